This is an optimization exercise on Yosys and OpenROAD, whose aim is small area, a short achievable clock period and few clock cycles per item, not a production implementation.
At most, simulation tests tie the RTL to the original design; equivalence was not proved.
Order is by start time. A run may have started before the one above it ended, and the first run may already hold edits.
Not every run is shown, and edits may drop behaviour that the tests do not exercise.
For runs 3 to 7, only the layout was checked, not whether the RTL still works.
Power figures rest on the tool's default switching activity, not on a simulated workload.

$ cat config.mk
export PLATFORM = sky130hd
export DESIGN_NAME = cache_access_controller
export DESIGN_NICKNAME = cache_access_controller
export VERILOG_FILES = /design/flow/design.v
export SDC_FILE = /design/flow/constraint.sdc
export NUM_CORES = 4
export LEC_CHECK = 0
export CAP_MARGIN = 20
export CORE_MARGIN = 2
export CORE_UTILIZATION = 40
export PLACE_DENSITY = 0.6
export SLEW_MARGIN = 20
$ cat design.v
package cache_ctrl_pkg;
  localparam int ADDR_WIDTH   = 16;
  localparam int BLOCK_SIZE   = 16;
  localparam int CACHE_LINES  = 16;
  localparam int OFFSET_WIDTH = $clog2(BLOCK_SIZE);
  localparam int INDEX_WIDTH  = $clog2(CACHE_LINES);
  localparam int TAG_WIDTH    = ADDR_WIDTH - OFFSET_WIDTH - INDEX_WIDTH;
  localparam int LINE_BITS    = BLOCK_SIZE * 8;
  typedef logic [ADDR_WIDTH-1:0]  addr_t;
  typedef logic [INDEX_WIDTH-1:0] index_t;
  typedef logic [TAG_WIDTH-1:0]   tag_t;
  typedef logic [LINE_BITS-1:0]   line_t;
  typedef enum logic [2:0] {
    S_IDLE,
    S_LOOKUP,
    S_WB_REQ,
    S_RF_REQ,
    S_RF_WAIT,
    S_RESP
  } state_e;
endpackage
import cache_ctrl_pkg::*;
module cache_line_store (
  input  logic   clk,
  input  logic   reset_n,
  input  logic [INDEX_WIDTH-1:0] rd_index,
  output logic   rd_valid,
  output logic   rd_dirty,
  output logic [TAG_WIDTH-1:0]   rd_tag,
  output logic [LINE_BITS-1:0]  rd_data,
  input  logic [INDEX_WIDTH-1:0] wr_index,
  input  logic   wr_valid_en,
  input  logic   wr_dirty_en,
  input  logic   wr_tag_en,
  input  logic   wr_data_en,
  input  logic   wr_valid,
  input  logic   wr_dirty,
  input  logic [TAG_WIDTH-1:0]   wr_tag,
  input  logic [LINE_BITS-1:0]  wr_data
);
  logic [CACHE_LINES-1:0] valid_q, valid_d;
  logic [CACHE_LINES-1:0] dirty_q, dirty_d;
  logic [TAG_WIDTH-1:0]                   tag_q  [CACHE_LINES];
  logic [LINE_BITS-1:0]                  data_q [CACHE_LINES];
  always_comb begin
    valid_d = valid_q;
    dirty_d = dirty_q;
    if (wr_valid_en) valid_d[wr_index] = wr_valid;
    if (wr_dirty_en) dirty_d[wr_index] = wr_dirty;
  end
  always_ff @(posedge clk or negedge reset_n) begin
    if (!reset_n) begin
      valid_q <= '0;
      dirty_q <= '0;
    end else begin
      valid_q <= valid_d;
      dirty_q <= dirty_d;
    end
  end
  always_ff @(posedge clk) begin
    if (wr_tag_en)  tag_q[wr_index]  <= wr_tag;
    if (wr_data_en) data_q[wr_index] <= wr_data;
  end
  assign rd_valid = valid_q[rd_index];
  assign rd_dirty = dirty_q[rd_index];
  assign rd_tag   = tag_q[rd_index];
  assign rd_data  = data_q[rd_index];
endmodule
import cache_ctrl_pkg::*;
module cache_access_controller (
  input  logic                  clk,
  input  logic                  reset_n,
  input  logic                  cpu_req_valid,
  output logic                  cpu_req_ready,
  input  logic                  cpu_req_write,
  input  logic [ADDR_WIDTH-1:0] cpu_req_addr,
  input  logic [LINE_BITS-1:0]  cpu_req_wdata,
  output logic                  cpu_resp_valid,
  output logic                  cpu_resp_hit,
  output logic [LINE_BITS-1:0]  cpu_resp_rdata,
  output logic                  mem_req_valid,
  input  logic                  mem_req_ready,
  output logic                  mem_req_write,
  output logic [ADDR_WIDTH-1:0] mem_req_addr,
  output logic [LINE_BITS-1:0]  mem_req_wdata,
  input  logic                  mem_resp_valid,
  input  logic [LINE_BITS-1:0]  mem_resp_rdata,
  output logic [15:0]           stat_requests,
  output logic [15:0]           stat_hits,
  output logic [15:0]           stat_misses,
  output logic [15:0]           stat_writebacks
);
  logic [2:0]  state_q, state_d;
  logic [ADDR_WIDTH-1:0]       req_addr_q, req_addr_d;
  logic        req_write_q, req_write_d;
  logic [LINE_BITS-1:0]       req_wdata_q, req_wdata_d;
  logic        resp_valid_q, resp_valid_d;
  logic        resp_hit_q, resp_hit_d;
  logic [LINE_BITS-1:0]       resp_rdata_q, resp_rdata_d;
  logic        mreq_valid_q, mreq_valid_d;
  logic        mreq_write_q, mreq_write_d;
  logic [ADDR_WIDTH-1:0]       mreq_addr_q, mreq_addr_d;
  logic [LINE_BITS-1:0]       mreq_wdata_q, mreq_wdata_d;
  logic [15:0] st_req_q, st_req_d;
  logic [15:0] st_hit_q, st_hit_d;
  logic [15:0] st_miss_q, st_miss_d;
  logic [15:0] st_wb_q, st_wb_d;
  logic   rd_valid, rd_dirty;
  logic [TAG_WIDTH-1:0]   rd_tag;
  logic [LINE_BITS-1:0]  rd_data;
  logic   wr_valid_en, wr_dirty_en, wr_tag_en, wr_data_en;
  logic   wr_valid, wr_dirty;
  logic [LINE_BITS-1:0]  wr_data;
  logic [INDEX_WIDTH-1:0] req_index;
  logic [TAG_WIDTH-1:0]   req_tag;
  logic   lookup_hit;
  logic [LINE_BITS-1:0]  fill_data;
  assign req_index  = req_addr_q[OFFSET_WIDTH +: INDEX_WIDTH];
  assign req_tag    = req_addr_q[ADDR_WIDTH-1 -: TAG_WIDTH];
  assign lookup_hit = rd_valid && (rd_tag == req_tag);
  assign fill_data  = req_write_q ? req_wdata_q : mem_resp_rdata;
  cache_line_store u_store (
    .clk         (clk),
    .reset_n     (reset_n),
    .rd_index    (req_index),
    .rd_valid    (rd_valid),
    .rd_dirty    (rd_dirty),
    .rd_tag      (rd_tag),
    .rd_data     (rd_data),
    .wr_index    (req_index),
    .wr_valid_en (wr_valid_en),
    .wr_dirty_en (wr_dirty_en),
    .wr_tag_en   (wr_tag_en),
    .wr_data_en  (wr_data_en),
    .wr_valid    (wr_valid),
    .wr_dirty    (wr_dirty),
    .wr_tag      (req_tag),
    .wr_data     (wr_data)
  );
  always_comb begin
    state_d      = state_q;
    req_addr_d   = req_addr_q;
    req_write_d  = req_write_q;
    req_wdata_d  = req_wdata_q;
    resp_valid_d = 1'b0;
    resp_hit_d   = resp_hit_q;
    resp_rdata_d = resp_rdata_q;
    mreq_valid_d = mreq_valid_q;
    mreq_write_d = mreq_write_q;
    mreq_addr_d  = mreq_addr_q;
    mreq_wdata_d = mreq_wdata_q;
    st_req_d     = st_req_q;
    st_hit_d     = st_hit_q;
    st_miss_d    = st_miss_q;
    st_wb_d      = st_wb_q;
    wr_valid_en  = 1'b0;
    wr_dirty_en  = 1'b0;
    wr_tag_en    = 1'b0;
    wr_data_en   = 1'b0;
    wr_valid     = 1'b0;
    wr_dirty     = 1'b0;
    wr_data      = req_wdata_q;
    unique case (state_q)
      S_IDLE: begin
        if (cpu_req_valid) begin
          req_addr_d  = cpu_req_addr;
          req_write_d = cpu_req_write;
          req_wdata_d = cpu_req_wdata;
          st_req_d    = st_req_q + 16'd1;
          state_d     = S_LOOKUP;
        end
      end
      S_LOOKUP: begin
        if (lookup_hit) begin
          st_hit_d     = st_hit_q + 16'd1;
          wr_data_en   = req_write_q;
          wr_dirty_en  = req_write_q;
          wr_dirty     = 1'b1;
          resp_rdata_d = req_write_q ? req_wdata_q : rd_data;
          resp_hit_d   = 1'b1;
          resp_valid_d = 1'b1;
          state_d      = S_RESP;
        end else begin
          st_miss_d    = st_miss_q + 16'd1;
          mreq_valid_d = 1'b1;
          if (rd_valid && rd_dirty) begin
            mreq_write_d = 1'b1;
            mreq_addr_d  = {rd_tag, req_index, {OFFSET_WIDTH{1'b0}}};
            mreq_wdata_d = rd_data;
            state_d      = S_WB_REQ;
          end else begin
            mreq_write_d = 1'b0;
            mreq_addr_d  = {req_tag, req_index, {OFFSET_WIDTH{1'b0}}};
            state_d      = S_RF_REQ;
          end
        end
      end
      S_WB_REQ: begin
        if (mem_req_ready) begin
          st_wb_d      = st_wb_q + 16'd1;
          wr_dirty_en  = 1'b1;
          wr_dirty     = 1'b0;
          mreq_write_d = 1'b0;
          mreq_addr_d  = {req_tag, req_index, {OFFSET_WIDTH{1'b0}}};
          state_d      = S_RF_REQ;
        end
      end
      S_RF_REQ: begin
        if (mem_req_ready) begin
          mreq_valid_d = 1'b0;
          state_d      = S_RF_WAIT;
        end
      end
      S_RF_WAIT: begin
        if (mem_resp_valid) begin
          wr_valid_en  = 1'b1;
          wr_dirty_en  = 1'b1;
          wr_tag_en    = 1'b1;
          wr_data_en   = 1'b1;
          wr_valid     = 1'b1;
          wr_dirty     = req_write_q;
          wr_data      = fill_data;
          resp_rdata_d = fill_data;
          resp_hit_d   = 1'b0;
          resp_valid_d = 1'b1;
          state_d      = S_RESP;
        end
      end
      S_RESP: begin
        state_d = S_IDLE;
      end
      default: begin
        state_d = S_IDLE;
      end
    endcase
  end
  always_ff @(posedge clk or negedge reset_n) begin
    if (!reset_n) begin
      state_q      <= S_IDLE;
      req_addr_q   <= '0;
      req_write_q  <= 1'b0;
      req_wdata_q  <= '0;
      resp_valid_q <= 1'b0;
      resp_hit_q   <= 1'b0;
      resp_rdata_q <= '0;
      mreq_valid_q <= 1'b0;
      mreq_write_q <= 1'b0;
      mreq_addr_q  <= '0;
      mreq_wdata_q <= '0;
      st_req_q     <= '0;
      st_hit_q     <= '0;
      st_miss_q    <= '0;
      st_wb_q      <= '0;
    end else begin
      state_q      <= state_d;
      req_addr_q   <= req_addr_d;
      req_write_q  <= req_write_d;
      req_wdata_q  <= req_wdata_d;
      resp_valid_q <= resp_valid_d;
      resp_hit_q   <= resp_hit_d;
      resp_rdata_q <= resp_rdata_d;
      mreq_valid_q <= mreq_valid_d;
      mreq_write_q <= mreq_write_d;
      mreq_addr_q  <= mreq_addr_d;
      mreq_wdata_q <= mreq_wdata_d;
      st_req_q     <= st_req_d;
      st_hit_q     <= st_hit_d;
      st_miss_q    <= st_miss_d;
      st_wb_q      <= st_wb_d;
    end
  end
  assign cpu_req_ready   = (state_q == S_IDLE);
  assign cpu_resp_valid  = resp_valid_q;
  assign cpu_resp_hit    = resp_hit_q;
  assign cpu_resp_rdata  = resp_rdata_q;
  assign mem_req_valid   = mreq_valid_q;
  assign mem_req_write   = mreq_write_q;
  assign mem_req_addr    = mreq_addr_q;
  assign mem_req_wdata   = mreq_wdata_q;
  assign stat_requests   = st_req_q;
  assign stat_hits       = st_hit_q;
  assign stat_misses     = st_miss_q;
  assign stat_writebacks = st_wb_q;
endmodule
$ cat constraint.sdc
create_clock -name core_clock -period 5.0 [get_ports {clk}]
set_input_delay 1.0000 -clock core_clock [delete_from_list [all_inputs] [get_ports {clk}]]
set_output_delay 1.0000 -clock core_clock [all_outputs]
set_load 0.01 [all_outputs]
$ cat run.sh
#!/bin/bash
# synth_recipe.tcl (not shown) runs the flow's synth.tcl, then flattens the netlist and writes it again
# the make line also repeats each setting of config.mk as NAME=value (left out here)
make -C /OpenROAD-flow-scripts/flow DESIGN_CONFIG=/design/flow/config.mk WORK_HOME=/design/flow/orfs CLKGATE_MAP_FILE= SYNTH_SCRIPT=/design/flow/synth_recipe.tcl finish
==> results of run 1 <==
-- kinds of logic after synthesis --
family | synth area share, %
DFF | 73.9
buffers and inverters | 1.24
other | 0.00355
muxes | 20.2
adders and majority gates | 0.107
and+or+nand+nor | 2.30
AOI/OAI and AO/OA | 1.65
xor gates and xnor gates | 0.572
-- cell type report --
class                   instances  area, um2
fillers                     21536     136000
flip-flops and latches       2688      78200
multi-input cells            2194      26400
repair buffers                813       8910
clock buffers                 377       7880
well taps                    3515       4400
clock inverters               142       1160
inverters                      17       68.8
diodes                          6       15.0
-- final timing paths --
| path | from | to | cells past startpoint |
|---|---|---|---|
| max in group asynchronous | reset_n | resp_rdata_q[65] | 2 |
| setup reg to reg | req_addr_q[5] | u_store.data_q[7][104] | 11 |
| setup / recovery | req_addr_q[5] | u_store.data_q[7][104] | 11 |
| min in group core_clock | u_store.valid_q[12] | u_store.valid_q[12] | 1 |
| hold / removal | reset_n | resp_rdata_q[14] | 1 |
| hold reg to reg | u_store.valid_q[12] | u_store.valid_q[12] | 1 |
-- Yosys cell counts, drive strengths merged, types with 9 or more instances --
cell    number
o21ai      156
ha           9
clkbuf     181
nand2      275
nand3       26
buf        111
and3        22
mux2i      150
a22oi       12
a21oi      114
nor2       153
edfxtp    2176
o31ai       13
dfrtp      512
xor2        21
nor3        22
inv         15
mux2       405
xnor2       48
nand4       25
mux4       678
-- sequential cells by signal (all words and copies together), names as in the netlist --
name,flops
mreq_addr_q,12
mreq_valid_q,1
mreq_wdata_q,128
mreq_write_q,1
req_addr_q,12
req_wdata_q,128
req_write_q,1
resp_hit_q,1
resp_rdata_q,128
resp_valid_q,1
st_hit_q,16
st_miss_q,16
st_req_q,16
st_wb_q,16
state_q,3
u_store.data_q,2048
u_store.dirty_q,16
u_store.tag_q,128
u_store.valid_q,16
-- critical path, stage by stage, from the launching register on --
cell and delay, ns:
dfrtp_4 0.68, buf_12 0.28, mux4_2 0.53, mux2i_1 0.34
mux2i_1 0.18, xor2_1 0.17, nor2_1 0.37, nand4_4 0.17
o21ai_4 0.44, nor3b_4 0.40, buf_12 0.30, buf_4 0.35
-- per-stage QoR --
stage / utilization [%] / instances
after detailed placement: 44.9 / 9227
after global routing: 48.4 / 9749
final: 48.4 / 9752
after CTS: 48.4 / 9746
after floorplan: - / 5191
after global placement: 44.9 / 9227
-- power groups by stage --
stage	sequential, mW	clock (mW)	combinational (mW)
after detailed placement	30.4	0	21.6
after global placement	30.3	0	21.3
after floorplan	30.1	0	13.8
final	30.0	20.4	21.2
after CTS	30.0	20.9	21.7
after global routing	30.2	21.8	23.0
-- metal layers --
layer	share of wire, %	global-route usage [%]	up-vias
li1	-	-	22691
met1	44	26.9	28374
met2	48	30.8	1507
met3	5.6	3.06	364
met4	2.6	5.30	0
met5	0	0	-
==> impl_metrics.env, run 1 <==
export IMPL_grt_overflow=0
export IMPL_ys_flop_type="edfxtp_1"
export IMPL_fin_worst_skew_ns=0.0896
export IMPL_drv_cap=0
export IMPL_cts_tree="built"
export IMPL_via_count=52936
export IMPL_criticalPathCategory="reg2reg"
export IMPL_grt_pass1_wl_mm=381
export IMPL_vdd_drop_max_uv=557
export IMPL_cts_sinks=2688
export IMPL_netlist_top_cells_area="edfxtp_1 (62%), mux4_2 (14%), dfrtp_1 (12%)"
export IMPL_p_int_mw=49.7
export IMPL_vias_per_cell=5.43
export IMPL_final_cell_area_um2=127000
export IMPL_max_slew_margin_rel_pct=25.3
export IMPL_finalSetupTns_ns=0
export IMPL_ioPinCount=619
export IMPL_synth_edf_count=2176
export IMPL_cts_clk_slew_worst_paths_ns=0.06
export IMPL_root_buffer="clkbuf_16"
export IMPL_synth_seq_cells=2688
export IMPL_final_cell_mix="edfxtp_1 (2,176), mux4_2 (678), clkdlybuf4s50_1 (609)"
export IMPL_end_kind="flop"
export IMPL_yosysWarnings=2
export IMPL_ctsHoldBuffers=0
export IMPL_start_kind="flop"
export IMPL_ant_nets=0
export IMPL_post_cts_buffers=0
export IMPL_synth_top_area_share_pct=61.8
export IMPL_numCtsBuffers=295
export IMPL_h_tree_depth=5
export IMPL_p_sw_mw=21.9
export IMPL_die_height_um=518
export IMPL_power_density_nw_per_um2=564
export IMPL_rsz0062_at_grt="no"
export IMPL_period_share_pct=91.5
export IMPL_rrSetupSlack_ns=0.43
export IMPL_setup_viol_count_final=0
export IMPL_path_max_fanout=28
export IMPL_final_hold_violation_count=0
export IMPL_wire_per_inst_um=26.6
export IMPL_synth_area_um2=106000
export IMPL_drt_wl_total_mm=259
export IMPL_synthArstFlopShare_pct=19.0
export IMPL_cp_data_arrival_time_ns=5.09
export IMPL_syn_inst=5188
export IMPL_layout_commonest_cell="edfxtp_1"
export IMPL_preCtsSetupSlack_ns=0.316
export IMPL_syn_avg_cell_area_um2=20.4
export IMPL_synth_top_area_cell="edfxtp_1"
export IMPL_clkPwrFrac_pct=28.5
export IMPL_antenna_found_initial=11
export IMPL_seqPwrFrac_pct=41.8
export IMPL_hpwl_mm=154
export IMPL_start_util_pct=40.3
export IMPL_std_cell_rows=188
export IMPL_first_global_vias=55511
export IMPL_clk_path_buf_depth=4
export IMPL_max_freq_mhz=219
export IMPL_drc=0
export IMPL_ys_seq_area_share_pct=73.9
export IMPL_grt_use_total_pct=19.1
export IMPL_drt_iter0_drc=4372
export IMPL_fp_coreArea_um2=263000
export IMPL_dieArea_um2=268000
export IMPL_min_path_type="in2async"
export IMPL_timing_hold_ws_ns=0.270
export IMPL_status="complete, no violations"
export IMPL_cts_resized=0
export IMPL_tightest_slew_ns=1.12
export IMPL_p_total_mw=71.6
export IMPL_area_growth_syn_to_layout_pct=20.2
export IMPL_slew_viol_final=0
export IMPL_firstDrtPassIters=5
export IMPL_drive_gt1_share_pct=27.7
export IMPL_power_frac_comb_pct=29.6
export IMPL_dpl_cell_area_um2=118000
export IMPL_grt_max_degree=123
export IMPL_fp_dieW_um=518
export IMPL_synth_distinct_cells=59
export IMPL_swShare_pct=30.6
export IMPL_gp_congestion=0.777
export IMPL_clock_latency_ns=0.87
export IMPL_worstPathRequired_ns=5.52
export IMPL_finalWorstPathRequiredPeriod_ns=4.57
export IMPL_port_buffers=610
export IMPL_finalNetCount=6296
export IMPL_leakage_nw=42.5
export IMPL_setup_ws_ns=0.427
Testbench counts, summed over its fixed seeds: cycles 29,274, items 4,800.
==> run 2, diff against run 1 <==
==> design.v (replaced) <==
package cache_ctrl_pkg;
  localparam int ADDR_WIDTH   = 16;
  localparam int BLOCK_SIZE   = 16;
  localparam int CACHE_LINES  = 16;
  localparam int OFFSET_WIDTH = $clog2(BLOCK_SIZE);
  localparam int INDEX_WIDTH  = $clog2(CACHE_LINES);
  localparam int TAG_WIDTH    = ADDR_WIDTH - OFFSET_WIDTH - INDEX_WIDTH;
  localparam int LINE_BITS    = BLOCK_SIZE * 8;
  typedef logic [ADDR_WIDTH-1:0]  addr_t;
  typedef logic [INDEX_WIDTH-1:0] index_t;
  typedef logic [TAG_WIDTH-1:0]   tag_t;
  typedef logic [LINE_BITS-1:0]   line_t;
  typedef enum logic [2:0] {
    S_IDLE,
    S_LOOKUP,
    S_WB_REQ,
    S_RF_REQ,
    S_RF_WAIT,
    S_RESP
  } state_e;
endpackage
import cache_ctrl_pkg::*;
module cache_line_store (
  input  logic                   clk,
  input  logic                   reset_n,
  input  logic [INDEX_WIDTH-1:0] lk_index,
  output logic                   lk_valid,
  output logic                   lk_dirty,
  output logic [TAG_WIDTH-1:0]   lk_tag,
  input  logic [INDEX_WIDTH-1:0] rd_index,
  output logic [LINE_BITS-1:0]   rd_data,
  input  logic [INDEX_WIDTH-1:0] meta_index,
  input  logic                   wr_meta_en,
  input  logic                   wr_dirty,
  input  logic [TAG_WIDTH-1:0]   wr_tag,
  input  logic [INDEX_WIDTH-1:0] wr_index,
  input  logic                   wr_data_en,
  input  logic [LINE_BITS-1:0]   wr_data
);
  logic [CACHE_LINES-1:0] valid_q;
  logic [CACHE_LINES-1:0] dirty_q;
  logic [TAG_WIDTH-1:0]   tag_q  [CACHE_LINES];
  logic [LINE_BITS-1:0]   data_q [CACHE_LINES];
  always_ff @(posedge clk or negedge reset_n) begin
    if (!reset_n) begin
      valid_q <= '0;
      dirty_q <= '0;
    end else if (wr_meta_en) begin
      valid_q[meta_index] <= 1'b1;
      dirty_q[meta_index] <= wr_dirty;
    end
  end
  always_ff @(posedge clk) begin
    if (wr_meta_en) tag_q[meta_index]  <= wr_tag;
    if (wr_data_en) data_q[wr_index] <= wr_data;
  end
  assign lk_valid = valid_q[lk_index];
  assign lk_dirty = dirty_q[lk_index];
  assign lk_tag   = tag_q[lk_index];
  assign rd_data  = data_q[rd_index];
endmodule
import cache_ctrl_pkg::*;
module cache_access_controller (
  input  logic                  clk,
  input  logic                  reset_n,
  input  logic                  cpu_req_valid,
  output logic                  cpu_req_ready,
  input  logic                  cpu_req_write,
  input  logic [ADDR_WIDTH-1:0] cpu_req_addr,
  input  logic [LINE_BITS-1:0]  cpu_req_wdata,
  output logic                  cpu_resp_valid,
  output logic                  cpu_resp_hit,
  output logic [LINE_BITS-1:0]  cpu_resp_rdata,
  output logic                  mem_req_valid,
  input  logic                  mem_req_ready,
  output logic                  mem_req_write,
  output logic [ADDR_WIDTH-1:0] mem_req_addr,
  output logic [LINE_BITS-1:0]  mem_req_wdata,
  input  logic                  mem_resp_valid,
  input  logic [LINE_BITS-1:0]  mem_resp_rdata,
  output logic [15:0]           stat_requests,
  output logic [15:0]           stat_hits,
  output logic [15:0]           stat_misses,
  output logic [15:0]           stat_writebacks
);
  localparam logic [2:0] S_IDLE = 3'd0, S_RREQ = 3'd1, S_RWAIT = 3'd2,
                         S_VWR  = 3'd3, S_PWB  = 3'd4;
  logic [2:0]             st_q, st_d;
  logic                   vict_q, vict_d;
  logic [INDEX_WIDTH-1:0] idx_q, idx_d;
  logic [TAG_WIDTH-1:0]   ntag_q, ntag_d;
  logic [TAG_WIDTH-1:0]   vtag_q, vtag_d;
  logic                   resp_q, resp_d;
  logic                   hit_q, hit_d;
  logic [15:0]            st_req_q, st_hit_q, st_wb_q;
  logic [INDEX_WIDTH-1:0] in_idx;
  logic [TAG_WIDTH-1:0]   in_tag;
  logic                   lk_valid, lk_dirty;
  logic [TAG_WIDTH-1:0]   lk_tag;
  logic [LINE_BITS-1:0]   rd_data;
  logic                   lk_hit, lk_dvict;
  logic                   idle_port;    
  logic                   refill;       
  logic                   accept;
  logic                   comb_read;
  logic                   wr_meta_en, wr_data_en, wr_dirty;
  logic [INDEX_WIDTH-1:0] wr_index;
  logic [LINE_BITS-1:0]   wr_data;
  assign in_idx = cpu_req_addr[OFFSET_WIDTH +: INDEX_WIDTH];
  assign in_tag = cpu_req_addr[ADDR_WIDTH-1 -: TAG_WIDTH];
  cache_line_store u_store (
    .clk        (clk),
    .reset_n    (reset_n),
    .lk_index   (in_idx),
    .lk_valid   (lk_valid),
    .lk_dirty   (lk_dirty),
    .lk_tag     (lk_tag),
    .rd_index   (idx_q),
    .rd_data    (rd_data),
    .meta_index (in_idx),
    .wr_meta_en (wr_meta_en),
    .wr_dirty   (wr_dirty),
    .wr_tag     (in_tag),
    .wr_index   (wr_index),
    .wr_data_en (wr_data_en),
    .wr_data    (wr_data)
  );
  assign lk_hit   = lk_valid && (lk_tag == in_tag);
  assign lk_dvict = lk_valid && lk_dirty && !lk_hit;
  assign refill    = (st_q == S_RWAIT) && mem_resp_valid && !(vict_q && !mem_req_ready);
  assign idle_port = (st_q == S_IDLE) || ((st_q == S_RWAIT) && mem_resp_valid && !vict_q);
  always_comb begin
    cpu_req_ready = 1'b0;
    unique case (st_q)
      S_IDLE:  cpu_req_ready = !(cpu_req_write && lk_dvict);
      S_PWB:   cpu_req_ready = mem_req_ready;
      S_RWAIT: cpu_req_ready = mem_resp_valid && !vict_q && !cpu_req_write;
      default: cpu_req_ready = 1'b0;
    endcase
  end
  assign accept    = cpu_req_valid && cpu_req_ready;
  assign comb_read = idle_port && accept && !cpu_req_write && !lk_hit;
  assign wr_data_en = refill || (accept && cpu_req_write);
  assign wr_index   = refill ? idx_q : in_idx;
  assign wr_data    = (st_q == S_RWAIT) ? mem_resp_rdata : cpu_req_wdata;
  assign wr_meta_en = accept && (cpu_req_write || !lk_hit);
  assign wr_dirty   = cpu_req_write;
  always_comb begin
    st_d   = st_q;
    vict_d = vict_q;
    idx_d  = idx_q;
    ntag_d = ntag_q;
    vtag_d = vtag_q;
    resp_d = 1'b0;
    hit_d  = hit_q;
    unique case (st_q)
      S_RREQ: begin
        if (mem_req_ready) st_d = S_RWAIT;
      end
      S_RWAIT: begin
        if (vict_q && mem_req_ready) vict_d = 1'b0;
        if (mem_resp_valid) begin
          if (vict_q && !mem_req_ready) st_d = S_VWR;
          else begin
            st_d   = S_IDLE;
            vict_d = 1'b0;
          end
        end
      end
      S_VWR: begin
        if (mem_req_ready) begin
          vict_d = 1'b0;
          st_d   = S_RREQ;
        end
      end
      S_PWB: begin
        if (mem_req_ready) st_d = S_IDLE;
      end
      default: ;
    endcase
    if (idle_port && cpu_req_valid) begin
      idx_d  = in_idx;
      ntag_d = in_tag;
      vtag_d = lk_tag;
    end
    if (accept) begin
      hit_d = (st_q != S_PWB) && lk_hit;
      if (cpu_req_write || lk_hit) resp_d = 1'b1;
      else begin
        vict_d = lk_dvict;
        st_d   = mem_req_ready ? S_RWAIT : S_RREQ;
      end
    end else if ((st_q == S_IDLE) && cpu_req_valid) begin
      st_d = S_PWB;
    end
  end
  always_ff @(posedge clk or negedge reset_n) begin
    if (!reset_n) begin
      st_q     <= S_IDLE;
      vict_q   <= 1'b0;
      resp_q   <= 1'b0;
      st_req_q <= '0;
      st_hit_q <= '0;
      st_wb_q  <= '0;
    end else begin
      st_q   <= st_d;
      vict_q <= vict_d;
      resp_q <= resp_d;
      if (accept) begin
        st_req_q <= st_req_q + 16'd1;
        if ((st_q != S_PWB) && lk_hit) st_hit_q <= st_hit_q + 16'd1;
        if ((st_q == S_PWB) || lk_dvict) st_wb_q <= st_wb_q + 16'd1;
      end
    end
  end
  always_ff @(posedge clk) begin
    idx_q  <= idx_d;
    ntag_q <= ntag_d;
    vtag_q <= vtag_d;
    hit_q  <= hit_d;
  end
  assign cpu_resp_valid  = resp_q || refill;
  assign cpu_resp_hit    = hit_q;
  assign cpu_resp_rdata  = (st_q == S_RWAIT) ? mem_resp_rdata : rd_data;
  assign mem_req_valid   = comb_read || (st_q == S_RREQ) || (st_q == S_VWR) || (st_q == S_PWB) ||
                           ((st_q == S_RWAIT) && vict_q);
  assign mem_req_write   = (st_q == S_VWR) || (st_q == S_PWB) || ((st_q == S_RWAIT) && vict_q);
  assign mem_req_addr    = {mem_req_write ? vtag_q : (st_q == S_RREQ) ? ntag_q : in_tag,
                            (st_q == S_IDLE || st_q == S_RWAIT) && !mem_req_write ? in_idx : idx_q,
                            {OFFSET_WIDTH{1'b0}}};
  assign mem_req_wdata   = rd_data;
  assign stat_requests   = st_req_q;
  assign stat_hits       = st_hit_q;
  assign stat_misses     = st_req_q - st_hit_q;
  assign stat_writebacks = st_wb_q;
endmodule
==> run 2 against run 1 <==
  * Still clean
  * Via count shrank 13%
  * Sequential share of layout area shrank 0.37 points
  * Flip-flop and latch count shrank 402
  * Wire length shrank 16%
  * Die area shrank 14%
  * Final area shrank 12%
  * Highest routed layer unchanged
==> impl_metrics.env, run 2 <==
export IMPL_yosysWarnings=2
export IMPL_synth_area_um2=90500
export IMPL_critical_path_top_delay_family="buffers and inverters"
export IMPL_critPathSlowestCell="mux4_2"
export IMPL_start_util_pct=40.2
export IMPL_ant_nets=0
export IMPL_synth_edf_count=2197
export IMPL_final_util_pct=49.6
export IMPL_first_global_vias=46868
export IMPL_max_freq_mhz=206
export IMPL_fin_cells=8561
export IMPL_drt_wl_total_mm=216
export IMPL_synth_top_area_cell="edfxtp_1"
export IMPL_ys_flop_type="edfxtp_1"
export IMPL_synth_top_area_share_pct=72.9
export IMPL_post_place_cells=8132
export IMPL_slew_viol_final=0
export IMPL_cts_clk_slew_worst_paths_ns=0.06
export IMPL_finalSetupTns_ns=0
export IMPL_gp_congestion=0.816
export IMPL_fillerInstances=18154
export IMPL_worstPathCellList="buf_2, buf_12, buf_16, mux4_2, mux2i_2, buf_4, xor2_1, nand4_1, a211o_1, and2_1, nand2_1, a21oi_1, dlygate4sd2_1"
export IMPL_netlist_top_cells_area="edfxtp_1 (73%), mux4_2 (16%), nand2_1 (2.9%)"
export IMPL_drv_cap=0
export IMPL_numCtsBuffers=226
export IMPL_die_height_um=480
export IMPL_leakage_nw=37.1
export IMPL_drt_iter0_drc=4141
export IMPL_clock_latency_ns=0.87
export IMPL_hpwl_mm=137
export IMPL_period_share_pct=97.0
export IMPL_max_slew_margin_rel_pct=23.2
export IMPL_synthArstFlopShare_pct=3.72
export IMPL_ctsHoldBuffers=0
export IMPL_finalWorstPathRequiredPeriod_ns=4.85
export IMPL_synth_common_cells="edfxtp_1 (2,197), nand2_1 (701), mux4_2 (657)"
export IMPL_cp_data_arrival_time_ns=3.85
export IMPL_grt_overflow=0
export IMPL_layout_commonest_cell="edfxtp_1"
export IMPL_port_buffers=610
export IMPL_power_density_nw_per_um2=542
export IMPL_syn_avg_cell_area_um2=20.4
export IMPL_grt_use_total_pct=18.6
export IMPL_cts_tree="built"
export IMPL_crit_buf_inv=5
export IMPL_drc=0
export IMPL_finalNetCount=5677
export IMPL_firstDrtPassIters=5
export IMPL_dieArea_um2=230000
export IMPL_min_path_type="in2async"
export IMPL_tightest_slew_ns=1.12
export IMPL_antenna_found_initial=2
export IMPL_via_count=45853
export IMPL_final_hold_violation_count=0
export IMPL_final_cell_mix="edfxtp_1 (2,197), nand2_1 (700), mux4_2 (657)"
export IMPL_vdd_drop_max_uv=455
export IMPL_grt_pass1_wl_mm=319
export IMPL_regMostFlops="u_store.data_q"
export IMPL_rsz0062_at_grt="yes"
export IMPL_status="complete, no violations"
export IMPL_vias_per_cell=5.36
export IMPL_ioPinCount=619
export IMPL_p_total_mw=60.4
export IMPL_root_buffer="clkbuf_16"
export IMPL_criticalPathCategory="in2out"
export IMPL_path_max_fanout=16
export IMPL_grt_max_degree=86
export IMPL_cts_sinks=2286
export IMPL_fin_worst_skew_ns=0.0496
export IMPL_critical_path_max_stage_delay_ns=0.53
export IMPL_start_kind="input pin"
export IMPL_drive_gt1_share_pct=24.7
export IMPL_fp_dieW_um=480
export IMPL_synth_seq_cells=2286
export IMPL_synth_distinct_cells=70
export IMPL_wire_per_inst_um=25.3
export IMPL_largest_reg_flops=2048
export IMPL_area_growth_syn_to_layout_pct=23.2
export IMPL_clk_path_buf_depth=3
export IMPL_syn_inst=4442
export IMPL_setup_viol_count_final=0
export IMPL_yosysMostFrequentCell="edfxtp_1"
export IMPL_h_tree_depth=4
export IMPL_fp_coreArea_um2=225000
export IMPL_worstPathRequired_ns=4.00
export IMPL_timing_hold_ws_ns=0.255
export IMPL_ys_seq_area_share_pct=75.3
export IMPL_end_kind="primary output"
export IMPL_top_regs="u_store.data_q x2048, u_store.tag_q x128"
export IMPL_std_cell_rows=174
-- run 2: final timing paths --
kind | start | end | slack, ns | cells after the start
worst min-delay path | reset_n | u_store.valid_q[15] | 0.26 | 1
worst min register to register | u_store.valid_q[11] | u_store.valid_q[11] | 0.46 | 1
worst max register to register | u_store.tag_q[14][7] | u_store.valid_q[5] | 0.99 | 11
max in group asynchronous | reset_n | st_hit_q[1] | 4.16 | 1
worst max-delay path | cpu_req_addr[5] | mem_req_valid | 0.15 | 13
min in group core_clock | u_store.valid_q[11] | u_store.valid_q[11] | 0.46 | 1
-- run 2: cell type report --
| cell class | count | area [um2] | area share, % |
|---|---|---|---|
| diodes | 1 | 2.50 | 0.00225 |
| clock buffers | 268 | 5830 | 5.23 |
| clock inverters | 153 | 1710 | 1.53 |
| inverters | 34 | 128 | 0.114 |
| multi-input cells | 1897 | 21500 | 19.3 |
| flip-flops and latches | 2286 | 68200 | 61.2 |
| well taps | 2992 | 3740 | 3.36 |
| repair buffers | 930 | 10300 | 9.28 |
-- run 2: cell families after synthesis --
kind of cell / after synthesis / share of synthesized area, %
adder cells (fa/ha/maj): 24 / 0.340
other: 1 / 0.00414
AO/OA/AOI/OAI: 158 / 1.18
AND/OR/NAND/NOR: 919 / 4.21
flip-flops: 2286 / 75.3
multiplexers: 720 / 17.1
XOR/XNOR: 72 / 0.697
buffers and inverters: 262 / 1.17
-- run 2: metrics by stage --
stage,cell area (um2),worst slack [ns]
floorplan,90700,-0.953
global placement,104000,-0.178
finish,111000,0.149
detailed placement,104000,-0.198
CTS,111000,-0.0259
global route,111000,0.00142
-- run 2: layer usage --
layer | track usage [%] | wire [um] | vias up
met3 | 2.98 | 11000 | 201
met4 | 4.16 | 3690 | 0
met5 | 0 | 0 | -
met1 | 26.3 | 93800 | 24376
li1 | - | - | 19934
met2 | 30.6 | 108000 | 1342
-- run 2: repair_timing --
item | CTS | global route
gates resized for setup | 10 | 25
setup endpoints to repair | 14 | 28
cloned | 1 | 1
setup buffers | 0 | 5
pin swaps | 2 | 0
-- run 2: worst reg2reg max path: cells and delay by family (launching register included) --
kind                   cells  cell delay (ns)
buffers and inverters      2             0.39
multiplexers               2             0.78
XOR/XNOR                   1             0.19
AO/OA/AOI/OAI              4             1.61
AND/OR/NAND/NOR            2             0.52
flip-flops                 1             0.37
-- run 2: power by group --
part           internal (mW)  total, mW  switching, mW
registers               23.7       24.1          0.435
logic                   8.93       19.2           10.3
clock network           9.86       17.1           7.26
total                   42.4       60.4           18.0
Testbench counts for the RTL of run 2, summed over its fixed seeds: cycles 11,215, items 4,800.
==> run 3, diff against run 2 <==
--- a/design.v
+++ b/design.v
@@ -25,14 +25,14 @@
   input  logic                   reset_n,
-  input  logic [INDEX_WIDTH-1:0] lk_index,
-  output logic                   lk_valid,
-  output logic                   lk_dirty,
-  output logic [TAG_WIDTH-1:0]   lk_tag,
+  input  logic [TAG_WIDTH-1:0]   lk_tag_in,
+  output logic [CACHE_LINES-1:0] line_valid,
+  output logic [CACHE_LINES-1:0] line_dirty,
+  output logic [CACHE_LINES-1:0] line_match,
+  input  logic [INDEX_WIDTH-1:0] vt_index,
+  output logic [TAG_WIDTH-1:0]   vt_tag,
   input  logic [INDEX_WIDTH-1:0] rd_index,
   output logic [LINE_BITS-1:0]   rd_data,
-  input  logic [INDEX_WIDTH-1:0] meta_index,
-  input  logic                   wr_meta_en,
+  input  logic [CACHE_LINES-1:0] meta_we,
   input  logic                   wr_dirty,
   input  logic [TAG_WIDTH-1:0]   wr_tag,
-  input  logic [INDEX_WIDTH-1:0] wr_index,
-  input  logic                   wr_data_en,
+  input  logic [CACHE_LINES-1:0] data_we,
   input  logic [LINE_BITS-1:0]   wr_data
@@ -47,5 +47,9 @@
       dirty_q <= '0;
-    end else if (wr_meta_en) begin
-      valid_q[meta_index] <= 1'b1;
-      dirty_q[meta_index] <= wr_dirty;
+    end else begin
+      for (int i = 0; i < CACHE_LINES; i++) begin
+        if (meta_we[i]) begin
+          valid_q[i] <= 1'b1;
+          dirty_q[i] <= wr_dirty;
+        end
+      end
     end
@@ -53,9 +57,18 @@
   always_ff @(posedge clk) begin
-    if (wr_meta_en) tag_q[meta_index]  <= wr_tag;
-    if (wr_data_en) data_q[wr_index] <= wr_data;
-  end
-  assign lk_valid = valid_q[lk_index];
-  assign lk_dirty = dirty_q[lk_index];
-  assign lk_tag   = tag_q[lk_index];
-  assign rd_data  = data_q[rd_index];
+    for (int i = 0; i < CACHE_LINES; i++) begin
+      if (meta_we[i]) tag_q[i]  <= wr_tag;
+      if (data_we[i]) data_q[i] <= wr_data;
+    end
+  end
+  always_comb begin
+    for (int i = 0; i < CACHE_LINES; i++) line_match[i] = (tag_q[i] == lk_tag_in);
+  end
+  assign line_valid = valid_q;
+  assign line_dirty = dirty_q;
+  assign vt_tag     = tag_q[vt_index];
+  always_comb begin
+    rd_data = '0;
+    for (int i = 0; i < CACHE_LINES; i++)
+      rd_data = rd_data | (data_q[i] & {LINE_BITS{rd_index == i}});
+  end
 endmodule
@@ -97,6 +110,9 @@
   logic [TAG_WIDTH-1:0]   in_tag;
-  logic                   lk_valid, lk_dirty;
-  logic [TAG_WIDTH-1:0]   lk_tag;
+  logic [CACHE_LINES-1:0] in_sel, fill_sel;
+  logic [CACHE_LINES-1:0] line_valid, line_dirty, line_match;
+  logic [CACHE_LINES-1:0] line_hit, line_dvict;
+  logic [TAG_WIDTH-1:0]   vt_tag;
   logic [LINE_BITS-1:0]   rd_data;
   logic                   lk_hit, lk_dvict;
+  logic                   st_idle, st_pwb, st_rwait;
   logic                   idle_port;    
@@ -105,4 +121,4 @@
   logic                   comb_read;
-  logic                   wr_meta_en, wr_data_en, wr_dirty;
-  logic [INDEX_WIDTH-1:0] wr_index;
+  logic                   wr_ok;        
+  logic [CACHE_LINES-1:0] meta_we, data_we;
   logic [LINE_BITS-1:0]   wr_data;
@@ -113,20 +129,32 @@
     .reset_n    (reset_n),
-    .lk_index   (in_idx),
-    .lk_valid   (lk_valid),
-    .lk_dirty   (lk_dirty),
-    .lk_tag     (lk_tag),
+    .lk_tag_in  (in_tag),
+    .line_valid (line_valid),
+    .line_dirty (line_dirty),
+    .line_match (line_match),
+    .vt_index   (in_idx),
+    .vt_tag     (vt_tag),
     .rd_index   (idx_q),
     .rd_data    (rd_data),
-    .meta_index (in_idx),
-    .wr_meta_en (wr_meta_en),
-    .wr_dirty   (wr_dirty),
+    .meta_we    (meta_we),
+    .wr_dirty   (cpu_req_write),
     .wr_tag     (in_tag),
-    .wr_index   (wr_index),
-    .wr_data_en (wr_data_en),
+    .data_we    (data_we),
     .wr_data    (wr_data)
   );
-  assign lk_hit   = lk_valid && (lk_tag == in_tag);
-  assign lk_dvict = lk_valid && lk_dirty && !lk_hit;
-  assign refill    = (st_q == S_RWAIT) && mem_resp_valid && !(vict_q && !mem_req_ready);
-  assign idle_port = (st_q == S_IDLE) || ((st_q == S_RWAIT) && mem_resp_valid && !vict_q);
+  assign st_idle  = (st_q == S_IDLE);
+  assign st_pwb   = (st_q == S_PWB);
+  assign st_rwait = (st_q == S_RWAIT);
+  always_comb begin
+    for (int i = 0; i < CACHE_LINES; i++) begin
+      in_sel[i]   = (in_idx == i);
+      fill_sel[i] = (idx_q == i);
+    end
+  end
+  assign line_hit   = line_valid & line_match;
+  assign line_dvict = line_valid & line_dirty & ~line_match;
+  assign lk_hit     = |(in_sel & line_hit);
+  assign lk_dvict   = |(in_sel & line_dvict);
+  assign refill    = st_rwait && mem_resp_valid && !(vict_q && !mem_req_ready);
+  assign idle_port = st_idle || (st_rwait && mem_resp_valid && !vict_q);
+  assign wr_ok     = st_pwb ? mem_req_ready : st_idle;
   always_comb begin
@@ -141,8 +169,14 @@
   assign accept    = cpu_req_valid && cpu_req_ready;
-  assign comb_read = idle_port && accept && !cpu_req_write && !lk_hit;
-  assign wr_data_en = refill || (accept && cpu_req_write);
-  assign wr_index   = refill ? idx_q : in_idx;
-  assign wr_data    = (st_q == S_RWAIT) ? mem_resp_rdata : cpu_req_wdata;
-  assign wr_meta_en = accept && (cpu_req_write || !lk_hit);
-  assign wr_dirty   = cpu_req_write;
+  assign comb_read = idle_port && cpu_req_valid && !cpu_req_write && !lk_hit;
+  always_comb begin
+    for (int i = 0; i < CACHE_LINES; i++) begin
+      data_we[i] = (refill && fill_sel[i]) ||
+                   (cpu_req_valid && cpu_req_write && in_sel[i] &&
+                    (st_pwb ? mem_req_ready : (st_idle && !line_dvict[i])));
+      meta_we[i] = cpu_req_valid && in_sel[i] &&
+                   (cpu_req_write ? (st_pwb ? mem_req_ready : (st_idle && !line_dvict[i]))
+                                  : (idle_port && !line_hit[i]));
+    end
+  end
+  assign wr_data = st_rwait ? mem_resp_rdata : cpu_req_wdata;
   always_comb begin
@@ -183,6 +217,6 @@
       ntag_d = in_tag;
-      vtag_d = lk_tag;
+      vtag_d = vt_tag;
     end
     if (accept) begin
-      hit_d = (st_q != S_PWB) && lk_hit;
+      hit_d = !st_pwb && lk_hit;
       if (cpu_req_write || lk_hit) resp_d = 1'b1;
@@ -192,3 +226,3 @@
       end
-    end else if ((st_q == S_IDLE) && cpu_req_valid) begin
+    end else if (st_idle && cpu_req_valid) begin
       st_d = S_PWB;
@@ -210,4 +244,4 @@
         st_req_q <= st_req_q + 16'd1;
-        if ((st_q != S_PWB) && lk_hit) st_hit_q <= st_hit_q + 16'd1;
-        if ((st_q == S_PWB) || lk_dvict) st_wb_q <= st_wb_q + 16'd1;
+        if (!st_pwb && lk_hit) st_hit_q <= st_hit_q + 16'd1;
+        if (st_pwb || lk_dvict) st_wb_q <= st_wb_q + 16'd1;
       end
@@ -223,8 +257,8 @@
   assign cpu_resp_hit    = hit_q;
-  assign cpu_resp_rdata  = (st_q == S_RWAIT) ? mem_resp_rdata : rd_data;
-  assign mem_req_valid   = comb_read || (st_q == S_RREQ) || (st_q == S_VWR) || (st_q == S_PWB) ||
-                           ((st_q == S_RWAIT) && vict_q);
-  assign mem_req_write   = (st_q == S_VWR) || (st_q == S_PWB) || ((st_q == S_RWAIT) && vict_q);
+  assign cpu_resp_rdata  = st_rwait ? mem_resp_rdata : rd_data;
+  assign mem_req_valid   = comb_read || (st_q == S_RREQ) || (st_q == S_VWR) || st_pwb ||
+                           (st_rwait && vict_q);
+  assign mem_req_write   = (st_q == S_VWR) || st_pwb || (st_rwait && vict_q);
   assign mem_req_addr    = {mem_req_write ? vtag_q : (st_q == S_RREQ) ? ntag_q : in_tag,
-                            (st_q == S_IDLE || st_q == S_RWAIT) && !mem_req_write ? in_idx : idx_q,
+                            (st_idle || st_rwait) && !mem_req_write ? in_idx : idx_q,
                             {OFFSET_WIDTH{1'b0}}};
--- a/config.mk
+++ b/config.mk
@@ -10,2 +10,3 @@
 export CORE_UTILIZATION = 40
+export CTS_BUF_LIST = sky130_fd_sc_hd__clkbuf_4 sky130_fd_sc_hd__clkbuf_8
 export PLACE_DENSITY = 0.6
==> run 3 against run 2 <==
  * Synthesized cell count up 22%
  * Critical path depth fell by 1
  * Maximum frequency is 1.7% lower
  * Final area about the same
  * Combinational power shrank 34%
  * Critical endpoint is now mem_req_wdata[105]
==> impl_metrics.env, run 3 <==
export IMPL_status="complete, no violations"
export IMPL_tightest_slew_ns=1.11
export IMPL_critical_path_max_stage_delay_ns=0.49
export IMPL_min_path_type="reg2reg"
export IMPL_drt_wl_total_mm=286
export IMPL_crit_buf_inv=7
export IMPL_setup_viol_count_final=0
export IMPL_via_count=56875
export IMPL_cp_data_arrival_time_ns=3.93
export IMPL_firstDrtPassIters=9
export IMPL_power_density_nw_per_um2=466
export IMPL_synth_top_area_cell="edfxtp_1"
export IMPL_top_regs="u_store.data_q x2048, u_store.tag_q x128"
export IMPL_yosysWarnings=4
export IMPL_yosysMostFrequentCell="edfxtp_1"
export IMPL_ys_flop_type="edfxtp_1"
export IMPL_syn_inst=5433
export IMPL_numCtsBuffers=383
export IMPL_slew_viol_final=0
export IMPL_grt_pass1_wl_mm=398
export IMPL_preCtsSetupSlack_ns=-0.448
export IMPL_std_cell_rows=172
export IMPL_drc=0
export IMPL_layout_commonest_cell="edfxtp_1"
export IMPL_setup_ws_ns=0.0667
export IMPL_first_global_vias=55322
export IMPL_final_hold_violation_count=0
export IMPL_area_growth_syn_to_layout_pct=26.3
export IMPL_end_kind="primary output"
export IMPL_yosys_area_share_simple_pct=7.00
export IMPL_synth_adder_area_share_pct=0.278
export IMPL_synthArstFlopShare_pct=3.72
export IMPL_start_kind="flop"
export IMPL_hpwl_mm=156
export IMPL_wire_per_inst_um=29.2
export IMPL_synth_xor_area_share_pct=1.85
export IMPL_path_max_fanout=6
export IMPL_fin_cells=9769
export IMPL_rsz0062_at_grt="yes"
export IMPL_crit_path_frequent_cell="buf_4"
export IMPL_p_int_mw=36.8
export IMPL_period_share_pct=98.7
export IMPL_leakage_nw=37.8
export IMPL_clkPwrFrac_pct=29.8
export IMPL_drive_gt1_share_pct=19.1
export IMPL_port_buffers=610
export IMPL_synth_mux_area_share_pct=0.972
export IMPL_antenna_found_initial=4
export IMPL_timing_hold_ws_ns=0.480
export IMPL_post_place_cells=8914
export IMPL_finalNetCount=6925
export IMPL_final_cell_mix="edfxtp_1 (2,197), a22oi_1 (592), clkdlybuf4s50_1 (529)"
export IMPL_fp_coreArea_um2=220000
export IMPL_power_frac_comb_pct=24.4
export IMPL_drt_iter0_drc=6992
export IMPL_cts_tree="built"
export IMPL_synth_distinct_cells=70
export IMPL_regMostFlops="u_store.data_q"
export IMPL_dieArea_um2=224000
export IMPL_vdd_drop_max_uv=322
export IMPL_ys_seq_area_share_pct=77.2
export IMPL_h_tree_depth=5
export IMPL_drv_cap=0
export IMPL_critPathSlowestCell="clkdlybuf4s50_1"
export IMPL_synth_compound_area_share_pct=10.9
export IMPL_max_slew_margin_rel_pct=26.2
export IMPL_worstPathCellList="buf_4, nand2b_4, buf_12, nor2_4, buf_12, buf_4, clkbuf_16, a22o_1, a221oi_2, nand4_1, buf_4, clkdlybuf4s50_1"
export IMPL_critical_path_top_delay_family="buffers and inverters"
export IMPL_ioPinCount=619
export IMPL_fin_worst_skew_ns=0.111
export IMPL_syn_avg_cell_area_um2=16.2
export IMPL_synth_common_cells="edfxtp_1 (2,197), a22oi_1 (595), nand2_1 (515)"
export IMPL_ant_nets=0
export IMPL_synth_top_area_share_pct=74.8
export IMPL_synth_seq_cells=2282
export IMPL_largest_reg_flops=2048
export IMPL_root_buffer="clkbuf_8"
export IMPL_start_util_pct=40.2
export IMPL_synth_area_um2=88200
export IMPL_fp_dieW_um=474
export IMPL_min_from="u_store.dirty_q[11]"
export IMPL_grt_use_total_pct=24.5
export IMPL_cts_sinks=2282
export IMPL_finalSetupTns_ns=0
export IMPL_p_sw_mw=15.1
export IMPL_synth_edf_count=2197
export IMPL_gp_congestion=0.888
export IMPL_r2r_start="st_q[0]"
export IMPL_netlist_top_cells_area="edfxtp_1 (75%), a22oi_1 (5.1%), a221oi_1 (2.4%)"
export IMPL_grt_overflow=0
export IMPL_crit_start="idx_q[2]"
export IMPL_clk_path_buf_depth=4
export IMPL_synth_comb_area_leader="compound AO/OA/AOI/OAI gates"
export IMPL_die_height_um=474
export IMPL_seqPwrFrac_pct=45.8
export IMPL_worstPathRequired_ns=4.00
export IMPL_swShare_pct=29.2
export IMPL_finalWorstPathRequiredPeriod_ns=4.93
export IMPL_criticalPathCategory="reg2out"
export IMPL_max_freq_mhz=203
export IMPL_grt_max_degree=92
export IMPL_clock_latency_ns=1.09
export IMPL_cts_clk_slew_worst_paths_ns=0.05
export IMPL_final_util_pct=50.7
export IMPL_vias_per_cell=5.82
## run 3: cell count changes after synthesis, moves of 27 or more
cell,delta
a221oi_1,+244
xnor2_1,+94
a22oi_1,+591
mux4_2,-657
mux2_2,+54
nand4_1,+153
nand2_1,-186
nor2_1,+187
and3_1,+107
nand3_1,+41
a22o_1,+240
mux2i_1,-40
buf_1,-27
clkbuf_1,+126
## run 3: repair_timing
item,CTS,global route
setup buffers,112,52
gates resized for setup,186,136
hold buffers,1,0
endpoints found under the hold margin,45,0
pin swaps,51,71
endpoints found under the setup margin,263,122
gates cloned,26,13
## run 3: cells by family after synthesis
| family | count (synthesis) |
|---|---|
| AND/OR/NAND/NOR | 1286 |
| other | 1 |
| multiplexers | 77 |
| XOR/XNOR | 186 |
| AO/OA/AOI/OAI | 1208 |
| flip-flops | 2282 |
| adder cells (fa/ha/maj) | 19 |
| buffers and inverters | 374 |
## run 3: power by group through the flow
stage	Combinational, mW	Clock (mW)	Sequential (mW)
finish	12.7	15.5	23.8
detailed placement	11.7	0	24.1
global route	13.5	16.5	23.8
global placement	11.5	0	24.1
CTS	12.4	15.7	23.7
floorplan	5.46	0	24.0
## run 3: final cells by class
type	count	area, um2
multi-input combinational	2780	19600
clock inverter	133	661
clock buffer	517	6300
inverter	37	151
timing repair buffer	1144	12900
antenna	5	12.5
fill	18038	108000
tap	2871	3590
sequential	2282	68100
## run 3: stage by stage
step / total power [mW] / cell area [um2]
after floorplan: 29.5 / 88500
after global placement: 35.6 / 101000
after detailed placement: 35.8 / 101000
after CTS: 51.8 / 110000
after global routing: 53.8 / 111000
final: 51.9 / 111000
## run 3: worst paths after layout
kind	endpoint	slack [ns]	depth (start not counted)
max	mem_req_wdata[105]	0.07	12
min	u_store.dirty_q[11]	0.48	2
max reg2reg	u_store.data_q[10][71]	1.16	5
min reg2reg	u_store.dirty_q[11]	0.48	2
max in group asynchronous	st_req_q[0]	3.37	3
min in group asynchronous	u_store.valid_q[1]	0.54	2
## run 3: metal layers
metal  global-route usage (%)  vias to the layer above  share of wire [%]
met3                     4.80                      393                9.3
li1                         -                    24383                  -
met2                     39.0                     2992                 47
met4                     6.39                        4                2.3
met1                     34.4                    29103                 41
met5                        0                        -             0.0095
## run 3: worst reg2reg max path, cell delays in order (launching register included)
cell and delay (ns):
dfrtp_1 0.53, nor2_1 0.31, and2_4 0.55, nand3_4 0.49, o31ai_4 1.07, buf_4 0.53
==> run 4, diff against run 3 <==
--- a/config.mk
+++ b/config.mk
@@ -10,3 +10,2 @@
 export CORE_UTILIZATION = 40
-export CTS_BUF_LIST = sky130_fd_sc_hd__clkbuf_4 sky130_fd_sc_hd__clkbuf_8
 export PLACE_DENSITY = 0.6
==> run 4 against run 3 <==
  * Global-route usage decreased by 1.1 points
  * Utilization down 1.1 points
  * Still clean
  * Critical endpoint is now cpu_resp_rdata[14]
  * Non-clock buffer count is 137 lower
  * Flip-flop and latch count stayed put
  * First-iteration DRC count is 6.6% lower
  * Sequential share of layout area grew 1.3 points
==> impl_metrics.env, run 4 <==
export IMPL_status="complete, no violations"
export IMPL_max_slew_margin_rel_pct=25.4
export IMPL_synth_xor_area_share_pct=1.85
export IMPL_grt_max_degree=92
export IMPL_tightest_slew_ns=1.12
export IMPL_period_share_pct=98.9
export IMPL_cp_data_arrival_time_ns=3.95
export IMPL_leakage_nw=35.9
export IMPL_netlist_top_cells_area="edfxtp_1 (75%), a22oi_1 (5.1%), a221oi_1 (2.4%)"
export IMPL_synthArstFlopShare_pct=3.72
export IMPL_drc=0
export IMPL_syn_avg_cell_area_um2=16.2
export IMPL_synth_top_area_share_pct=74.8
export IMPL_synth_mux_area_share_pct=0.972
export IMPL_slew_viol_final=0
export IMPL_finalWorstPathRequiredPeriod_ns=4.95
export IMPL_dieArea_um2=224000
export IMPL_max_freq_mhz=202
export IMPL_critical_path_max_stage_delay_ns=0.48
export IMPL_worstPathRequired_ns=4.00
export IMPL_die_height_um=474
export IMPL_final_cell_mix="edfxtp_1 (2,197), clkdlybuf4s50_1 (605), a22oi_1 (594)"
export IMPL_synth_comb_area_leader="compound AO/OA/AOI/OAI gates"
export IMPL_ioPinCount=619
export IMPL_synth_distinct_cells=70
export IMPL_largest_reg_flops=2048
export IMPL_root_buffer="clkbuf_16"
export IMPL_vdd_drop_max_uv=379
export IMPL_synth_common_cells="edfxtp_1 (2,197), a22oi_1 (595), nand2_1 (515)"
export IMPL_fin_worst_skew_ns=0.0760
export IMPL_power_density_nw_per_um2=479
export IMPL_crit_path_frequent_cell="buf_12"
export IMPL_ant_nets=0
export IMPL_synth_top_area_cell="edfxtp_1"
export IMPL_setup_ws_ns=0.0537
export IMPL_wire_per_inst_um=28.8
export IMPL_firstDrtPassIters=5
export IMPL_std_cell_rows=172
export IMPL_hpwl_mm=156
export IMPL_clk_path_buf_depth=3
export IMPL_layout_commonest_cell="edfxtp_1"
export IMPL_final_hold_violation_count=0
export IMPL_final_util_pct=49.7
export IMPL_ys_seq_area_share_pct=77.2
export IMPL_drt_iter0_drc=6528
export IMPL_yosysWarnings=4
export IMPL_start_kind="flop"
export IMPL_numCtsBuffers=221
export IMPL_antenna_found_initial=3
export IMPL_grt_overflow=0
export IMPL_start_util_pct=40.2
export IMPL_synth_adder_area_share_pct=0.278
export IMPL_min_path_type="in2async"
export IMPL_port_buffers=610
export IMPL_cts_sinks=2282
export IMPL_fp_dieW_um=474
export IMPL_grt_use_total_pct=23.4
export IMPL_h_tree_depth=4
export IMPL_path_max_fanout=39
export IMPL_yosys_area_share_simple_pct=7.00
export IMPL_top_regs="u_store.data_q x2048, u_store.tag_q x128"
export IMPL_clock_latency_ns=0.90
export IMPL_synth_area_um2=88200
export IMPL_via_count=54806
export IMPL_synth_compound_area_share_pct=10.9
export IMPL_setup_viol_count_final=0
export IMPL_first_global_vias=53061
export IMPL_drt_wl_total_mm=270
export IMPL_area_growth_syn_to_layout_pct=23.6
export IMPL_drive_gt1_share_pct=13.3
export IMPL_critPathSlowestCell="edfxtp_1"
export IMPL_cts_clk_slew_worst_paths_ns=0.06
export IMPL_fillerInstances=18210
export IMPL_ys_flop_type="edfxtp_1"
export IMPL_criticalPathCategory="reg2out"
export IMPL_synth_edf_count=2197
export IMPL_cts_tree="built"
export IMPL_worstPathCellList="buf_6, nand2b_4, nor3_4, buf_12, buf_12, a22o_1, a221oi_1, and3_1, nand4_1, mux2_2, clkdlybuf4s50_1"
export IMPL_end_kind="primary output"
export IMPL_preCtsSetupSlack_ns=-0.448
export IMPL_vias_per_cell=5.84
export IMPL_regMostFlops="u_store.data_q"
export IMPL_ctsHoldBuffers=0
export IMPL_gp_congestion=0.888
export IMPL_syn_inst=5433
export IMPL_grt_pass1_wl_mm=381
export IMPL_rsz0062_at_grt="yes"
export IMPL_fp_coreArea_um2=220000
export IMPL_drv_cap=0
export IMPL_finalNetCount=6626
export IMPL_worstRegToRegCells=5
export IMPL_yosysMostFrequentCell="edfxtp_1"
export IMPL_synth_seq_cells=2282
-- run 4: cell counts after synthesis --
No cell type changed its count.
-- run 4: logic make-up after synthesis --
logic type / after synthesis
compound gates: 1208
other cells: 1
xor+xnor: 186
simple gates: 1286
buf+inv: 374
fa+ha+maj: 19
flops: 2282
mux: 77
-- run 4: layout make-up --
type	count	area [um2]	area share (%)
Antenna cell	3	7.51	0.00689
Clock buffer	270	5710	5.24
Clock inverter	139	1440	1.32
Inverter	37	151	0.139
Multi-Input combinational cell	2780	19200	17.6
Sequential cell	2282	68100	62.5
Tap cell	2871	3590	3.30
Timing Repair Buffer	1007	10800	9.90
-- run 4: through the flow --
step	area [um2]	instances	hold slack [ns]	power (mW)	setup TNS, ns
after floorplan	88500	5436	0.446	29.5	-913.57
after global placement	101000	8914	0.463	35.6	-0.614
after detailed placement	101000	8914	0.463	35.8	-0.628
after CTS	109000	9358	0.141	52.3	-0.138
after global routing	109000	9388	0.200	54.1	-0.359
final	109000	9389	0.172	52.2	0
-- run 4: where the power goes --
group          leakage [nW]  total, mW  switching [mW]  internal [mW]
clock network          3.45       16.4            7.27           9.15
logic                  11.6       12.0            7.33           4.71
registers              20.8       23.8           0.330           23.4
total                  35.9       52.2            14.9           37.3
-- run 4: path summary, 6_finish.rpt --
check | startpoint | endpoint | slack, ns
worst max-delay path | idx_q[0] | cpu_resp_rdata[14] | 0.05
worst min-delay path | reset_n | st_wb_q[14] | 0.17
worst max register to register | st_q[0] | u_store.data_q[10][81] | 1.16
worst min register to register | u_store.dirty_q[11] | u_store.dirty_q[11] | 0.48
max in group asynchronous | reset_n | st_req_q[0] | 3.78
min in group core_clock | u_store.dirty_q[11] | u_store.dirty_q[11] | 0.48
-- run 4: critical path: cells and delay by family, from the launching register on --
family	cells	cell delay, ns
AO/OA/AOI/OAI	2	0.47
flip-flops	1	0.48
multiplexers	1	0.36
AND/OR/NAND/NOR	4	0.75
buffers and inverters	4	1.05
-- run 4: routing by layer --
layer | part of all wire, % | vias up | track usage [%]
met1 | 42 | 28303 | 33.6
met5 | 0 | - | 0
met3 | 8.1 | 282 | 3.45
met2 | 48 | 2515 | 37.9
li1 | - | 23706 | -
met4 | 1.8 | 0 | 4.77
-- run 4: timing repair --
item | 4_1_cts | 5_1_grt
gates cloned | 4 | 2
pin swaps | 13 | 13
endpoints found under the setup margin | 234 | 97
gates resized for setup | 48 | 43
setup buffers | 31 | 26
==> run 5, diff against run 4 <==
--- a/design.v
+++ b/design.v
@@ -31,3 +31,5 @@
   output logic [TAG_WIDTH-1:0]   vt_tag,
-  input  logic [INDEX_WIDTH-1:0] rd_index,
+  input  logic [CACHE_LINES-1:0] rd_sel,
+  input  logic                   rd_mem_sel,
+  input  logic [LINE_BITS-1:0]   rd_mem_data,
   output logic [LINE_BITS-1:0]   rd_data,
@@ -69,5 +71,5 @@
   always_comb begin
-    rd_data = '0;
+    rd_data = rd_mem_data & {LINE_BITS{rd_mem_sel}};
     for (int i = 0; i < CACHE_LINES; i++)
-      rd_data = rd_data | (data_q[i] & {LINE_BITS{rd_index == i}});
+      rd_data = rd_data | (data_q[i] & {LINE_BITS{rd_sel[i]}});
   end
@@ -107,3 +109,7 @@
   logic                   hit_q, hit_d;
+  logic                   prew_q, prew_d;       
+  logic                   prew_hit_q, prew_hit_d;
   logic [15:0]            st_req_q, st_hit_q, st_wb_q;
+  logic [CACHE_LINES-1:0] rsel_q, rsel_d;
+  logic                   msel_q, msel_d;
   logic [INDEX_WIDTH-1:0] in_idx;
@@ -121,3 +127,5 @@
   logic                   comb_read;
-  logic                   wr_ok;        
+  logic                   waiting;      
+  logic                   prew_go;      
+  logic                   req_hit;      
   logic [CACHE_LINES-1:0] meta_we, data_we;
@@ -135,3 +143,5 @@
     .vt_tag     (vt_tag),
-    .rd_index   (idx_q),
+    .rd_sel     (rsel_q),
+    .rd_mem_sel (msel_q),
+    .rd_mem_data(mem_resp_rdata),
     .rd_data    (rd_data),
@@ -156,5 +166,8 @@
   assign lk_dvict   = |(in_sel & line_dvict);
-  assign refill    = st_rwait && mem_resp_valid && !(vict_q && !mem_req_ready);
+  assign refill    = st_rwait && mem_resp_valid && !vict_q;
   assign idle_port = st_idle || (st_rwait && mem_resp_valid && !vict_q);
-  assign wr_ok     = st_pwb ? mem_req_ready : st_idle;
+  assign waiting   = (st_q == S_RREQ) || (st_q == S_VWR) || (st_rwait && !mem_resp_valid);
+  assign prew_go   = waiting && !prew_q && cpu_req_valid && cpu_req_write &&
+                     (in_idx != idx_q) && !lk_dvict;
+  assign req_hit   = prew_q ? prew_hit_q : (!st_pwb && lk_hit);
   always_comb begin
@@ -162,5 +175,5 @@
     unique case (st_q)
-      S_IDLE:  cpu_req_ready = !(cpu_req_write && lk_dvict);
+      S_IDLE:  cpu_req_ready = prew_q || !(cpu_req_write && lk_dvict);
       S_PWB:   cpu_req_ready = mem_req_ready;
-      S_RWAIT: cpu_req_ready = mem_resp_valid && !vict_q && !cpu_req_write;
+      S_RWAIT: cpu_req_ready = mem_resp_valid && !vict_q && (!cpu_req_write || prew_q);
       default: cpu_req_ready = 1'b0;
@@ -174,5 +187,5 @@
                    (cpu_req_valid && cpu_req_write && in_sel[i] &&
-                    (st_pwb ? mem_req_ready : (st_idle && !line_dvict[i])));
+                    (st_pwb ? mem_req_ready : ((st_idle || prew_go) && !line_dvict[i])));
       meta_we[i] = cpu_req_valid && in_sel[i] &&
-                   (cpu_req_write ? (st_pwb ? mem_req_ready : (st_idle && !line_dvict[i]))
+                   (cpu_req_write ? (st_pwb ? mem_req_ready : ((st_idle || prew_go) && !line_dvict[i]))
                                   : (idle_port && !line_hit[i]));
@@ -180,3 +193,3 @@
   end
-  assign wr_data = st_rwait ? mem_resp_rdata : cpu_req_wdata;
+  assign wr_data = (st_rwait && mem_resp_valid) ? mem_resp_rdata : cpu_req_wdata;
   always_comb begin
@@ -189,2 +202,4 @@
     hit_d  = hit_q;
+    prew_d     = prew_q;
+    prew_hit_d = prew_hit_q;
     unique case (st_q)
@@ -196,3 +211,3 @@
         if (mem_resp_valid) begin
-          if (vict_q && !mem_req_ready) st_d = S_VWR;
+          if (vict_q) st_d = mem_req_ready ? S_RREQ : S_VWR;
           else begin
@@ -219,4 +234,9 @@
     end
+    if (prew_go) begin
+      prew_d     = 1'b1;
+      prew_hit_d = lk_hit;
+    end
     if (accept) begin
-      hit_d = !st_pwb && lk_hit;
+      hit_d  = req_hit;
+      prew_d = 1'b0;
       if (cpu_req_write || lk_hit) resp_d = 1'b1;
@@ -235,2 +255,3 @@
       resp_q   <= 1'b0;
+      prew_q   <= 1'b0;
       st_req_q <= '0;
@@ -242,5 +263,6 @@
       resp_q <= resp_d;
+      prew_q <= prew_d;
       if (accept) begin
         st_req_q <= st_req_q + 16'd1;
-        if (!st_pwb && lk_hit) st_hit_q <= st_hit_q + 16'd1;
+        if (req_hit) st_hit_q <= st_hit_q + 16'd1;
         if (st_pwb || lk_dvict) st_wb_q <= st_wb_q + 16'd1;
@@ -249,3 +271,9 @@
   end
+  always_comb begin
+    msel_d = (st_d == S_RWAIT) && !vict_d;
+    for (int i = 0; i < CACHE_LINES; i++) rsel_d[i] = !msel_d && (idx_d == i);
+  end
   always_ff @(posedge clk) begin
+    rsel_q <= rsel_d;
+    msel_q <= msel_d;
     idx_q  <= idx_d;
@@ -254,2 +282,3 @@
     hit_q  <= hit_d;
+    prew_hit_q <= prew_hit_d;
   end
@@ -257,3 +286,3 @@
   assign cpu_resp_hit    = hit_q;
-  assign cpu_resp_rdata  = st_rwait ? mem_resp_rdata : rd_data;
+  assign cpu_resp_rdata  = rd_data;
   assign mem_req_valid   = comb_read || (st_q == S_RREQ) || (st_q == S_VWR) || st_pwb ||
==> flow/run.sh (new file) <==
#!/bin/bash
# Standard ORFS layout, with plain buf_1 cells (not delay buffers) as the
# port buffers; placement repair resizes them as timing needs.
set -euo pipefail
export BUFFER_PORTS_ARGS="-buffer_cell sky130_fd_sc_hd__buf_1"
bash standard.sh > standard.log 2>&1
==> standard.sh (new file) <==
#!/bin/bash
# synth_recipe.tcl (not shown) runs the flow's synth.tcl, then flattens the netlist and writes it again
# the make line also repeats each setting of config.mk as NAME=value (left out here)
make -C /OpenROAD-flow-scripts/flow DESIGN_CONFIG=/design/flow/config.mk WORK_HOME=/design/flow/orfs CLKGATE_MAP_FILE= SYNTH_SCRIPT=/design/flow/synth_recipe.tcl "${@:-finish}"
--- a/config.mk
+++ b/config.mk
@@ -10,3 +10,6 @@
 export CORE_UTILIZATION = 40
+export CTS_CLUSTER_DIAMETER = 100
+export CTS_CLUSTER_SIZE = 30
 export PLACE_DENSITY = 0.6
+export SETUP_SLACK_MARGIN = 0.8
 export SLEW_MARGIN = 20
removed: run.sh
==> run 5 against run 4 <==
  * Via count shrank 2.1%
  * Largest cell class unchanged
  * Still clean
  * Worst setup slack gained 0.65 ns
  * Critical path depth grew 2
  * First-iteration DRC count grew 7.9%
  * Highest routed layer is now met5
==> impl_metrics.env, run 5 <==
export IMPL_tightest_slew_ns=0.934
export IMPL_clock_latency_ns=0.80
export IMPL_port_buffers=610
export IMPL_synth_area_um2=88900
export IMPL_ant_nets=0
export IMPL_ys_flop_type="edfxtp_1"
export IMPL_p_total_mw=53.0
export IMPL_rrSetupSlack_ns=0.89
export IMPL_criticalPathCategory="in2out"
export IMPL_synth_top_area_cell="edfxtp_1"
export IMPL_ff_latch_area_um2=68500
export IMPL_netlist_top_cells_area="edfxtp_1 (74%), a22oi_1 (6.6%), dfrtp_1 (2.4%)"
export IMPL_max_freq_mhz=233
export IMPL_yosysWarnings=4
export IMPL_dieArea_um2=226000
export IMPL_max_slew_margin_rel_pct=37.7
export IMPL_rsz0062_at_grt="yes"
export IMPL_grt_pass1_wl_mm=373
export IMPL_h_tree_depth=3
export IMPL_path_max_fanout=6
export IMPL_synth_top_area_share_pct=74.1
export IMPL_syn_inst=5319
export IMPL_drt_wl_total_mm=270
export IMPL_largest_reg_flops=2048
export IMPL_worstRegToRegCells=13
export IMPL_grt_use_total_pct=22.8
export IMPL_std_cell_rows=173
export IMPL_seqPwrFrac_pct=45.8
export IMPL_top_regs="u_store.data_q x2048, u_store.tag_q x128"
export IMPL_finalNetCount=6312
export IMPL_drive_gt1_share_pct=14.1
export IMPL_wire_per_inst_um=29.9
export IMPL_start_kind="input pin"
export IMPL_drt_iter0_drc=7046
export IMPL_status="complete, no violations"
export IMPL_multi_input_area_um2=18700
export IMPL_ys_seq_area_share_pct=77.0
export IMPL_p_sw_mw=20.2
export IMPL_leakage_nw=31.7
export IMPL_via_count=53633
export IMPL_cts_clk_slew_worst_paths_ns=0.12
export IMPL_cp_data_arrival_time_ns=3.29
export IMPL_die_height_um=475
export IMPL_min_path_type="in2async"
export IMPL_drc=0
export IMPL_r2r_start="u_store.tag_q[5][1]"
export IMPL_antenna_found_initial=19
export IMPL_synth_seq_cells=2301
export IMPL_swShare_pct=38.1
export IMPL_r2r_end="u_store.data_q[7][20]"
export IMPL_critPathSlowestCell="nor4_4"
export IMPL_cts_tree="built"
export IMPL_first_global_vias=51258
export IMPL_clk_path_buf_depth=3
export IMPL_power_frac_comb_pct=36.1
export IMPL_vdd_drop_max_uv=457
export IMPL_clkPwrFrac_pct=18.1
export IMPL_crit_buf_inv=6
export IMPL_fp_dieW_um=475
export IMPL_fin_worst_skew_ns=0.0664
export IMPL_root_buffer="clkbuf_16"
export IMPL_ioPinCount=619
export IMPL_p_int_mw=32.8
export IMPL_finalWorstPathRequiredPeriod_ns=4.29
export IMPL_grt_overflow=0
export IMPL_fp_coreArea_um2=222000
export IMPL_synth_distinct_cells=76
export IMPL_preCtsSetupSlack_ns=-0.241
export IMPL_setup_viol_count_final=0
export IMPL_slew_viol_final=0
export IMPL_drv_cap=0
export IMPL_syn_avg_cell_area_um2=16.7
export IMPL_worstPathCellList="buf_8, buf_12, buf_12, xnor2_1, nand4_1, nor2_2, o22ai_2, buf_4, nor4_4, nand3_2, o21ai_4, buf_6, buf_6"
export IMPL_critical_path_max_stage_delay_ns=0.33
export IMPL_regMostFlops="u_store.data_q"
export IMPL_gp_congestion=0.880
export IMPL_end_kind="primary output"
export IMPL_vias_per_cell=5.95
export IMPL_final_util_pct=45.8
export IMPL_setup_ws_ns=0.707
export IMPL_ctsHoldBuffers=0
export IMPL_final_cell_mix="edfxtp_1 (2,194), a22oi_1 (783), buf_1 (591)"
export IMPL_firstDrtPassIters=8
export IMPL_final_hold_violation_count=0
export IMPL_hpwl_mm=164
export IMPL_yosysMostFrequentCell="edfxtp_1"
export IMPL_period_share_pct=85.9
export IMPL_layout_commonest_cell="edfxtp_1"
export IMPL_worstPathRequired_ns=4.00
export IMPL_synthArstFlopShare_pct=3.74
export IMPL_start_util_pct=40.1
export IMPL_numCtsBuffers=93
export IMPL_fillerInstances=19092
export IMPL_synth_common_cells="edfxtp_1 (2,194), a22oi_1 (783), clkbuf_1 (267)"
export IMPL_area_growth_syn_to_layout_pct=14.3
export IMPL_critical_path_top_delay_family="simple AND/OR/NAND/NOR gates"
export IMPL_synth_edf_count=2194
export IMPL_cts_sinks=2301
export IMPL_power_density_nw_per_um2=521
export IMPL_grt_max_degree=85
## run 5: cell count changes after synthesis, sizes merged, moves of 113 or more
cell    delta
nand3    +113
a222oi   +127
nand2    -270
a221oi   -135
a22oi    +188
nor2     -126
buf      +114
a22o     -184
## run 5: logic make-up after synthesis
group | count (synthesis) | share of synthesized area [%]
compound gates | 1315 | 11.5
flops | 2301 | 77.0
mux | 146 | 1.83
xor+xnor | 190 | 1.90
buf+inv | 498 | 2.79
other cells | 1 | 0.00422
simple gates | 849 | 4.72
fa+ha+maj | 19 | 0.276
## run 5: worst max path at each step
stage	cells past startpoint	slack [ns]	from	endpoint
5_1_grt	13	0.60	cpu_req_addr[14]	cpu_req_ready
3_5_place_dp	12	-0.24	cpu_req_addr[12]	cpu_req_ready
3_3_place_gp	10	-0.23	cpu_req_addr[7]	cpu_req_ready
2_1_floorplan	10	-0.67	cpu_req_addr[10]	u_store.data_q[0][0]
6_report	13	0.71	cpu_req_addr[14]	cpu_req_ready
4_1_cts	12	0.65	cpu_req_addr[9]	cpu_req_ready
## run 5: through the flow
stage	TNS (ns)	hold WS, ns	std cells	area (um2)
5_1_grt	0	0.327	9019	102000
6_report	0	0.311	9019	102000
3_3_place_gp	-15.59	0.460	8815	97500
2_1_floorplan	-1330.40	0.442	5322	89200
4_1_cts	0	0.262	8969	101000
3_5_place_dp	-15.62	0.470	8816	97500
## run 5: per-layer routing
layer	GRT usage, %	part of all wire [%]
met5	0	0.013
met4	6.44	2.7
met3	3.94	9.2
met2	36.3	47
met1	32.4	41
## run 5: layout make-up
type / count / share of cell area (%)
Sequential cell: 2301 / 67.4
Multi-Input combinational cell: 2523 / 18.4
Timing Repair Buffer: 1048 / 7.58
Tap cell: 2975 / 3.66
Clock buffer: 101 / 2.43
Clock inverter: 20 / 0.312
Inverter: 48 / 0.177
Antenna cell: 3 / 0.00739
## run 5: timing repair
action | 4_1_cts | 5_1_grt
setup buffers | 32 | 46
endpoints found under the hold margin | 0 | 0
setup endpoints to repair | 197 | 18
pin swaps | 31 | 27
gates resized for setup | 96 | 49
gates cloned | 0 | 1
## run 5: power groups by stage
stage	Combinational (mW)	Sequential [mW]	Clock [mW]
finish	19.1	24.3	9.59
global route	20.8	24.3	10.3
CTS	19.0	24.3	9.75
detailed placement	18.4	24.8	0
global placement	18.4	24.8	0
floorplan	12.6	23.7	0
## run 5: worst reg2reg max path, cell delays in order, from the launching register on
cell and delay (ns):
edfxtp_1 0.44, xnor2_1 0.21, nand4_1 0.26, o211ai_1 0.34, o221ai_2 0.21, buf_4 0.17, or4_4 0.54, o41ai_4 0.35
buf_12 0.23, a21oi_1 0.10, buf_4 0.17, o21ai_4 0.28, buf_12 0.27, buf_4 0.22
==> run 6, diff against run 5 <==
--- a/design.v
+++ b/design.v
@@ -131,2 +131,3 @@
   logic [CACHE_LINES-1:0] meta_we, data_we;
+  logic [CACHE_LINES-1:0] wr_take;      
   logic [LINE_BITS-1:0]   wr_data;
@@ -185,8 +186,8 @@
     for (int i = 0; i < CACHE_LINES; i++) begin
-      data_we[i] = (refill && fill_sel[i]) ||
-                   (cpu_req_valid && cpu_req_write && in_sel[i] &&
-                    (st_pwb ? mem_req_ready : ((st_idle || prew_go) && !line_dvict[i])));
-      meta_we[i] = cpu_req_valid && in_sel[i] &&
-                   (cpu_req_write ? (st_pwb ? mem_req_ready : ((st_idle || prew_go) && !line_dvict[i]))
-                                  : (idle_port && !line_hit[i]));
+      wr_take[i] = cpu_req_valid && cpu_req_write && in_sel[i] &&
+                   (st_pwb ? mem_req_ready
+                           : ((st_idle || (waiting && !prew_q && !fill_sel[i])) && !line_dvict[i]));
+      data_we[i] = (refill && fill_sel[i]) || wr_take[i];
+      meta_we[i] = wr_take[i] ||
+                   (cpu_req_valid && !cpu_req_write && in_sel[i] && idle_port && !line_hit[i]);
     end
--- a/config.mk
+++ b/config.mk
@@ -11,5 +11,5 @@
 export CTS_CLUSTER_DIAMETER = 100
-export CTS_CLUSTER_SIZE = 30
+export CTS_CLUSTER_SIZE = 24
 export PLACE_DENSITY = 0.6
-export SETUP_SLACK_MARGIN = 0.8
+export SETUP_SLACK_MARGIN = 1.2
 export SLEW_MARGIN = 20
==> run 6 against run 5 <==
  * Still clean on timing, DRC and antenna
  * Synthesized cell count shrank 0.79%
  * Final area hardly changed
  * Synthesized area fell by 0.34%
  * First-iteration DRC count up 9.4%
  * Clock skew fell by 0.027 ns
  * Combinational power increased by 6%
  * Wire length up 4.9%
  * Critical path type is now reg2out
  * Largest cell class unchanged
==> impl_metrics.env, run 6 <==
export IMPL_critical_path_max_stage_delay_ns=0.44
export IMPL_grt_overflow=0
export IMPL_synth_mux_area_share_pct=1.85
export IMPL_gp_congestion=0.883
export IMPL_firstDrtPassIters=9
export IMPL_worstPathRequired_ns=4.00
export IMPL_dieArea_um2=225000
export IMPL_p_sw_mw=20.8
export IMPL_cts_tree="built"
export IMPL_seqPwrFrac_pct=43.8
export IMPL_period_share_pct=84.7
export IMPL_vias_per_cell=6.03
export IMPL_wire_per_inst_um=31.6
export IMPL_critical_path_top_delay_family="compound AO/OA/AOI/OAI gates"
export IMPL_final_cell_area_um2=102000
export IMPL_first_global_vias=51858
export IMPL_crit_buf_inv=1
export IMPL_end_kind="primary output"
export IMPL_die_height_um=475
export IMPL_ys_seq_area_share_pct=77.2
export IMPL_cp_data_arrival_time_ns=3.24
export IMPL_ioPinCount=619
export IMPL_cts_sinks=2301
export IMPL_start_util_pct=40.3
export IMPL_clkPwrFrac_pct=19.2
export IMPL_drv_cap=0
export IMPL_leakage_nw=31.9
export IMPL_worstRegToRegCells=15
export IMPL_slew_viol_final=0
export IMPL_top_regs="u_store.data_q x2048, u_store.tag_q x128"
export IMPL_area_growth_syn_to_layout_pct=14.6
export IMPL_ant_nets=0
export IMPL_grt_use_total_pct=24.3
export IMPL_synth_top_area_cell="edfxtp_1"
export IMPL_finalWorstPathRequiredPeriod_ns=4.24
export IMPL_std_cell_rows=172
export IMPL_drc=0
export IMPL_finalNetCount=6242
export IMPL_final_cell_mix="edfxtp_1 (2,194), a22oi_1 (815), buf_1 (584)"
export IMPL_max_freq_mhz=236
export IMPL_tightest_slew_ns=1.13
export IMPL_ys_flop_type="edfxtp_1"
export IMPL_antenna_found_initial=8
export IMPL_worstPathCellList="ha_4, fa_2, nor2b_2, o21ai_2, a21boi_2, o21ai_2, a211oi_2, o31ai_2, o21bai_1, a21oi_2, xnor2_1, buf_2"
export IMPL_cts_clk_slew_worst_paths_ns=0.10
export IMPL_synth_top_area_share_pct=74.3
export IMPL_crit_path_frequent_cell="o21ai_2"
export IMPL_syn_avg_cell_area_um2=16.8
export IMPL_synth_comb_area_leader="compound AO/OA/AOI/OAI gates"
export IMPL_fin_worst_skew_ns=0.0396
export IMPL_clock_latency_ns=0.82
export IMPL_finalSetupTns_ns=0
export IMPL_swShare_pct=38.1
export IMPL_yosysMostFrequentCell="edfxtp_1"
export IMPL_synth_distinct_cells=75
export IMPL_synth_seq_cells=2301
export IMPL_netlist_top_cells_area="edfxtp_1 (74%), a22oi_1 (6.9%), dfrtp_1 (2.4%)"
export IMPL_syn_inst=5277
export IMPL_regMostFlops="u_store.data_q"
export IMPL_synth_compound_area_share_pct=11.1
export IMPL_synth_adder_area_share_pct=0.277
export IMPL_criticalPathCategory="reg2out"
export IMPL_grt_pass1_wl_mm=393
export IMPL_yosys_area_share_simple_pct=4.81
export IMPL_final_hold_violation_count=0
export IMPL_synth_xor_area_share_pct=1.90
export IMPL_synthArstFlopShare_pct=3.74
export IMPL_synth_common_cells="edfxtp_1 (2,194), a22oi_1 (818), clkbuf_1 (269)"
export IMPL_drt_wl_total_mm=283
export IMPL_root_buffer="clkbuf_16"
export IMPL_min_path_type="in2async"
export IMPL_start_kind="flop"
export IMPL_clk_path_buf_depth=3
export IMPL_synth_edf_count=2194
export IMPL_p_int_mw=33.7
export IMPL_status="complete, no violations"
export IMPL_power_frac_comb_pct=37.0
export IMPL_hpwl_mm=158
export IMPL_grt_max_degree=83
export IMPL_vdd_drop_max_uv=493
export IMPL_fp_coreArea_um2=220000
export IMPL_port_buffers=610
export IMPL_max_slew_margin_rel_pct=24.3
export IMPL_via_count=53915
export IMPL_synth_area_um2=88600
export IMPL_dpl_cell_area_um2=95800
export IMPL_rsz0062_at_grt="yes"
export IMPL_yosysWarnings=4
export IMPL_drive_gt1_share_pct=14.1
export IMPL_path_max_fanout=3
export IMPL_numCtsBuffers=114
export IMPL_critPathSlowestCell="dfrtp_2"
export IMPL_setup_viol_count_final=0
export IMPL_drt_iter0_drc=7708
export IMPL_layout_commonest_cell="edfxtp_1"
export IMPL_fp_dieW_um=475
export IMPL_h_tree_depth=3
export IMPL_largest_reg_flops=2048
export IMPL_power_density_nw_per_um2=536
export IMPL_cp_depth=12
## run 6: final timing paths
path                                     start                   to  slack (ns)
setup / recovery                   st_hit_q[0]      stat_misses[14]        0.76
hold / removal                         reset_n           st_wb_q[9]        0.29
setup reg to reg           u_store.tag_q[3][4]          st_hit_q[7]        1.53
hold reg to reg                    st_wb_q[15]          st_wb_q[15]        0.48
max in group asynchronous              reset_n          st_hit_q[0]        3.69
min in group core_clock       cpu_req_addr[11]  u_store.tag_q[9][3]        0.42
## run 6: what timing repair did
item,4_1_cts,5_1_grt
hold buffers,0,0
pin swaps,49,26
setup endpoints to repair,334,42
cloned,3,3
setup buffers,101,28
resized for setup,137,42
## run 6: kinds of logic (layout without fill, tap and decap cells)
family / count (synthesis) / count (layout)
XOR/XNOR: 191 / 191
adder cells (fa/ha/maj): 19 / 19
AND/OR/NAND/NOR: 855 / 855
buffers and inverters: 504 / 1208
multiplexers: 147 / 147
AO/OA/AOI/OAI: 1259 / 1259
other: 1 / 9
flip-flops: 2301 / 2301
## run 6: per-layer routing
metal,vias up,part of all wire [%],GRT usage (%)
met1,28070,41,34.4
met5,-,0.012,0
li1,22602,-,-
met4,6,3.0,6.84
met2,2881,47,39.2
met3,356,8.6,3.38
## run 6: through the flow
step           hold WS [ns]  total power [mW]  setup slack, ns  utilization, %  std cells
2_1_floorplan         0.440              36.3            0.879               -       5280
3_3_place_gp          0.457              42.9           0.0691            43.5       8650
3_5_place_dp          0.466              43.0          0.00870            43.6       8652
4_1_cts               0.235              54.4            0.600            45.9       8911
5_1_grt               0.298              56.8            0.596            46.2       8943
6_report              0.291              54.4            0.764            46.2       8947
## run 6: layout make-up
class	instances	area (um2)
sequential	2301	68500
tap	2958	3700
fill	18859	118000
inverter	64	240
timing repair buffer	989	7380
clock buffer	132	2950
clock inverter	23	327
antenna	5	12.5
multi-input combinational	2475	18400
## run 6: power groups by stage
stage                     clock [mW]  sequential [mW]  combinational (mW)
after floorplan                    0             23.9                12.5
after global placement             0             24.8                18.1
after detailed placement           0             24.9                18.1
after CTS                       10.6             23.9                19.9
after global routing            11.2             24.0                21.6
final                           10.4             23.9                20.2
==> run 7, diff against run 6 <==
--- a/config.mk
+++ b/config.mk
@@ -13,3 +13,3 @@
 export PLACE_DENSITY = 0.6
-export SETUP_SLACK_MARGIN = 1.2
+export SETUP_SLACK_MARGIN = 1.6
 export SLEW_MARGIN = 20
==> run 7 against run 6 <==
  * Non-clock buffer count up 272
  * Worst setup slack worse by 0.012 ns
  * First-iteration DRC count up 22%
  * Register-to-register slack better by 0.14 ns
  * Cell count up 3.0%
  * Final area up 9.2%
  * Global-route usage up 2.5 points
  * Total power up 17%
  * Via count up 5.9%
  * Clock power about the same
==> impl_metrics.env, run 7 <==
export IMPL_status="complete, no violations"
export IMPL_tightest_slew_ns=1.04
export IMPL_synth_top_area_share_pct=74.3
export IMPL_final_hold_violation_count=0
export IMPL_die_height_um=475
export IMPL_drive_gt1_share_pct=30.1
export IMPL_h_tree_depth=3
export IMPL_root_buffer="clkbuf_16"
export IMPL_std_cell_rows=172
export IMPL_syn_inst=5277
export IMPL_max_freq_mhz=235
export IMPL_fp_dieW_um=475
export IMPL_numCtsBuffers=114
export IMPL_antenna_found_initial=13
export IMPL_grt_met3_usage_pct=4.77
export IMPL_drt_wl_total_mm=315
export IMPL_layout_commonest_cell="edfxtp_1"
export IMPL_hpwl_mm=158
export IMPL_vdd_drop_max_uv=581
export IMPL_power_density_nw_per_um2=575
export IMPL_port_buffers=610
export IMPL_period_share_pct=85.0
export IMPL_synthArstFlopShare_pct=3.74
export IMPL_cts_clk_slew_worst_paths_ns=0.10
export IMPL_finalWorstPathRequiredPeriod_ns=4.25
export IMPL_cp_data_arrival_time_ns=3.25
export IMPL_final_cell_mix="edfxtp_1 (2,194), a22oi_1 (540), buf_1 (352)"
export IMPL_drt_iter0_drc=9422
export IMPL_fin_worst_skew_ns=0.0470
export IMPL_cts_sinks=2301
export IMPL_synth_top_area_cell="edfxtp_1"
export IMPL_first_global_vias=53918
export IMPL_yosysMostFrequentCell="edfxtp_1"
export IMPL_grt_use_total_pct=26.8
export IMPL_end_kind="primary output"
export IMPL_start_util_pct=40.3
export IMPL_largest_reg_flops=2048
export IMPL_firstDrtPassIters=8
export IMPL_min_path_type="in2async"
export IMPL_slew_viol_final=0
export IMPL_clk_path_buf_depth=3
export IMPL_grt_max_degree=83
export IMPL_synth_seq_cells=2301
export IMPL_ioPinCount=619
export IMPL_criticalPathCategory="reg2out"
export IMPL_grt_use_met1_pct=38.2
export IMPL_drc=0
export IMPL_yosysWarnings=4
export IMPL_via_count=57080
export IMPL_fillerInstances=17855
export IMPL_dieArea_um2=225000
export IMPL_synth_area_um2=88600
export IMPL_ctsHoldBuffers=0
export IMPL_max_slew_margin_rel_pct=30.1
export IMPL_ys_flop_type="edfxtp_1"
export IMPL_path_max_fanout=3
export IMPL_vias_per_cell=6.19
export IMPL_finalNetCount=6515
export IMPL_use_met2_pct=41.9
export IMPL_ys_seq_area_share_pct=77.2
export IMPL_start_kind="flop"
export IMPL_synth_distinct_cells=75
export IMPL_ant_nets=0
export IMPL_wire_per_inst_um=34.2
export IMPL_worstPathRequired_ns=4.00
export IMPL_p_total_mw=63.8
export IMPL_netlist_top_cells_area="edfxtp_1 (74%), a22oi_1 (6.9%), dfrtp_1 (2.4%)"
export IMPL_area_growth_syn_to_layout_pct=25.1
export IMPL_synth_edf_count=2194
export IMPL_rsz0062_at_grt="yes"
export IMPL_fp_coreArea_um2=220000
export IMPL_syn_avg_cell_area_um2=16.8
export IMPL_clock_latency_ns=0.82
export IMPL_drv_cap=0
export IMPL_grt_overflow=0
export IMPL_grt_pass1_wl_mm=426
export IMPL_busiest_layer="met2"
export IMPL_gp_congestion=0.883
export IMPL_setup_viol_count_final=0
export IMPL_synth_common_cells="edfxtp_1 (2,194), a22oi_1 (818), clkbuf_1 (269)"
export IMPL_finalSetupTns_ns=0
export IMPL_regMostFlops="u_store.data_q"
export IMPL_cts_tree="built"
export IMPL_leakage_nw=35.9
export IMPL_timing_hold_ws_ns=0.282
export IMPL_top_regs="u_store.data_q x2048, u_store.tag_q x128"
-- run 7: worst max-delay path, stage by stage (launching register included) --
cell and delay (ns):
dfrtp_2 0.44, ha_4 0.17, fa_2 0.34, nor2b_2 0.13, o21ai_2 0.07, a21boi_2 0.19, o21ai_2 0.10, a211oi_2 0.29
o31ai_2 0.14, o21bai_1 0.19, a21oi_2 0.09, xnor2_1 0.13, buf_2 0.15
-- run 7: kinds of logic (layout without fill, tap and decap cells) --
kind of cell    Yosys count  count (layout)  synth area share [%]
fa+ha+maj                19              19                 0.277
buf+inv                 504            1480                  2.83
mux                     147             147                  1.85
xor+xnor                191             191                  1.90
simple gates            855             856                  4.81
compound gates         1259            1259                  11.1
other cells               1               7               0.00423
flops                  2301            2301                  77.2
-- run 7: area by class of cell --
cell class / instances / area (um2) / area share, %
repair buffers: 1261 / 13800 / 12.5
clock buffers: 132 / 2950 / 2.66
flip-flops and latches: 2301 / 68500 / 61.8
inverters: 64 / 240 / 0.217
diodes: 3 / 7.51 / 0.00677
clock inverters: 23 / 327 / 0.295
well taps: 2958 / 3700 / 3.34
multi-input cells: 2476 / 21300 / 19.2
-- run 7: path summary, 6_finish.rpt --
check                                         start             endpoint  slack [ns]  cells past startpoint
worst max-delay path                    st_hit_q[0]      stat_misses[14]        0.75                     12
worst min-delay path                        reset_n           st_wb_q[9]        0.28                      1
max in group asynchronous                   reset_n          st_hit_q[0]        3.71                      2
min in group core_clock            cpu_req_addr[11]  u_store.tag_q[9][3]        0.42                      1
worst min register to register          st_wb_q[15]          st_wb_q[15]        0.49                      1
worst max register to register  u_store.tag_q[3][7]            rsel_q[6]        1.67                     14
-- run 7: power breakdown --
group	leakage (nW)	total (mW)	switching [mW]	internal, mW
clock	1.60	10.5	6.16	4.33
sequential	20.9	23.8	0.705	23.1
combinational	13.4	29.5	16.9	12.6
total	35.9	63.8	23.8	40.0
-- run 7: timing repair --
item / in CTS / in global routing
setup endpoints to repair: 662 / 335
pin swaps: 308 / 243
resized for setup: 951 / 510
cloned: 79 / 13
setup buffers: 250 / 66
hold endpoints to repair: 0 / 0
-- run 7: metal layers --
layer	up-vias	wire length (um)
met3	440	34800
met1	29555	123000
met5	-	57
li1	23219	-
met4	10	10300
met2	3856	146000
-- run 7: metrics by stage --
stage	worst slack, ns	cell area [um2]	util [%]	std cells
global placement	0.0691	95700	43.5	8650
floorplan	0.879	88800	-	5280
finish	0.752	111000	50.4	9218
detailed placement	0.00870	95800	43.6	8652
global route	0.569	111000	50.4	9216
CTS	0.618	108000	49.1	9136
==> run 8, diff against run 7 <==
--- a/design.v
+++ b/design.v
@@ -37,2 +37,3 @@
   input  logic                   wr_dirty,
+  input  logic [CACHE_LINES-1:0] dirty_clr,
   input  logic [TAG_WIDTH-1:0]   wr_tag,
@@ -54,2 +55,4 @@
           dirty_q[i] <= wr_dirty;
+        end else if (dirty_clr[i]) begin
+          dirty_q[i] <= 1'b0;
         end
@@ -104,3 +107,6 @@
   logic                   vict_q, vict_d;
-  logic [INDEX_WIDTH-1:0] idx_q, idx_d;
+  logic                   pwk_q, pwk_d;         
+  logic                   credit_q, credit_d;   
+  logic [INDEX_WIDTH-1:0] idx_q, idx_d;         
+  logic [INDEX_WIDTH-1:0] widx_q, widx_d;       
   logic [TAG_WIDTH-1:0]   ntag_q, ntag_d;
@@ -111,3 +117,3 @@
   logic                   prew_hit_q, prew_hit_d;
-  logic [15:0]            st_req_q, st_hit_q, st_wb_q;
+  logic [15:0]            st_req_q, st_hit_q, st_miss_q, st_wb_q;
   logic [CACHE_LINES-1:0] rsel_q, rsel_d;
@@ -116,3 +122,3 @@
   logic [TAG_WIDTH-1:0]   in_tag;
-  logic [CACHE_LINES-1:0] in_sel, fill_sel;
+  logic [CACHE_LINES-1:0] in_sel, fill_sel, vsel;
   logic [CACHE_LINES-1:0] line_valid, line_dirty, line_match;
@@ -125,9 +131,13 @@
   logic                   refill;       
-  logic                   accept;
-  logic                   comb_read;
+  logic                   same_wr;      
   logic                   waiting;      
-  logic                   prew_go;      
+  logic                   vict_take;    
+  logic                   pw_take;      
+  logic                   pw_go;        
   logic                   req_hit;      
-  logic [CACHE_LINES-1:0] meta_we, data_we;
+  logic                   req_wb;       
+  logic                   accept;
+  logic                   comb_read;
   logic [CACHE_LINES-1:0] wr_take;      
+  logic [CACHE_LINES-1:0] meta_we, data_we, dirty_clr;
   logic [LINE_BITS-1:0]   wr_data;
@@ -150,2 +160,3 @@
     .wr_dirty   (cpu_req_write),
+    .dirty_clr  (dirty_clr),
     .wr_tag     (in_tag),
@@ -161,2 +172,3 @@
       fill_sel[i] = (idx_q == i);
+      vsel[i]     = (widx_q == i);
     end
@@ -168,7 +180,11 @@
   assign refill    = st_rwait && mem_resp_valid && !vict_q;
-  assign idle_port = st_idle || (st_rwait && mem_resp_valid && !vict_q);
+  assign same_wr   = refill && cpu_req_valid && cpu_req_write && (in_idx == idx_q);
+  assign idle_port = st_idle || refill;
   assign waiting   = (st_q == S_RREQ) || (st_q == S_VWR) || (st_rwait && !mem_resp_valid);
-  assign prew_go   = waiting && !prew_q && cpu_req_valid && cpu_req_write &&
-                     (in_idx != idx_q) && !lk_dvict;
+  assign vict_take = vict_q && mem_req_ready && (st_rwait || (st_q == S_VWR));
+  assign pw_take   = vict_take && pwk_q;
+  assign pw_go     = st_rwait && !mem_resp_valid && !vict_q && cpu_req_valid && cpu_req_write &&
+                     !prew_q && !credit_q && lk_dvict && (in_idx != idx_q);
   assign req_hit   = prew_q ? prew_hit_q : (!st_pwb && lk_hit);
+  assign req_wb    = st_pwb || credit_q || lk_dvict;
   always_comb begin
@@ -178,3 +194,3 @@
       S_PWB:   cpu_req_ready = mem_req_ready;
-      S_RWAIT: cpu_req_ready = mem_resp_valid && !vict_q && (!cpu_req_write || prew_q);
+      S_RWAIT: cpu_req_ready = refill && (!cpu_req_write || prew_q || (in_idx == idx_q));
       default: cpu_req_ready = 1'b0;
@@ -186,21 +202,31 @@
     for (int i = 0; i < CACHE_LINES; i++) begin
-      wr_take[i] = cpu_req_valid && cpu_req_write && in_sel[i] &&
-                   (st_pwb ? mem_req_ready
-                           : ((st_idle || (waiting && !prew_q && !fill_sel[i])) && !line_dvict[i]));
-      data_we[i] = (refill && fill_sel[i]) || wr_take[i];
-      meta_we[i] = wr_take[i] ||
-                   (cpu_req_valid && !cpu_req_write && in_sel[i] && idle_port && !line_hit[i]);
+      wr_take[i]   = cpu_req_valid && cpu_req_write && in_sel[i] &&
+                     (st_pwb ? mem_req_ready :
+                      ((st_idle || (waiting && !prew_q && !fill_sel[i])) &&
+                       (!line_dvict[i] || (pw_take && vsel[i]))) ||
+                      (refill && fill_sel[i]));
+      data_we[i]   = (refill && fill_sel[i]) || wr_take[i];
+      meta_we[i]   = wr_take[i] ||
+                     (cpu_req_valid && !cpu_req_write && in_sel[i] && idle_port && !line_hit[i]);
+      dirty_clr[i] = pw_take && vsel[i];
     end
   end
-  assign wr_data = (st_rwait && mem_resp_valid) ? mem_resp_rdata : cpu_req_wdata;
+  assign wr_data = (st_rwait && mem_resp_valid && !same_wr) ? mem_resp_rdata : cpu_req_wdata;
   always_comb begin
-    st_d   = st_q;
-    vict_d = vict_q;
-    idx_d  = idx_q;
-    ntag_d = ntag_q;
-    vtag_d = vtag_q;
-    resp_d = 1'b0;
-    hit_d  = hit_q;
+    st_d       = st_q;
+    vict_d     = vict_q;
+    pwk_d      = pwk_q;
+    credit_d   = credit_q;
+    idx_d      = idx_q;
+    widx_d     = widx_q;
+    ntag_d     = ntag_q;
+    vtag_d     = vtag_q;
+    resp_d     = 1'b0;
+    hit_d      = hit_q;
     prew_d     = prew_q;
     prew_hit_d = prew_hit_q;
+    if (vict_take) begin
+      vict_d = 1'b0;
+      if (pwk_q) credit_d = 1'b1;
+    end
     unique case (st_q)
@@ -210,9 +236,5 @@
       S_RWAIT: begin
-        if (vict_q && mem_req_ready) vict_d = 1'b0;
         if (mem_resp_valid) begin
           if (vict_q) st_d = mem_req_ready ? S_RREQ : S_VWR;
-          else begin
-            st_d   = S_IDLE;
-            vict_d = 1'b0;
-          end
+          else        st_d = S_IDLE;
         end
@@ -220,6 +242,3 @@
       S_VWR: begin
-        if (mem_req_ready) begin
-          vict_d = 1'b0;
-          st_d   = S_RREQ;
-        end
+        if (mem_req_ready) st_d = S_RREQ;
       end
@@ -232,2 +251,3 @@
       idx_d  = in_idx;
+      widx_d = in_idx;
       ntag_d = in_tag;
@@ -235,3 +255,9 @@
     end
-    if (prew_go) begin
+    if (pw_go) begin
+      vict_d = 1'b1;
+      pwk_d  = 1'b1;
+      widx_d = in_idx;
+      vtag_d = vt_tag;
+    end
+    if (|wr_take && !accept) begin
       prew_d     = 1'b1;
@@ -240,4 +266,5 @@
     if (accept) begin
-      hit_d  = req_hit;
-      prew_d = 1'b0;
+      hit_d    = req_hit;
+      prew_d   = 1'b0;
+      credit_d = 1'b0;
       if (cpu_req_write || lk_hit) resp_d = 1'b1;
@@ -245,2 +272,3 @@
         vict_d = lk_dvict;
+        pwk_d  = 1'b0;
         st_d   = mem_req_ready ? S_RWAIT : S_RREQ;
@@ -255,2 +283,3 @@
       vict_q   <= 1'b0;
+      credit_q <= 1'b0;
       resp_q   <= 1'b0;
@@ -259,12 +288,15 @@
       st_hit_q <= '0;
+      st_miss_q <= '0;
       st_wb_q  <= '0;
     end else begin
-      st_q   <= st_d;
-      vict_q <= vict_d;
-      resp_q <= resp_d;
-      prew_q <= prew_d;
+      st_q     <= st_d;
+      vict_q   <= vict_d;
+      credit_q <= credit_d;
+      resp_q   <= resp_d;
+      prew_q   <= prew_d;
       if (accept) begin
         st_req_q <= st_req_q + 16'd1;
-        if (req_hit) st_hit_q <= st_hit_q + 16'd1;
-        if (st_pwb || lk_dvict) st_wb_q <= st_wb_q + 16'd1;
+        if (req_hit) st_hit_q  <= st_hit_q + 16'd1;
+        else         st_miss_q <= st_miss_q + 16'd1;
+        if (req_wb)  st_wb_q  <= st_wb_q + 16'd1;
       end
@@ -274,11 +306,14 @@
     msel_d = (st_d == S_RWAIT) && !vict_d;
-    for (int i = 0; i < CACHE_LINES; i++) rsel_d[i] = !msel_d && (idx_d == i);
+    for (int i = 0; i < CACHE_LINES; i++)
+      rsel_d[i] = !msel_d && (((vict_d || st_d == S_PWB) ? widx_d : idx_d) == i);
   end
   always_ff @(posedge clk) begin
-    rsel_q <= rsel_d;
-    msel_q <= msel_d;
-    idx_q  <= idx_d;
-    ntag_q <= ntag_d;
-    vtag_q <= vtag_d;
-    hit_q  <= hit_d;
+    rsel_q     <= rsel_d;
+    msel_q     <= msel_d;
+    pwk_q      <= pwk_d;
+    idx_q      <= idx_d;
+    widx_q     <= widx_d;
+    ntag_q     <= ntag_d;
+    vtag_q     <= vtag_d;
+    hit_q      <= hit_d;
     prew_hit_q <= prew_hit_d;
@@ -292,3 +327,3 @@
   assign mem_req_addr    = {mem_req_write ? vtag_q : (st_q == S_RREQ) ? ntag_q : in_tag,
-                            (st_idle || st_rwait) && !mem_req_write ? in_idx : idx_q,
+                            mem_req_write ? widx_q : (st_q == S_RREQ) ? idx_q : in_idx,
                             {OFFSET_WIDTH{1'b0}}};
@@ -297,3 +332,3 @@
   assign stat_hits       = st_hit_q;
-  assign stat_misses     = st_req_q - st_hit_q;
+  assign stat_misses     = st_miss_q;
   assign stat_writebacks = st_wb_q;
--- a/config.mk
+++ b/config.mk
@@ -9,7 +9,7 @@
 export CORE_MARGIN = 2
-export CORE_UTILIZATION = 40
+export CORE_UTILIZATION = 60
 export CTS_CLUSTER_DIAMETER = 100
 export CTS_CLUSTER_SIZE = 24
-export PLACE_DENSITY = 0.6
-export SETUP_SLACK_MARGIN = 1.6
+export PLACE_DENSITY = 0.8
+export SETUP_SLACK_MARGIN = 1.2
 export SLEW_MARGIN = 20
==> run 8 against run 7 <==
  * Worst setup slack got worse by 0.027 ns
  * Total power decreased by 16%
  * First-iteration DRC count increased by 6.2%
  * Global-route usage increased by 7.1 points
  * Final area decreased by 10%
  * Clock skew increased by 0.033 ns
  * Clock-buffer cell count increased by 1
  * Clock power decreased by 7%
  * Via count decreased by 0.94%
  * Still clean
==> impl_metrics.env, run 8 <==
export IMPL_status="complete, no violations"
export IMPL_root_buffer="clkbuf_16"
export IMPL_critPathSlowestCell="or4_4"
export IMPL_grt_max_degree=75
export IMPL_rsz0062_at_grt="yes"
export IMPL_ys_flop_type="edfxtp_1"
export IMPL_dpl_cell_area_um2=95200
export IMPL_end_kind="primary output"
export IMPL_drive_gt1_share_pct=11.0
export IMPL_final_cell_mix="edfxtp_1 (2,194), a22oi_1 (862), buf_1 (597)"
export IMPL_drt_iter0_drc=10005
export IMPL_final_hold_violation_count=0
export IMPL_first_global_vias=54538
export IMPL_cts_sinks=2323
export IMPL_p_total_mw=53.3
export IMPL_synth_common_cells="edfxtp_1 (2,194), a22oi_1 (863), clkbuf_1 (280)"
export IMPL_critical_path_max_stage_delay_ns=0.50
export IMPL_clock_latency_ns=0.81
export IMPL_start_kind="input pin"
export IMPL_ctsHoldBuffers=0
export IMPL_drv_cap=0
export IMPL_final_util_pct=66.7
export IMPL_largest_reg_flops=2048
export IMPL_finalSetupTns_ns=0
export IMPL_leakage_nw=31.4
export IMPL_path_max_fanout=8
export IMPL_synth_top_area_share_pct=73.2
export IMPL_fillerInstances=9700
export IMPL_gp_congestion=0.943
export IMPL_vias_per_cell=7.05
export IMPL_cts_clk_slew_worst_paths_ns=0.09
export IMPL_yosysWarnings=4
export IMPL_ioPinCount=619
export IMPL_r2r_start="st_q[2]"
export IMPL_dieArea_um2=153000
export IMPL_max_slew_margin_rel_pct=35.5
export IMPL_finalNetCount=6255
export IMPL_grt_use_total_pct=33.9
export IMPL_synth_distinct_cells=82
export IMPL_top_regs="u_store.data_q x2048, u_store.tag_q x128"
export IMPL_setup_ws_ns=0.725
export IMPL_tightest_slew_ns=0.967
export IMPL_syn_inst=5435
export IMPL_numCtsBuffers=108
export IMPL_rrSetupSlack_ns=1.28
export IMPL_cp_data_arrival_time_ns=3.27
export IMPL_top_layer="met5"
export IMPL_synth_area_um2=90000
export IMPL_yosysMostFrequentCell="edfxtp_1"
export IMPL_synth_seq_cells=2323
export IMPL_slew_viol_final=0
export IMPL_preCtsSetupSlack_ns=0.354
export IMPL_criticalPathCategory="in2out"
export IMPL_fp_coreArea_um2=149000
export IMPL_clk_path_buf_depth=3
export IMPL_wl_met3_mm=33.5
export IMPL_die_height_um=391
export IMPL_drc=0
export IMPL_via_count=56542
export IMPL_dr_wl_met2_mm=126
export IMPL_synth_edf_count=2194
export IMPL_met1_length_mm=94.4
export IMPL_period_share_pct=85.5
export IMPL_multi_input_area_um2=18900
export IMPL_power_density_nw_per_um2=535
export IMPL_netlist_top_cells_area="edfxtp_1 (73%), a22oi_1 (7.2%), dfrtp_1 (2.9%)"
export IMPL_final_cell_area_um2=99700
export IMPL_finalWorstPathRequiredPeriod_ns=4.27
export IMPL_worstRegToRegCells=7
export IMPL_r2r_end="u_store.data_q[10][20]"
export IMPL_setup_viol_count_final=0
export IMPL_ant_nets=0
export IMPL_worstPathCellList="clkbuf_8, buf_4, xnor2_1, nand4_1, o2111ai_2, o221ai_1, or4_4, o21a_4, o21ai_2, buf_2"
export IMPL_fp_dieW_um=391
export IMPL_layout_commonest_cell="edfxtp_1"
export IMPL_grt_overflow=0
export IMPL_vdd_drop_max_uv=486
export IMPL_ys_seq_area_share_pct=76.7
export IMPL_ff_latch_area_um2=69000
export IMPL_syn_avg_cell_area_um2=16.6
export IMPL_min_path_type="in2async"
export IMPL_port_buffers=610
export IMPL_antenna_found_initial=2
export IMPL_cts_tree="built"
export IMPL_worstPathRequired_ns=4.00
export IMPL_synth_top_area_cell="edfxtp_1"
export IMPL_area_growth_syn_to_layout_pct=10.8
export IMPL_regMostFlops="u_store.data_q"
export IMPL_std_cell_rows=142
export IMPL_firstDrtPassIters=9
export IMPL_start_util_pct=60.2
export IMPL_grt_pass1_wl_mm=374
export IMPL_fin_worst_skew_ns=0.0797
export IMPL_synthArstFlopShare_pct=4.43
export IMPL_hpwl_mm=148
export IMPL_max_freq_mhz=234
export IMPL_wire_per_inst_um=33.2
export IMPL_drt_wl_total_mm=266
export IMPL_h_tree_depth=3
-- run 8: cell types whose count changed after synthesis, sizes merged, moves of 29 or more --
cell    previous run  this run
mux2i             13        48
xor2              55        26
nand4            126       171
a221oi            88        58
xnor2            136       166
inv               64        21
a22oi            818       863
-- run 8: report_power, final --
group	leakage [nW]	internal (mW)	switching [mW]
clock	1.43	3.99	5.79
combinational	8.62	5.88	13.3
sequential	21.3	23.1	1.14
total	31.4	33.0	20.3
-- run 8: layer usage --
metal	GRT usage (%)	up-vias
li1	-	22932
met2	53.6	4628
met1	46.6	28386
met4	15.1	4
met5	0	-
met3	6.01	592
-- run 8: metrics by stage --
stage	hold slack, ns	instances
final	0.320	8024
after global routing	0.406	8021
after CTS	0.390	8008
after detailed placement	0.460	7810
after global placement	0.455	7810
after floorplan	0.441	5438
-- run 8: area by class of cell --
cell class	count	area share, %
Timing Repair Buffer	895	6.17
Antenna cell	3	0.00753
Inverter	21	0.0791
Clock inverter	9	0.176
Clock buffer	133	2.81
Multi-Input combinational cell	2624	18.9
Sequential cell	2323	69.3
Tap cell	2016	2.53
-- run 8: kinds of logic after synthesis --
kind of cell	share of synthesized area [%]
DFF	76.7
other	0.00417
AOI/OAI and AO/OA	11.2
xor gates and xnor gates	1.92
and+or+nand+nor	5.18
buffers and inverters	2.76
adders and majority gates	0.0556
muxes	2.22
-- run 8: worst max-delay path by stage --
stage	from	end	slack (ns)
final	cpu_req_addr[8]	cpu_req_ready	0.73
after detailed placement	cpu_req_addr[14]	cpu_req_ready	0.35
after CTS	u_store.tag_q[5][3]	cpu_req_ready	0.73
after global routing	u_store.tag_q[5][0]	cpu_req_ready	0.72
after floorplan	mem_req_ready	u_store.data_q[7][0]	0.74
after global placement	cpu_req_addr[14]	cpu_req_ready	0.33
-- run 8: critical path, delay by kind of cell --
family / cells / cell delay, ns
xor gates and xnor gates: 1 / 0.15
AOI/OAI and AO/OA: 4 / 0.84
and+or+nand+nor: 2 / 0.80
buffers and inverters: 3 / 0.47
-- run 8: what timing repair did --
| action | in CTS | in global routing |
|---|---|---|
| gates cloned | 8 | 0 |
| setup buffers | 48 | 13 |
| resized for setup | 58 | 22 |
| endpoints found under the setup margin | 318 | 167 |
| pin swaps | 16 | 5 |
Testbench counts for the RTL of run 8, summed over its fixed seeds: cycles 10,412, items 4,800.
==> run 9, diff against run 8 <==
--- a/config.mk
+++ b/config.mk
@@ -9,6 +9,6 @@
 export CORE_MARGIN = 2
-export CORE_UTILIZATION = 60
+export CORE_UTILIZATION = 40
 export CTS_CLUSTER_DIAMETER = 100
 export CTS_CLUSTER_SIZE = 24
-export PLACE_DENSITY = 0.8
+export PLACE_DENSITY = 0.6
 export SETUP_SLACK_MARGIN = 1.2
==> run 9 against run 8 <==
  * Still clean on timing, DRC and antenna
  * First-iteration DRC count shrank 23%
  * Flip-flop and latch count did not move
  * Synthesized area did not move
  * Worst hold slack lost 0.0066 ns
==> impl_metrics.env, run 9 <==
export IMPL_cts_sinks=2323
export IMPL_timing_hold_ws_ns=0.313
export IMPL_drt_wl_total_mm=279
export IMPL_start_util_pct=40.1
export IMPL_fp_coreArea_um2=224000
export IMPL_rrSetupSlack_ns=1.29
export IMPL_p_int_mw=33.4
export IMPL_top_regs="u_store.data_q x2048, u_store.tag_q x128"
export IMPL_hpwl_mm=161
export IMPL_clk_path_buf_depth=3
export IMPL_max_freq_mhz=232
export IMPL_root_buffer="clkbuf_16"
export IMPL_final_cell_mix="edfxtp_1 (2,194), a22oi_1 (863), buf_1 (596)"
export IMPL_ys_flop_type="edfxtp_1"
export IMPL_syn_avg_cell_area_um2=16.6
export IMPL_yosysWarnings=4
export IMPL_crit_path_end="cpu_req_ready"
export IMPL_p_sw_mw=20.5
export IMPL_dieArea_um2=229000
export IMPL_final_cell_area_um2=102000
export IMPL_grt_use_total_pct=23.4
export IMPL_finalNetCount=6357
export IMPL_end_kind="primary output"
export IMPL_setup_ws_ns=0.689
export IMPL_finalWorstPathRequiredPeriod_ns=4.31
export IMPL_syn_inst=5435
export IMPL_synth_area_um2=90000
export IMPL_slew_viol_final=0
export IMPL_fp_dieW_um=478
export IMPL_clock_latency_ns=0.82
export IMPL_via_count=54706
export IMPL_final_hold_violation_count=0
export IMPL_post_place_cells=8857
export IMPL_finalSetupTns_ns=0
export IMPL_r2r_end="u_store.data_q[0][18]"
export IMPL_fin_worst_skew_ns=0.0588
export IMPL_layout_commonest_cell="edfxtp_1"
export IMPL_gp_congestion=0.894
export IMPL_h_tree_depth=3
export IMPL_status="complete, no violations"
export IMPL_yosysMostFrequentCell="edfxtp_1"
export IMPL_synth_top_area_cell="edfxtp_1"
export IMPL_ant_nets=0
export IMPL_ioPinCount=619
export IMPL_synthArstFlopShare_pct=4.43
export IMPL_crit_start="cpu_req_addr[9]"
export IMPL_min_path_type="in2async"
export IMPL_firstDrtPassIters=7
export IMPL_leakage_nw=32.0
export IMPL_synth_distinct_cells=82
export IMPL_ys_seq_area_share_pct=76.7
export IMPL_area_growth_syn_to_layout_pct=13.5
export IMPL_r2r_start="st_q[2]"
export IMPL_power_density_nw_per_um2=528
export IMPL_max_slew_margin_rel_pct=27.8
export IMPL_synth_top_area_share_pct=73.2
export IMPL_synth_common_cells="edfxtp_1 (2,194), a22oi_1 (863), clkbuf_1 (280)"
export IMPL_port_buffers=610
export IMPL_clkPwrFrac_pct=18.8
export IMPL_drt_iter0_drc=7657
export IMPL_synth_edf_count=2194
export IMPL_worstRegToRegCells=7
export IMPL_worstPathRequired_ns=4.00
export IMPL_netlist_top_cells_area="edfxtp_1 (73%), a22oi_1 (7.2%), dfrtp_1 (2.9%)"
export IMPL_std_cell_rows=174
export IMPL_wire_per_inst_um=30.6
export IMPL_dpl_cell_area_um2=97400
export IMPL_period_share_pct=86.2
export IMPL_grt_max_degree=73
export IMPL_cts_clk_slew_worst_paths_ns=0.09
export IMPL_grt_pass1_wl_mm=389
export IMPL_setup_viol_count_final=0
export IMPL_path_max_fanout=9
export IMPL_synth_seq_cells=2323
export IMPL_tightest_slew_ns=1.08
export IMPL_drc=0
export IMPL_grt_overflow=0
export IMPL_cp_data_arrival_time_ns=3.31
export IMPL_antenna_found_initial=10
export IMPL_seqPwrFrac_pct=44.7
export IMPL_ctsHoldBuffers=0
export IMPL_power_frac_comb_pct=36.4
export IMPL_vdd_drop_max_uv=405
export IMPL_first_global_vias=52405
export IMPL_swShare_pct=38.0
export IMPL_start_kind="input pin"
export IMPL_rsz0062_at_grt="yes"
export IMPL_largest_reg_flops=2048
export IMPL_fin_cells=9108
export IMPL_cts_tree="built"
export IMPL_drv_cap=0
export IMPL_criticalPathCategory="in2out"
export IMPL_preCtsSetupSlack_ns=0.246
export IMPL_numCtsBuffers=110
export IMPL_die_height_um=478
export IMPL_regMostFlops="u_store.data_q"
export IMPL_drive_gt1_share_pct=12.7
export IMPL_vias_per_cell=6.01
[run 9: cells by family (layout without fill, tap and decap cells)]
logic type | Yosys count | count (layout) | share of synthesized area, %
flip-flops | 2323 | 2323 | 76.7
AO/OA/AOI/OAI | 1301 | 1301 | 11.2
AND/OR/NAND/NOR | 940 | 942 | 5.18
buffers and inverters | 491 | 1165 | 2.76
XOR/XNOR | 192 | 192 | 1.92
multiplexers | 183 | 183 | 2.22
adder cells (fa/ha/maj) | 4 | 4 | 0.0556
other | 1 | 6 | 0.00417
[run 9: routing by layer]
layer	share of wire, %	track usage [%]
met1	41	33.2
met2	48	38.5
met3	8.3	3.00
met4	2.1	5.12
met5	0.013	0
[run 9: how the worst min path moves through the flow]
| stage | startpoint | to | slack, ns | depth (start not counted) |
|---|---|---|---|---|
| floorplan | pwk_q | pwk_q | 0.44 | 2 |
| global placement | st_req_q[15] | st_req_q[15] | 0.45 | 1 |
| detailed placement | st_req_q[15] | st_req_q[15] | 0.46 | 1 |
| CTS | reset_n | u_store.dirty_q[14] | 0.35 | 1 |
| global route | reset_n | st_hit_q[3] | 0.33 | 1 |
| finish | reset_n | st_hit_q[12] | 0.31 | 1 |
[run 9: per-stage QoR]
step	total power, mW	util, %
2_1_floorplan	36.6	-
5_1_grt	56.2	45.5
3_5_place_dp	43.4	43.4
3_3_place_gp	43.3	43.4
6_report	53.9	45.5
4_1_cts	54.1	45.3
[run 9: final cells by class]
| type | count | area, um2 |
|---|---|---|
| inverter | 21 | 78.8 |
| fill | 19489 | 122000 |
| sequential | 2323 | 69000 |
| multi-input combinational | 2626 | 18900 |
| clock inverter | 14 | 208 |
| antenna | 2 | 5.00 |
| clock buffer | 137 | 2880 |
| timing repair buffer | 993 | 7180 |
| tap | 2992 | 3740 |
[run 9: power by group through the flow]
stage	Clock (mW)	Sequential [mW]	Combinational, mW
2_1_floorplan	0	24.0	12.7
3_3_place_gp	0	25.0	18.3
3_5_place_dp	0	25.0	18.4
4_1_cts	10.3	24.1	19.7
5_1_grt	10.9	24.2	21.1
6_report	10.2	24.1	19.6
[run 9: critical path: stages]
cell and delay (ns):
clkbuf_16 0.15, buf_12 0.15, xor2_1 0.17, nor4_2 0.31
buf_4 0.21, a21oi_4 0.06, o21bai_1 0.16, or4_4 0.57
o21a_4 0.24, o21ai_2 0.14, buf_6 0.12
[run 9: timing repair]
action,4_1_cts,5_1_grt
endpoints found under the setup margin,489,358
cloned,5,2
hold endpoints to repair,0,0
resized for setup,58,23
setup buffers,69,22
pin swaps,27,18
==> run 10, diff against run 9 <==
--- a/design.v
+++ b/design.v
@@ -177,4 +177,4 @@
   assign line_dvict = line_valid & line_dirty & ~line_match;
-  assign lk_hit     = |(in_sel & line_hit);
-  assign lk_dvict   = |(in_sel & line_dvict);
+  assign lk_hit     = line_hit[in_idx];
+  assign lk_dvict   = line_dvict[in_idx];
   assign refill    = st_rwait && mem_resp_valid && !vict_q;
--- a/config.mk
+++ b/config.mk
@@ -9,6 +9,6 @@
 export CORE_MARGIN = 2
-export CORE_UTILIZATION = 40
+export CORE_UTILIZATION = 60
 export CTS_CLUSTER_DIAMETER = 100
 export CTS_CLUSTER_SIZE = 24
-export PLACE_DENSITY = 0.6
+export PLACE_DENSITY = 0.8
 export SETUP_SLACK_MARGIN = 1.2
==> run 10 against run 9 <==
  * Clock power fell by 5%
  * Worst setup slack improved by 0.19 ns
  * Synthesized cell count fell by 0.42%
  * Critical path type unchanged
  * Largest power group unchanged
  * Combinational power rose by 7%
  * Clock skew fell by 0.016 ns
  * Highest routed layer unchanged
  * Maximum frequency rose by 4.7%
  * Total power rose by 2.1%
==> impl_metrics.env, run 10 <==
export IMPL_status="complete, no violations"
export IMPL_ff_latch_area_um2=69000
export IMPL_fillerInstances=9444
export IMPL_drive_gt1_share_pct=11.2
export IMPL_synth_area_um2=89700
export IMPL_drc=0
export IMPL_grt_overflow=0
export IMPL_gp_congestion=0.967
export IMPL_drt_iter0_drc=9622
export IMPL_max_freq_mhz=243
export IMPL_p_sw_mw=21.4
export IMPL_period_share_pct=82.3
export IMPL_tightest_slew_ns=0.846
export IMPL_std_cell_rows=141
export IMPL_fin_worst_skew_ns=0.0428
export IMPL_worstPathRequired_ns=4.00
export IMPL_hpwl_mm=147
export IMPL_slew_viol_final=0
export IMPL_first_global_vias=54618
export IMPL_post_place_cells=7724
export IMPL_crit_buf_inv=5
export IMPL_final_hold_violation_count=0
export IMPL_largest_reg_flops=2048
export IMPL_yosysWarnings=4
export IMPL_ctsHoldBuffers=0
export IMPL_fin_cells=7931
export IMPL_synth_seq_cells=2323
export IMPL_busiest_layer="met2"
export IMPL_wire_per_inst_um=33.3
export IMPL_grt_use_total_pct=33.4
export IMPL_synth_edf_count=2194
export IMPL_drv_cap=0
export IMPL_cts_tree="built"
export IMPL_setup_viol_count_final=0
export IMPL_cts_clk_slew_worst_paths_ns=0.09
export IMPL_fp_coreArea_um2=148000
export IMPL_critPathSlowestCell="o41ai_2"
export IMPL_min_path_type="in2async"
export IMPL_dieArea_um2=153000
export IMPL_grt_max_degree=70
export IMPL_clock_latency_ns=0.79
export IMPL_cts_sinks=2323
export IMPL_yosysMostFrequentCell="edfxtp_1"
export IMPL_port_buffers=610
export IMPL_h_tree_depth=3
export IMPL_start_util_pct=60.6
export IMPL_die_height_um=391
export IMPL_rsz0062_at_grt="yes"
export IMPL_synth_common_cells="edfxtp_1 (2,194), a22oi_1 (826), nand2_1 (305)"
export IMPL_area_growth_syn_to_layout_pct=10.8
export IMPL_via_count=56530
export IMPL_finalSetupTns_ns=0
export IMPL_finalWorstPathRequiredPeriod_ns=4.12
export IMPL_power_frac_comb_pct=38.2
export IMPL_synth_distinct_cells=84
export IMPL_critical_path_top_delay_family="compound AO/OA/AOI/OAI gates"
export IMPL_grt_pass1_wl_mm=369
export IMPL_criticalPathCategory="in2out"
export IMPL_syn_inst=5412
export IMPL_vias_per_cell=7.13
export IMPL_synthArstFlopShare_pct=4.43
export IMPL_end_kind="primary output"
export IMPL_max_slew_margin_rel_pct=43.6
export IMPL_crit_path_frequent_cell="buf_2"
export IMPL_multi_input_area_um2=18700
export IMPL_p_int_mw=33.7
export IMPL_cp_data_arrival_time_ns=3.12
export IMPL_leakage_nw=31.5
export IMPL_ys_seq_area_share_pct=76.9
export IMPL_top_regs="u_store.data_q x2048, u_store.tag_q x128"
export IMPL_ys_flop_type="edfxtp_1"
export IMPL_final_cell_mix="edfxtp_1 (2,194), a22oi_1 (826), buf_1 (597)"
export IMPL_synth_top_area_cell="edfxtp_1"
export IMPL_vdd_drop_max_uv=418
export IMPL_worstPathCellList="buf_2, buf_12, buf_4, xnor2_1, nand4_1, nor4_2, o41ai_2, o2111ai_4, buf_6, o221ai_2, buf_2"
export IMPL_grt_met3_usage_pct=6.29
export IMPL_seqPwrFrac_pct=44.2
export IMPL_clkPwrFrac_pct=17.6
export IMPL_synth_top_area_share_pct=73.5
export IMPL_start_kind="input pin"
export IMPL_regMostFlops="u_store.data_q"
export IMPL_netlist_top_cells_area="edfxtp_1 (73%), a22oi_1 (6.9%), dfrtp_1 (2.9%)"
export IMPL_critical_path_max_stage_delay_ns=0.53
export IMPL_ant_nets=0
export IMPL_grt_use_met1_pct=44.6
export IMPL_firstDrtPassIters=7
export IMPL_swShare_pct=38.8
export IMPL_finalNetCount=6257
export IMPL_root_buffer="clkbuf_16"
export IMPL_syn_avg_cell_area_um2=16.6
export IMPL_drt_wl_total_mm=264
export IMPL_use_met2_pct=54.1
export IMPL_clk_path_buf_depth=3
export IMPL_path_max_fanout=12
export IMPL_fp_dieW_um=391
export IMPL_power_density_nw_per_um2=554
export IMPL_antenna_found_initial=6
export IMPL_ioPinCount=619
export IMPL_numCtsBuffers=107
export IMPL_layout_commonest_cell="edfxtp_1"
-- run 10: path summary, 6_finish.rpt --
kind,start,endpoint,slack [ns],depth (start not counted)
worst max-delay path,cpu_req_addr[13],mem_req_valid,0.88,11
worst min-delay path,reset_n,st_wb_q[8],0.34,1
worst max register to register,st_q[2],u_store.data_q[13][52],1.34,9
worst min register to register,pwk_q,pwk_q,0.45,2
max in group asynchronous,reset_n,u_store.valid_q[10],3.55,2
min in group core_clock,pwk_q,pwk_q,0.45,2
-- run 10: cells by family after synthesis --
logic type / count (synthesis) / share of synthesized area [%]
and+or+nand+nor: 998 / 5.45
adders and majority gates: 4 / 0.0558
DFF: 2323 / 76.9
buffers and inverters: 495 / 2.81
AOI/OAI and AO/OA: 1231 / 10.8
xor gates and xnor gates: 192 / 1.88
other: 1 / 0.00418
muxes: 168 / 2.06
-- run 10: metal layers --
layer / share of wire (%) / routed length, um
met1: 34 / 91000
met2: 48 / 126000
met3: 13 / 33300
met4: 5.2 / 13600
met5: 0.012 / 32
-- run 10: per-stage QoR --
step / setup WS, ns / area [um2] / hold slack [ns] / util (%) / power (mW)
CTS: 0.918 / 98800 / 0.329 / 66.8 / 54.5
floorplan: 0.767 / 89800 / 0.426 / - / 37.9
global route: 0.859 / 99400 / 0.385 / 67.1 / 56.9
detailed placement: 0.474 / 95100 / 0.440 / 64.2 / 44.4
global placement: 0.464 / 95100 / 0.437 / 64.2 / 44.1
finish: 0.883 / 99400 / 0.339 / 67.1 / 55.1
-- run 10: final cells by class --
cell class              instances  area share (%)
well taps                    1930            2.43
repair buffers                908            6.23
inverters                      36           0.141
clock inverters                 8           0.126
clock buffers                 125            2.78
flip-flops and latches       2323            69.5
diodes                          2         0.00504
multi-input cells            2599            18.8
-- run 10: what timing repair did --
action                     4_1_cts  5_1_grt
setup buffers                   39       26
resized for setup               46       48
cloned                           2        5
pin swaps                       12       27
setup endpoints to repair      266      591
-- run 10: power by group through the flow --
stage	Sequential, mW	Combinational (mW)	Clock [mW]
after detailed placement	25.2	19.2	0
after global placement	25.2	18.9	0
after floorplan	24.0	13.9	0
after CTS	24.3	20.5	9.68
final	24.3	21.0	9.70
after global routing	24.4	22.2	10.3
Testbench counts for the RTL of run 10, summed over its fixed seeds: cycles 10,412, items 4,800.
==> run 11, diff against run 10 <==
--- a/config.mk
+++ b/config.mk
@@ -9,6 +9,6 @@
 export CORE_MARGIN = 2
-export CORE_UTILIZATION = 60
+export CORE_UTILIZATION = 70
 export CTS_CLUSTER_DIAMETER = 100
 export CTS_CLUSTER_SIZE = 24
-export PLACE_DENSITY = 0.8
+export PLACE_DENSITY = 0.85
 export SETUP_SLACK_MARGIN = 1.2
==> run 11 against run 10 <==
  * Cell count fell by 3.5%
  * Worst hold slack got worse by 0.048 ns
  * Synthesized area stayed put
  * Wire length rose by 0.15%
  * Critical path depth increased by 1
  * Maximum frequency grew 0.75%
  * Die area decreased by 14%
  * Sequential share of layout area increased by 0.41 points
  * Sequential power hardly changed
  * Critical endpoint is now cpu_req_ready
  * Largest cell class unchanged
  * Largest power group unchanged
==> impl_metrics.env, run 11 <==
export IMPL_fp_dieW_um=362
export IMPL_cp_data_arrival_time_ns=3.09
export IMPL_slew_viol_final=0
export IMPL_drive_gt1_share_pct=10.9
export IMPL_numCtsBuffers=107
export IMPL_end_kind="primary output"
export IMPL_netlist_top_cells_area="edfxtp_1 (73%), a22oi_1 (6.9%), dfrtp_1 (2.9%)"
export IMPL_area_growth_syn_to_layout_pct=10.2
export IMPL_max_freq_mhz=245
export IMPL_dieArea_um2=131000
export IMPL_fin_worst_skew_ns=0.0380
export IMPL_final_cell_area_um2=98800
export IMPL_drc=0
export IMPL_synth_top_area_cell="edfxtp_1"
export IMPL_max_slew_margin_rel_pct=21.9
export IMPL_drv_cap=0
export IMPL_dpl_cell_area_um2=94400
export IMPL_finalNetCount=6234
export IMPL_top_regs="u_store.data_q x2048, u_store.tag_q x128"
export IMPL_ctsHoldBuffers=0
export IMPL_critical_path_max_stage_delay_ns=0.33
export IMPL_cts_clk_slew_worst_paths_ns=0.10
export IMPL_setup_viol_count_final=0
export IMPL_start_kind="input pin"
export IMPL_via_count=57378
export IMPL_finalWorstPathRequiredPeriod_ns=4.09
export IMPL_crit_path_frequent_cell="buf_12"
export IMPL_synth_xor_area_share_pct=1.88
export IMPL_synth_distinct_cells=84
export IMPL_syn_avg_cell_area_um2=16.6
export IMPL_rsz0062_at_grt="yes"
export IMPL_drt_wl_total_mm=265
export IMPL_synth_comb_area_leader="compound AO/OA/AOI/OAI gates"
export IMPL_ys_seq_area_share_pct=76.9
export IMPL_hpwl_mm=147
export IMPL_die_height_um=362
export IMPL_min_path_type="in2async"
export IMPL_period_share_pct=81.7
export IMPL_cts_tree="built"
export IMPL_syn_inst=5412
export IMPL_finalSetupTns_ns=0
export IMPL_first_global_vias=56181
export IMPL_synth_top_area_share_pct=73.5
export IMPL_timing_hold_ws_ns=0.290
export IMPL_firstDrtPassIters=9
export IMPL_critical_path_top_delay_family="simple AND/OR/NAND/NOR gates"
export IMPL_final_cell_mix="edfxtp_1 (2,194), a22oi_1 (825), buf_1 (596)"
export IMPL_wire_per_inst_um=34.6
export IMPL_synth_mux_area_share_pct=2.06
export IMPL_drt_iter0_drc=11450
export IMPL_grt_overflow=0
export IMPL_synth_area_um2=89700
export IMPL_leakage_nw=31.3
export IMPL_clk_path_buf_depth=3
export IMPL_synth_common_cells="edfxtp_1 (2,194), a22oi_1 (826), nand2_1 (305)"
export IMPL_criticalPathCategory="in2out"
export IMPL_yosysMostFrequentCell="edfxtp_1"
export IMPL_port_buffers=610
export IMPL_critPathSlowestCell="nor4_4"
export IMPL_std_cell_rows=131
export IMPL_h_tree_depth=3
export IMPL_synth_edf_count=2194
export IMPL_grt_use_total_pct=39.6
export IMPL_synthArstFlopShare_pct=4.43
export IMPL_path_max_fanout=7
export IMPL_clock_latency_ns=0.78
export IMPL_fp_coreArea_um2=127000
export IMPL_yosysWarnings=4
export IMPL_cts_sinks=2323
export IMPL_grt_max_degree=69
export IMPL_status="complete, no violations"
export IMPL_vias_per_cell=7.50
export IMPL_ant_nets=0
export IMPL_crit_buf_inv=4
export IMPL_worstPathRequired_ns=4.00
export IMPL_vdd_drop_max_uv=494
export IMPL_root_buffer="clkbuf_16"
export IMPL_largest_reg_flops=2048
export IMPL_start_util_pct=70.4
export IMPL_antenna_found_initial=8
export IMPL_synth_compound_area_share_pct=10.8
export IMPL_synth_seq_cells=2323
export IMPL_synth_adder_area_share_pct=0.0558
export IMPL_worstPathCellList="buf_8, buf_12, buf_12, xnor2_4, nand4_1, nor2_4, o32ai_2, o2111a_2, nor4_4, o21ai_1, nand2b_1, buf_6"
export IMPL_power_density_nw_per_um2=559
export IMPL_final_hold_violation_count=0
export IMPL_gp_congestion=0.975
export IMPL_regMostFlops="u_store.data_q"
export IMPL_yosys_area_share_simple_pct=5.45
export IMPL_ys_flop_type="edfxtp_1"
export IMPL_grt_pass1_wl_mm=373
export IMPL_layout_commonest_cell="edfxtp_1"
export IMPL_tightest_slew_ns=1.17
export IMPL_ioPinCount=619
run 11: final cells by class:
type / count / area (um2)
multi-input combinational: 2597 / 18700
inverter: 36 / 140
sequential: 2323 / 69000
clock buffer: 134 / 2800
fill: 6664 / 28600
antenna: 5 / 12.5
timing repair buffer: 887 / 5900
tap: 1662 / 2080
clock inverter: 6 / 106
run 11: path summary, 6_finish.rpt:
path / startpoint / end / slack (ns) / cells past startpoint
worst max-delay path: cpu_req_addr[8] / cpu_req_ready / 0.91 / 12
worst min-delay path: reset_n / st_wb_q[8] / 0.29 / 1
worst max register to register: st_q[2] / u_store.data_q[1][61] / 1.25 / 9
worst min register to register: st_wb_q[15] / st_wb_q[15] / 0.48 / 1
max in group asynchronous: reset_n / st_req_q[15] / 3.77 / 2
min in group core_clock: st_wb_q[15] / st_wb_q[15] / 0.48 / 1
run 11: report_power, final:
part	switching (mW)	total (mW)	internal (mW)	leakage (nW)
registers	1.16	24.4	23.2	21.3
clock network	5.72	9.68	3.97	1.41
logic	14.7	21.2	6.45	8.67
run 11: cell families (layout without fill, tap and decap cells):
kind of cell             Yosys count  count (layout)
flip-flops                      2323            2323
AO/OA/AOI/OAI                   1231            1231
AND/OR/NAND/NOR                  998             998
buffers and inverters            495            1063
XOR/XNOR                         192             192
multiplexers                     168             168
adder cells (fa/ha/maj)            4               4
other                              1               9
run 11: metal layers:
metal  track usage, %  share of wire, %  wire length [um]
met1             52.1                32             85300
met2             63.5                48            126000
met3             8.31                14             38100
met4             20.1               5.6             14900
met5                0             0.022                57
run 11: worst reg2reg max path, delay by kind of cell, from the launching register on:
family                 cells  cell delay [ns]
AO/OA/AOI/OAI              3             1.22
AND/OR/NAND/NOR            4             1.11
flip-flops                 1             0.59
buffers and inverters      2             0.56
run 11: stage by stage:
step	utilization (%)	cells	setup WS [ns]	power, mW
after floorplan	-	5415	0.767	37.9
after detailed placement	74.1	7437	0.508	44.3
after global placement	74.1	7437	0.513	43.8
after CTS	77.3	7633	0.992	54.4
after global routing	77.6	7648	0.844	56.7
final	77.6	7650	0.914	55.2
run 11: timing repair:
item                                   4_1_cts  5_1_grt
gates cloned                                 5        0
setup endpoints to repair                  270      164
endpoints found under the hold margin        0        0
pin swaps                                   19       18
setup buffers                               51       12
gates resized for setup                     60       30
==> run 12, diff against run 11 <==
--- a/config.mk
+++ b/config.mk
@@ -13,3 +13,3 @@
 export PLACE_DENSITY = 0.85
-export SETUP_SLACK_MARGIN = 1.2
+export SETUP_SLACK_MARGIN = 0.6
 export SLEW_MARGIN = 20
==> run 12 against run 11 <==
  * Maximum frequency shrank 7.0%
  * Worst setup slack got worse by 0.31 ns
  * Cell count decreased by 1.2%
  * Utilization is 1.3 points lower
  * Clock skew increased by 0.0068 ns
  * Wire length decreased by 5.4%
  * Non-clock buffer count shrank 85
  * Synthesized area unchanged
  * Sequential power up 3%
  * Die area unchanged
  * Critical path type unchanged
  * Largest cell class unchanged
==> impl_metrics.env, run 12 <==
export IMPL_syn_avg_cell_area_um2=16.6
export IMPL_layout_commonest_cell="edfxtp_1"
export IMPL_wl_met3_mm=34.6
export IMPL_area_growth_syn_to_layout_pct=8.38
export IMPL_largest_reg_flops=2048
export IMPL_yosysMostFrequentCell="edfxtp_1"
export IMPL_root_buffer="clkbuf_16"
export IMPL_firstDrtPassIters=9
export IMPL_ys_seq_area_share_pct=76.9
export IMPL_synth_area_um2=89700
export IMPL_drive_gt1_share_pct=8.80
export IMPL_drt_iter0_drc=10971
export IMPL_min_path_type="in2async"
export IMPL_critPathSlowestCell="nor4_4"
export IMPL_p_sw_mw=20.8
export IMPL_std_cell_rows=131
export IMPL_clock_latency_ns=0.76
export IMPL_syn_inst=5412
export IMPL_max_freq_mhz=228
export IMPL_rsz0062_at_grt="yes"
export IMPL_fp_coreArea_um2=127000
export IMPL_wire_per_inst_um=33.1
export IMPL_cts_tree="built"
export IMPL_top_regs="u_store.data_q x2048, u_store.tag_q x128"
export IMPL_grt_pass1_wl_mm=358
export IMPL_final_hold_violation_count=0
export IMPL_synth_distinct_cells=84
export IMPL_grt_use_total_pct=37.6
export IMPL_cp_data_arrival_time_ns=3.40
export IMPL_seqPwrFrac_pct=46.5
export IMPL_criticalPathCategory="in2out"
export IMPL_preCtsSetupSlack_ns=0.483
export IMPL_ant_nets=0
export IMPL_numCtsBuffers=106
export IMPL_fillerInstances=6882
export IMPL_crit_buf_inv=3
export IMPL_timing_hold_ws_ns=0.398
export IMPL_first_global_vias=54899
export IMPL_synth_top_area_cell="edfxtp_1"
export IMPL_grt_max_degree=72
export IMPL_fp_dieW_um=362
export IMPL_met1_length_mm=84.0
export IMPL_swShare_pct=38.6
export IMPL_yosysWarnings=4
export IMPL_max_slew_margin_rel_pct=16.4
export IMPL_path_max_fanout=18
export IMPL_port_buffers=610
export IMPL_tightest_slew_ns=1.25
export IMPL_h_tree_depth=3
export IMPL_critical_path_max_stage_delay_ns=0.35
export IMPL_via_count=56363
export IMPL_ioPinCount=619
export IMPL_start_kind="input pin"
export IMPL_final_cell_mix="edfxtp_1 (2,194), a22oi_1 (826), buf_1 (602)"
export IMPL_hpwl_mm=146
export IMPL_die_height_um=362
export IMPL_antenna_found_initial=4
export IMPL_finalNetCount=6148
export IMPL_finalSetupTns_ns=0
export IMPL_dr_wl_met2_mm=119
export IMPL_netlist_top_cells_area="edfxtp_1 (73%), a22oi_1 (6.9%), dfrtp_1 (2.9%)"
export IMPL_cts_sinks=2323
export IMPL_power_frac_comb_pct=35.8
export IMPL_setup_viol_count_final=0
export IMPL_p_int_mw=33.1
export IMPL_drc=0
export IMPL_top_layer="met5"
export IMPL_synth_top_area_share_pct=73.5
export IMPL_fin_worst_skew_ns=0.0448
export IMPL_dpl_cell_area_um2=94300
export IMPL_critical_path_top_delay_family="simple AND/OR/NAND/NOR gates"
export IMPL_synthArstFlopShare_pct=4.43
export IMPL_finalWorstPathRequiredPeriod_ns=4.40
export IMPL_drt_wl_total_mm=251
export IMPL_ctsHoldBuffers=0
export IMPL_synth_seq_cells=2323
export IMPL_worstPathCellList="clkbuf_2, buf_12, xnor2_1, nand4_1, nor2_2, o32ai_1, o2111a_1, nor4_4, o21ai_0, nand2b_1, buf_1"
export IMPL_status="complete, no violations"
export IMPL_grt_overflow=0
export IMPL_vdd_drop_max_uv=451
export IMPL_period_share_pct=87.9
export IMPL_start_util_pct=70.4
export IMPL_worstPathRequired_ns=4.00
export IMPL_vias_per_cell=7.45
export IMPL_dieArea_um2=131000
export IMPL_final_cell_area_um2=97200
export IMPL_setup_ws_ns=0.605
export IMPL_slew_viol_final=0
export IMPL_cts_clk_slew_worst_paths_ns=0.11
export IMPL_drv_cap=0
export IMPL_clk_path_buf_depth=3
export IMPL_power_density_nw_per_um2=555
export IMPL_gp_congestion=0.983
export IMPL_regMostFlops="u_store.data_q"
export IMPL_synth_common_cells="edfxtp_1 (2,194), a22oi_1 (826), nand2_1 (305)"
export IMPL_end_kind="primary output"
export IMPL_leakage_nw=30.6
export IMPL_ys_flop_type="edfxtp_1"
export IMPL_p_total_mw=54.0
export IMPL_clkPwrFrac_pct=17.8
export IMPL_synth_edf_count=2194
[run 12: what timing repair did]
action | in CTS | in global routing
endpoints found under the setup margin | 1 | 2
gates cloned | 0 | 0
setup buffers | 0 | 0
resized for setup | 1 | 3
[run 12: logic make-up (layout without fill, tap and decap cells)]
family / Yosys count / after routing / share of synthesized area, %
mux: 168 / 168 / 2.06
xor+xnor: 192 / 192 / 1.88
fa+ha+maj: 4 / 4 / 0.0558
other cells: 1 / 5 / 0.00418
buf+inv: 495 / 979 / 2.81
simple gates: 998 / 998 / 5.45
flops: 2323 / 2323 / 76.9
compound gates: 1231 / 1231 / 10.8
[run 12: power groups by stage]
stage                     Combinational, mW  Clock, mW  Sequential (mW)
after global routing                   20.4       10.2             25.1
after detailed placement               18.8          0             25.4
after global placement                 18.4          0             25.3
after floorplan                        13.9          0             24.0
final                                  19.3       9.59             25.1
after CTS                              19.0       9.55             25.0
[run 12: worst paths after layout]
path	endpoint	start	slack, ns	depth (start not counted)
max	cpu_req_ready	cpu_req_addr[14]	0.60	11
min	u_store.valid_q[15]	reset_n	0.40	1
max reg2reg	u_store.data_q[15][119]	st_q[0]	1.20	8
min reg2reg	pwk_q	pwk_q	0.46	2
max in group asynchronous	st_hit_q[11]	reset_n	3.51	2
min in group core_clock	pwk_q	pwk_q	0.46	2
[run 12: cell type report]
type,count,area (um2),share of cell area [%]
repair buffers,802,4570,4.71
clock inverters,5,73.8,0.0760
clock buffers,136,2810,2.89
well taps,1662,2080,2.14
diodes,1,2.50,0.00258
inverters,36,140,0.144
multi-input cells,2597,18400,19.0
flip-flops and latches,2323,69000,71.1
[run 12: worst reg2reg max path: stages, from the launching register on]
cell      delay (ns)
dfrtp_1         0.54
nor4b_1         0.39
nand2_1         0.32
nor2_1          0.30
nand3_1         0.24
nand2_1         0.17
o211ai_1        0.30
nand2_8         0.28
buf_4           0.82
[run 12: through the flow]
step / util [%] / cells
final: 76.3 / 7562
after global placement: 74.0 / 7420
after global routing: 76.3 / 7562
after floorplan: - / 5415
after detailed placement: 74.0 / 7420
after CTS: 76.3 / 7561
[run 12: layer usage]
layer	global-route usage, %	vias up
met5	0.777	-
met4	17.0	4
met3	7.32	755
met2	59.9	5194
met1	51.1	27792
li1	-	22618
==> run 13, diff against run 12 <==
--- a/config.mk
+++ b/config.mk
@@ -10,6 +10,6 @@
 export CORE_UTILIZATION = 70
-export CTS_CLUSTER_DIAMETER = 100
-export CTS_CLUSTER_SIZE = 24
+export CTS_CLUSTER_DIAMETER = 90
+export CTS_CLUSTER_SIZE = 27
 export PLACE_DENSITY = 0.85
-export SETUP_SLACK_MARGIN = 0.6
+export SETUP_SLACK_MARGIN = 1.2
 export SLEW_MARGIN = 20
==> run 13 against run 12 <==
  * First-iteration DRC count is 5.2% higher
  * Worst setup slack improved by 0.33 ns
  * Total power grew 1.7%
  * Wire length increased by 6.2%
  * Clock-buffer cell count shrank 16
  * Die area did not move
  * Sequential share of layout area decreased by 1.1 points
  * Utilization increased by 1.2 points
  * Clock skew is 0.0047 ns higher
  * Critical path depth grew 1
  * Critical endpoint is now mem_req_valid
  * Largest power group unchanged
  * Highest routed layer unchanged
==> impl_metrics.env, run 13 <==
export IMPL_synth_xor_area_share_pct=1.88
export IMPL_area_growth_syn_to_layout_pct=10.1
export IMPL_power_frac_comb_pct=38.6
export IMPL_netlist_top_cells_area="edfxtp_1 (73%), a22oi_1 (6.9%), dfrtp_1 (2.9%)"
export IMPL_ys_flop_type="edfxtp_1"
export IMPL_yosysWarnings=4
export IMPL_first_global_vias=56214
export IMPL_grt_max_degree=69
export IMPL_layout_commonest_cell="edfxtp_1"
export IMPL_drive_gt1_share_pct=10.8
export IMPL_via_count=57365
export IMPL_ys_seq_area_share_pct=76.9
export IMPL_yosysMostFrequentCell="edfxtp_1"
export IMPL_firstDrtPassIters=10
export IMPL_setup_viol_count_final=0
export IMPL_swShare_pct=39.2
export IMPL_syn_inst=5412
export IMPL_status="complete, no violations"
export IMPL_crit_path_frequent_cell="buf_4"
export IMPL_die_height_um=362
export IMPL_hpwl_mm=147
export IMPL_root_buffer="clkbuf_16"
export IMPL_fin_worst_skew_ns=0.0495
export IMPL_post_place_cells=7437
export IMPL_cts_tree="built"
export IMPL_antenna_found_initial=4
export IMPL_slew_viol_final=0
export IMPL_top_regs="u_store.data_q x2048, u_store.tag_q x128"
export IMPL_synth_adder_area_share_pct=0.0558
export IMPL_dieArea_um2=131000
export IMPL_ioPinCount=619
export IMPL_clock_latency_ns=0.78
export IMPL_synth_edf_count=2194
export IMPL_start_util_pct=70.4
export IMPL_fp_dieW_um=362
export IMPL_ctsHoldBuffers=0
export IMPL_clkPwrFrac_pct=17.0
export IMPL_gp_congestion=0.975
export IMPL_synth_mux_area_share_pct=2.06
export IMPL_grt_overflow=0
export IMPL_drv_cap=0
export IMPL_min_path_type="in2async"
export IMPL_yosys_area_share_simple_pct=5.45
export IMPL_grt_pass1_wl_mm=374
export IMPL_fin_cells=7635
export IMPL_port_buffers=610
export IMPL_largest_reg_flops=2048
export IMPL_h_tree_depth=3
export IMPL_crit_buf_inv=6
export IMPL_std_cell_rows=131
export IMPL_end_kind="primary output"
export IMPL_leakage_nw=31.3
export IMPL_grt_use_total_pct=39.7
export IMPL_synth_compound_area_share_pct=10.8
export IMPL_synth_distinct_cells=84
export IMPL_final_cell_area_um2=98700
export IMPL_synth_common_cells="edfxtp_1 (2,194), a22oi_1 (826), nand2_1 (305)"
export IMPL_finalSetupTns_ns=0
export IMPL_synth_top_area_share_pct=73.5
export IMPL_drt_wl_total_mm=266
export IMPL_preCtsSetupSlack_ns=0.508
export IMPL_path_max_fanout=16
export IMPL_p_int_mw=33.4
export IMPL_finalNetCount=6224
export IMPL_worstPathCellList="clkbuf_2, buf_12, xnor2_2, nand4_1, buf_4, nor4_2, a2111oi_4, buf_4, o2111ai_4, buf_6, o221ai_2, buf_2"
export IMPL_synth_seq_cells=2323
export IMPL_regMostFlops="u_store.data_q"
export IMPL_ant_nets=0
export IMPL_fp_coreArea_um2=127000
export IMPL_start_kind="input pin"
export IMPL_vias_per_cell=7.51
export IMPL_p_sw_mw=21.5
export IMPL_power_density_nw_per_um2=556
export IMPL_period_share_pct=81.3
export IMPL_critical_path_top_delay_family="buffers and inverters"
export IMPL_clk_path_buf_depth=3
export IMPL_finalWorstPathRequiredPeriod_ns=4.06
export IMPL_dpl_cell_area_um2=94400
export IMPL_numCtsBuffers=96
export IMPL_final_cell_mix="edfxtp_1 (2,194), a22oi_1 (824), buf_1 (598)"
export IMPL_max_freq_mhz=246
export IMPL_synth_top_area_cell="edfxtp_1"
export IMPL_seqPwrFrac_pct=44.4
export IMPL_rsz0062_at_grt="yes"
export IMPL_synth_comb_area_leader="compound AO/OA/AOI/OAI gates"
export IMPL_wire_per_inst_um=34.8
export IMPL_synth_area_um2=89700
export IMPL_final_hold_violation_count=0
export IMPL_worstPathRequired_ns=4.00
export IMPL_syn_avg_cell_area_um2=16.6
export IMPL_critical_path_max_stage_delay_ns=0.36
export IMPL_criticalPathCategory="in2out"
export IMPL_max_slew_margin_rel_pct=50.9
export IMPL_setup_ws_ns=0.937
export IMPL_tightest_slew_ns=0.737
export IMPL_cts_sinks=2323
export IMPL_timing_hold_ws_ns=0.288
export IMPL_cts_clk_slew_worst_paths_ns=0.11
export IMPL_synthArstFlopShare_pct=4.43
export IMPL_cp_data_arrival_time_ns=3.06
export IMPL_critPathSlowestCell="nor4_2"
export IMPL_drt_iter0_drc=11544
export IMPL_vdd_drop_max_uv=626
export IMPL_drc=0
[run 13: cell count changes in the layout (fill, tap and decap cells not counted), moves of 5 or more]
cell       previous run  this run
buf_6                 0        13
buf_16                0        10
clkbuf_16           108       100
nor2_1              161       152
xnor2_2               1        12
clkbuf_1             28        22
buf_12               66        92
nor2_2                3         8
xnor2_1             165       154
buf_4               126       159
[run 13: per-stage QoR]
step	utilization (%)	total power, mW
after global placement	74.1	43.8
after detailed placement	74.1	44.3
after floorplan	-	37.9
after CTS	77.2	54.1
after global routing	77.5	56.4
final	77.5	54.9
[run 13: area by class of cell]
type	instances	area, um2
Sequential cell	2323	69000
Antenna cell	2	5.00
Clock inverter	7	138
Fill cell	6655	28700
Multi-Input combinational cell	2597	18700
Inverter	36	140
Tap cell	1662	2080
Clock buffer	120	2530
Timing Repair Buffer	888	5970
[run 13: power by group through the flow]
stage	sequential, mW	combinational [mW]	clock, mW
6_report	24.4	21.2	9.32
5_1_grt	24.4	22.1	9.82
4_1_cts	24.4	20.4	9.25
3_5_place_dp	25.3	19.0	0
3_3_place_gp	25.3	18.5	0
2_1_floorplan	24.0	13.9	0
[run 13: final timing paths]
| path | cells after the start | end | slack, ns | startpoint |
|---|---|---|---|---|
| worst max-delay path | 12 | mem_req_valid | 0.94 | cpu_req_addr[14] |
| worst min-delay path | 1 | st_wb_q[8] | 0.29 | reset_n |
| worst max register to register | 9 | u_store.data_q[13][56] | 1.40 | st_q[2] |
| worst min register to register | 1 | st_wb_q[15] | 0.48 | st_wb_q[15] |
| max in group asynchronous | 2 | st_req_q[14] | 3.75 | reset_n |
| min in group core_clock | 1 | st_wb_q[15] | 0.48 | st_wb_q[15] |
[run 13: cells by family after synthesis]
logic type               after synthesis
AO/OA/AOI/OAI                       1231
XOR/XNOR                             192
adder cells (fa/ha/maj)                4
buffers and inverters                495
flip-flops                          2323
multiplexers                         168
other                                  1
AND/OR/NAND/NOR                      998
[run 13: what timing repair did]
action / in CTS / in global routing
setup buffers: 43 / 18
pin swaps: 22 / 18
resized for setup: 79 / 16
endpoints found under the setup margin: 267 / 262
cloned: 7 / 0
[run 13: layer usage]
metal / vias to the layer above / GRT usage [%] / wire length, um
li1: 22781 / - / -
met1: 27998 / 52.1 / 86400
met2: 5668 / 63.7 / 127000
met3: 914 / 8.33 / 37400
met4: 4 / 20.6 / 15300
met5: - / 0 / 50
==> run 14, diff against run 13 <==
--- a/config.mk
+++ b/config.mk
@@ -13,3 +13,3 @@
 export PLACE_DENSITY = 0.85
-export SETUP_SLACK_MARGIN = 1.2
+export SETUP_SLACK_MARGIN = 1.4
 export SLEW_MARGIN = 20
==> run 14 against run 13 <==
  * Still clean
  * Final area is 1.5% higher
  * Utilization increased by 1.1 points
  * Clock-buffer cell count rose by 11
  * Global-route usage grew 0.56 points
  * Register-to-register slack improved by 0.06 ns
  * Clock power rose by 0.4%
  * Synthesized cell count did not move
  * Wire length up 3.2%
  * Worst hold slack improved by 0.14 ns
  * Sequential power hardly changed
  * Die area did not move
  * Cell count up 1.3%
  * Critical path type is now reg2out
  * Largest power group unchanged
  * Highest routed layer unchanged
==> impl_metrics.env, run 14 <==
export IMPL_status="complete, no violations"
export IMPL_post_place_cells=7417
export IMPL_r2r_start="st_q[2]"
export IMPL_fin_worst_skew_ns=0.0332
export IMPL_grt_max_degree=73
export IMPL_slew_viol_final=0
export IMPL_grt_pass1_wl_mm=379
export IMPL_end_kind="primary output"
export IMPL_top_regs="u_store.data_q x2048, u_store.tag_q x128"
export IMPL_via_count=58509
export IMPL_grt_met3_usage_pct=9.02
export IMPL_ioPinCount=619
export IMPL_synth_distinct_cells=84
export IMPL_area_growth_syn_to_layout_pct=11.7
export IMPL_gp_congestion=0.978
export IMPL_final_cell_area_um2=100000
export IMPL_synth_seq_cells=2323
export IMPL_fp_coreArea_um2=127000
export IMPL_r2r_end="u_store.data_q[6][99]"
export IMPL_max_slew_margin_rel_pct=35.5
export IMPL_syn_avg_cell_area_um2=16.6
export IMPL_synth_edf_count=2194
export IMPL_start_util_pct=70.4
export IMPL_leakage_nw=32.0
export IMPL_ys_flop_type="edfxtp_1"
export IMPL_crit_start="u_store.tag_q[0][6]"
export IMPL_std_cell_rows=131
export IMPL_drc=0
export IMPL_clock_latency_ns=0.76
export IMPL_die_height_um=362
export IMPL_clk_path_buf_depth=3
export IMPL_setup_viol_count_final=0
export IMPL_rrSetupSlack_ns=1.46
export IMPL_grt_use_total_pct=40.3
export IMPL_numCtsBuffers=96
export IMPL_path_max_fanout=2
export IMPL_worstPathRequired_ns=4.00
export IMPL_grt_overflow=0
export IMPL_cp_data_arrival_time_ns=3.09
export IMPL_drv_cap=0
export IMPL_synth_top_area_cell="edfxtp_1"
export IMPL_grt_use_met1_pct=53.3
export IMPL_synth_top_area_share_pct=73.5
export IMPL_min_path_type="in2async"
export IMPL_busiest_layer="met2"
export IMPL_cts_clk_slew_worst_paths_ns=0.11
export IMPL_drt_iter0_drc=12146
export IMPL_hpwl_mm=143
export IMPL_synth_common_cells="edfxtp_1 (2,194), a22oi_1 (826), nand2_1 (305)"
export IMPL_firstDrtPassIters=9
export IMPL_first_global_vias=56474
export IMPL_dpl_cell_area_um2=94400
export IMPL_layout_commonest_cell="edfxtp_1"
export IMPL_final_cell_mix="edfxtp_1 (2,194), a22oi_1 (826), buf_1 (596)"
export IMPL_netlist_top_cells_area="edfxtp_1 (73%), a22oi_1 (6.9%), dfrtp_1 (2.9%)"
export IMPL_syn_inst=5412
export IMPL_criticalPathCategory="reg2out"
export IMPL_fin_cells=7733
export IMPL_max_freq_mhz=244
export IMPL_regMostFlops="u_store.data_q"
export IMPL_tightest_slew_ns=0.967
export IMPL_finalWorstPathRequiredPeriod_ns=4.09
export IMPL_fp_dieW_um=362
export IMPL_power_density_nw_per_um2=554
export IMPL_vdd_drop_max_uv=659
export IMPL_rsz0062_at_grt="yes"
export IMPL_root_buffer="clkbuf_16"
export IMPL_yosysMostFrequentCell="edfxtp_1"
export IMPL_cts_tree="built"
export IMPL_wire_per_inst_um=35.5
export IMPL_synthArstFlopShare_pct=4.43
export IMPL_ys_seq_area_share_pct=76.9
export IMPL_antenna_found_initial=5
export IMPL_drt_wl_total_mm=274
export IMPL_cts_sinks=2323
export IMPL_ant_nets=0
export IMPL_worstRegToRegCells=8
export IMPL_vias_per_cell=7.57
export IMPL_finalNetCount=6310
export IMPL_period_share_pct=81.8
export IMPL_crit_path_end="cpu_req_ready"
export IMPL_start_kind="flop"
export IMPL_port_buffers=610
export IMPL_use_met2_pct=63.5
export IMPL_largest_reg_flops=2048
export IMPL_finalSetupTns_ns=0
export IMPL_drive_gt1_share_pct=12.6
export IMPL_dieArea_um2=131000
export IMPL_yosysWarnings=4
export IMPL_final_hold_violation_count=0
export IMPL_h_tree_depth=3
export IMPL_synth_area_um2=89700
[run 14: cell counts after synthesis]
Identical to the previous run, type by type.
[run 14: kinds of logic after synthesis]
family | count (synthesis) | synth area share, %
AOI/OAI and AO/OA | 1231 | 10.8
xor gates and xnor gates | 192 | 1.88
adders and majority gates | 4 | 0.0558
buffers and inverters | 495 | 2.81
DFF | 2323 | 76.9
muxes | 168 | 2.06
other | 1 | 0.00418
and+or+nand+nor | 998 | 5.45
[run 14: routing by layer]
metal,up-vias,routed length (um)
met4,6,16500
met2,6125,129000
li1,22969,-
met5,-,50
met3,935,41800
met1,28474,87500
[run 14: repair_timing]
item	CTS	global route
resized for setup	98	80
pin swaps	31	41
setup endpoints to repair	443	1380
cloned	11	11
hold buffers	0	0
setup buffers	78	75
[run 14: through the flow]
step	hold slack (ns)	setup WS (ns)	total power, mW	utilization [%]
detailed placement	0.442	0.500	44.2	74.1
CTS	0.448	1.06	54.3	77.6
global route	0.463	0.812	56.9	78.6
finish	0.431	0.908	55.4	78.6
global placement	0.438	0.528	43.7	74.1
floorplan	0.426	0.788	37.9	-
[run 14: report_power, final]
part	internal, mW	switching, mW	leakage [nW]	total (mW)
Sequential	23.2	0.951	21.3	24.2
Clock	3.69	5.67	1.31	9.36
Combinational	6.78	15.1	9.45	21.9
Total	33.7	21.7	32.0	55.4
[run 14: worst min-delay path by stage]
| stage | slack, ns | cells after the start | endpoint | startpoint |
|---|---|---|---|---|
| CTS | 0.45 | 1 | st_wb_q[10] | reset_n |
| global placement | 0.44 | 2 | pwk_q | pwk_q |
| floorplan | 0.43 | 2 | pwk_q | pwk_q |
| global route | 0.46 | 1 | u_store.tag_q[4][1] | cpu_req_addr[9] |
| detailed placement | 0.44 | 2 | pwk_q | pwk_q |
| finish | 0.43 | 1 | st_wb_q[5] | reset_n |
[run 14: cell type report]
type	count	area, um2
repair buffers	965	7060
inverters	36	140
clock buffers	131	2600
flip-flops and latches	2323	69000
multi-input cells	2606	19100
fillers	6452	27200
clock inverters	8	111
diodes	2	5.00
well taps	1662	2080
[run 14: critical path: stages, from the launching register on]
cell and delay, ns:
edfxtp_1 0.54, xnor2_4 0.27, nand4_1 0.22, nor2_2 0.24
o32ai_2 0.12, o211a_1 0.27, nor4_4 0.39, o21ai_1 0.10
nand2b_1 0.10, buf_6 0.11

re-timing with driven ports:
Ports are ideal in the flow. The routed layouts listed here were re-timed in OpenROAD. Step 1: set_driving_cell puts a clkbuf_16 on clk and a buf_2 on each other input, an assumption about the parent block. Step 2 moves the port delays by t, midway between the first and last clock arrival at a register: inputs arrive t later, outputs are due t later. That takes back most of the time a late clock gives input paths. Three values: no drivers, after step 1, after step 2; two values: the first two.
run	t, ns	setup slack, ns	worst setup path after step 2
run 1	0.920	0.427 / 0.427 / 0.427	register to register
run 2	0.924	0.149 / 0.090 / -0.150	input to register
run 3	1.124	0.067 / -0.023 / 0.189	input to output
run 4	0.956	0.054 / -0.038 / 0.228	input to output
run 5	0.859	0.707 / 0.625 / 0.048	input to register
run 6	0.884	0.764 / 0.681 / 0.634	input to register
run 7	0.885	0.752 / 0.668 / 0.764	input to register
run 8	0.854	0.725 / 0.685 / 0.692	input to output
run 9	0.883	0.689 / 0.650 / 0.584	input to register
run 10	0.848	0.883 / 0.836 / 0.776	input to register
run 11	0.843	0.914 / 0.874 / 0.576	input to register
run 12	0.820	0.605 / 0.578 / 0.487	input to register
run 13	0.832	0.937 / 0.892 / 0.749	input to register
run 14	0.821	0.908 / 0.826 / 0.767	input to register
Met with ideal ports but missed after step 2: setup timing in run 2. The setup slack of run 5, which loses most, moves by -0.082 ns with the drivers and by -0.659 ns with both steps.
